What follows belongs to an exercise in optimizing a design on an open flow for small area; a production flow would make more cautious choices. RTL that was checked went through simulation tests only; none was proved equivalent to the original. Order is by start time. A run may have started before the one above it ended, and the first run may already hold edits. The series may have gaps, and a smaller design here may also do less where the tests do not look. The RTL of run 3 was laid out without a check of its function. In runs 11 to 16 the design's own scripts or RTL, not TritonCTS, make the clock network. The clock input has no modelled driver; a real chip could not lean on it and would need a root buffer or a full tree. Power figures rest on the tool's default switching activity, not on a simulated workload.

$ cat flow/run.sh
#!/bin/bash
# synth_recipe.tcl (not shown) runs the flow's synth.tcl, then flattens the netlist and writes it again
# the make line also repeats each setting of config.mk as NAME=value (left out here)
make -C /OpenROAD-flow-scripts/flow DESIGN_CONFIG=/design/flow/config.mk WORK_HOME=/design/flow/orfs CLKGATE_MAP_FILE= SYNTH_SCRIPT=/design/flow/synth_recipe.tcl finish
$ cat flow/config.mk
export PLATFORM = sky130hd
export DESIGN_NAME = wav_header_parser
export DESIGN_NICKNAME = wav_header_parser
export VERILOG_FILES = /design/flow/design.v
export SDC_FILE = /design/flow/constraint.sdc
export NUM_CORES = 4
export LEC_CHECK = 0
export CAP_MARGIN = 20
export CORE_MARGIN = 2
export CORE_UTILIZATION = 40
export SLEW_MARGIN = 20
$ cat flow/constraint.sdc
create_clock -name core_clock -period 6.0 [get_ports {clock}]
set_input_delay 1.2000 -clock core_clock [delete_from_list [all_inputs] [get_ports {clock}]]
set_output_delay 1.2000 -clock core_clock [all_outputs]
set_load 0.01 [all_outputs]
$ cat flow/design.v
package whp_pkg;
   localparam logic [31:0] TAG_RIFF = 32'h4646_4952;
   localparam logic [31:0] TAG_WAVE = 32'h4556_4157;
   localparam logic [31:0] TAG_FMT  = 32'h2074_6D66;
   localparam logic [31:0] TAG_FACT = 32'h7463_6166;
   localparam logic [31:0] TAG_LIST = 32'h5453_494C;
   localparam logic [31:0] TAG_DATA = 32'h6174_6164;
   localparam logic [31:0] FMT_PCM        = 32'd1;
   localparam logic [31:0] FMT_EXTENSIBLE = 32'd65534;
   localparam logic [31:0] FMT_SIZE_BASE  = 32'd16;
   localparam logic [31:0] FMT_SIZE_MID   = 32'd18;
   localparam logic [31:0] FMT_SIZE_EXT   = 32'd40;
   localparam logic [5:0]  FMT_BASE_LEN   = 6'd16;
   localparam logic [31:0] BITS_8  = 32'd8;
   localparam logic [31:0] BITS_16 = 32'd16;
   localparam logic [31:0] BITS_24 = 32'd24;
   localparam logic [31:0] BITS_32 = 32'd32;
   localparam logic [2:0] MAX_CHANNELS_RESET = 3'd6;
   localparam logic [1:0] STYPE_UINT  = 2'd0;
   localparam logic [1:0] STYPE_SINT  = 2'd1;
   localparam logic [1:0] STYPE_FLOAT = 2'd2;
   localparam logic [3:0] ERR_NONE       = 4'd0;
   localparam logic [3:0] ERR_RIFF_TAG   = 4'd1;
   localparam logic [3:0] ERR_RIFF_SIZE  = 4'd2;
   localparam logic [3:0] ERR_WAVE_TAG   = 4'd3;
   localparam logic [3:0] ERR_FMT_TAG    = 4'd4;
   localparam logic [3:0] ERR_FMT_SIZE   = 4'd5;
   localparam logic [3:0] ERR_FORMAT     = 4'd6;
   localparam logic [3:0] ERR_CHANNELS   = 4'd7;
   localparam logic [3:0] ERR_RATE       = 4'd8;
   localparam logic [3:0] ERR_BITS       = 4'd9;
   localparam logic [3:0] ERR_FACT_SIZE  = 4'd10;
   localparam logic [3:0] ERR_LIST_SIZE  = 4'd11;
   localparam logic [3:0] ERR_CHUNK_TAG  = 4'd12;
   localparam logic [3:0] ERR_DATA_SIZE  = 4'd13;
   localparam logic [3:0] ERR_FLOAT_BITS = 4'd14;
   typedef enum logic [4:0] {
      PH_RIFF_TAG  = 5'd0,
      PH_RIFF_SIZE = 5'd1,
      PH_WAVE_TAG  = 5'd2,
      PH_FMT_TAG   = 5'd3,
      PH_FMT_SIZE  = 5'd4,
      PH_FORMAT    = 5'd5,
      PH_CHANNELS  = 5'd6,
      PH_RATE      = 5'd7,
      PH_BYTERATE  = 5'd8,
      PH_ALIGN     = 5'd9,
      PH_BITS      = 5'd10,
      PH_EXT       = 5'd11,
      PH_TAG_A     = 5'd12,
      PH_FACT_SIZE = 5'd13,
      PH_FACT_SKIP = 5'd14,
      PH_TAG_B     = 5'd15,
      PH_LIST_SIZE = 5'd16,
      PH_LIST_SKIP = 5'd17,
      PH_TAG_C     = 5'd18,
      PH_DATA_SIZE = 5'd19,
      PH_PAYLOAD   = 5'd20,
      PH_DONE      = 5'd21,
      PH_ERROR     = 5'd22
   } phase_type;
   typedef struct packed {
      logic        header_done;
      logic [3:0]  error_code;
      logic        is_payload;
      logic [7:0]  payload_byte;
      logic        last_payload;
      logic [2:0]  num_channels;
      logic [30:0] sample_rate;
      logic [2:0]  bytes_per_sample;
      logic [1:0]  sample_type;
      logic [31:0] data_size;
      logic [31:0] data_offset;
   } rsp_type;
endpackage
import whp_pkg::*;
module wav_header_parser (
   input  logic        clock,
   input  logic        reset,
   input  logic        req_valid,
   output logic        req_ready,
   input  logic [7:0]  req_in_byte,
   input  logic        req_start_of_file,
   output logic        rsp_valid,
   input  logic        rsp_ready,
   output logic        rsp_header_done,
   output logic [3:0]  rsp_error_code,
   output logic        rsp_is_payload,
   output logic [7:0]  rsp_payload_byte,
   output logic        rsp_last_payload,
   output logic [2:0]  rsp_num_channels,
   output logic [30:0] rsp_sample_rate,
   output logic [2:0]  rsp_bytes_per_sample,
   output logic [1:0]  rsp_sample_type,
   output logic [31:0] rsp_data_size,
   output logic [31:0] rsp_data_offset,
   input  logic        csr_valid,
   output logic        csr_ready,
   input  logic [2:0]  csr_max_channels
);
   logic [2:0]  max_chan_ff;
   whp_pkg::phase_type   phase_ff;
   whp_pkg::phase_type   phase_in;
   logic [1:0]  idx_ff,     idx_in;
   logic [31:0] shift_ff,   shift_in;
   logic [31:0] skip_ff,    skip_in;
   logic [31:0] riff_ff,    riff_in;
   logic [5:0]  fmt_ff,     fmt_in;
   logic        float_ff,   float_in;
   logic [2:0]  chan_ff,    chan_in;
   logic [30:0] rate_ff,    rate_in;
   logic [5:0]  bits_ff,    bits_in;
   logic [31:0] payrem_ff,  payrem_in;
   logic [31:0] offset_ff,  offset_in;
   logic [3:0]  err_ff,     err_in;
   logic        rsp_valid_ff;
   whp_pkg::rsp_type     rsp_ff;
   whp_pkg::rsp_type     rsp_in;
   logic        start;
   whp_pkg::phase_type   cur_phase;
   logic [1:0]  cur_idx;
   logic [31:0] cur_shift, cur_skip, cur_riff, cur_payrem, cur_offset;
   logic [5:0]  cur_fmt, cur_bits;
   logic        cur_float;
   logic [2:0]  cur_chan;
   logic [30:0] cur_rate;
   logic [3:0]  cur_err;
   logic        accept;
   logic [31:0] field_word;
   logic        short_field, field_last, field_phase;
   logic [31:0] skip_dec, pay_dec;
   logic        skip_end, pay_end;
   logic        nonpos;
   logic        hdr_done;
   assign accept    = req_valid && req_ready;
   assign req_ready = !rsp_valid_ff || rsp_ready;
   assign csr_ready = 1'b1;
   assign start      = req_start_of_file;
   assign cur_phase  = start ? PH_RIFF_TAG : phase_ff;
   assign cur_idx    = start ? 2'd0  : idx_ff;
   assign cur_shift  = start ? 32'd0 : shift_ff;
   assign cur_skip   = start ? 32'd0 : skip_ff;
   assign cur_riff   = start ? 32'd0 : riff_ff;
   assign cur_fmt    = start ? 6'd0  : fmt_ff;
   assign cur_float  = start ? 1'b0  : float_ff;
   assign cur_chan   = start ? 3'd0  : chan_ff;
   assign cur_rate   = start ? 31'd0 : rate_ff;
   assign cur_bits   = start ? 6'd0  : bits_ff;
   assign cur_payrem = start ? 32'd0 : payrem_ff;
   assign cur_offset = start ? 32'd0 : offset_ff;
   assign cur_err    = start ? ERR_NONE : err_ff;
   assign field_word = cur_shift | ({24'd0, req_in_byte} << {cur_idx, 3'b000});
   assign short_field = (cur_phase == PH_FORMAT) || (cur_phase == PH_CHANNELS) ||
                        (cur_phase == PH_ALIGN)  || (cur_phase == PH_BITS);
   assign field_last  = short_field ? (cur_idx == 2'd1) : (cur_idx == 2'd3);
   assign field_phase = (cur_phase <= PH_DATA_SIZE) && (cur_phase != PH_EXT) &&
                        (cur_phase != PH_FACT_SKIP) && (cur_phase != PH_LIST_SKIP);
   assign skip_dec = cur_skip - 32'd1;
   assign skip_end = (skip_dec == 32'd0);
   assign pay_dec  = cur_payrem - 32'd1;
   assign pay_end  = (pay_dec == 32'd0);
   assign nonpos = (field_word == 32'd0) || field_word[31];
   always_comb begin
      phase_in  = cur_phase;
      idx_in    = cur_idx;
      shift_in  = cur_shift;
      skip_in   = cur_skip;
      riff_in   = cur_riff;
      fmt_in    = cur_fmt;
      float_in  = cur_float;
      chan_in   = cur_chan;
      rate_in   = cur_rate;
      bits_in   = cur_bits;
      payrem_in = cur_payrem;
      offset_in = cur_offset + 32'd1;
      err_in    = cur_err;
      hdr_done  = 1'b0;
      if (field_phase) begin
         idx_in   = field_last ? 2'd0  : cur_idx + 2'd1;
         shift_in = field_last ? 32'd0 : field_word;
      end
      unique case (cur_phase)
         PH_PAYLOAD: begin
            payrem_in = pay_dec;
            if (pay_end) phase_in = PH_DONE;
         end
         PH_EXT: begin
            skip_in = skip_dec;
            if (skip_end) phase_in = PH_TAG_A;
         end
         PH_FACT_SKIP: begin
            skip_in = skip_dec;
            if (skip_end) phase_in = PH_TAG_B;
         end
         PH_LIST_SKIP: begin
            skip_in = skip_dec;
            if (skip_end) phase_in = PH_TAG_C;
         end
         PH_DONE, PH_ERROR: begin
         end
         PH_RIFF_TAG: if (field_last) begin
            if (field_word != TAG_RIFF) begin
               err_in = ERR_RIFF_TAG; phase_in = PH_ERROR;
            end else phase_in = PH_RIFF_SIZE;
         end
         PH_RIFF_SIZE: if (field_last) begin
            if (field_word == 32'd0) begin
               err_in = ERR_RIFF_SIZE; phase_in = PH_ERROR;
            end else begin
               riff_in = field_word; phase_in = PH_WAVE_TAG;
            end
         end
         PH_WAVE_TAG: if (field_last) begin
            if (field_word != TAG_WAVE) begin
               err_in = ERR_WAVE_TAG; phase_in = PH_ERROR;
            end else phase_in = PH_FMT_TAG;
         end
         PH_FMT_TAG: if (field_last) begin
            if (field_word != TAG_FMT) begin
               err_in = ERR_FMT_TAG; phase_in = PH_ERROR;
            end else phase_in = PH_FMT_SIZE;
         end
         PH_FMT_SIZE: if (field_last) begin
            if (field_word != FMT_SIZE_BASE && field_word != FMT_SIZE_MID &&
                field_word != FMT_SIZE_EXT) begin
               err_in = ERR_FMT_SIZE; phase_in = PH_ERROR;
            end else begin
               fmt_in = field_word[5:0]; phase_in = PH_FORMAT;
            end
         end
         PH_FORMAT: if (field_last) begin
            if (field_word != FMT_PCM && field_word != FMT_EXTENSIBLE) begin
               err_in = ERR_FORMAT; phase_in = PH_ERROR;
            end else phase_in = PH_CHANNELS;
         end
         PH_CHANNELS: if (field_last) begin
            if (field_word == 32'd0 || field_word > {29'd0, max_chan_ff}) begin
               err_in = ERR_CHANNELS; phase_in = PH_ERROR;
            end else begin
               chan_in = field_word[2:0]; phase_in = PH_RATE;
            end
         end
         PH_RATE: if (field_last) begin
            if (nonpos) begin
               err_in = ERR_RATE; phase_in = PH_ERROR;
            end else begin
               rate_in = field_word[30:0]; phase_in = PH_BYTERATE;
            end
         end
         PH_BYTERATE: if (field_last) phase_in = PH_ALIGN;
         PH_ALIGN:    if (field_last) phase_in = PH_BITS;
         PH_BITS: if (field_last) begin
            if (field_word != BITS_8 && field_word != BITS_16 &&
                field_word != BITS_24 && field_word != BITS_32) begin
               err_in = ERR_BITS; phase_in = PH_ERROR;
            end else begin
               bits_in = field_word[5:0];
               if (cur_fmt > FMT_BASE_LEN) begin
                  skip_in  = {26'd0, cur_fmt - FMT_BASE_LEN};
                  phase_in = PH_EXT;
               end else phase_in = PH_TAG_A;
            end
         end
         PH_TAG_A: if (field_last) begin
            if (field_word == TAG_FACT)      phase_in = PH_FACT_SIZE;
            else if (field_word == TAG_LIST) phase_in = PH_LIST_SIZE;
            else if (field_word == TAG_DATA) phase_in = PH_DATA_SIZE;
            else begin
               err_in = ERR_CHUNK_TAG; phase_in = PH_ERROR;
            end
         end
         PH_FACT_SIZE: if (field_last) begin
            if (nonpos) begin
               err_in = ERR_FACT_SIZE; phase_in = PH_ERROR;
            end else begin
               skip_in  = field_word + {31'd0, field_word[0]};
               float_in = 1'b1;
               phase_in = PH_FACT_SKIP;
            end
         end
         PH_TAG_B: if (field_last) begin
            if (field_word == TAG_LIST)      phase_in = PH_LIST_SIZE;
            else if (field_word == TAG_DATA) phase_in = PH_DATA_SIZE;
            else begin
               err_in = ERR_CHUNK_TAG; phase_in = PH_ERROR;
            end
         end
         PH_LIST_SIZE: if (field_last) begin
            if (nonpos) begin
               err_in = ERR_LIST_SIZE; phase_in = PH_ERROR;
            end else begin
               skip_in  = field_word + {31'd0, field_word[0]};
               phase_in = PH_LIST_SKIP;
            end
         end
         PH_TAG_C: if (field_last) begin
            if (field_word == TAG_DATA) phase_in = PH_DATA_SIZE;
            else begin
               err_in = ERR_CHUNK_TAG; phase_in = PH_ERROR;
            end
         end
         PH_DATA_SIZE: if (field_last) begin
            if (field_word == 32'd0 || field_word > cur_riff) begin
               err_in = ERR_DATA_SIZE; phase_in = PH_ERROR;
            end else if (cur_float && cur_bits != BITS_32[5:0]) begin
               err_in = ERR_FLOAT_BITS; phase_in = PH_ERROR;
            end else begin
               payrem_in = field_word;
               hdr_done  = 1'b1;
               phase_in  = PH_PAYLOAD;
            end
         end
         default: begin
         end
      endcase
   end
   always_comb begin
      rsp_in            = '0;
      rsp_in.error_code = err_in;
      if (cur_phase == PH_PAYLOAD) begin
         rsp_in.is_payload   = 1'b1;
         rsp_in.payload_byte = req_in_byte;
         rsp_in.last_payload = pay_end;
      end
      if (hdr_done) begin
         rsp_in.header_done      = 1'b1;
         rsp_in.num_channels     = cur_chan;
         rsp_in.sample_rate      = cur_rate;
         rsp_in.bytes_per_sample = cur_bits[5:3];
         rsp_in.sample_type      = cur_float ? STYPE_FLOAT :
                                   (cur_bits > BITS_8[5:0]) ? STYPE_SINT : STYPE_UINT;
         rsp_in.data_size        = field_word;
         rsp_in.data_offset      = offset_in;
      end
   end
   always_ff @(posedge clock) begin
      if (reset) begin
         max_chan_ff <= MAX_CHANNELS_RESET;
      end else if (csr_valid && csr_ready) begin
         max_chan_ff <= csr_max_channels;
      end
   end
   always_ff @(posedge clock) begin
      if (reset) begin
         phase_ff  <= PH_RIFF_TAG;
         idx_ff    <= 2'd0;
         shift_ff  <= 32'd0;
         skip_ff   <= 32'd0;
         riff_ff   <= 32'd0;
         fmt_ff    <= 6'd0;
         float_ff  <= 1'b0;
         chan_ff   <= 3'd0;
         rate_ff   <= 31'd0;
         bits_ff   <= 6'd0;
         payrem_ff <= 32'd0;
         offset_ff <= 32'd0;
         err_ff    <= ERR_NONE;
      end else if (accept) begin
         phase_ff  <= phase_in;
         idx_ff    <= idx_in;
         shift_ff  <= shift_in;
         skip_ff   <= skip_in;
         riff_ff   <= riff_in;
         fmt_ff    <= fmt_in;
         float_ff  <= float_in;
         chan_ff   <= chan_in;
         rate_ff   <= rate_in;
         bits_ff   <= bits_in;
         payrem_ff <= payrem_in;
         offset_ff <= offset_in;
         err_ff    <= err_in;
      end
   end
   always_ff @(posedge clock) begin
      if (reset) begin
         rsp_valid_ff <= 1'b0;
      end else if (accept) begin
         rsp_valid_ff <= 1'b1;
      end else if (rsp_ready) begin
         rsp_valid_ff <= 1'b0;
      end
   end
   always_ff @(posedge clock) begin
      if (accept) begin
         rsp_ff <= rsp_in;
      end
   end
   assign rsp_valid            = rsp_valid_ff;
   assign rsp_header_done      = rsp_ff.header_done;
   assign rsp_error_code       = rsp_ff.error_code;
   assign rsp_is_payload       = rsp_ff.is_payload;
   assign rsp_payload_byte     = rsp_ff.payload_byte;
   assign rsp_last_payload     = rsp_ff.last_payload;
   assign rsp_num_channels     = rsp_ff.num_channels;
   assign rsp_sample_rate      = rsp_ff.sample_rate;
   assign rsp_bytes_per_sample = rsp_ff.bytes_per_sample;
   assign rsp_sample_type      = rsp_ff.sample_type;
   assign rsp_data_size        = rsp_ff.data_size;
   assign rsp_data_offset      = rsp_ff.data_offset;
endmodule
==> impl_metrics.xml, run 1 <==
<?xml version="1.0" encoding="UTF-8"?>
<metrics>
  <group name="status">
    <metric name="outcome" unit="">no timing/DRC/antenna violations</metric>
  </group>
  <group name="placed_design">
    <metric name="routability_driven_placement_congestion_ratio" unit="">1.032</metric>
    <metric name="numPortBuffers" unit="">136</metric>
    <metric name="detailedPlace.worstSlack" unit="ns">0.4463</metric>
    <metric name="dp_hpwl" unit="um">59000</metric>
  </group>
  <group name="logic_synthesis">
    <metric name="synth_largest_area_cell" unit="">dfxtp_1</metric>
    <metric name="post_synth_main_area_contributors" unit="">dfxtp_1 21%, edfxtp_1 17%, nor2_1 6.0%, nand2_1 4.6%, a22oi_1 4.0%</metric>
    <metric name="synth.cell_area" unit="sq um">20690</metric>
    <metric name="synth_top_area_share" unit="%">21.48</metric>
    <metric name="synthesis.yosys.warnings" unit="">1</metric>
    <metric name="synth_area_per_cell" unit="sq um">8.186</metric>
    <metric name="synth_ff_type" unit="">dfxtp_1</metric>
    <metric name="synthDistinctLibCells" unit="">109</metric>
    <metric name="syn-instance-count" unit="">2527</metric>
    <metric name="synth_edf_count" unit="">118</metric>
    <metric name="postSynthNetCount" unit="">2587</metric>
    <metric name="ys_ff_latch" unit="">340</metric>
    <metric name="async_reset_ff_share" unit="%">0</metric>
    <metric name="ys_seq_area_share" unit="%">38.61</metric>
  </group>
  <group name="route">
    <metric name="drt_drc_violations_left" unit="">0</metric>
    <metric name="detail_route.wirelength" unit="um">82170</metric>
    <metric name="first_pass_iters" unit="">6</metric>
    <metric name="wire_per_inst" unit="um">24.66</metric>
    <metric name="detailedRoute.firstIterationViolations" unit="">2503</metric>
    <metric name="route.vias.total" unit="">20884</metric>
    <metric name="ant_nets" unit="">0</metric>
    <metric name="post_drt_via_cell_ratio" unit="">6.268</metric>
  </group>
  <group name="finish">
    <metric name="post_route_cells_drive_above_1_share" unit="%">9.163</metric>
    <metric name="area_overhead_vs_synth" unit="%">17.70</metric>
    <metric name="n_antenna_cell" unit="">0</metric>
    <metric name="final_net_count" unit="">2679</metric>
  </group>
  <group name="timing">
    <metric name="final.setup.worst_slack" unit="ns">0.9302</metric>
    <metric name="timing.final.max_slew_violations" unit="">0</metric>
    <metric name="maxClockFrequency" unit="MHz">197.2</metric>
    <metric name="report.final.setup_viol" unit="">0</metric>
    <metric name="finalCriticalPeriod" unit="ns">5.070</metric>
    <metric name="setup_tns" unit="ns">0</metric>
    <metric name="grt_setup_unrepaired" unit="">no</metric>
    <metric name="slew_headroom" unit="%">28.69</metric>
    <metric name="final_hold_viol_count" unit="">0</metric>
    <metric name="timing_worst_slew_pin_value" unit="ns">1.043</metric>
    <metric name="layout_worst_path_cycle_share" unit="%">84.50</metric>
    <metric name="finClkSkew" unit="ns">0.03113</metric>
  </group>
  <group name="setup_path">
    <metric name="timing.reg2reg.setup_slack" unit="ns">1.16</metric>
    <metric name="cp.arrival" unit="ns">5.55</metric>
    <metric name="timing.critical_path.slowest_stage_cell" unit="">clkdlybuf4s50_1</metric>
    <metric name="crit_path_start_kind" unit="">input port</metric>
    <metric name="critical_path_peak_fanout" unit="">20</metric>
    <metric name="r2r_end" unit="">payrem_ff[28]</metric>
    <metric name="critical_path_required" unit="ns">6.48</metric>
    <metric name="timing_worst_setup_path_type" unit="">in2reg</metric>
    <metric name="worst-r2r-cell-count" unit="">16</metric>
    <metric name="critPathCaptureType" unit="">flip-flop</metric>
    <metric name="slowest_delay" unit="ns">0.64</metric>
    <metric name="reg2reg_from" unit="">idx_ff[1]</metric>
    <metric name="path_cells" unit="">clkdlybuf4s50_1, buf_4, a21oi_1, nor2_1, ha_1, a211oi_1, o21ai_0, a21oi_1, o21ai_0, nor4bb_1, nor2_1, nor2_1, buf_4, o22ai_1, buf_4, a222oi_1, inv_1</metric>
  </group>
  <group name="global_route">
    <metric name="grt_start_max_net_pins" unit="">103</metric>
    <metric name="globalRoute.totalOverflow" unit="">0</metric>
    <metric name="first_global_vias" unit="">19230</metric>
    <metric name="first_pass_grt_wire_length" unit="um">122500</metric>
    <metric name="track_usage" unit="%">29.88</metric>
    <metric name="antenna_found_initial" unit="">2</metric>
  </group>
  <group name="power_and_ir_drop">
    <metric name="power.static_leakage" unit="nW">8.624</metric>
    <metric name="power_density" unit="nW/um^2">248.6</metric>
    <metric name="vdd_drop_max" unit="mV">0.1716</metric>
  </group>
  <group name="floorplan">
    <metric name="die-area" unit="sq um">53550</metric>
    <metric name="die_h" unit="um">231.4</metric>
    <metric name="ios" unit="">138</metric>
    <metric name="dieWidth" unit="um">231.4</metric>
    <metric name="rows" unit="">83</metric>
    <metric name="coreArea" unit="sq um">51200</metric>
    <metric name="start_util" unit="%">40.40</metric>
  </group>
  <group name="worst_hold_path">
    <metric name="hp-start" unit="">shift_ff[26]</metric>
    <metric name="worst_hold_end" unit="">shift_ff[26]</metric>
    <metric name="hold_path_class" unit="">reg2reg</metric>
    <metric name="worstHoldPathCells" unit="">2</metric>
  </group>
  <group name="clock_network">
    <metric name="cts_num_sinks" unit="">340</metric>
    <metric name="cts_buffers" unit="">41</metric>
    <metric name="total_of_hold_buffers_inserted_after_clock_tree_synthesis" unit="">0</metric>
    <metric name="clockBufferDepth" unit="">3</metric>
    <metric name="worst_skew_pair.late_latency" unit="ns">0.60</metric>
    <metric name="cts_setup_buffers" unit="">0</metric>
    <metric name="cts_tree" unit="">built</metric>
    <metric name="cts-resized-gates" unit="">0</metric>
    <metric name="cts.root.buffer_cell" unit="">clkbuf_16</metric>
    <metric name="h-tree-depth" unit="">2</metric>
    <metric name="cts.reportedPaths.clkPinSlew" unit="ns">0.06</metric>
  </group>
  <group name="job">
    <metric name="max_cap_viol_count" unit="">0</metric>
  </group>
</metrics>
worst max-delay path: cells and delay by family:
family / cells / cell delay, ns
simple gates: 4 / 0.79
compound gates: 7 / 1.67
fa+ha+maj: 1 / 0.34
buf+inv: 5 / 1.53
per-stage QoR:
| stage | hold WS [ns] | instance area, sq um | power [W] | util [%] | instances |
|---|---|---|---|---|---|
| after floorplan | 0.4314 | 20690 | 0.003088 | - | 2527 |
| after global placement | 0.4403 | 22920 | 0.003447 | 44.77 | 3256 |
| after detailed placement | 0.4494 | 22920 | 0.003453 | 44.77 | 3256 |
| after CTS | 0.4566 | 24340 | 0.006070 | 47.55 | 3332 |
| after global routing | 0.4868 | 24350 | 0.006246 | 47.55 | 3332 |
| final | 0.4609 | 24350 | 0.006053 | 47.55 | 3332 |
worst max-delay path by stage:
stage	slack, ns	endpoint	depth (start not counted)	from
final	0.93	payrem_ff[28]	17	req_in_byte[7]
after global routing	0.73	payrem_ff[28]	17	req_in_byte[7]
after CTS	1.06	payrem_ff[28]	17	req_in_byte[7]
after detailed placement	0.45	payrem_ff[28]	17	req_in_byte[7]
after global placement	0.51	payrem_ff[28]	17	req_in_byte[7]
after floorplan	0.06	rsp_ff[32]	22	req_start_of_file
report_power, final:
group | total [W] | internal, W | switching (W)
Clock | 0.00262 | 0.00156 | 0.00106
Sequential | 0.00248 | 0.00244 | 0.0000453
Combinational | 0.000948 | 0.000321 | 0.000627
flip-flops by register name, indices dropped and copies added (netlist names):
signal and count:
rate_ff 31, rsp_valid_ff 1, riff_ff 32, bits_ff 6, rsp_ff 118, float_ff 1, err_ff 4, fmt_ff 6
shift_ff 32, offset_ff 32, phase_ff 5, chan_ff 3, max_chan_ff 3, idx_ff 2, skip_ff 32, payrem_ff 32
cells in the final DEF, fill, tap and decap left out, types with 61 or more instances in the layout:
master	synthesis	final
a22oi_1	110	110
buf_4	6	104
nor3_1	73	71
edfxtp_1	118	118
dfxtp_1	222	222
a21oi_1	150	150
nand3_1	81	81
nand2_1	251	249
xnor2_1	74	74
clkdlybuf4s50_1	0	134
and2_1	61	61
nor2_1	329	329
o21ai_0	161	161
cell type report:
class | instances | area (sq um)
timing repair buffer | 244 | 2216
clock inverter | 17 | 249.0
inverter | 53 | 205.2
multi-input combinational | 1939 | 11660
sequential | 340 | 7988
clock buffer | 59 | 1175
tap | 680 | 850.8
fill | 4938 | 26850
per-layer routing:
layer  global-route usage, %  up-vias  share of wire, %
li1                        -     9414                 -
met1                   40.55    10136                42
met2                   46.95     1143                45
met3                   5.696      189               9.0
met4                   11.47        2               3.9
met5                       0        -             0.013
cell families after synthesis:
| group | after synthesis | synth area share [%] |
|---|---|---|
| AND/OR/NAND/NOR | 1076 | 25.98 |
| adder cells (fa/ha/maj) | 43 | 2.601 |
| buffers and inverters | 248 | 5.153 |
| other | 1 | 0.01813 |
| multiplexers | 17 | 0.8649 |
| flip-flops | 340 | 38.61 |
| AO/OA/AOI/OAI | 701 | 22.49 |
| XOR/XNOR | 101 | 4.276 |
Yosys cell counts (28+ instances only):
master,number
clkbuf_1,128
ha_1,43
nand2_1,251
a21oi_1,150
o21ai_0,161
buf_2,36
nand3_1,81
a211oi_1,28
nor3_1,73
edfxtp_1,118
nand4_1,39
dfxtp_1,222
and3_1,28
nor4_1,31
a22oi_1,110
nor2_1,329
xnor2_1,74
nor2b_1,43
inv_1,44
and2_1,61
==> run 2: changes to the inputs <==
==> flow/design.v (replaced) <==
package whp_pkg;
   localparam logic [31:0] TAG_RIFF = 32'h4646_4952;
   localparam logic [31:0] TAG_WAVE = 32'h4556_4157;
   localparam logic [31:0] TAG_FMT  = 32'h2074_6D66;
   localparam logic [31:0] TAG_FACT = 32'h7463_6166;
   localparam logic [31:0] TAG_LIST = 32'h5453_494C;
   localparam logic [31:0] TAG_DATA = 32'h6174_6164;
   localparam logic [2:0] MAX_CHANNELS_RESET = 3'd6;
   localparam logic [3:0] ERR_RIFF_TAG   = 4'd1;
   localparam logic [3:0] ERR_RIFF_SIZE  = 4'd2;
   localparam logic [3:0] ERR_WAVE_TAG   = 4'd3;
   localparam logic [3:0] ERR_FMT_TAG    = 4'd4;
   localparam logic [3:0] ERR_FMT_SIZE   = 4'd5;
   localparam logic [3:0] ERR_FORMAT     = 4'd6;
   localparam logic [3:0] ERR_CHANNELS   = 4'd7;
   localparam logic [3:0] ERR_RATE       = 4'd8;
   localparam logic [3:0] ERR_BITS       = 4'd9;
   localparam logic [3:0] ERR_FACT_SIZE  = 4'd10;
   localparam logic [3:0] ERR_LIST_SIZE  = 4'd11;
   localparam logic [3:0] ERR_CHUNK_TAG  = 4'd12;
   localparam logic [3:0] ERR_DATA_SIZE  = 4'd13;
   localparam logic [3:0] ERR_FLOAT_BITS = 4'd14;
   localparam logic [4:0] PH_HDR    = 5'd0;    
   localparam logic [4:0] PH_TAG_A  = 5'd1;    
   localparam logic [4:0] PH_TAG_B  = 5'd2;    
   localparam logic [4:0] PH_TAG_C  = 5'd3;    
   localparam logic [4:0] PH_TF     = 5'd4;    
   localparam logic [4:0] PH_TL     = 5'd5;    
   localparam logic [4:0] PH_TD     = 5'd6;    
   localparam logic [4:0] PH_SIZEF  = 5'd7;
   localparam logic [4:0] PH_SIZEL  = 5'd8;
   localparam logic [4:0] PH_SIZED  = 5'd9;
   localparam logic [4:0] PH_SKIPF  = 5'd10;
   localparam logic [4:0] PH_SKIPL  = 5'd11;
   localparam logic [4:0] PH_PAYHD  = 5'd12;   
   localparam logic [4:0] PH_PAY    = 5'd13;   
   localparam logic [4:0] PH_LAST   = 5'd14;   
   localparam logic [4:0] PH_DONE   = 5'd16;
endpackage
import whp_pkg::*;
module wav_header_parser (
   input  logic        clock,
   input  logic        reset,
   input  logic        req_valid,
   output logic        req_ready,
   input  logic [7:0]  req_in_byte,
   input  logic        req_start_of_file,
   output logic        rsp_valid,
   input  logic        rsp_ready,
   output logic        rsp_header_done,
   output logic [3:0]  rsp_error_code,
   output logic        rsp_is_payload,
   output logic [7:0]  rsp_payload_byte,
   output logic        rsp_last_payload,
   output logic [2:0]  rsp_num_channels,
   output logic [30:0] rsp_sample_rate,
   output logic [2:0]  rsp_bytes_per_sample,
   output logic [1:0]  rsp_sample_type,
   output logic [31:0] rsp_data_size,
   output logic [31:0] rsp_data_offset,
   input  logic        csr_valid,
   output logic        csr_ready,
   input  logic [2:0]  csr_max_channels
);
   logic [2:0]  max_chan_ff;
   logic        rsp_valid_ff;
   logic [4:0]  ph_ff,   ph_in;
   logic        idx1_ff, idx1_in;
   logic        e_ff,    e_in;
   logic        g_ff,    g_in;
   logic        flt_ff,  flt_in;
   logic [2:0]  chan_ff;
   logic [1:0]  bc_ff;           
   logic [31:0] a_ff, b_ff, o_ff;
   logic [30:0] r_ff;
   logic        accept, start;
   logic [4:0]  cph;
   logic [31:0] cur_o, o_in;
   logic [5:0]  pos;
   logic [7:0]  b;
   logic [1:0]  idx;
   logic        first, cond;
   logic [3:0]  err;
   logic        a_sh, b_sh, b_dec, chan_we, bc_we;
   logic [3:0]  r_we;
   logic        bz1;
   logic [8:0]  cmp;
   logic        hd;
   function automatic logic [7:0] tbyte(input logic [31:0] w, input logic [1:0] i);
      case (i)
         2'd0:    tbyte = w[7:0];
         2'd1:    tbyte = w[15:8];
         2'd2:    tbyte = w[23:16];
         default: tbyte = w[31:24];
      endcase
   endfunction
   assign accept    = req_valid && req_ready;
   assign req_ready = !rsp_valid_ff || rsp_ready;
   assign csr_ready = 1'b1;
   assign start = req_start_of_file;
   assign b     = req_in_byte;
   assign cph   = start ? PH_HDR : ph_ff;
   assign cur_o = start ? 32'd0 : o_ff;
   assign o_in  = cur_o + 32'd1;
   assign pos   = cur_o[5:0];
   assign idx   = {idx1_ff, pos[0]};
   assign bz1   = (b_ff[31:1] == 31'd0);
   assign cmp   = {1'b0, a_ff[7:0]} - {1'b0, b} - {8'd0, g_ff & !first};
   always_comb begin
      ph_in   = cph;
      idx1_in = idx1_ff;
      g_in    = g_ff;
      flt_in  = flt_ff;
      first   = 1'b0;
      cond    = 1'b1;
      err     = 4'd0;
      a_sh    = 1'b0;
      b_sh    = 1'b0;
      b_dec   = 1'b0;
      chan_we = 1'b0;
      bc_we   = 1'b0;
      r_we    = 4'd0;
      case (cph)
         PH_HDR: begin
            first = (pos[1:0] == 2'd0) && (pos[5:2] <= 6'd4 || pos[5:2] == 6'd6) ||
                    pos == 6'd20 || pos == 6'd22 || pos == 6'd34;
            case (pos[5:2])
               4'd0: cond = (b == tbyte(TAG_RIFF, pos[1:0]));
               4'd1: cond = (b == 8'd0);
               4'd2: cond = (b == tbyte(TAG_WAVE, pos[1:0]));
               4'd3: cond = (b == tbyte(TAG_FMT, pos[1:0]));
               4'd4: cond = (pos[1:0] == 2'd0) ? (b == 8'h10 || b == 8'h12 || b == 8'h28)
                                               : (b == 8'd0);
               4'd5: case (pos[1:0])
                        2'd0: cond = (b == 8'h01 || b == 8'hFE);
                        2'd1: cond = g_ff ? (b == 8'h00) : (b == 8'hFF);
                        2'd2: cond = (b[7:3] == 5'd0);
                        default: cond = (b == 8'd0);
                     endcase
               4'd6: cond = (b == 8'd0);
               default: cond = (pos[0] == 1'b0) ? (b[2:0] == 3'd0 && b[7:6] == 2'd0 &&
                                                   b[5:3] != 3'd0 && b[5:3] <= 3'd4)
                                                : (b == 8'd0);
            endcase
         end
         PH_TAG_A, PH_TAG_B, PH_TAG_C: begin
            first = 1'b1;
            cond  = (b == TAG_FACT[7:0] && cph == PH_TAG_A) ||
                    (b == TAG_LIST[7:0] && cph != PH_TAG_C) ||
                    (b == TAG_DATA[7:0]);
         end
         PH_TF: cond = (b == tbyte(TAG_FACT, idx));
         PH_TL: cond = (b == tbyte(TAG_LIST, idx));
         PH_TD: cond = (b == tbyte(TAG_DATA, idx));
         PH_SIZEF, PH_SIZEL, PH_SIZED: begin
            first = (idx == 2'd0);
            cond  = (b == 8'd0);
         end
         default: ;
      endcase
      e_in = (first || e_ff) && cond;
      case (cph)
         PH_HDR: begin
            flt_in  = 1'b0;
            idx1_in = 1'b0;
            case (pos)
               6'd3:  if (!e_in) err = ERR_RIFF_TAG;
               6'd4, 6'd5, 6'd6: a_sh = 1'b1;
               6'd7:  begin a_sh = 1'b1; if (e_in) err = ERR_RIFF_SIZE; end
               6'd11: if (!e_in) err = ERR_WAVE_TAG;
               6'd15: if (!e_in) err = ERR_FMT_TAG;
               6'd16: b_sh = 1'b1;
               6'd19: if (!e_in) err = ERR_FMT_SIZE;
               6'd20: g_in = b[0];
               6'd21: if (!e_in) err = ERR_FORMAT;
               6'd22: chan_we = 1'b1;
               6'd23: if (!e_in || chan_ff == 3'd0 || chan_ff > max_chan_ff) err = ERR_CHANNELS;
               6'd24: r_we[0] = 1'b1;
               6'd25: r_we[1] = 1'b1;
               6'd26: r_we[2] = 1'b1;
               6'd27: begin r_we[3] = 1'b1; if (e_in || b[7]) err = ERR_RATE; end
               6'd34: bc_we = 1'b1;
               6'd35: if (!e_in) err = ERR_BITS;
                      else if (!b_ff[25] && !b_ff[29]) ph_in = PH_TAG_A;
               6'd37: if (b_ff[25]) ph_in = PH_TAG_A;
               6'd59: if (b_ff[29]) ph_in = PH_TAG_A;
               default: ;
            endcase
         end
         PH_TAG_A, PH_TAG_B, PH_TAG_C: begin
            if (b == TAG_FACT[7:0] && cph == PH_TAG_A)      ph_in = PH_TF;
            else if (b == TAG_LIST[7:0] && cph != PH_TAG_C) ph_in = PH_TL;
            else                                            ph_in = PH_TD;
         end
         PH_TF, PH_TL, PH_TD: begin
            idx1_in = idx1_ff ^ pos[0];
            if (idx == 2'd3) begin
               if (!e_in)             err   = ERR_CHUNK_TAG;
               else if (cph == PH_TF) ph_in = PH_SIZEF;
               else if (cph == PH_TL) ph_in = PH_SIZEL;
               else                   ph_in = PH_SIZED;
            end
         end
         PH_SIZEF, PH_SIZEL: begin
            idx1_in = idx1_ff ^ pos[0];
            b_sh    = 1'b1;
            if (idx == 2'd3) begin
               if (e_in || b[7]) err = (cph == PH_SIZEF) ? ERR_FACT_SIZE : ERR_LIST_SIZE;
               else if (cph == PH_SIZEF) begin ph_in = PH_SKIPF; flt_in = 1'b1; end
               else ph_in = PH_SKIPL;
            end
         end
         PH_SIZED: begin
            idx1_in = idx1_ff ^ pos[0];
            b_sh    = 1'b1;
            a_sh    = 1'b1;
            g_in    = cmp[8];
            if (idx == 2'd3) begin
               if (e_in || cmp[8])              err   = ERR_DATA_SIZE;
               else if (flt_ff && bc_ff != 2'd0) err   = ERR_FLOAT_BITS;
               else                             ph_in = PH_PAYHD;
            end
         end
         PH_SKIPF, PH_SKIPL: begin
            b_dec = 1'b1;
            if (bz1 && pos[0]) ph_in = (cph == PH_SKIPF) ? PH_TAG_B : PH_TAG_C;
         end
         PH_PAYHD, PH_PAY: begin
            a_sh  = 1'b1;
            b_dec = 1'b1;
            ph_in = (bz1 && b_ff[0]) ? PH_LAST : PH_PAY;
         end
         PH_LAST: ph_in = PH_DONE;
         default: ;
      endcase
      if (err != 4'd0) ph_in = {1'b1, err};
   end
   always_ff @(posedge clock) begin
      if (reset) begin
         max_chan_ff <= MAX_CHANNELS_RESET;
      end else if (csr_valid) begin
         max_chan_ff <= csr_max_channels;
      end
   end
   always_ff @(posedge clock) begin
      if (reset) begin
         rsp_valid_ff <= 1'b0;
      end else if (accept) begin
         rsp_valid_ff <= 1'b1;
      end else if (rsp_ready) begin
         rsp_valid_ff <= 1'b0;
      end
   end
   always_ff @(posedge clock) begin
      if (reset) begin
         ph_ff <= PH_HDR;
         o_ff  <= 32'd0;
      end else if (accept) begin
         ph_ff <= ph_in;
         o_ff  <= o_in;
      end
   end
   always_ff @(posedge clock) begin
      if (accept) begin
         idx1_ff <= idx1_in;
         e_ff    <= e_in;
         g_ff    <= g_in;
         flt_ff  <= flt_in;
         if (chan_we) chan_ff <= b[2:0];
         if (bc_we)   bc_ff   <= b[4:3];
         if (a_sh)    a_ff    <= {b, a_ff[31:8]};
         if (b_sh)    b_ff    <= {b, b_ff[31:8]};
         else if (b_dec) b_ff <= b_ff - 32'd1;
         if (r_we[0]) r_ff[7:0]   <= b;
         if (r_we[1]) r_ff[15:8]  <= b;
         if (r_we[2]) r_ff[23:16] <= b;
         if (r_we[3]) r_ff[30:24] <= b[6:0];
      end
   end
   assign hd                   = (ph_ff == PH_PAYHD);
   assign rsp_valid            = rsp_valid_ff;
   assign rsp_header_done      = hd;
   assign rsp_error_code       = ph_ff[4] ? ph_ff[3:0] : 4'd0;
   assign rsp_is_payload       = (ph_ff == PH_PAY) || (ph_ff == PH_LAST);
   assign rsp_payload_byte     = rsp_is_payload ? a_ff[31:24] : 8'd0;
   assign rsp_last_payload     = (ph_ff == PH_LAST);
   assign rsp_num_channels     = hd ? chan_ff : 3'd0;
   assign rsp_sample_rate      = hd ? r_ff : 31'd0;
   assign rsp_bytes_per_sample = hd ? {bc_ff == 2'd0, bc_ff} : 3'd0;
   assign rsp_sample_type      = hd ? {flt_ff, !flt_ff && bc_ff != 2'd1} : 2'd0;
   assign rsp_data_size        = hd ? b_ff : 32'd0;
   assign rsp_data_offset      = hd ? o_ff : 32'd0;
endmodule
==> run 2 against run 1 <==
  * Still clean
  * First-iteration DRC count down 76%
  * Synthesized area down 55%
  * Register-to-register slack better by 0.33 ns
  * Clock power down 59%
  * Critical path type unchanged
  * Largest cell class unchanged
  * Largest power group is now sequential cells
==> impl_metrics.xml, run 2 <==
<?xml version="1.0" encoding="UTF-8"?>
<metrics>
  <group name="timing">
    <metric name="final.setup.worst_slack" unit="ns">0.9795</metric>
    <metric name="slew_headroom" unit="%">29.10</metric>
    <metric name="finClkSkew" unit="ns">0.01341</metric>
    <metric name="setup_tns" unit="ns">0</metric>
    <metric name="finalCriticalPeriod" unit="ns">5.021</metric>
    <metric name="timing_worst_slew_pin_value" unit="ns">1.064</metric>
    <metric name="timing.final.max_slew_violations" unit="">0</metric>
    <metric name="report.final.setup_viol" unit="">0</metric>
    <metric name="final_hold_viol_count" unit="">0</metric>
    <metric name="layout_worst_path_cycle_share" unit="%">83.68</metric>
    <metric name="grt_setup_unrepaired" unit="">no</metric>
    <metric name="maxClockFrequency" unit="MHz">199.2</metric>
  </group>
  <group name="finish">
    <metric name="largest_registers" unit="">a_ff (32), b_ff (32), o_ff (32)</metric>
    <metric name="finish.instance_area" unit="sq um">11490</metric>
    <metric name="area_overhead_vs_synth" unit="%">24.33</metric>
    <metric name="n_antenna_cell" unit="">0</metric>
    <metric name="most_used_cells_in_the_layout_excluding_fill_and_tap_cells" unit="">135 x clkdlybuf4s50_1, 123 x nor2_1, 110 x and2_1</metric>
    <metric name="layout_commonest_cell" unit="">clkdlybuf4s50_1</metric>
    <metric name="final.fill_count" unit="">2130</metric>
    <metric name="multi_input_comb_area" unit="sq um">4855</metric>
    <metric name="final-seq-area" unit="sq um">3944</metric>
    <metric name="final_net_count" unit="">1205</metric>
    <metric name="post_route_cells_drive_above_1_share" unit="%">7.350</metric>
  </group>
  <group name="global_route">
    <metric name="track_usage" unit="%">21.52</metric>
    <metric name="first_global_vias" unit="">7634</metric>
    <metric name="antenna_found_initial" unit="">0</metric>
    <metric name="first_pass_grt_wire_length" unit="um">41440</metric>
    <metric name="grt_start_max_net_pins" unit="">58</metric>
    <metric name="globalRoute.totalOverflow" unit="">0</metric>
  </group>
  <group name="clock_network">
    <metric name="cts_buffers" unit="">17</metric>
    <metric name="h-tree-depth" unit="">4</metric>
    <metric name="cts-resized-gates" unit="">0</metric>
    <metric name="cts_setup_buffers" unit="">0</metric>
    <metric name="cts_num_sinks" unit="">145</metric>
    <metric name="cts.root.buffer_cell" unit="">clkbuf_16</metric>
    <metric name="worst_skew_pair.late_latency" unit="ns">0.43</metric>
    <metric name="cts_tree" unit="">built</metric>
    <metric name="clockBufferDepth" unit="">2</metric>
    <metric name="total_of_hold_buffers_inserted_after_clock_tree_synthesis" unit="">0</metric>
    <metric name="cts.reportedPaths.clkPinSlew" unit="ns">0.07</metric>
  </group>
  <group name="logic_synthesis">
    <metric name="synth_largest_area_cell" unit="">edfxtp_1</metric>
    <metric name="synthesis.yosys.warnings" unit="">1</metric>
    <metric name="synth_top_area_share" unit="%">33.79</metric>
    <metric name="synthDistinctLibCells" unit="">83</metric>
    <metric name="post_synth_main_area_contributors" unit="">edfxtp_1 34%, dfxtp_1 8.9%, and2_1 7.4%, nor2_1 5.0%, ha_1 4.2%</metric>
    <metric name="syn-instance-count" unit="">1043</metric>
    <metric name="synth_ff_type" unit="">edfxtp_1</metric>
    <metric name="async_reset_ff_share" unit="%">0</metric>
    <metric name="cell_types_with_the_highest_counts_after_synthesis" unit="">124 x nor2_1, 110 x and2_1, 104 x edfxtp_1, 90 x nand2_1, 63 x a21oi_1</metric>
    <metric name="ys_ff_latch" unit="">145</metric>
    <metric name="synth_edf_count" unit="">104</metric>
    <metric name="postSynthNetCount" unit="">1091</metric>
    <metric name="synth.cell_area" unit="sq um">9243</metric>
    <metric name="ys_seq_area_share" unit="%">42.67</metric>
    <metric name="synth_area_per_cell" unit="sq um">8.862</metric>
    <metric name="synth_most_common_cell" unit="">nor2_1</metric>
  </group>
  <group name="route">
    <metric name="route.vias.total" unit="">8020</metric>
    <metric name="detailedRoute.firstIterationViolations" unit="">600</metric>
    <metric name="post_drt_via_cell_ratio" unit="">5.512</metric>
    <metric name="first_pass_iters" unit="">5</metric>
    <metric name="wire_per_inst" unit="um">17.85</metric>
    <metric name="drt_drc_violations_left" unit="">0</metric>
    <metric name="ant_nets" unit="">0</metric>
    <metric name="detail_route.wirelength" unit="um">25970</metric>
  </group>
  <group name="setup_path">
    <metric name="critical_path_required" unit="ns">6.34</metric>
    <metric name="reg2reg_from" unit="">o_ff[0]</metric>
    <metric name="r2r_end" unit="">ph_ff[3]</metric>
    <metric name="critical_path_peak_fanout" unit="">9</metric>
    <metric name="critPathCaptureType" unit="">flip-flop</metric>
    <metric name="timing_worst_setup_path_type" unit="">in2reg</metric>
    <metric name="path_cells" unit="">buf_2, nand2b_1, inv_1, ha_1, and3_1, a211o_1, a31oi_1, nand2_1, ha_1, a21o_1, ha_1, nand2_1, a31oi_1, o21ai_0, a21oi_1, xnor2_1, nor2b_1, a21oi_1, a31oi_1, and4_1, a221oi_1</metric>
    <metric name="crit_path_start_kind" unit="">input port</metric>
    <metric name="worst-r2r-cell-count" unit="">20</metric>
    <metric name="slowest_delay" unit="ns">0.50</metric>
    <metric name="timing.reg2reg.setup_slack" unit="ns">1.49</metric>
    <metric name="timing.critical_path.slowest_stage_cell" unit="">xnor2_1</metric>
    <metric name="cp.arrival" unit="ns">5.36</metric>
  </group>
  <group name="floorplan">
    <metric name="start_util" unit="%">40.82</metric>
    <metric name="die_h" unit="um">156.0</metric>
    <metric name="ios" unit="">138</metric>
    <metric name="coreArea" unit="sq um">22640</metric>
    <metric name="dieWidth" unit="um">156.0</metric>
    <metric name="die-area" unit="sq um">24340</metric>
    <metric name="rows" unit="">55</metric>
  </group>
  <group name="worst_hold_path">
    <metric name="hold_path_class" unit="">reg2reg</metric>
    <metric name="worst_hold_end" unit="">a_ff[14]</metric>
    <metric name="worstHoldPathCells" unit="">0</metric>
    <metric name="hp-start" unit="">a_ff[22]</metric>
  </group>
  <group name="placed_design">
    <metric name="numPortBuffers" unit="">136</metric>
    <metric name="routability_driven_placement_congestion_ratio" unit="">0.9170</metric>
    <metric name="postPlaceCellArea" unit="sq um">10880</metric>
    <metric name="detailedPlace.worstSlack" unit="ns">0.6311</metric>
    <metric name="dp_hpwl" unit="um">18340</metric>
  </group>
  <group name="power_and_ir_drop">
    <metric name="total_power" unit="W">0.002504</metric>
    <metric name="power_density" unit="nW/um^2">217.9</metric>
    <metric name="power.static_leakage" unit="nW">4.060</metric>
    <metric name="vdd_drop_max" unit="mV">0.1572</metric>
  </group>
  <group name="job">
    <metric name="max_cap_viol_count" unit="">0</metric>
  </group>
  <group name="status">
    <metric name="outcome" unit="">no timing/DRC/antenna violations</metric>
  </group>
</metrics>
## run 2: report_power, final
group	switching [W]	leakage [nW]	total [W]	internal, W
Combinational	0.000188	2.49	0.000306	0.000118
Clock	0.000513	0.296	0.00108	0.000565
Sequential	0.0000311	1.27	0.00112	0.00109
Total	0.000732	4.06	0.00250	0.00177
## run 2: cells by family (layout without fill, tap and decap cells)
| logic type | after synthesis | in the layout | share of synthesized area, % |
|---|---|---|---|
| xor gates and xnor gates | 57 | 57 | 5.401 |
| DFF | 145 | 145 | 42.67 |
| AOI/OAI and AO/OA | 190 | 190 | 13.51 |
| other | 1 | 1 | 0.04057 |
| muxes | 6 | 6 | 0.6633 |
| and+or+nand+nor | 498 | 498 | 28.41 |
| adders and majority gates | 31 | 31 | 4.197 |
| buffers and inverters | 115 | 242 | 5.103 |
## run 2: per-stage QoR
| stage | hold WS [ns] | util (%) | instances |
|---|---|---|---|
| 6_report | 0.4151 | 50.75 | 1455 |
| 5_1_grt | 0.4107 | 50.75 | 1455 |
| 4_1_cts | 0.4156 | 50.75 | 1455 |
| 3_5_place_dp | 0.4080 | 48.05 | 1423 |
| 3_3_place_gp | 0.4052 | 48.05 | 1423 |
| 2_1_floorplan | 0.4003 | - | 1043 |
## run 2: worst max-delay path by stage
| stage | depth (start not counted) | slack, ns | endpoint | from |
|---|---|---|---|---|
| floorplan | 21 | 1.11 | ph_ff[0] | req_start_of_file |
| detailed placement | 20 | 0.63 | ph_ff[0] | req_start_of_file |
| global placement | 21 | 0.74 | ph_ff[3] | req_start_of_file |
| finish | 21 | 0.98 | ph_ff[3] | req_start_of_file |
| global route | 21 | 0.62 | ph_ff[3] | req_start_of_file |
| CTS | 20 | 1.06 | ph_ff[0] | req_start_of_file |
## run 2: area by class of cell
class	count	share of cell area [%]
Clock buffer	17	3.702
Clock inverter	15	1.622
Timing Repair Buffer	160	13.37
Tap cell	285	3.103
Multi-Input combinational cell	783	42.25
Sequential cell	145	34.32
Inverter	50	1.633
## run 2: routing by layer
layer	global-route usage [%]	wire length, um	up-vias
li1	-	-	3907
met1	29.52	11930	3797
met2	35.80	12260	289
met3	2.694	1343	27
met4	6.116	427	0
met5	0	0	-
## run 2: worst max-delay path, delay by kind of cell
kind,cells,cell delay [ns]
compound gates,9,1.51
buf+inv,2,0.32
xor+xnor,1,0.50
simple gates,6,0.94
fa+ha+maj,3,0.89
==> run 3: changes to the inputs <==
--- a/flow/design.v
+++ b/flow/design.v
@@ -76,6 +76,7 @@
    logic        accept, start;
    logic [4:0]  cph;
    logic [31:0] cur_o, o_in;
+   logic        o_clr;
    logic [5:0]  pos;
    logic [7:0]  b;
    logic [1:0]  idx;
@@ -101,87 +102,120 @@
    assign b     = req_in_byte;
    assign cph   = start ? PH_HDR : ph_ff;
    assign cur_o = start ? 32'd0 : o_ff;
-   assign o_in  = cur_o + 32'd1;
+   assign o_clr = reset || (accept && start);
+   assign o_in  = o_clr ? {31'd0, !reset} : (o_ff + {31'd0, accept});
    assign pos   = cur_o[5:0];
    assign idx   = {idx1_ff, pos[0]};
    assign bz1   = (b_ff[31:1] == 31'd0);
    assign cmp   = {1'b0, a_ff[7:0]} - {1'b0, b} - {8'd0, g_ff & !first};
+   logic [7:0]  exp, msk;
+   logic        spec, spec_ok, last, pol, xfail;
+   logic [3:0]  code;
+   logic        fail;
    always_comb begin
-      ph_in   = cph;
-      idx1_in = idx1_ff;
-      g_in    = g_ff;
-      flt_in  = flt_ff;
+      exp     = 8'h00;
+      msk     = 8'hFF;
+      spec    = 1'b0;
+      spec_ok = 1'b0;
       first   = 1'b0;
-      cond    = 1'b1;
-      err     = 4'd0;
-      a_sh    = 1'b0;
-      b_sh    = 1'b0;
-      b_dec   = 1'b0;
-      chan_we = 1'b0;
-      bc_we   = 1'b0;
-      r_we    = 4'd0;
+      last    = 1'b0;
+      pol     = 1'b0;
+      xfail   = 1'b0;
+      code    = ERR_CHUNK_TAG;
       case (cph)
          PH_HDR: begin
-            first = (pos[1:0] == 2'd0) && (pos[5:2] <= 6'd4 || pos[5:2] == 6'd6) ||
-                    pos == 6'd20 || pos == 6'd22 || pos == 6'd34;
-            case (pos[5:2])
-               4'd0: cond = (b == tbyte(TAG_RIFF, pos[1:0]));
-               4'd1: cond = (b == 8'd0);
-               4'd2: cond = (b == tbyte(TAG_WAVE, pos[1:0]));
-               4'd3: cond = (b == tbyte(TAG_FMT, pos[1:0]));
-               4'd4: cond = (pos[1:0] == 2'd0) ? (b == 8'h10 || b == 8'h12 || b == 8'h28)
-                                               : (b == 8'd0);
-               4'd5: case (pos[1:0])
-                        2'd0: cond = (b == 8'h01 || b == 8'hFE);
-                        2'd1: cond = g_ff ? (b == 8'h00) : (b == 8'hFF);
-                        2'd2: cond = (b[7:3] == 5'd0);
-                        default: cond = (b == 8'd0);
-                     endcase
-               4'd6: cond = (b == 8'd0);
-               default: cond = (pos[0] == 1'b0) ? (b[2:0] == 3'd0 && b[7:6] == 2'd0 &&
-                                                   b[5:3] != 3'd0 && b[5:3] <= 3'd4)
-                                                : (b == 8'd0);
+            case (pos)
+               6'd0, 6'd1, 6'd2, 6'd3: begin
+                  exp = tbyte(TAG_RIFF, pos[1:0]); first = (pos == 6'd0); last = (pos == 6'd3);
+                  code = ERR_RIFF_TAG;
+               end
+               6'd4, 6'd5, 6'd6, 6'd7: begin
+                  first = (pos == 6'd4); last = (pos == 6'd7); pol = 1'b1; code = ERR_RIFF_SIZE;
+               end
+               6'd8, 6'd9, 6'd10, 6'd11: begin
+                  exp = tbyte(TAG_WAVE, pos[1:0]); first = (pos == 6'd8); last = (pos == 6'd11);
+                  code = ERR_WAVE_TAG;
+               end
+               6'd12, 6'd13, 6'd14, 6'd15: begin
+                  exp = tbyte(TAG_FMT, pos[1:0]); first = (pos == 6'd12); last = (pos == 6'd15);
+                  code = ERR_FMT_TAG;
+               end
+               6'd16: begin
+                  first = 1'b1; spec = 1'b1;
+                  spec_ok = (b == 8'h10 || b == 8'h12 || b == 8'h28);
+               end
+               6'd17, 6'd18, 6'd19: begin last = (pos == 6'd19); code = ERR_FMT_SIZE; end
+               6'd20: begin
+                  first = 1'b1; spec = 1'b1;
+                  spec_ok = ((b ^ {8{b[7]}}) == 8'h01);
+               end
+               6'd21: begin exp = {8{!g_ff}}; last = 1'b1; code = ERR_FORMAT; end
+               6'd22: begin first = 1'b1; msk = 8'hF8; end
+               6'd23: begin
+                  last = 1'b1; code = ERR_CHANNELS;
+                  xfail = (chan_ff == 3'd0) || (chan_ff > max_chan_ff);
+               end
+               6'd24, 6'd25, 6'd26, 6'd27: begin
+                  first = (pos == 6'd24); last = (pos == 6'd27); pol = 1'b1; code = ERR_RATE;
+                  xfail = b[7];
+               end
+               6'd34: begin
+                  first = 1'b1; spec = 1'b1;
+                  spec_ok = (b[2:0] == 3'd0 && b[7:6] == 2'd0 && b[5:3] != 3'd0 &&
+                             (!b[5] || b[4:3] == 2'd0));
+               end
+               6'd35: begin last = 1'b1; code = ERR_BITS; end
+               default: ;
             endcase
          end
          PH_TAG_A, PH_TAG_B, PH_TAG_C: begin
-            first = 1'b1;
-            cond  = (b == TAG_FACT[7:0] && cph == PH_TAG_A) ||
-                    (b == TAG_LIST[7:0] && cph != PH_TAG_C) ||
-                    (b == TAG_DATA[7:0]);
-         end
-         PH_TF: cond = (b == tbyte(TAG_FACT, idx));
-         PH_TL: cond = (b == tbyte(TAG_LIST, idx));
-         PH_TD: cond = (b == tbyte(TAG_DATA, idx));
+            first = 1'b1; spec = 1'b1;
+            spec_ok = (b == TAG_FACT[7:0] && cph == PH_TAG_A) ||
+                      (b == TAG_LIST[7:0] && cph != PH_TAG_C) ||
+                      (b == TAG_DATA[7:0]);
+         end
+         PH_TF: begin exp = tbyte(TAG_FACT, idx); last = (idx == 2'd3); end
+         PH_TL: begin exp = tbyte(TAG_LIST, idx); last = (idx == 2'd3); end
+         PH_TD: begin exp = tbyte(TAG_DATA, idx); last = (idx == 2'd3); end
          PH_SIZEF, PH_SIZEL, PH_SIZED: begin
-            first = (idx == 2'd0);
-            cond  = (b == 8'd0);
+            first = (idx == 2'd0); last = (idx == 2'd3); pol = 1'b1;
+            xfail = (cph == PH_SIZED) ? cmp[8] : b[7];
+            code  = (cph == PH_SIZEF) ? ERR_FACT_SIZE :
+                    (cph == PH_SIZEL) ? ERR_LIST_SIZE : ERR_DATA_SIZE;
          end
          default: ;
       endcase
+      cond = spec ? spec_ok : (((b ^ exp) & msk) == 8'd0);
       e_in = (first || e_ff) && cond;
+      fail = last && ((pol ? e_in : !e_in) || xfail);
+   end
+   always_comb begin
+      ph_in   = cph;
+      idx1_in = idx1_ff;
+      g_in    = g_ff;
+      flt_in  = flt_ff;
+      a_sh    = 1'b0;
+      b_sh    = 1'b0;
+      b_dec   = 1'b0;
+      chan_we = 1'b0;
+      bc_we   = 1'b0;
+      r_we    = 4'd0;
+      err     = fail ? code : 4'd0;
       case (cph)
          PH_HDR: begin
             flt_in  = 1'b0;
             idx1_in = 1'b0;
             case (pos)
-               6'd3:  if (!e_in) err = ERR_RIFF_TAG;
-               6'd4, 6'd5, 6'd6: a_sh = 1'b1;
-               6'd7:  begin a_sh = 1'b1; if (e_in) err = ERR_RIFF_SIZE; end
-               6'd11: if (!e_in) err = ERR_WAVE_TAG;
-               6'd15: if (!e_in) err = ERR_FMT_TAG;
+               6'd4, 6'd5, 6'd6, 6'd7: a_sh = 1'b1;
                6'd16: b_sh = 1'b1;
-               6'd19: if (!e_in) err = ERR_FMT_SIZE;
                6'd20: g_in = b[0];
-               6'd21: if (!e_in) err = ERR_FORMAT;
                6'd22: chan_we = 1'b1;
-               6'd23: if (!e_in || chan_ff == 3'd0 || chan_ff > max_chan_ff) err = ERR_CHANNELS;
                6'd24: r_we[0] = 1'b1;
                6'd25: r_we[1] = 1'b1;
                6'd26: r_we[2] = 1'b1;
-               6'd27: begin r_we[3] = 1'b1; if (e_in || b[7]) err = ERR_RATE; end
+               6'd27: r_we[3] = 1'b1;
                6'd34: bc_we = 1'b1;
-               6'd35: if (!e_in) err = ERR_BITS;
-                      else if (!b_ff[25] && !b_ff[29]) ph_in = PH_TAG_A;
+               6'd35: if (!b_ff[25] && !b_ff[29]) ph_in = PH_TAG_A;
                6'd37: if (b_ff[25]) ph_in = PH_TAG_A;
                6'd59: if (b_ff[29]) ph_in = PH_TAG_A;
                default: ;
@@ -195,8 +229,7 @@
          PH_TF, PH_TL, PH_TD: begin
             idx1_in = idx1_ff ^ pos[0];
             if (idx == 2'd3) begin
-               if (!e_in)             err   = ERR_CHUNK_TAG;
-               else if (cph == PH_TF) ph_in = PH_SIZEF;
+               if (cph == PH_TF)      ph_in = PH_SIZEF;
                else if (cph == PH_TL) ph_in = PH_SIZEL;
                else                   ph_in = PH_SIZED;
             end
@@ -205,8 +238,7 @@
             idx1_in = idx1_ff ^ pos[0];
             b_sh    = 1'b1;
             if (idx == 2'd3) begin
-               if (e_in || b[7]) err = (cph == PH_SIZEF) ? ERR_FACT_SIZE : ERR_LIST_SIZE;
-               else if (cph == PH_SIZEF) begin ph_in = PH_SKIPF; flt_in = 1'b1; end
+               if (cph == PH_SIZEF) begin ph_in = PH_SKIPF; flt_in = 1'b1; end
                else ph_in = PH_SKIPL;
             end
          end
@@ -216,9 +248,8 @@
             a_sh    = 1'b1;
             g_in    = cmp[8];
             if (idx == 2'd3) begin
-               if (e_in || cmp[8])              err   = ERR_DATA_SIZE;
-               else if (flt_ff && bc_ff != 2'd0) err   = ERR_FLOAT_BITS;
-               else                             ph_in = PH_PAYHD;
+               if (flt_ff && bc_ff != 2'd0) err   = ERR_FLOAT_BITS;
+               else                         ph_in = PH_PAYHD;
             end
          end
          PH_SKIPF, PH_SKIPL: begin
@@ -233,6 +264,7 @@
          PH_LAST: ph_in = PH_DONE;
          default: ;
       endcase
+      if (fail) err = code;
       if (err != 4'd0) ph_in = {1'b1, err};
    end
    always_ff @(posedge clock) begin
@@ -254,13 +286,18 @@
    always_ff @(posedge clock) begin
       if (reset) begin
          ph_ff <= PH_HDR;
-         o_ff  <= 32'd0;
       end else if (accept) begin
          ph_ff <= ph_in;
-         o_ff  <= o_in;
       end
    end
    always_ff @(posedge clock) begin
+      o_ff <= o_in;
+   end
+   always_ff @(posedge clock) begin
+      if (accept && b_sh) b_ff <= {b, b_ff[31:8]};
+      else                b_ff <= b_ff - {31'd0, accept && b_dec};
+   end
+   always_ff @(posedge clock) begin
       if (accept) begin
          idx1_ff <= idx1_in;
          e_ff    <= e_in;
@@ -269,8 +306,6 @@
          if (chan_we) chan_ff <= b[2:0];
          if (bc_we)   bc_ff   <= b[4:3];
          if (a_sh)    a_ff    <= {b, a_ff[31:8]};
-         if (b_sh)    b_ff    <= {b, b_ff[31:8]};
-         else if (b_dec) b_ff <= b_ff - 32'd1;
          if (r_we[0]) r_ff[7:0]   <= b;
          if (r_we[1]) r_ff[15:8]  <= b;
          if (r_we[2]) r_ff[23:16] <= b;
--- a/flow/config.mk
+++ b/flow/config.mk
@@ -8,4 +8,7 @@
 export CAP_MARGIN = 20
 export CORE_MARGIN = 2
 export CORE_UTILIZATION = 40
+export CTS_BUF_LIST = sky130_fd_sc_hd__clkbuf_8
+export CTS_CLUSTER_DIAMETER = 100
+export CTS_CLUSTER_SIZE = 50
 export SLEW_MARGIN = 20
==> run 3 against run 2 <==
  * Still clean on timing, DRC and antenna
  * Worst setup slack got worse by 0.048 ns
  * Largest power group unchanged
  * Clock power decreased by 32%
  * Clock-buffer cell count unchanged
  * Critical path type unchanged
==> impl_metrics.xml, run 3 <==
<?xml version="1.0" encoding="UTF-8"?>
<metrics>
  <group name="status">
    <metric name="outcome" unit="">no timing/DRC/antenna violations</metric>
  </group>
  <group name="placed_design">
    <metric name="dp_hpwl" unit="um">17870</metric>
    <metric name="numPortBuffers" unit="">136</metric>
    <metric name="routability_driven_placement_congestion_ratio" unit="">0.9502</metric>
  </group>
  <group name="logic_synthesis">
    <metric name="cell_types_with_the_highest_counts_after_synthesis" unit="">120 x nor2_1, 107 x and2_1, 73 x dfxtp_1, 72 x edfxtp_1, 61 x nand2_1</metric>
    <metric name="syn-instance-count" unit="">981</metric>
    <metric name="post_synth_main_area_contributors" unit="">edfxtp_1 25%, dfxtp_1 17%, and2_1 7.8%, nor2_1 5.3%, ha_1 3.8%</metric>
    <metric name="postSynthNetCount" unit="">1024</metric>
    <metric name="ys_seq_area_share" unit="%">42.44</metric>
    <metric name="async_reset_ff_share" unit="%">0</metric>
    <metric name="synth_area_per_cell" unit="sq um">8.704</metric>
    <metric name="synth_edf_count" unit="">72</metric>
    <metric name="ys_ff_latch" unit="">145</metric>
    <metric name="synth_top_area_share" unit="%">25.32</metric>
    <metric name="synthesis.yosys.warnings" unit="">1</metric>
    <metric name="synth_largest_area_cell" unit="">edfxtp_1</metric>
    <metric name="synth_ff_type" unit="">dfxtp_1</metric>
    <metric name="synth.cell_area" unit="sq um">8538</metric>
    <metric name="synthDistinctLibCells" unit="">72</metric>
    <metric name="synth_most_common_cell" unit="">nor2_1</metric>
  </group>
  <group name="clock_network">
    <metric name="worst_skew_pair.late_latency" unit="ns">0.47</metric>
    <metric name="cts_setup_buffers" unit="">0</metric>
    <metric name="total_of_hold_buffers_inserted_after_clock_tree_synthesis" unit="">0</metric>
    <metric name="cts_num_sinks" unit="">145</metric>
    <metric name="cts_tree" unit="">built</metric>
    <metric name="cts.root.buffer_cell" unit="">clkbuf_8</metric>
    <metric name="h-tree-depth" unit="">4</metric>
    <metric name="cts.reportedPaths.clkPinSlew" unit="ns">0.09</metric>
    <metric name="clockBufferDepth" unit="">2</metric>
    <metric name="cts-resized-gates" unit="">0</metric>
    <metric name="cts_buffers" unit="">17</metric>
  </group>
  <group name="finish">
    <metric name="n_antenna_cell" unit="">0</metric>
    <metric name="area_overhead_vs_synth" unit="%">23.48</metric>
    <metric name="layout_commonest_cell" unit="">clkdlybuf4s50_1</metric>
    <metric name="final_net_count" unit="">1136</metric>
    <metric name="final.fill_count" unit="">2030</metric>
    <metric name="final_util" unit="%">50.31</metric>
    <metric name="post_route_cells_drive_above_1_share" unit="%">6.510</metric>
    <metric name="most_used_cells_in_the_layout_excluding_fill_and_tap_cells" unit="">136 x clkdlybuf4s50_1, 119 x nor2_1, 107 x and2_1</metric>
    <metric name="largest_registers" unit="">a_ff (32), b_ff (32), o_ff (32)</metric>
  </group>
  <group name="floorplan">
    <metric name="die_h" unit="um">150.1</metric>
    <metric name="dieWidth" unit="um">150.1</metric>
    <metric name="ios" unit="">138</metric>
    <metric name="start_util" unit="%">40.75</metric>
    <metric name="die-area" unit="sq um">22530</metric>
    <metric name="coreArea" unit="sq um">20960</metric>
    <metric name="rows" unit="">53</metric>
  </group>
  <group name="global_route">
    <metric name="track_usage" unit="%">22.33</metric>
    <metric name="globalRoute.totalOverflow" unit="">0</metric>
    <metric name="first_pass_grt_wire_length" unit="um">38960</metric>
    <metric name="grt_start_max_net_pins" unit="">89</metric>
    <metric name="antenna_found_initial" unit="">0</metric>
    <metric name="first_global_vias" unit="">6912</metric>
  </group>
  <group name="worst_hold_path">
    <metric name="hold_path_class" unit="">reg2reg</metric>
    <metric name="worstHoldPathCells" unit="">0</metric>
  </group>
  <group name="setup_path">
    <metric name="cp.arrival" unit="ns">5.43</metric>
    <metric name="critical_path_peak_fanout" unit="">8</metric>
    <metric name="timing_worst_setup_path_type" unit="">in2reg</metric>
    <metric name="critical_path_required" unit="ns">6.36</metric>
    <metric name="critPathCaptureType" unit="">flip-flop</metric>
    <metric name="worst-r2r-cell-count" unit="">18</metric>
    <metric name="crit_path_start_kind" unit="">input port</metric>
  </group>
  <group name="power_and_ir_drop">
    <metric name="cell_internal_power_dissipation" unit="W">0.001638</metric>
    <metric name="power_density" unit="nW/um^2">234.2</metric>
    <metric name="power.net_switching" unit="W">0.0008312</metric>
    <metric name="vdd_drop_max" unit="mV">0.1205</metric>
    <metric name="p_sw_share" unit="%">33.66</metric>
    <metric name="comb_power_share" unit="%">16.2</metric>
    <metric name="sequential_cell_fraction_of_total_power" unit="%">54.0</metric>
    <metric name="power.share.clock" unit="%">29.9</metric>
    <metric name="power.static_leakage" unit="nW">3.743</metric>
  </group>
  <group name="timing">
    <metric name="report.final.setup_viol" unit="">0</metric>
    <metric name="timing.final.max_slew_violations" unit="">0</metric>
    <metric name="timing_worst_slew_pin_value" unit="ns">0.9109</metric>
    <metric name="maxClockFrequency" unit="MHz">197.3</metric>
    <metric name="finalCriticalPeriod" unit="ns">5.069</metric>
    <metric name="setup_tns" unit="ns">0</metric>
    <metric name="finClkSkew" unit="ns">0.01558</metric>
    <metric name="final_hold_viol_count" unit="">0</metric>
    <metric name="layout_worst_path_cycle_share" unit="%">84.48</metric>
    <metric name="grt_setup_unrepaired" unit="">no</metric>
    <metric name="slew_headroom" unit="%">39.19</metric>
  </group>
  <group name="route">
    <metric name="route.vias.total" unit="">7497</metric>
    <metric name="detailedRoute.firstIterationViolations" unit="">707</metric>
    <metric name="wire_per_inst" unit="um">18.06</metric>
    <metric name="ant_nets" unit="">0</metric>
    <metric name="first_pass_iters" unit="">7</metric>
    <metric name="drt_drc_violations_left" unit="">0</metric>
    <metric name="post_drt_via_cell_ratio" unit="">5.429</metric>
    <metric name="detail_route.wirelength" unit="um">24940</metric>
  </group>
  <group name="job">
    <metric name="max_cap_viol_count" unit="">0</metric>
  </group>
</metrics>
[run 3: cell types whose count changed in the layout (fill, tap and decap cells not counted), moves of 6 or more]
cell       before  now
dfxtp_1        41   73
edfxtp_1      104   72
nand2_1        90   61
clkbuf_16      17    0
clkbuf_8        0   17
xor2_1         16   29
or3_1           4   15
a31oi_1        15    7
nand4_1        11   19
xnor2_1        41   33
nand3_1        34   27
nor4_1         16   22
[run 3: layout make-up]
type,instances,area [sq um],share of cell area [%]
clock buffers,17,234.0,2.219
clock inverters,15,127.6,1.211
inverters,46,172.7,1.638
multi-input cells,725,4502,42.70
flip-flops and latches,145,3623,34.37
well taps,275,344.1,3.264
repair buffers,158,1539,14.60
[run 3: power by group through the flow]
stage | clock (W) | sequential [W] | combinational, W
CTS | 0.000753 | 0.00133 | 0.000397
finish | 0.000737 | 0.00133 | 0.000399
detailed placement | 0 | 0.00136 | 0.000394
global placement | 0 | 0.00136 | 0.000395
floorplan | 0 | 0.00126 | 0.000326
global route | 0.000797 | 0.00136 | 0.000446
[run 3: worst paths after layout]
| check | startpoint | end | slack [ns] |
|---|---|---|---|
| min | a_ff[15] | a_ff[7] | 0.41 |
| max reg2reg | o_ff[5] | ph_ff[4] | 1.48 |
| max | req_start_of_file | ph_ff[4] | 0.93 |
| min reg2reg | a_ff[15] | a_ff[7] | 0.41 |
[run 3: logic make-up after synthesis]
group / synth area share, %
adders and majority gates: 3.810
DFF: 42.44
muxes: 0.4690
xor gates and xnor gates: 6.360
AOI/OAI and AO/OA: 12.35
other: 0.04392
buffers and inverters: 5.100
and+or+nand+nor: 29.43
[run 3: routing by layer]
metal | vias up | GRT usage (%) | part of all wire [%]
met3 | 50 | 5.030 | 6.9
met1 | 3490 | 31.50 | 47
met2 | 297 | 33.61 | 44
met5 | - | 0 | 0
met4 | 0 | 7.925 | 2.5
li1 | 3660 | - | -
[run 3: per-stage QoR]
stage / setup slack, ns / cells / total power, W / hold WS (ns) / area, sq um
2_1_floorplan: 1.341 / 981 / 0.001590 / 0.4003 / 8538
3_3_place_gp: 0.5053 / 1349 / 0.001752 / 0.4013 / 10180
3_5_place_dp: 0.4475 / 1349 / 0.001749 / 0.4045 / 10180
4_1_cts: 0.9275 / 1381 / 0.002484 / 0.4144 / 10540
5_1_grt: 0.6224 / 1381 / 0.002602 / 0.4134 / 10540
6_report: 0.9312 / 1381 / 0.002469 / 0.4142 / 10540
[run 3: critical path, cell delays in order]
cell and delay (ns):
clkdlybuf4s50_1 0.58, or3_1 0.47, nor2_1 0.21, nand2_1 0.08, a211o_1 0.31, nand4_1 0.11
ha_1 0.24, a21o_1 0.18, ha_1 0.27, nand2_1 0.07, nand3b_1 0.07, a21oi_1 0.14
o21ai_0 0.10, mux2i_1 0.16, a211o_1 0.35, nand2b_1 0.19, o221ai_4 0.33, nand2_1 0.10
a32o_1 0.26
==> run 4: changes to the inputs <==
--- a/flow/design.v
+++ b/flow/design.v
@@ -72,7 +72,8 @@
    logic [2:0]  chan_ff;
    logic [1:0]  bc_ff;           
    logic [31:0] a_ff, b_ff, o_ff;
-   logic [30:0] r_ff;
+   logic [31:0] bn_ff;    
+   logic [30:0] rn_ff;    
    logic        accept, start;
    logic [4:0]  cph;
    logic [31:0] cur_o, o_in;
@@ -80,7 +81,7 @@
    logic [5:0]  pos;
    logic [7:0]  b;
    logic [1:0]  idx;
-   logic        first, cond;
+   logic        cond;
    logic [3:0]  err;
    logic        a_sh, b_sh, b_dec, chan_we, bc_we;
    logic [3:0]  r_we;
@@ -106,18 +107,18 @@
    assign o_in  = o_clr ? {31'd0, !reset} : (o_ff + {31'd0, accept});
    assign pos   = cur_o[5:0];
    assign idx   = {idx1_ff, pos[0]};
-   assign bz1   = (b_ff[31:1] == 31'd0);
-   assign cmp   = {1'b0, a_ff[7:0]} - {1'b0, b} - {8'd0, g_ff & !first};
+   assign b_ff  = ~bn_ff;
+   assign bz1   = (bn_ff[31:1] == 31'h7FFF_FFFF);
+   assign cmp   = {1'b0, a_ff[7:0]} - {1'b0, b} - {8'd0, g_ff};
    logic [7:0]  exp, msk;
    logic        spec, spec_ok, last, pol, xfail;
    logic [3:0]  code;
-   logic        fail;
+   logic        fail, e_ok;
    always_comb begin
       exp     = 8'h00;
-      msk     = 8'hFF;
+      msk     = 8'h00;
       spec    = 1'b0;
       spec_ok = 1'b0;
-      first   = 1'b0;
       last    = 1'b0;
       pol     = 1'b0;
       xfail   = 1'b0;
@@ -126,59 +127,59 @@
          PH_HDR: begin
             case (pos)
                6'd0, 6'd1, 6'd2, 6'd3: begin
-                  exp = tbyte(TAG_RIFF, pos[1:0]); first = (pos == 6'd0); last = (pos == 6'd3);
+                  exp = tbyte(TAG_RIFF, pos[1:0]); msk = 8'hFF; last = (pos == 6'd3);
                   code = ERR_RIFF_TAG;
                end
                6'd4, 6'd5, 6'd6, 6'd7: begin
-                  first = (pos == 6'd4); last = (pos == 6'd7); pol = 1'b1; code = ERR_RIFF_SIZE;
+                  msk = 8'hFF; last = (pos == 6'd7); pol = 1'b1; code = ERR_RIFF_SIZE;
                end
                6'd8, 6'd9, 6'd10, 6'd11: begin
-                  exp = tbyte(TAG_WAVE, pos[1:0]); first = (pos == 6'd8); last = (pos == 6'd11);
+                  exp = tbyte(TAG_WAVE, pos[1:0]); msk = 8'hFF; last = (pos == 6'd11);
                   code = ERR_WAVE_TAG;
                end
                6'd12, 6'd13, 6'd14, 6'd15: begin
-                  exp = tbyte(TAG_FMT, pos[1:0]); first = (pos == 6'd12); last = (pos == 6'd15);
+                  exp = tbyte(TAG_FMT, pos[1:0]); msk = 8'hFF; last = (pos == 6'd15);
                   code = ERR_FMT_TAG;
                end
                6'd16: begin
-                  first = 1'b1; spec = 1'b1;
+                  spec = 1'b1;
                   spec_ok = (b == 8'h10 || b == 8'h12 || b == 8'h28);
                end
-               6'd17, 6'd18, 6'd19: begin last = (pos == 6'd19); code = ERR_FMT_SIZE; end
+               6'd17, 6'd18, 6'd19: begin msk = 8'hFF; last = (pos == 6'd19); code = ERR_FMT_SIZE; end
                6'd20: begin
-                  first = 1'b1; spec = 1'b1;
+                  spec = 1'b1;
                   spec_ok = ((b ^ {8{b[7]}}) == 8'h01);
                end
-               6'd21: begin exp = {8{!g_ff}}; last = 1'b1; code = ERR_FORMAT; end
-               6'd22: begin first = 1'b1; msk = 8'hF8; end
+               6'd21: begin msk = 8'hFF; exp = {8{!g_ff}}; last = 1'b1; code = ERR_FORMAT; end
+               6'd22: msk = 8'hF8;
                6'd23: begin
-                  last = 1'b1; code = ERR_CHANNELS;
+                  msk = 8'hFF; last = 1'b1; code = ERR_CHANNELS;
                   xfail = (chan_ff == 3'd0) || (chan_ff > max_chan_ff);
                end
                6'd24, 6'd25, 6'd26, 6'd27: begin
-                  first = (pos == 6'd24); last = (pos == 6'd27); pol = 1'b1; code = ERR_RATE;
+                  msk = 8'hFF; last = (pos == 6'd27); pol = 1'b1; code = ERR_RATE;
                   xfail = b[7];
                end
                6'd34: begin
-                  first = 1'b1; spec = 1'b1;
+                  spec = 1'b1;
                   spec_ok = (b[2:0] == 3'd0 && b[7:6] == 2'd0 && b[5:3] != 3'd0 &&
                              (!b[5] || b[4:3] == 2'd0));
                end
-               6'd35: begin last = 1'b1; code = ERR_BITS; end
+               6'd35: begin msk = 8'hFF; last = 1'b1; code = ERR_BITS; end
                default: ;
             endcase
          end
          PH_TAG_A, PH_TAG_B, PH_TAG_C: begin
-            first = 1'b1; spec = 1'b1;
+            spec = 1'b1;
             spec_ok = (b == TAG_FACT[7:0] && cph == PH_TAG_A) ||
                       (b == TAG_LIST[7:0] && cph != PH_TAG_C) ||
                       (b == TAG_DATA[7:0]);
          end
-         PH_TF: begin exp = tbyte(TAG_FACT, idx); last = (idx == 2'd3); end
-         PH_TL: begin exp = tbyte(TAG_LIST, idx); last = (idx == 2'd3); end
-         PH_TD: begin exp = tbyte(TAG_DATA, idx); last = (idx == 2'd3); end
+         PH_TF: begin msk = 8'hFF; exp = tbyte(TAG_FACT, idx); last = (idx == 2'd3); end
+         PH_TL: begin msk = 8'hFF; exp = tbyte(TAG_LIST, idx); last = (idx == 2'd3); end
+         PH_TD: begin msk = 8'hFF; exp = tbyte(TAG_DATA, idx); last = (idx == 2'd3); end
          PH_SIZEF, PH_SIZEL, PH_SIZED: begin
-            first = (idx == 2'd0); last = (idx == 2'd3); pol = 1'b1;
+            msk = 8'hFF; last = (idx == 2'd3); pol = 1'b1;
             xfail = (cph == PH_SIZED) ? cmp[8] : b[7];
             code  = (cph == PH_SIZEF) ? ERR_FACT_SIZE :
                     (cph == PH_SIZEL) ? ERR_LIST_SIZE : ERR_DATA_SIZE;
@@ -186,13 +187,14 @@
          default: ;
       endcase
       cond = spec ? spec_ok : (((b ^ exp) & msk) == 8'd0);
-      e_in = (first || e_ff) && cond;
-      fail = last && ((pol ? e_in : !e_in) || xfail);
+      e_ok = (e_ff || start) && cond;
+      e_in = last || e_ok;
+      fail = last && ((pol ? e_ok : !e_ok) || xfail);
    end
    always_comb begin
       ph_in   = cph;
       idx1_in = idx1_ff;
-      g_in    = g_ff;
+      g_in    = 1'b0;
       flt_in  = flt_ff;
       a_sh    = 1'b0;
       b_sh    = 1'b0;
@@ -294,22 +296,25 @@
       o_ff <= o_in;
    end
    always_ff @(posedge clock) begin
-      if (accept && b_sh) b_ff <= {b, b_ff[31:8]};
-      else                b_ff <= b_ff - {31'd0, accept && b_dec};
+      if (reset)       e_ff <= 1'b1;
+      else if (accept) e_ff <= e_in;
+   end
+   always_ff @(posedge clock) begin
+      if (accept && b_sh) bn_ff <= {~b, bn_ff[31:8]};
+      else                bn_ff <= bn_ff + {31'd0, accept && b_dec};
    end
    always_ff @(posedge clock) begin
       if (accept) begin
          idx1_ff <= idx1_in;
-         e_ff    <= e_in;
          g_ff    <= g_in;
          flt_ff  <= flt_in;
          if (chan_we) chan_ff <= b[2:0];
          if (bc_we)   bc_ff   <= b[4:3];
          if (a_sh)    a_ff    <= {b, a_ff[31:8]};
-         if (r_we[0]) r_ff[7:0]   <= b;
-         if (r_we[1]) r_ff[15:8]  <= b;
-         if (r_we[2]) r_ff[23:16] <= b;
-         if (r_we[3]) r_ff[30:24] <= b[6:0];
+         if (r_we[0]) rn_ff[7:0]   <= ~b;
+         if (r_we[1]) rn_ff[15:8]  <= ~b;
+         if (r_we[2]) rn_ff[23:16] <= ~b;
+         if (r_we[3]) rn_ff[30:24] <= ~b[6:0];
       end
    end
    assign hd                   = (ph_ff == PH_PAYHD);
@@ -320,7 +325,7 @@
    assign rsp_payload_byte     = rsp_is_payload ? a_ff[31:24] : 8'd0;
    assign rsp_last_payload     = (ph_ff == PH_LAST);
    assign rsp_num_channels     = hd ? chan_ff : 3'd0;
-   assign rsp_sample_rate      = hd ? r_ff : 31'd0;
+   assign rsp_sample_rate      = hd ? ~rn_ff : 31'd0;
    assign rsp_bytes_per_sample = hd ? {bc_ff == 2'd0, bc_ff} : 3'd0;
    assign rsp_sample_type      = hd ? {flt_ff, !flt_ff && bc_ff != 2'd1} : 2'd0;
    assign rsp_data_size        = hd ? b_ff : 32'd0;
==> flow/flow/run.sh (new file) <==
#!/bin/bash
# Layout flow: the standard ORFS flow, with two layout choices changed:
#  - each input and output port still gets its own buffer, but a small one
#    (sky130_fd_sc_hd__buf_1) instead of the default pick;
#  - the clock tree is built from clkbuf_8 cells without dummy loads.
# Every ORFS step writes its full log under orfs/logs/; make's own output goes
# to flow_make.log in the work folder.
set -euo pipefail
export BUFFER_PORTS_ARGS="-buffer_cell sky130_fd_sc_hd__buf_1"
export CTS_ARGS="-sink_clustering_enable -repair_clock_nets -dont_use_dummy_load -buf_list sky130_fd_sc_hd__clkbuf_8 -sink_clustering_size 50 -sink_clustering_max_diameter 100"
bash standard.sh finish > flow_make.log 2>&1
==> flow/standard.sh (new file) <==
#!/bin/bash
# synth_recipe.tcl (not shown) runs the flow's synth.tcl, then flattens the netlist and writes it again
# the make line also repeats each setting of config.mk as NAME=value (left out here)
make -C /OpenROAD-flow-scripts/flow DESIGN_CONFIG=/design/flow/config.mk WORK_HOME=/design/flow/orfs CLKGATE_MAP_FILE= SYNTH_SCRIPT=/design/flow/synth_recipe.tcl "${@:-finish}"
--- a/flow/config.mk
+++ b/flow/config.mk
@@ -8,7 +8,6 @@
 export CAP_MARGIN = 20
 export CORE_MARGIN = 2
 export CORE_UTILIZATION = 40
-export CTS_BUF_LIST = sky130_fd_sc_hd__clkbuf_8
-export CTS_CLUSTER_DIAMETER = 100
-export CTS_CLUSTER_SIZE = 50
+export GPL_TIMING_DRIVEN = 0
+export SETUP_SLACK_MARGIN = 0.2
 export SLEW_MARGIN = 20
removed: flow/run.sh
==> run 4 against run 3 <==
  * Synthesized cell count decreased by 4.1%
  * Sequential share of layout area increased by 4.6 points
  * Sequential power decreased by 18%
  * Non-clock buffer count increased by 28
  * Register-to-register slack improved by 0.47 ns
  * Clock skew increased by 0.012 ns
  * Worst hold slack got worse by 0.029 ns
  * Cell count decreased by 1.2%
  * Total power decreased by 24%
  * Critical path type unchanged
==> impl_metrics.xml, run 4 <==
<?xml version="1.0" encoding="UTF-8"?>
<metrics>
  <group name="clock_network">
    <metric name="cts.root.buffer_cell" unit="">clkbuf_8</metric>
    <metric name="cts_setup_buffers" unit="">0</metric>
    <metric name="cts.reportedPaths.clkPinSlew" unit="ns">0.08</metric>
    <metric name="cts_buffers" unit="">17</metric>
    <metric name="cts_tree" unit="">built</metric>
    <metric name="cts_num_sinks" unit="">145</metric>
    <metric name="h-tree-depth" unit="">4</metric>
    <metric name="total_of_hold_buffers_inserted_after_clock_tree_synthesis" unit="">0</metric>
    <metric name="clockBufferDepth" unit="">2</metric>
    <metric name="worst_skew_pair.late_latency" unit="ns">0.45</metric>
    <metric name="cts-resized-gates" unit="">0</metric>
  </group>
  <group name="finish">
    <metric name="most_used_cells_in_the_layout_excluding_fill_and_tap_cells" unit="">183 x nor2_1, 138 x buf_1, 74 x dfxtp_1</metric>
    <metric name="multi_input_comb_area" unit="sq um">4141</metric>
    <metric name="area_overhead_vs_synth" unit="%">13.94</metric>
    <metric name="largest_registers" unit="">a_ff (32), bn_ff (32), o_ff (32)</metric>
    <metric name="layout_commonest_cell" unit="">nor2_1</metric>
    <metric name="final_net_count" unit="">1141</metric>
    <metric name="final.fill_count" unit="">2037</metric>
    <metric name="n_antenna_cell" unit="">0</metric>
    <metric name="final-seq-area" unit="sq um">3613</metric>
    <metric name="post_route_cells_drive_above_1_share" unit="%">4.384</metric>
  </group>
  <group name="floorplan">
    <metric name="dieWidth" unit="um">146.7</metric>
    <metric name="ios" unit="">138</metric>
    <metric name="start_util" unit="%">40.50</metric>
    <metric name="coreArea" unit="sq um">20100</metric>
    <metric name="rows" unit="">52</metric>
    <metric name="die-area" unit="sq um">21510</metric>
    <metric name="die_h" unit="um">146.7</metric>
  </group>
  <group name="timing">
    <metric name="slew_headroom" unit="%">45.60</metric>
    <metric name="layout_worst_path_cycle_share" unit="%">75.72</metric>
    <metric name="timing_worst_slew_pin_value" unit="ns">0.8097</metric>
    <metric name="maxClockFrequency" unit="MHz">220.1</metric>
    <metric name="timing.final.max_slew_violations" unit="">0</metric>
    <metric name="grt_setup_unrepaired" unit="">no</metric>
    <metric name="finalCriticalPeriod" unit="ns">4.543</metric>
    <metric name="final_hold_viol_count" unit="">0</metric>
    <metric name="setup_tns" unit="ns">0</metric>
    <metric name="report.final.setup_viol" unit="">0</metric>
    <metric name="finClkSkew" unit="ns">0.02758</metric>
  </group>
  <group name="route">
    <metric name="post_drt_via_cell_ratio" unit="">5.283</metric>
    <metric name="ant_nets" unit="">0</metric>
    <metric name="route.vias.total" unit="">7211</metric>
    <metric name="wire_per_inst" unit="um">17.13</metric>
    <metric name="first_pass_iters" unit="">5</metric>
    <metric name="drt_drc_violations_left" unit="">0</metric>
    <metric name="detail_route.wirelength" unit="um">23390</metric>
    <metric name="detailedRoute.firstIterationViolations" unit="">584</metric>
  </group>
  <group name="setup_path">
    <metric name="critical_path_required" unit="ns">6.34</metric>
    <metric name="crit_path_start_kind" unit="">input port</metric>
    <metric name="reg2reg_from" unit="">o_ff[0]</metric>
    <metric name="slowest_delay" unit="ns">0.49</metric>
    <metric name="r2r_end" unit="">ph_ff[1]</metric>
    <metric name="cp.arrival" unit="ns">4.88</metric>
    <metric name="worst-r2r-cell-count" unit="">15</metric>
    <metric name="timing.reg2reg.setup_slack" unit="ns">1.95</metric>
    <metric name="timing_worst_setup_path_type" unit="">in2reg</metric>
    <metric name="critical_path_peak_fanout" unit="">10</metric>
    <metric name="timing.critical_path.slowest_stage_cell" unit="">nor4_4</metric>
    <metric name="path_cells" unit="">buf_1, nand2b_1, clkbuf_1, inv_2, ha_1, clkbuf_1, nor2_1, o2111ai_1, nand2_1, xnor2_1, nor4_4, a31oi_1, nor4_4, nor3_2, a2111oi_4</metric>
    <metric name="critPathCaptureType" unit="">flip-flop</metric>
  </group>
  <group name="power_and_ir_drop">
    <metric name="total_power" unit="W">0.001869</metric>
    <metric name="vdd_drop_max" unit="mV">0.1280</metric>
    <metric name="power_density" unit="nW/um^2">201.5</metric>
    <metric name="power.static_leakage" unit="nW">3.438</metric>
  </group>
  <group name="global_route">
    <metric name="track_usage" unit="%">21.87</metric>
    <metric name="first_pass_grt_wire_length" unit="um">36960</metric>
    <metric name="grt_start_max_net_pins" unit="">23</metric>
    <metric name="antenna_found_initial" unit="">0</metric>
    <metric name="globalRoute.totalOverflow" unit="">0</metric>
    <metric name="first_global_vias" unit="">6816</metric>
  </group>
  <group name="status">
    <metric name="outcome" unit="">no timing/DRC/antenna violations</metric>
  </group>
  <group name="placed_design">
    <metric name="dp_hpwl" unit="um">17350</metric>
    <metric name="numPortBuffers" unit="">136</metric>
    <metric name="routability_driven_placement_congestion_ratio" unit="">0.9878</metric>
  </group>
  <group name="logic_synthesis">
    <metric name="ys_seq_area_share" unit="%">44.38</metric>
    <metric name="ys_ff_latch" unit="">145</metric>
    <metric name="post_synth_main_area_contributors" unit="">edfxtp_1 26%, dfxtp_1 18%, nor2_1 8.4%, xor2_1 4.7%, ha_1 4.1%</metric>
    <metric name="synthDistinctLibCells" unit="">75</metric>
    <metric name="synth_top_area_share" unit="%">26.19</metric>
    <metric name="synthesis.yosys.warnings" unit="">1</metric>
    <metric name="synthAdderAreaFrac" unit="%">4.149</metric>
    <metric name="synth_most_common_cell" unit="">nor2_1</metric>
    <metric name="synth_xor_area_share" unit="%">7.315</metric>
    <metric name="async_reset_ff_share" unit="%">0</metric>
    <metric name="syn-instance-count" unit="">941</metric>
    <metric name="synth_area_per_cell" unit="sq um">8.652</metric>
    <metric name="dominant_combinational_cell_family_by_area_after_synthesis" unit="">simple AND/OR/NAND/NOR gates</metric>
    <metric name="post_synth_mux_area_share" unit="%">0.6608</metric>
    <metric name="synth.cell_area" unit="sq um">8142</metric>
    <metric name="synth_ff_type" unit="">dfxtp_1</metric>
    <metric name="cell_types_with_the_highest_counts_after_synthesis" unit="">183 x nor2_1, 74 x dfxtp_1, 71 x edfxtp_1, 59 x nand2_1, 54 x inv_1</metric>
    <metric name="synth_edf_count" unit="">71</metric>
    <metric name="yosys.area_share.simple" unit="%">26.65</metric>
    <metric name="fraction_of_the_mapped_netlist_area_in_compound_gates" unit="%">11.74</metric>
    <metric name="postSynthNetCount" unit="">985</metric>
    <metric name="synth_largest_area_cell" unit="">edfxtp_1</metric>
  </group>
  <group name="worst_hold_path">
    <metric name="hold_path_class" unit="">reg2reg</metric>
    <metric name="worst_hold_end" unit="">a_ff[0]</metric>
    <metric name="hp-start" unit="">a_ff[8]</metric>
    <metric name="worstHoldPathCells" unit="">0</metric>
  </group>
  <group name="job">
    <metric name="max_cap_viol_count" unit="">0</metric>
  </group>
</metrics>
-- run 4: how the worst max path moves through the flow --
stage                           start  endpoint  slack, ns
floorplan           req_start_of_file   a_ff[0]       1.79
finish              req_start_of_file  ph_ff[1]       1.46
detailed placement  req_start_of_file  ph_ff[3]       1.09
global route        req_start_of_file  ph_ff[3]       1.19
global placement    req_start_of_file  a_ff[20]       0.51
CTS                 req_start_of_file  ph_ff[3]       1.53
-- run 4: final cells by class --
type                    count  share of cell area [%]
plain buffers              49                   2.172
flip-flops and latches    145                   38.95
inverters                  56                   2.266
well taps                 270                   3.642
repair buffers            137                   5.800
multi-input cells         691                   44.65
clock buffers              17                   2.522
-- run 4: per-stage QoR --
| stage | hold slack [ns] | util [%] | area [sq um] | setup slack [ns] | std cells |
|---|---|---|---|---|---|
| finish | 0.3857 | 46.14 | 9276 | 1.457 | 1365 |
| global route | 0.4040 | 46.14 | 9276 | 1.194 | 1365 |
| CTS | 0.3862 | 46.12 | 9271 | 1.527 | 1365 |
| detailed placement | 0.4045 | 44.95 | 9037 | 1.093 | 1348 |
| global placement | 0.4014 | 44.72 | 8990 | 0.5050 | 1347 |
| floorplan | 0.4003 | - | 8142 | 1.792 | 941 |
-- run 4: cell families after synthesis --
group           after synthesis
mux                           5
simple gates                444
fa+ha+maj                    27
buf+inv                     105
compound gates              146
xor+xnor                     68
flops                       145
other cells                   1
-- run 4: worst max-delay path, delay by kind of cell --
kind	cells	cell delay, ns
AND/OR/NAND/NOR	6	1.49
adder cells (fa/ha/maj)	1	0.25
buffers and inverters	4	1.14
XOR/XNOR	1	0.10
AO/OA/AOI/OAI	3	0.67
-- run 4: layer usage --
layer	track usage (%)	part of all wire, %
met1	30.15	46
met2	34.39	45
met3	3.750	7.3
met4	8.350	2.5
met5	0	0
-- run 4: report_power, final --
group,leakage [nW],internal [W],switching (W)
logic,2.08,0.0000724,0.000141
clock network,0.122,0.000249,0.000318
registers,1.24,0.00106,0.0000285
==> run 5: changes to the inputs <==
--- a/flow/config.mk
+++ b/flow/config.mk
@@ -8,6 +8,4 @@
 export CAP_MARGIN = 20
 export CORE_MARGIN = 2
 export CORE_UTILIZATION = 40
-export GPL_TIMING_DRIVEN = 0
-export SETUP_SLACK_MARGIN = 0.2
 export SLEW_MARGIN = 20
==> run 5 against run 4 <==
  * Still clean
  * Worst setup slack improved by 0.24 ns
  * Clock skew increased by 0.0018 ns
  * Routed wire length down 4.3%
  * Critical path depth decreased by 10
  * Fmax increased by 5.6%
  * Design area fell by 1.8%
  * First-iteration DRC count grew 1.5%
  * Cell count fell by 3.2%
  * Register-to-register slack better by 0.42 ns
  * Sequential cell count did not move
  * Die area unchanged
  * Worst hold slack improved by 0.013 ns
  * Critical endpoint is now rsp_data_offset[30]
  * Largest power group unchanged
  * Highest routed layer unchanged
==> impl_metrics.xml, run 5 <==
<?xml version="1.0" encoding="UTF-8"?>
<metrics>
  <group name="floorplan">
    <metric name="dieWidth" unit="um">146.7</metric>
    <metric name="die-area" unit="sq um">21510</metric>
    <metric name="ios" unit="">138</metric>
    <metric name="die_h" unit="um">146.7</metric>
    <metric name="start_util" unit="%">40.50</metric>
    <metric name="rows" unit="">52</metric>
    <metric name="coreArea" unit="sq um">20100</metric>
  </group>
  <group name="route">
    <metric name="wire_per_inst" unit="um">16.93</metric>
    <metric name="drt_drc_violations_left" unit="">0</metric>
    <metric name="route.vias.total" unit="">6990</metric>
    <metric name="ant_nets" unit="">0</metric>
    <metric name="detail_route.wirelength" unit="um">22380</metric>
    <metric name="detailedRoute.firstIterationViolations" unit="">593</metric>
    <metric name="post_drt_via_cell_ratio" unit="">5.287</metric>
    <metric name="first_pass_iters" unit="">5</metric>
  </group>
  <group name="clock_network">
    <metric name="worst_skew_pair.late_latency" unit="ns">0.45</metric>
    <metric name="cts_num_sinks" unit="">145</metric>
    <metric name="clockBufferDepth" unit="">2</metric>
    <metric name="cts.reportedPaths.clkPinSlew" unit="ns">0.07</metric>
    <metric name="cts_buffers" unit="">17</metric>
    <metric name="cts_setup_buffers" unit="">0</metric>
    <metric name="total_of_hold_buffers_inserted_after_clock_tree_synthesis" unit="">0</metric>
    <metric name="cts_tree" unit="">built</metric>
    <metric name="cts.root.buffer_cell" unit="">clkbuf_8</metric>
    <metric name="h-tree-depth" unit="">4</metric>
    <metric name="cts-resized-gates" unit="">0</metric>
  </group>
  <group name="global_route">
    <metric name="grt_start_max_net_pins" unit="">73</metric>
    <metric name="global_route_hottest_layer" unit="">met2</metric>
    <metric name="first_global_vias" unit="">6402</metric>
    <metric name="track_usage" unit="%">20.94</metric>
    <metric name="globalRoute.totalOverflow" unit="">0</metric>
    <metric name="antenna_found_initial" unit="">0</metric>
    <metric name="first_pass_grt_wire_length" unit="um">35620</metric>
    <metric name="grt.met1_usage" unit="%">30.23</metric>
    <metric name="grt.met2_usage" unit="%">31.92</metric>
    <metric name="grtUsageMet3" unit="%">4.031</metric>
  </group>
  <group name="finish">
    <metric name="fin_cells" unit="">1322</metric>
    <metric name="n_antenna_cell" unit="">0</metric>
    <metric name="largest_registers" unit="">a_ff (32), bn_ff (32), o_ff (32)</metric>
    <metric name="final_util" unit="%">45.31</metric>
    <metric name="final.fill_count" unit="">2055</metric>
    <metric name="post_route_cells_drive_above_1_share" unit="%">4.563</metric>
    <metric name="layout_commonest_cell" unit="">nor2_1</metric>
    <metric name="most_used_cells_in_the_layout_excluding_fill_and_tap_cells" unit="">183 x nor2_1, 136 x buf_1, 74 x dfxtp_1</metric>
    <metric name="area_overhead_vs_synth" unit="%">11.89</metric>
    <metric name="final_net_count" unit="">1098</metric>
  </group>
  <group name="setup_path">
    <metric name="critical_path_depth" unit="">5</metric>
    <metric name="worst-r2r-cell-count" unit="">12</metric>
    <metric name="critical_path_required" unit="ns">4.80</metric>
    <metric name="critPathCaptureType" unit="">output port</metric>
    <metric name="timing.reg2reg.setup_slack" unit="ns">2.37</metric>
    <metric name="critical_path_peak_fanout" unit="">32</metric>
    <metric name="timing_worst_setup_path_type" unit="">reg2out</metric>
    <metric name="critical_path.top_delay_family" unit="">simple AND/OR/NAND/NOR gates</metric>
    <metric name="cp.buffers_inverters" unit="">2</metric>
    <metric name="reg2reg_from" unit="">o_ff[0]</metric>
    <metric name="crit_path_start_kind" unit="">flip-flop</metric>
    <metric name="slowest_delay" unit="ns">0.73</metric>
    <metric name="cp.arrival" unit="ns">3.10</metric>
    <metric name="path_cells" unit="">or2_1, or3_2, inv_1, and2_1, buf_1</metric>
    <metric name="r2r_end" unit="">ph_ff[3]</metric>
    <metric name="timing.critical_path.slowest_stage_cell" unit="">inv_1</metric>
  </group>
  <group name="logic_synthesis">
    <metric name="synth_edf_count" unit="">71</metric>
    <metric name="synthDistinctLibCells" unit="">75</metric>
    <metric name="synthesis.yosys.warnings" unit="">1</metric>
    <metric name="syn-instance-count" unit="">941</metric>
    <metric name="synth_largest_area_cell" unit="">edfxtp_1</metric>
    <metric name="async_reset_ff_share" unit="%">0</metric>
    <metric name="synth_most_common_cell" unit="">nor2_1</metric>
    <metric name="post_synth_main_area_contributors" unit="">edfxtp_1 26%, dfxtp_1 18%, nor2_1 8.4%, xor2_1 4.7%, ha_1 4.1%</metric>
    <metric name="cell_types_with_the_highest_counts_after_synthesis" unit="">183 x nor2_1, 74 x dfxtp_1, 71 x edfxtp_1, 59 x nand2_1, 54 x inv_1</metric>
    <metric name="ys_seq_area_share" unit="%">44.38</metric>
    <metric name="postSynthNetCount" unit="">985</metric>
    <metric name="synth_area_per_cell" unit="sq um">8.652</metric>
    <metric name="synth_ff_type" unit="">dfxtp_1</metric>
    <metric name="synth.cell_area" unit="sq um">8142</metric>
    <metric name="synth_top_area_share" unit="%">26.19</metric>
    <metric name="ys_ff_latch" unit="">145</metric>
  </group>
  <group name="placed_design">
    <metric name="placed_cells" unit="">1305</metric>
    <metric name="routability_driven_placement_congestion_ratio" unit="">0.9829</metric>
    <metric name="dp_hpwl" unit="um">16200</metric>
    <metric name="numPortBuffers" unit="">136</metric>
  </group>
  <group name="timing">
    <metric name="timing.final.max_slew_violations" unit="">0</metric>
    <metric name="setup_tns" unit="ns">0</metric>
    <metric name="maxClockFrequency" unit="MHz">232.4</metric>
    <metric name="final_hold_viol_count" unit="">0</metric>
    <metric name="hold_slack" unit="ns">0.3985</metric>
    <metric name="grt_setup_unrepaired" unit="">no</metric>
    <metric name="report.final.setup_viol" unit="">0</metric>
    <metric name="finClkSkew" unit="ns">0.02939</metric>
    <metric name="layout_worst_path_cycle_share" unit="%">71.72</metric>
    <metric name="slew_headroom" unit="%">31.73</metric>
    <metric name="timing_worst_slew_pin_value" unit="ns">1.024</metric>
    <metric name="finalCriticalPeriod" unit="ns">4.303</metric>
  </group>
  <group name="power_and_ir_drop">
    <metric name="sequential_cell_fraction_of_total_power" unit="%">59.3</metric>
    <metric name="power.share.clock" unit="%">30.6</metric>
    <metric name="power_density" unit="nW/um^2">204.6</metric>
    <metric name="cell_internal_power_dissipation" unit="W">0.001378</metric>
    <metric name="comb_power_share" unit="%">10.1</metric>
    <metric name="power.net_switching" unit="W">0.0004851</metric>
    <metric name="total_power" unit="W">0.001864</metric>
    <metric name="vdd_drop_max" unit="mV">0.1197</metric>
    <metric name="p_sw_share" unit="%">26.03</metric>
    <metric name="power.static_leakage" unit="nW">3.388</metric>
  </group>
  <group name="worst_hold_path">
    <metric name="worst_hold_end" unit="">a_ff[0]</metric>
    <metric name="hp-start" unit="">a_ff[8]</metric>
    <metric name="worstHoldPathCells" unit="">0</metric>
    <metric name="hold_path_class" unit="">reg2reg</metric>
  </group>
  <group name="status">
    <metric name="outcome" unit="">no timing/DRC/antenna violations</metric>
  </group>
  <group name="job">
    <metric name="max_cap_viol_count" unit="">0</metric>
  </group>
</metrics>
==> run 5: cell counts after synthesis <==
Identical to the previous run, type by type.
==> run 5: layout make-up <==
class                   instances  area (sq um)  area share [%]
clock buffers                  17         234.0           2.568
flip-flops and latches        145          3613           39.66
multi-input cells             691          4151           45.57
repair buffers                143         563.0           6.180
inverters                      56         210.2           2.307
well taps                     270         337.8           3.708
==> run 5: power groups by stage <==
stage               Sequential [W]  Combinational, W  Clock [W]
global placement           0.00113          0.000185          0
floorplan                  0.00110          0.000146          0
detailed placement         0.00113          0.000185          0
CTS                        0.00110          0.000186   0.000585
global route               0.00111          0.000209   0.000621
finish                     0.00111          0.000188   0.000570
==> run 5: worst max path at each step <==
stage	start	to
finish	ph_ff[1]	rsp_data_offset[30]
global route	ph_ff[1]	rsp_data_offset[30]
CTS	ph_ff[1]	rsp_data_offset[31]
detailed placement	req_in_byte[0]	ph_ff[1]
global placement	req_in_byte[0]	ph_ff[1]
floorplan	req_start_of_file	a_ff[0]
==> run 5: worst reg2reg max path, delay by kind of cell (launching register included) <==
kind                       cells  cell delay [ns]
AOI/OAI and AO/OA              4             0.77
DFF                            1             0.59
and+or+nand+nor                5             1.33
buffers and inverters          1             0.22
adders and majority gates      1             0.45
xor gates and xnor gates       1             0.17
==> run 5: per-layer routing <==
| layer | wire length, um | part of all wire [%] |
|---|---|---|
| met1 | 10640 | 48 |
| met2 | 9961 | 45 |
| met3 | 1360 | 6.1 |
| met4 | 416 | 1.9 |
| met5 | 0 | 0 |
==> run 5: logic make-up after synthesis <==
| family | Yosys count | synth area share (%) |
|---|---|---|
| AND/OR/NAND/NOR | 444 | 26.65 |
| AO/OA/AOI/OAI | 146 | 11.74 |
| flip-flops | 145 | 44.38 |
| buffers and inverters | 105 | 5.056 |
| XOR/XNOR | 68 | 7.315 |
| adder cells (fa/ha/maj) | 27 | 4.149 |
| multiplexers | 5 | 0.6608 |
| other | 1 | 0.04606 |
==> run 5: per-stage QoR <==
| step | setup WS [ns] | area [sq um] |
|---|---|---|
| after global routing | 1.463 | 9110 |
| after CTS | 1.655 | 9097 |
| after floorplan | 1.792 | 8142 |
| final | 1.697 | 9110 |
| after detailed placement | 1.584 | 8864 |
| after global placement | 1.634 | 8864 |
==> run 6: changes to the inputs <==
==> flow/flow/run.sh (replaced) <==
#!/bin/bash
# Layout flow: the standard ORFS flow, with two layout choices changed:
#  - each input and output port still gets its own buffer, but a small one
#    (sky130_fd_sc_hd__buf_1) instead of the default pick;
#  - the clock tree is built from clkbuf_4 cells (clkbuf_8 at the root) without dummy loads.
# Every ORFS step writes its full log under orfs/logs/; make's own output goes
# to flow_make.log in the work folder.
set -euo pipefail
export BUFFER_PORTS_ARGS="-buffer_cell sky130_fd_sc_hd__buf_1"
export CTS_ARGS="-sink_clustering_enable -repair_clock_nets -dont_use_dummy_load -buf_list sky130_fd_sc_hd__clkbuf_4 -root_buf sky130_fd_sc_hd__clkbuf_8 -sink_clustering_size 50 -sink_clustering_max_diameter 100"
bash standard.sh finish > flow_make.log 2>&1
--- a/flow/config.mk
+++ b/flow/config.mk
@@ -7,5 +7,6 @@
 export LEC_CHECK = 0
 export CAP_MARGIN = 20
 export CORE_MARGIN = 2
-export CORE_UTILIZATION = 40
+export CORE_UTILIZATION = 60
+export PLACE_DENSITY = 0.7
 export SLEW_MARGIN = 20
==> run 6 against run 5 <==
  * Worst setup slack worse by 0.28 ns
  * Critical path depth increased by 1
  * First-iteration DRC count is 35% higher
==> impl_metrics.xml, run 6 <==
<?xml version="1.0" encoding="UTF-8"?>
<metrics>
  <group name="finish">
    <metric name="final.fill_count" unit="">1153</metric>
    <metric name="post_route_cells_drive_above_1_share" unit="%">4.480</metric>
    <metric name="area_overhead_vs_synth" unit="%">8.975</metric>
    <metric name="final_net_count" unit="">1095</metric>
    <metric name="multi_input_comb_area" unit="sq um">4154</metric>
    <metric name="layout_commonest_cell" unit="">nor2_1</metric>
    <metric name="most_used_cells_in_the_layout_excluding_fill_and_tap_cells" unit="">183 x nor2_1, 136 x buf_1, 74 x dfxtp_1</metric>
    <metric name="final_util" unit="%">67.00</metric>
    <metric name="final-seq-area" unit="sq um">3613</metric>
    <metric name="fin_cells" unit="">1225</metric>
    <metric name="n_antenna_cell" unit="">0</metric>
    <metric name="largest_registers" unit="">a_ff (32), bn_ff (32), o_ff (32)</metric>
  </group>
  <group name="floorplan">
    <metric name="dieWidth" unit="um">120.5</metric>
    <metric name="die_h" unit="um">120.5</metric>
    <metric name="coreArea" unit="sq um">13240</metric>
    <metric name="die-area" unit="sq um">14520</metric>
    <metric name="ios" unit="">138</metric>
    <metric name="rows" unit="">42</metric>
    <metric name="start_util" unit="%">61.48</metric>
  </group>
  <group name="setup_path">
    <metric name="critical_path_required" unit="ns">4.80</metric>
    <metric name="crit_path_start_kind" unit="">flip-flop</metric>
    <metric name="cp.arrival" unit="ns">3.38</metric>
    <metric name="cp.buffers_inverters" unit="">3</metric>
    <metric name="critical_path_peak_fanout" unit="">73</metric>
    <metric name="path_cells" unit="">or2_1, or3_2, buf_4, inv_1, and2_1, buf_1</metric>
    <metric name="critPathCaptureType" unit="">output port</metric>
    <metric name="slowest_delay" unit="ns">0.77</metric>
    <metric name="critical_path.top_delay_family" unit="">buffers and inverters</metric>
    <metric name="timing_worst_setup_path_type" unit="">reg2out</metric>
    <metric name="timing.critical_path.slowest_stage_cell" unit="">dfxtp_1</metric>
  </group>
  <group name="timing">
    <metric name="finalCriticalPeriod" unit="ns">4.583</metric>
    <metric name="hold_slack" unit="ns">0.4101</metric>
    <metric name="final_hold_viol_count" unit="">0</metric>
    <metric name="timing.final.max_slew_violations" unit="">0</metric>
    <metric name="setup_tns" unit="ns">0</metric>
    <metric name="slew_headroom" unit="%">29.79</metric>
    <metric name="maxClockFrequency" unit="MHz">218.2</metric>
    <metric name="timing_worst_slew_pin_value" unit="ns">1.053</metric>
    <metric name="layout_worst_path_cycle_share" unit="%">76.38</metric>
    <metric name="report.final.setup_viol" unit="">0</metric>
    <metric name="grt_setup_unrepaired" unit="">no</metric>
    <metric name="finClkSkew" unit="ns">0.03157</metric>
  </group>
  <group name="power_and_ir_drop">
    <metric name="cell_internal_power_dissipation" unit="W">0.001267</metric>
    <metric name="power.net_switching" unit="W">0.0004508</metric>
    <metric name="power.share.clock" unit="%">24.9</metric>
    <metric name="power.static_leakage" unit="nW">3.331</metric>
    <metric name="sequential_cell_fraction_of_total_power" unit="%">64.2</metric>
    <metric name="comb_power_share" unit="%">10.9</metric>
    <metric name="p_sw_share" unit="%">26.25</metric>
    <metric name="power_density" unit="nW/um^2">193.6</metric>
    <metric name="vdd_drop_max" unit="mV">0.1200</metric>
  </group>
  <group name="placed_design">
    <metric name="dp_hpwl" unit="um">15410</metric>
    <metric name="numPortBuffers" unit="">136</metric>
    <metric name="placed_cells" unit="">1208</metric>
    <metric name="routability_driven_placement_congestion_ratio" unit="">0.9745</metric>
  </group>
  <group name="route">
    <metric name="detailedRoute.firstIterationViolations" unit="">801</metric>
    <metric name="first_pass_iters" unit="">5</metric>
    <metric name="ant_nets" unit="">0</metric>
    <metric name="post_drt_via_cell_ratio" unit="">5.835</metric>
    <metric name="route.vias.total" unit="">7148</metric>
    <metric name="drt_drc_violations_left" unit="">0</metric>
    <metric name="detail_route.wirelength" unit="um">21220</metric>
    <metric name="wire_per_inst" unit="um">17.32</metric>
  </group>
  <group name="logic_synthesis">
    <metric name="synth_ff_type" unit="">dfxtp_1</metric>
    <metric name="synth_largest_area_cell" unit="">edfxtp_1</metric>
    <metric name="ys_seq_area_share" unit="%">44.38</metric>
    <metric name="synthesis.yosys.warnings" unit="">1</metric>
    <metric name="synth_top_area_share" unit="%">26.19</metric>
    <metric name="postSynthNetCount" unit="">985</metric>
    <metric name="synth_most_common_cell" unit="">nor2_1</metric>
    <metric name="syn-instance-count" unit="">941</metric>
    <metric name="cell_types_with_the_highest_counts_after_synthesis" unit="">183 x nor2_1, 74 x dfxtp_1, 71 x edfxtp_1, 59 x nand2_1, 54 x inv_1</metric>
    <metric name="synth_edf_count" unit="">71</metric>
    <metric name="synth.cell_area" unit="sq um">8142</metric>
    <metric name="ys_ff_latch" unit="">145</metric>
    <metric name="post_synth_main_area_contributors" unit="">edfxtp_1 26%, dfxtp_1 18%, nor2_1 8.4%, xor2_1 4.7%, ha_1 4.1%</metric>
    <metric name="async_reset_ff_share" unit="%">0</metric>
    <metric name="synth_area_per_cell" unit="sq um">8.652</metric>
    <metric name="synthDistinctLibCells" unit="">75</metric>
  </group>
  <group name="clock_network">
    <metric name="cts_buffers" unit="">17</metric>
    <metric name="cts.reportedPaths.clkPinSlew" unit="ns">0.11</metric>
    <metric name="cts.root.buffer_cell" unit="">clkbuf_8</metric>
    <metric name="h-tree-depth" unit="">4</metric>
    <metric name="worst_skew_pair.late_latency" unit="ns">0.43</metric>
    <metric name="clockBufferDepth" unit="">2</metric>
    <metric name="cts_num_sinks" unit="">145</metric>
    <metric name="cts_tree" unit="">built</metric>
    <metric name="total_of_hold_buffers_inserted_after_clock_tree_synthesis" unit="">0</metric>
    <metric name="cts-resized-gates" unit="">0</metric>
    <metric name="cts_setup_buffers" unit="">0</metric>
  </group>
  <group name="job">
    <metric name="max_cap_viol_count" unit="">0</metric>
  </group>
  <group name="global_route">
    <metric name="antenna_found_initial" unit="">0</metric>
    <metric name="first_pass_grt_wire_length" unit="um">33230</metric>
    <metric name="globalRoute.totalOverflow" unit="">0</metric>
    <metric name="grt_start_max_net_pins" unit="">74</metric>
    <metric name="first_global_vias" unit="">6224</metric>
    <metric name="track_usage" unit="%">29.66</metric>
  </group>
  <group name="worst_hold_path">
    <metric name="hold_path_class" unit="">reg2reg</metric>
  </group>
  <group name="status">
    <metric name="outcome" unit="">no timing/DRC/antenna violations</metric>
  </group>
</metrics>
run 6: cell counts after synthesis:
Identical to the previous run, type by type.
run 6: through the flow:
stage                     power (W)  instance area [sq um]  setup WS, ns
final                      0.001717                   8872         1.417
after detailed placement   0.001306                   8723         1.611
after CTS                  0.001718                   8857         1.400
after global placement     0.001308                   8723         1.708
after global routing       0.001791                   8872         1.035
after floorplan            0.001247                   8142         1.792
run 6: cell type report:
class | instances | share of cell area, %
clock buffer | 17 | 1.509
inverter | 56 | 2.369
multi-input combinational | 691 | 46.82
timing repair buffer | 140 | 6.092
tap | 176 | 2.482
sequential | 145 | 40.73
run 6: logic make-up after synthesis:
logic type / Yosys count / share of synthesized area, %
compound gates: 146 / 11.74
flops: 145 / 44.38
xor+xnor: 68 / 7.315
mux: 5 / 0.6608
other cells: 1 / 0.04606
simple gates: 444 / 26.65
fa+ha+maj: 27 / 4.149
buf+inv: 105 / 5.056
run 6: worst paths after layout:
check | endpoint | startpoint | depth (start not counted) | slack [ns]
worst max-delay path | rsp_data_offset[2] | ph_ff[1] | 6 | 1.42
worst min register to register | a_ff[8] | a_ff[16] | 0 | 0.41
worst max register to register | ph_ff[1] | o_ff[2] | 10 | 2.33
worst min-delay path | a_ff[8] | a_ff[16] | 0 | 0.41
run 6: power groups by stage:
stage                     registers, W  logic, W  clock network, W
after CTS                      0.00110  0.000183          0.000434
after global routing           0.00111  0.000206          0.000478
final                          0.00110  0.000187          0.000427
after global placement         0.00113  0.000182                 0
after detailed placement       0.00112  0.000182                 0
after floorplan                0.00110  0.000146                 0
run 6: metal layers:
layer	track usage (%)	vias up	share of wire (%)	wire (um)
met3	6.934	46	8.0	1696
met2	43.61	338	44	9334
met4	11.26	0	2.9	616
met5	0	-	0	0
li1	-	3447	-	-
met1	42.61	3317	45	9572
==> run 7: changes to the inputs <==
==> flow/flow/run.sh (replaced) <==
#!/bin/bash
# Layout flow: the standard ORFS flow with these layout choices changed:
#  - after the standard synthesis (run unchanged), the combinational logic
#    between the flip-flops is re-mapped by ABC with an area-oriented script
#    (flow/reopt.sh, flow/area.abc); every flip-flop keeps its instance name
#    and cell;
#  - each input and output port still gets its own buffer, but a small one
#    (sky130_fd_sc_hd__buf_1) instead of the default pick;
#  - the clock tree is built from clkbuf_8 cells without dummy loads.
# Logs: flow_synth.log, flow_reopt.log (with reopt_stat.txt), flow_make.log
# in the work folder, and every ORFS step's own log under orfs/logs/.
set -euo pipefail
W=$(pwd)
R=$W/orfs/results/$FLOW_PLATFORM/wav_header_parser/base
LIB=$FLOW_HOME/platforms/$FLOW_PLATFORM/lib/sky130_fd_sc_hd__tt_025C_1v80.lib
export BUFFER_PORTS_ARGS="-buffer_cell sky130_fd_sc_hd__buf_1"
export CTS_ARGS="-sink_clustering_enable -repair_clock_nets -dont_use_dummy_load -buf_list sky130_fd_sc_hd__clkbuf_8 -sink_clustering_size 50 -sink_clustering_max_diameter 100"
if ! command -v yosys > /dev/null; then
  export PATH="$FLOW_HOME/../tools/install/yosys/bin:$PATH"
fi
bash standard.sh synth > flow_synth.log 2>&1
cp "$R/1_2_yosys.v" "$W/1_2_yosys_standard.v"
bash flow/reopt.sh "$W/1_2_yosys_standard.v" "$R/1_2_yosys.v" "$LIB" "$W/flow/area.abc" > flow_reopt.log 2>&1
rm -f "$R/1_synth.odb" "$R/1_synth.sdc"
bash standard.sh finish > flow_make.log 2>&1
==> flow/flow/area.abc (new file) <==
&get -n
&st
&fraig -x
&syn2
&dch -f
&nf -a
&st
&dc2
&syn2
&dch -f
&nf -a -R 1000
&st
&dc2
&syn2
&dch -f
&nf -a -R 1000
&st
&dc2
&syn2
&dch -f
&nf -a -R 1000
&put
==> flow/flow/reopt.sh (new file) <==
#!/bin/bash
# Re-map the combinational logic of the standard synthesis netlist for area.
# Usage: reopt.sh IN.v OUT.v LIB ABC_SCRIPT
# Every flip-flop instance is kept as it is (same instance name, same cell),
# only the logic between them is re-mapped by ABC with an area-oriented script.
set -euo pipefail
IN=$1; OUT=$2; LIB=$3; SCRIPT=$4
DU=""
for c in probe_p_8 probec_p_8 lpflow_bleeder_1 lpflow_clkbufkapwr_1 lpflow_clkbufkapwr_16 \
  lpflow_clkbufkapwr_2 lpflow_clkbufkapwr_4 lpflow_clkbufkapwr_8 lpflow_clkinvkapwr_1 \
  lpflow_clkinvkapwr_16 lpflow_clkinvkapwr_2 lpflow_clkinvkapwr_4 lpflow_clkinvkapwr_8 \
  lpflow_decapkapwr_12 lpflow_decapkapwr_3 lpflow_decapkapwr_4 lpflow_decapkapwr_6 \
  lpflow_decapkapwr_8 lpflow_inputiso0n_1 lpflow_inputiso0p_1 lpflow_inputiso1n_1 \
  lpflow_inputiso1p_1 lpflow_inputisolatch_1 lpflow_isobufsrc_1 lpflow_isobufsrc_16 \
  lpflow_isobufsrc_2 lpflow_isobufsrc_4 lpflow_isobufsrc_8 lpflow_isobufsrckapwr_16 \
  lpflow_lsbuf_lh_hl_isowell_tap_1 lpflow_lsbuf_lh_hl_isowell_tap_2 \
  lpflow_lsbuf_lh_hl_isowell_tap_4 lpflow_lsbuf_lh_isowell_4 lpflow_lsbuf_lh_isowell_tap_1 \
  lpflow_lsbuf_lh_isowell_tap_2 lpflow_lsbuf_lh_isowell_tap_4; do
  DU="$DU -dont_use sky130_fd_sc_hd__$c"
done
SEQ=$(grep -o 'sky130_fd_sc_hd__[a-z0-9_]*' "$IN" | sort -u | grep -E '__(e?dfx|dfr|dfs|dfb|sdf|sedf|dl)' | tr '\n' ' ')
cat > reopt.ys <<EOY
read_liberty -ignore_miss_func $LIB
read_verilog $IN
hierarchy -top wav_header_parser
setattr -mod -set keep_hierarchy 1 $SEQ
flatten
opt_clean -purge
abc -D 6000 -script $SCRIPT -liberty $LIB $DU
opt_clean -purge
hilomap -singleton -hicell sky130_fd_sc_hd__conb_1 HI -locell sky130_fd_sc_hd__conb_1 LO
splitnets
opt_clean -purge
rename -hide w:*.*
opt_clean -purge
tee -o reopt_stat.txt stat -liberty $LIB
select wav_header_parser
write_verilog -noattr -noexpr -nohex -nodec -selected $OUT
EOY
yosys -s reopt.ys
==> run 7 against run 6 <==
  * Total power up 1.4%
  * Clock-buffer cell count unchanged
  * Cell count down 10%
  * Fmax down 9.8%
  * Critical path type is now in2reg
  * Largest power group unchanged
  * Highest routed layer unchanged
==> impl_metrics.xml, run 7 <==
<?xml version="1.0" encoding="UTF-8"?>
<metrics>
  <group name="timing">
    <metric name="grt_setup_unrepaired" unit="">no</metric>
    <metric name="report.final.setup_viol" unit="">0</metric>
    <metric name="finClkSkew" unit="ns">0.01786</metric>
    <metric name="slew_headroom" unit="%">36.84</metric>
    <metric name="layout_worst_path_cycle_share" unit="%">84.69</metric>
    <metric name="timing.final.max_slew_violations" unit="">0</metric>
    <metric name="setup_tns" unit="ns">0</metric>
    <metric name="finalCriticalPeriod" unit="ns">5.082</metric>
    <metric name="final_hold_viol_count" unit="">0</metric>
    <metric name="timing_worst_slew_pin_value" unit="ns">0.9416</metric>
    <metric name="maxClockFrequency" unit="MHz">196.8</metric>
  </group>
  <group name="placed_design">
    <metric name="routability_driven_placement_congestion_ratio" unit="">1.010</metric>
    <metric name="dp_hpwl" unit="um">13680</metric>
    <metric name="numPortBuffers" unit="">136</metric>
  </group>
  <group name="power_and_ir_drop">
    <metric name="power.static_leakage" unit="nW">2.844</metric>
    <metric name="power_density" unit="nW/um^2">213.2</metric>
    <metric name="vdd_drop_max" unit="mV">0.2048</metric>
  </group>
  <group name="clock_network">
    <metric name="h-tree-depth" unit="">4</metric>
    <metric name="cts_num_sinks" unit="">145</metric>
    <metric name="clockBufferDepth" unit="">2</metric>
    <metric name="cts_setup_buffers" unit="">0</metric>
    <metric name="cts.root.buffer_cell" unit="">clkbuf_8</metric>
    <metric name="total_of_hold_buffers_inserted_after_clock_tree_synthesis" unit="">0</metric>
    <metric name="cts-resized-gates" unit="">0</metric>
    <metric name="worst_skew_pair.late_latency" unit="ns">0.45</metric>
    <metric name="cts.reportedPaths.clkPinSlew" unit="ns">0.07</metric>
    <metric name="cts_buffers" unit="">17</metric>
    <metric name="cts_tree" unit="">built</metric>
  </group>
  <group name="setup_path">
    <metric name="worst-r2r-cell-count" unit="">17</metric>
    <metric name="critical_path_required" unit="ns">6.35</metric>
    <metric name="r2r_end" unit="">o_ff[31]</metric>
    <metric name="critPathCaptureType" unit="">flip-flop</metric>
    <metric name="timing_worst_setup_path_type" unit="">in2reg</metric>
    <metric name="crit_path_start_kind" unit="">input port</metric>
    <metric name="reg2reg_from" unit="">o_ff[2]</metric>
    <metric name="cp.arrival" unit="ns">5.43</metric>
    <metric name="timing.reg2reg.setup_slack" unit="ns">1.01</metric>
    <metric name="critical_path_peak_fanout" unit="">7</metric>
  </group>
  <group name="finish">
    <metric name="largest_registers" unit="">a_ff (32), bn_ff (32), o_ff (32)</metric>
    <metric name="area_overhead_vs_synth" unit="%">15.35</metric>
    <metric name="n_antenna_cell" unit="">0</metric>
    <metric name="most_used_cells_in_the_layout_excluding_fill_and_tap_cells" unit="">141 x nor2_1, 136 x buf_1, 74 x dfxtp_1</metric>
    <metric name="post_route_cells_drive_above_1_share" unit="%">3.962</metric>
    <metric name="layout_commonest_cell" unit="">nor2_1</metric>
    <metric name="final_util" unit="%">71.25</metric>
    <metric name="final_net_count" unit="">978</metric>
  </group>
  <group name="worst_hold_path">
    <metric name="hold_path_class" unit="">reg2reg</metric>
    <metric name="worstHoldPathCells" unit="">0</metric>
    <metric name="hp-start" unit="">a_ff[15]</metric>
    <metric name="worst_hold_end" unit="">a_ff[7]</metric>
  </group>
  <group name="floorplan">
    <metric name="dieWidth" unit="um">112.7</metric>
    <metric name="die-area" unit="sq um">12690</metric>
    <metric name="ios" unit="">138</metric>
    <metric name="die_h" unit="um">112.7</metric>
    <metric name="start_util" unit="%">61.77</metric>
    <metric name="coreArea" unit="sq um">11470</metric>
    <metric name="rows" unit="">39</metric>
  </group>
  <group name="route">
    <metric name="wire_per_inst" unit="um">17.42</metric>
    <metric name="detailedRoute.firstIterationViolations" unit="">647</metric>
    <metric name="post_drt_via_cell_ratio" unit="">6.029</metric>
    <metric name="route.vias.total" unit="">6644</metric>
    <metric name="detail_route.wirelength" unit="um">19200</metric>
    <metric name="ant_nets" unit="">0</metric>
    <metric name="first_pass_iters" unit="">7</metric>
    <metric name="drt_drc_violations_left" unit="">0</metric>
  </group>
  <group name="global_route">
    <metric name="globalRoute.totalOverflow" unit="">0</metric>
    <metric name="grt_start_max_net_pins" unit="">67</metric>
    <metric name="first_pass_grt_wire_length" unit="um">30060</metric>
    <metric name="first_global_vias" unit="">6012</metric>
    <metric name="antenna_found_initial" unit="">0</metric>
    <metric name="track_usage" unit="%">29.94</metric>
  </group>
  <group name="status">
    <metric name="outcome" unit="">no timing/DRC/antenna violations</metric>
  </group>
  <group name="job">
    <metric name="max_cap_viol_count" unit="">0</metric>
  </group>
  <group name="logic_synthesis">
    <metric name="synth.cell_area" unit="sq um">7083</metric>
    <metric name="syn-instance-count" unit="">789</metric>
    <metric name="synthesis.yosys.warnings" unit="">1</metric>
    <metric name="postSynthNetCount" unit="">806</metric>
    <metric name="synth_area_per_cell" unit="sq um">8.977</metric>
  </group>
</metrics>
==> run 7: area by class of cell <==
cell class | instances | area [sq um]
well taps | 143 | 178.9
fillers | 904 | 3297
clock buffers | 17 | 234.0
repair buffers | 153 | 658.1
flip-flops and latches | 145 | 3613
inverters | 23 | 86.33
multi-input cells | 621 | 3400
==> run 7: worst max path at each step <==
| stage | from | end | cells after the start |
|---|---|---|---|
| after floorplan | rsp_ready | o_ff[31] | 18 |
| after global placement | rsp_ready | o_ff[31] | 19 |
| after detailed placement | rsp_ready | o_ff[31] | 19 |
| after CTS | rsp_ready | o_ff[31] | 19 |
| after global routing | rsp_ready | o_ff[30] | 19 |
| final | rsp_ready | o_ff[31] | 19 |
==> run 7: routing by layer <==
metal  global-route usage [%]  part of all wire [%]  vias up
met5                        0                     0        -
met4                    10.08                   2.5        0
met3                    6.371                   7.5       49
met2                    47.27                    46      307
met1                    41.37                    44     3098
li1                         -                     -     3190
==> run 7: per-stage QoR <==
stage / hold slack [ns] / setup slack (ns) / power [W] / cell area (sq um) / cells
finish: 0.4113 / 0.9183 / 0.001742 / 8170 / 1102
global route: 0.4075 / 0.4488 / 0.001794 / 8170 / 1102
CTS: 0.4038 / 0.9548 / 0.001744 / 8139 / 1101
detailed placement: 0.4045 / 0.5349 / 0.001206 / 7905 / 1084
global placement: 0.4024 / 0.7718 / 0.001204 / 7905 / 1084
floorplan: 0.4003 / 0.7929 / 0.001153 / 7083 / 789
==> run 7: where the power goes <==
group | leakage [nW] | internal, W | switching (W)
Combinational | 1.48 | 0.0000422 | 0.0000825
Clock | 0.122 | 0.000249 | 0.000305
Sequential | 1.24 | 0.00105 | 0.0000186
Total | 2.84 | 0.00134 | 0.000406
==> run 7: critical path: stages <==
cell      delay [ns]
buf_1           0.06
nand2b_1        0.13
nand2_1         0.08
nor3_1          0.44
and3_1          0.27
and2_0          0.23
and3_1          0.23
and3_1          0.24
and3_1          0.23
and2_0          0.27
and4_1          0.29
and3_1          0.21
and2_0          0.23
and3_1          0.31
and4_1          0.30
and3_1          0.22
and2_0          0.24
a21oi_1         0.09
nor3_1          0.16
==> run 8: changes to the inputs <==
--- a/flow/flow/run.sh
+++ b/flow/flow/run.sh
@@ -6,7 +6,7 @@
 #    and cell;
 #  - each input and output port still gets its own buffer, but a small one
 #    (sky130_fd_sc_hd__buf_1) instead of the default pick;
-#  - the clock tree is built from clkbuf_8 cells without dummy loads.
+#  - the clock tree is built from clkbuf_4 cells (clkbuf_8 at the root) without dummy loads.
 # Logs: flow_synth.log, flow_reopt.log (with reopt_stat.txt), flow_make.log
 # in the work folder, and every ORFS step's own log under orfs/logs/.
 set -euo pipefail
@@ -14,7 +14,7 @@
 R=$W/orfs/results/$FLOW_PLATFORM/wav_header_parser/base
 LIB=$FLOW_HOME/platforms/$FLOW_PLATFORM/lib/sky130_fd_sc_hd__tt_025C_1v80.lib
 export BUFFER_PORTS_ARGS="-buffer_cell sky130_fd_sc_hd__buf_1"
-export CTS_ARGS="-sink_clustering_enable -repair_clock_nets -dont_use_dummy_load -buf_list sky130_fd_sc_hd__clkbuf_8 -sink_clustering_size 50 -sink_clustering_max_diameter 100"
+export CTS_ARGS="-sink_clustering_enable -repair_clock_nets -dont_use_dummy_load -buf_list sky130_fd_sc_hd__clkbuf_4 -root_buf sky130_fd_sc_hd__clkbuf_8 -sink_clustering_size 50 -sink_clustering_max_diameter 100"
 if ! command -v yosys > /dev/null; then
   export PATH="$FLOW_HOME/../tools/install/yosys/bin:$PATH"
 fi
==> run 8 against run 7 <==
  * Core utilization is 0.87 points lower
  * Clock power is 23% lower
  * Non-clock buffer count stayed put
  * Global-route usage hardly changed
  * Largest power group unchanged
  * Sequential power hardly changed
  * Worst setup slack worse by 0.062 ns
  * Clock skew is 0.012 ns higher
  * Synthesized cell count stayed put
  * Combinational power hardly changed
==> impl_metrics.xml, run 8 <==
<?xml version="1.0" encoding="UTF-8"?>
<metrics>
  <group name="status">
    <metric name="outcome" unit="">no timing/DRC/antenna violations</metric>
  </group>
  <group name="route">
    <metric name="ant_nets" unit="">0</metric>
    <metric name="detailedRoute.firstIterationViolations" unit="">728</metric>
    <metric name="first_pass_iters" unit="">5</metric>
    <metric name="drt_drc_violations_left" unit="">0</metric>
    <metric name="route.vias.total" unit="">6675</metric>
    <metric name="detail_route.wirelength" unit="um">19130</metric>
    <metric name="wire_per_inst" unit="um">17.36</metric>
    <metric name="post_drt_via_cell_ratio" unit="">6.057</metric>
  </group>
  <group name="floorplan">
    <metric name="start_util" unit="%">61.77</metric>
    <metric name="dieWidth" unit="um">112.7</metric>
    <metric name="coreArea" unit="sq um">11470</metric>
    <metric name="rows" unit="">39</metric>
    <metric name="ios" unit="">138</metric>
    <metric name="die_h" unit="um">112.7</metric>
    <metric name="die-area" unit="sq um">12690</metric>
  </group>
  <group name="finish">
    <metric name="area_overhead_vs_synth" unit="%">13.94</metric>
    <metric name="final_net_count" unit="">978</metric>
    <metric name="post_route_cells_drive_above_1_share" unit="%">3.962</metric>
    <metric name="layout_commonest_cell" unit="">nor2_1</metric>
    <metric name="most_used_cells_in_the_layout_excluding_fill_and_tap_cells" unit="">141 x nor2_1, 136 x buf_1, 74 x dfxtp_1</metric>
    <metric name="n_antenna_cell" unit="">0</metric>
    <metric name="finish.instance_area" unit="sq um">8070</metric>
    <metric name="largest_registers" unit="">a_ff (32), bn_ff (32), o_ff (32)</metric>
    <metric name="final.fill_count" unit="">918</metric>
  </group>
  <group name="power_and_ir_drop">
    <metric name="power.static_leakage" unit="nW">2.802</metric>
    <metric name="p_sw_share" unit="%">24.17</metric>
    <metric name="power.net_switching" unit="W">0.0003906</metric>
    <metric name="power.share.clock" unit="%">26.5</metric>
    <metric name="comb_power_share" unit="%">7.7</metric>
    <metric name="vdd_drop_max" unit="mV">0.1758</metric>
    <metric name="power_density" unit="nW/um^2">200.2</metric>
    <metric name="sequential_cell_fraction_of_total_power" unit="%">65.8</metric>
    <metric name="cell_internal_power_dissipation" unit="W">0.001225</metric>
  </group>
  <group name="timing">
    <metric name="finalCriticalPeriod" unit="ns">5.143</metric>
    <metric name="slew_headroom" unit="%">36.97</metric>
    <metric name="finClkSkew" unit="ns">0.03029</metric>
    <metric name="setup_tns" unit="ns">0</metric>
    <metric name="grt_setup_unrepaired" unit="">no</metric>
    <metric name="maxClockFrequency" unit="MHz">194.4</metric>
    <metric name="layout_worst_path_cycle_share" unit="%">85.72</metric>
    <metric name="final_hold_viol_count" unit="">0</metric>
    <metric name="timing_worst_slew_pin_value" unit="ns">0.9397</metric>
    <metric name="report.final.setup_viol" unit="">0</metric>
    <metric name="timing.final.max_slew_violations" unit="">0</metric>
  </group>
  <group name="logic_synthesis">
    <metric name="postSynthNetCount" unit="">806</metric>
    <metric name="synth_area_per_cell" unit="sq um">8.977</metric>
    <metric name="synth.cell_area" unit="sq um">7083</metric>
    <metric name="syn-instance-count" unit="">789</metric>
    <metric name="synthesis.yosys.warnings" unit="">1</metric>
  </group>
  <group name="setup_path">
    <metric name="reg2reg_from" unit="">o_ff[2]</metric>
    <metric name="timing_worst_setup_path_type" unit="">in2reg</metric>
    <metric name="timing.reg2reg.setup_slack" unit="ns">0.98</metric>
    <metric name="crit_path_start_kind" unit="">input port</metric>
    <metric name="r2r_end" unit="">o_ff[31]</metric>
    <metric name="cp.buffers_inverters" unit="">1</metric>
    <metric name="path_cells" unit="">buf_1, nand2b_1, nand2_1, nor3_1, and3_1, and2_0, and3_1, and3_1, and3_1, and2_0, and4_1, and3_1, and2_0, and3_1, and4_1, and3_1, and2_0, a21oi_1, nor3_1</metric>
    <metric name="cp.arrival" unit="ns">5.47</metric>
    <metric name="critical_path_required" unit="ns">6.33</metric>
    <metric name="critical_path_peak_fanout" unit="">7</metric>
    <metric name="timing.critical_path.slowest_stage_cell" unit="">nor3_1</metric>
    <metric name="critPathCaptureType" unit="">flip-flop</metric>
    <metric name="slowest_delay" unit="ns">0.45</metric>
    <metric name="worst-r2r-cell-count" unit="">17</metric>
    <metric name="worst_path_most_repeated_cell" unit="">and3_1</metric>
    <metric name="critical_path.top_delay_family" unit="">simple AND/OR/NAND/NOR gates</metric>
  </group>
  <group name="placed_design">
    <metric name="dp_hpwl" unit="um">13680</metric>
    <metric name="postPlaceCellArea" unit="sq um">7905</metric>
    <metric name="routability_driven_placement_congestion_ratio" unit="">1.010</metric>
    <metric name="numPortBuffers" unit="">136</metric>
  </group>
  <group name="worst_hold_path">
    <metric name="worstHoldPathCells" unit="">0</metric>
    <metric name="hold_path_class" unit="">reg2reg</metric>
    <metric name="worst_hold_end" unit="">a_ff[7]</metric>
    <metric name="hp-start" unit="">a_ff[15]</metric>
  </group>
  <group name="global_route">
    <metric name="grt_start_max_net_pins" unit="">67</metric>
    <metric name="antenna_found_initial" unit="">0</metric>
    <metric name="first_global_vias" unit="">5986</metric>
    <metric name="globalRoute.totalOverflow" unit="">0</metric>
    <metric name="track_usage" unit="%">29.95</metric>
    <metric name="first_pass_grt_wire_length" unit="um">29950</metric>
  </group>
  <group name="clock_network">
    <metric name="h-tree-depth" unit="">4</metric>
    <metric name="clockBufferDepth" unit="">2</metric>
    <metric name="cts.reportedPaths.clkPinSlew" unit="ns">0.11</metric>
    <metric name="total_of_hold_buffers_inserted_after_clock_tree_synthesis" unit="">0</metric>
    <metric name="cts_num_sinks" unit="">145</metric>
    <metric name="cts_tree" unit="">built</metric>
    <metric name="cts_setup_buffers" unit="">0</metric>
    <metric name="cts-resized-gates" unit="">0</metric>
    <metric name="cts_buffers" unit="">17</metric>
    <metric name="worst_skew_pair.late_latency" unit="ns">0.43</metric>
    <metric name="cts.root.buffer_cell" unit="">clkbuf_8</metric>
  </group>
  <group name="job">
    <metric name="max_cap_viol_count" unit="">0</metric>
  </group>
</metrics>
## run 8: layout make-up
cell class | instances | area [sq um] | share of cell area (%)
clock buffers | 17 | 133.9 | 1.659
flip-flops and latches | 145 | 3613 | 44.78
inverters | 23 | 86.33 | 1.070
well taps | 143 | 178.9 | 2.217
multi-input cells | 621 | 3400 | 42.12
repair buffers | 153 | 658.1 | 8.155
## run 8: how the worst max path moves through the flow
stage	from	to	slack (ns)	cells past startpoint
after floorplan	rsp_ready	o_ff[31]	0.79	18
after global placement	rsp_ready	o_ff[31]	0.77	19
after detailed placement	rsp_ready	o_ff[31]	0.53	19
after CTS	rsp_ready	o_ff[31]	0.96	19
after global routing	rsp_ready	o_ff[30]	0.48	19
final	rsp_ready	o_ff[31]	0.86	19
## run 8: routing by layer
layer | track usage, % | share of wire [%] | vias up
met1 | 41.40 | 43 | 3078
li1 | - | - | 3192
met3 | 6.911 | 8.2 | 54
met5 | 0 | 0 | -
met4 | 10.00 | 2.7 | 0
met2 | 46.91 | 46 | 351
## run 8: through the flow
stage | setup slack [ns] | hold slack (ns) | std cells | utilization [%] | total power, W
after floorplan | 0.7929 | 0.4003 | 789 | - | 0.001153
after global placement | 0.7718 | 0.4024 | 1084 | 68.94 | 0.001204
after detailed placement | 0.5349 | 0.4045 | 1084 | 68.94 | 0.001206
after CTS | 0.9562 | 0.3974 | 1101 | 70.10 | 0.001619
after global routing | 0.4753 | 0.3996 | 1102 | 70.38 | 0.001668
final | 0.8567 | 0.4038 | 1102 | 70.38 | 0.001616
## run 8: power by group through the flow
| stage | sequential [W] | combinational (W) | clock [W] |
|---|---|---|---|
| after floorplan | 0.00108 | 0.0000716 | 0 |
| after global placement | 0.00108 | 0.000120 | 0 |
| after detailed placement | 0.00108 | 0.000121 | 0 |
| after CTS | 0.00106 | 0.000121 | 0.000435 |
| after global routing | 0.00106 | 0.000136 | 0.000467 |
| final | 0.00106 | 0.000125 | 0.000429 |
==> run 9: changes to the inputs <==
--- a/flow/design.v
+++ b/flow/design.v
@@ -73,6 +73,8 @@
    logic [1:0]  bc_ff;           
    logic [31:0] a_ff, b_ff, o_ff;
    logic [31:0] bn_ff;    
+   logic [31:0] an_ff;    
+   logic [31:0] on_ff;    
    logic [30:0] rn_ff;    
    logic        accept, start;
    logic [4:0]  cph;
@@ -104,14 +106,16 @@
    assign cph   = start ? PH_HDR : ph_ff;
    assign cur_o = start ? 32'd0 : o_ff;
    assign o_clr = reset || (accept && start);
-   assign o_in  = o_clr ? {31'd0, !reset} : (o_ff + {31'd0, accept});
+   assign o_in  = o_clr ? {31'h7FFF_FFFF, reset} : (on_ff - {31'd0, accept});
+   assign o_ff  = ~on_ff;
    assign pos   = cur_o[5:0];
    assign idx   = {idx1_ff, pos[0]};
    assign b_ff  = ~bn_ff;
+   assign a_ff  = ~an_ff;
    assign bz1   = (bn_ff[31:1] == 31'h7FFF_FFFF);
    assign cmp   = {1'b0, a_ff[7:0]} - {1'b0, b} - {8'd0, g_ff};
    logic [7:0]  exp, msk;
-   logic        spec, spec_ok, last, pol, xfail;
+   logic        spec, spec_ok, xok, last, pol, xfail;
    logic [3:0]  code;
    logic        fail, e_ok;
    always_comb begin
@@ -119,6 +123,7 @@
       msk     = 8'h00;
       spec    = 1'b0;
       spec_ok = 1'b0;
+      xok     = 1'b1;
       last    = 1'b0;
       pol     = 1'b0;
       xfail   = 1'b0;
@@ -142,13 +147,11 @@
                   code = ERR_FMT_TAG;
                end
                6'd16: begin
-                  spec = 1'b1;
-                  spec_ok = (b == 8'h10 || b == 8'h12 || b == 8'h28);
+                  exp = b[5] ? 8'h28 : 8'h10; msk = 8'hFD; xok = !b[5] || !b[1];
                end
                6'd17, 6'd18, 6'd19: begin msk = 8'hFF; last = (pos == 6'd19); code = ERR_FMT_SIZE; end
                6'd20: begin
-                  spec = 1'b1;
-                  spec_ok = ((b ^ {8{b[7]}}) == 8'h01);
+                  exp = {{7{b[7]}}, !b[7]}; msk = 8'hFF;
                end
                6'd21: begin msk = 8'hFF; exp = {8{!g_ff}}; last = 1'b1; code = ERR_FORMAT; end
                6'd22: msk = 8'hF8;
@@ -161,9 +164,7 @@
                   xfail = b[7];
                end
                6'd34: begin
-                  spec = 1'b1;
-                  spec_ok = (b[2:0] == 3'd0 && b[7:6] == 2'd0 && b[5:3] != 3'd0 &&
-                             (!b[5] || b[4:3] == 2'd0));
+                  msk = 8'hC7; xok = (b[5:3] != 3'd0) && (!b[5] || b[4:3] == 2'd0);
                end
                6'd35: begin msk = 8'hFF; last = 1'b1; code = ERR_BITS; end
                default: ;
@@ -186,7 +187,7 @@
          end
          default: ;
       endcase
-      cond = spec ? spec_ok : (((b ^ exp) & msk) == 8'd0);
+      cond = spec ? spec_ok : (xok && (((b ^ exp) & msk) == 8'd0));
       e_ok = (e_ff || start) && cond;
       e_in = last || e_ok;
       fail = last && ((pol ? e_ok : !e_ok) || xfail);
@@ -293,7 +294,7 @@
       end
    end
    always_ff @(posedge clock) begin
-      o_ff <= o_in;
+      on_ff <= o_in;
    end
    always_ff @(posedge clock) begin
       if (reset)       e_ff <= 1'b1;
@@ -310,7 +311,7 @@
          flt_ff  <= flt_in;
          if (chan_we) chan_ff <= b[2:0];
          if (bc_we)   bc_ff   <= b[4:3];
-         if (a_sh)    a_ff    <= {b, a_ff[31:8]};
+         if (a_sh)    an_ff   <= {~b, an_ff[31:8]};
          if (r_we[0]) rn_ff[7:0]   <= ~b;
          if (r_we[1]) rn_ff[15:8]  <= ~b;
          if (r_we[2]) rn_ff[23:16] <= ~b;
==> flow/flow/run.sh (replaced) <==
#!/bin/bash
# Layout flow: the standard ORFS flow with these layout choices changed:
#  - after the standard synthesis (run unchanged), the combinational logic
#    between the flip-flops is re-mapped by ABC for area (flow/reopt.sh with
#    the scripts flow/a*.abc); every flip-flop keeps its instance name and
#    cell. Of the re-mapped netlists whose worst setup slack before placement
#    (flow/slack.tcl) is at least 0.5 ns, the smallest is laid out; if none
#    is, the standard netlist is;
#  - each input and output port still gets its own buffer, but a small one
#    (sky130_fd_sc_hd__buf_1) instead of the default pick;
#  - the clock tree is built from clkbuf_8 cells without dummy loads.
# Logs: flow_synth.log, reopt_*/log.txt and reopt_*/slack.log, choice.log and
# flow_make.log in the work folder, and every ORFS step's own log under
# orfs/logs/.
set -euo pipefail
W=$(pwd)
PLAT=$FLOW_HOME/platforms/$FLOW_PLATFORM
R=$W/orfs/results/$FLOW_PLATFORM/wav_header_parser/base
LIB=$PLAT/lib/sky130_fd_sc_hd__tt_025C_1v80.lib
export BUFFER_PORTS_ARGS="-buffer_cell sky130_fd_sc_hd__buf_1"
export CTS_ARGS="-sink_clustering_enable -repair_clock_nets -dont_use_dummy_load -buf_list sky130_fd_sc_hd__clkbuf_8 -sink_clustering_size 50 -sink_clustering_max_diameter 100"
if ! command -v yosys > /dev/null; then
  export PATH="$FLOW_HOME/../tools/install/yosys/bin:$PATH"
fi

bash standard.sh synth > flow_synth.log 2>&1
cp "$R/1_2_yosys.v" "$W/1_2_yosys_standard.v"

for s in a1 a2 a3 a4; do
  mkdir -p "reopt_$s"
  (cd "reopt_$s" && bash "$W/flow/reopt.sh" "$W/1_2_yosys_standard.v" "$W/reopt_$s/out.v" \
     "$LIB" "$W/flow/$s.abc" > log.txt 2>&1) &
done
wait || true

best=""
best_area=""
: > choice.log
for s in a1 a2 a3 a4; do
  if [[ ! -s "reopt_$s/out.v" ]]; then echo "$s: no netlist" >> choice.log; continue; fi
  area=$(awk '/Chip area for top module/ {print $NF}' "reopt_$s/reopt_stat.txt")
  slack=$(PLAT="$PLAT" LIB="$LIB" NETLIST="$W/reopt_$s/out.v" SDC="$W/constraint.sdc" \
    openroad -no_init -exit "$W/flow/slack.tcl" > "reopt_$s/slack.log" 2>&1 || true;
    awk '/^SLACK/ {print $2}' "reopt_$s/slack.log")
  echo "$s: area $area slack ${slack:-none}" >> choice.log
  if [[ -n "$slack" && -n "$area" ]] && awk -v s="$slack" 'BEGIN { exit !(s >= 0.5e-9) }'; then
    if [[ -z "$best" ]] || awk -v a="$area" -v b="$best_area" 'BEGIN { exit !(a < b) }'; then
      best=$s
      best_area=$area
    fi
  fi
done
if [[ -n "$best" ]]; then
  echo "chosen: $best" >> choice.log
  cp "reopt_$best/out.v" "$R/1_2_yosys.v"
  rm -f "$R/1_synth.odb" "$R/1_synth.sdc"
else
  echo "chosen: standard netlist" >> choice.log
fi

bash standard.sh finish > flow_make.log 2>&1
==> flow/flow/a1.abc (new file) <==
&get -n
&st
&fraig -x
&syn2
&deepsyn -T 60
&st
&if -g -K 6
&synch2
&nf -R 1000
&put
==> flow/flow/a2.abc (new file) <==
&get -n
&st
&fraig -x
&syn2
&dch -f
&nf -a
&st
&dc2
&syn2
&dch -f
&nf -a -R 1000
&st
&dc2
&syn2
&dch -f
&nf -a -R 1000
&st
&dc2
&syn2
&dch -f
&nf -a -R 1000
&st
&if -g -K 6
&synch2
&nf -R 1000
&put
==> flow/flow/a3.abc (new file) <==
&get -n
&st
&fraig -x
&syn2
&dch -f
&nf -a
&st
&dc2
&syn2
&dch -f
&nf -a -R 1000
&st
&dc2
&syn2
&dch -f
&nf -a -R 1000
&st
&dc2
&syn2
&dch -f
&nf -a -R 1000
&put
==> flow/flow/a4.abc (new file) <==
&get -n
&st
&fraig -x
&syn2
&dch -f
&nf -p -R 1000
&st
&syn2
&if -g -K 6
&synch2
&nf -p -R 1000
&st
&syn2
&if -g -K 6
&synch2
&nf -p -R 1000
&st
&syn2
&if -g -K 6
&synch2
&nf -p -R 1000
&put
==> flow/flow/slack.tcl (new file) <==
# Worst setup slack of a netlist before placement (no wires), for choosing
# among re-mapped netlists. Reads PLAT, LIB, NETLIST and SDC from the environment.
read_lef $::env(PLAT)/lef/sky130_fd_sc_hd.tlef
read_lef $::env(PLAT)/lef/sky130_fd_sc_hd_merged.lef
read_liberty $::env(LIB)
read_verilog $::env(NETLIST)
link_design wav_header_parser
read_sdc $::env(SDC)
puts "SLACK [sta::worst_slack_cmd max]"
removed: flow/flow/area.abc
==> run 9 against run 8 <==
  * Sequential cell count did not move
  * Clock skew fell by 0.0059 ns
  * Worst setup slack improved by 0.20 ns
  * Still clean
==> impl_metrics.xml, run 9 <==
<?xml version="1.0" encoding="UTF-8"?>
<metrics>
  <group name="clock_network">
    <metric name="cts-resized-gates" unit="">0</metric>
    <metric name="cts_num_sinks" unit="">145</metric>
    <metric name="cts.root.buffer_cell" unit="">clkbuf_8</metric>
    <metric name="worst_skew_pair.late_latency" unit="ns">0.46</metric>
    <metric name="h-tree-depth" unit="">4</metric>
    <metric name="cts_setup_buffers" unit="">0</metric>
    <metric name="clockBufferDepth" unit="">2</metric>
    <metric name="cts_buffers" unit="">17</metric>
    <metric name="cts_tree" unit="">built</metric>
    <metric name="total_of_hold_buffers_inserted_after_clock_tree_synthesis" unit="">0</metric>
    <metric name="cts.reportedPaths.clkPinSlew" unit="ns">0.08</metric>
  </group>
  <group name="finish">
    <metric name="final.fill_count" unit="">892</metric>
    <metric name="most_used_cells_in_the_layout_excluding_fill_and_tap_cells" unit="">172 x nor2_1, 136 x buf_1, 74 x dfxtp_1</metric>
    <metric name="largest_registers" unit="">an_ff (32), bn_ff (32), on_ff (32)</metric>
    <metric name="post_route_cells_drive_above_1_share" unit="%">3.463</metric>
    <metric name="layout_commonest_cell" unit="">nor2_1</metric>
    <metric name="final-seq-area" unit="sq um">3613</metric>
    <metric name="n_antenna_cell" unit="">0</metric>
    <metric name="final_util" unit="%">70.05</metric>
    <metric name="area_overhead_vs_synth" unit="%">15.23</metric>
    <metric name="multi_input_comb_area" unit="sq um">3213</metric>
    <metric name="final_net_count" unit="">943</metric>
    <metric name="finish.instance_area" unit="sq um">7896</metric>
  </group>
  <group name="power_and_ir_drop">
    <metric name="power_density" unit="nW/um^2">281.9</metric>
    <metric name="p_sw_share" unit="%">30.20</metric>
    <metric name="power.share.clock" unit="%">25.3</metric>
    <metric name="power.static_leakage" unit="nW">2.651</metric>
    <metric name="cell_internal_power_dissipation" unit="W">0.001554</metric>
    <metric name="vdd_drop_max" unit="mV">0.2871</metric>
    <metric name="power.net_switching" unit="W">0.0006723</metric>
    <metric name="comb_power_share" unit="%">15.1</metric>
    <metric name="sequential_cell_fraction_of_total_power" unit="%">59.6</metric>
  </group>
  <group name="setup_path">
    <metric name="reg2reg_from" unit="">ph_ff[4]</metric>
    <metric name="worst-r2r-cell-count" unit="">17</metric>
    <metric name="critical_path_required" unit="ns">6.35</metric>
    <metric name="crit_path_start_kind" unit="">input port</metric>
    <metric name="critical_path.top_delay_family" unit="">simple AND/OR/NAND/NOR gates</metric>
    <metric name="worst_path_most_repeated_cell" unit="">nor3_1</metric>
    <metric name="critical_path_peak_fanout" unit="">7</metric>
    <metric name="slowest_delay" unit="ns">0.53</metric>
    <metric name="cp.buffers_inverters" unit="">1</metric>
    <metric name="timing.critical_path.slowest_stage_cell" unit="">nor3_1</metric>
    <metric name="timing.reg2reg.setup_slack" unit="ns">1.42</metric>
    <metric name="timing_worst_setup_path_type" unit="">in2reg</metric>
    <metric name="r2r_end" unit="">ph_ff[1]</metric>
    <metric name="cp.arrival" unit="ns">5.29</metric>
    <metric name="critPathCaptureType" unit="">flip-flop</metric>
    <metric name="path_cells" unit="">buf_1, or2_0, nor3_1, nand2_1, or3_1, nor3_1, nor3_1, xnor2_1, nor4_1, o211ai_1, a221oi_1, nor3_1, a211oi_1, nor4_1, a211o_1, o2111ai_1, o21ai_0, a221oi_1</metric>
  </group>
  <group name="route">
    <metric name="detailedRoute.firstIterationViolations" unit="">611</metric>
    <metric name="first_pass_iters" unit="">7</metric>
    <metric name="route.vias.total" unit="">6400</metric>
    <metric name="detail_route.wirelength" unit="um">19020</metric>
    <metric name="ant_nets" unit="">0</metric>
    <metric name="post_drt_via_cell_ratio" unit="">5.998</metric>
    <metric name="wire_per_inst" unit="um">17.82</metric>
    <metric name="drt_drc_violations_left" unit="">0</metric>
  </group>
  <group name="floorplan">
    <metric name="ios" unit="">138</metric>
    <metric name="coreArea" unit="sq um">11270</metric>
    <metric name="rows" unit="">39</metric>
    <metric name="die_h" unit="um">110.9</metric>
    <metric name="start_util" unit="%">60.79</metric>
    <metric name="dieWidth" unit="um">110.9</metric>
    <metric name="die-area" unit="sq um">12290</metric>
  </group>
  <group name="worst_hold_path">
    <metric name="worstHoldPathCells" unit="">0</metric>
    <metric name="worst_hold_end" unit="">an_ff[13]</metric>
    <metric name="hold_path_class" unit="">reg2reg</metric>
    <metric name="hp-start" unit="">an_ff[21]</metric>
  </group>
  <group name="timing">
    <metric name="slew_headroom" unit="%">34.02</metric>
    <metric name="layout_worst_path_cycle_share" unit="%">82.31</metric>
    <metric name="grt_setup_unrepaired" unit="">no</metric>
    <metric name="setup_tns" unit="ns">0</metric>
    <metric name="finalCriticalPeriod" unit="ns">4.938</metric>
    <metric name="final.setup.worst_slack" unit="ns">1.062</metric>
    <metric name="final_hold_viol_count" unit="">0</metric>
    <metric name="timing.final.max_slew_violations" unit="">0</metric>
    <metric name="timing_worst_slew_pin_value" unit="ns">0.9760</metric>
    <metric name="finClkSkew" unit="ns">0.02441</metric>
    <metric name="report.final.setup_viol" unit="">0</metric>
    <metric name="maxClockFrequency" unit="MHz">202.5</metric>
    <metric name="hold_slack" unit="ns">0.4030</metric>
  </group>
  <group name="global_route">
    <metric name="antenna_found_initial" unit="">0</metric>
    <metric name="grt_start_max_net_pins" unit="">98</metric>
    <metric name="track_usage" unit="%">31.33</metric>
    <metric name="globalRoute.totalOverflow" unit="">0</metric>
    <metric name="first_pass_grt_wire_length" unit="um">30460</metric>
    <metric name="first_global_vias" unit="">6055</metric>
  </group>
  <group name="placed_design">
    <metric name="postPlaceCellArea" unit="sq um">7645</metric>
    <metric name="dp_hpwl" unit="um">13530</metric>
    <metric name="numPortBuffers" unit="">136</metric>
    <metric name="routability_driven_placement_congestion_ratio" unit="">0.9772</metric>
    <metric name="detailedPlace.worstSlack" unit="ns">0.6905</metric>
  </group>
  <group name="logic_synthesis">
    <metric name="synthesis.yosys.warnings" unit="">1</metric>
    <metric name="synth.cell_area" unit="sq um">6853</metric>
    <metric name="postSynthNetCount" unit="">779</metric>
    <metric name="synth_area_per_cell" unit="sq um">8.993</metric>
    <metric name="syn-instance-count" unit="">762</metric>
  </group>
  <group name="status">
    <metric name="outcome" unit="">no timing/DRC/antenna violations</metric>
  </group>
  <group name="job">
    <metric name="max_cap_viol_count" unit="">0</metric>
  </group>
</metrics>
-- run 9: how the worst max path moves through the flow --
stage / from / slack [ns] / endpoint / depth (start not counted)
3_5_place_dp: req_start_of_file / 0.69 / ph_ff[1] / 18
6_report: req_start_of_file / 1.06 / ph_ff[1] / 18
2_1_floorplan: rsp_ready / 0.98 / on_ff[31] / 13
4_1_cts: req_start_of_file / 1.15 / ph_ff[1] / 18
5_1_grt: req_start_of_file / 0.74 / ph_ff[1] / 19
3_3_place_gp: req_start_of_file / 0.90 / ph_ff[1] / 19
-- run 9: per-stage QoR --
stage / cells / power (W)
2_1_floorplan: 762 / 0.001540
3_3_place_gp: 1050 / 0.001647
3_5_place_dp: 1050 / 0.001669
4_1_cts: 1067 / 0.002218
5_1_grt: 1067 / 0.002313
6_report: 1067 / 0.002226
-- run 9: layout make-up --
type                    instances  area share (%)
clock buffers                  17           2.963
inverters                      21          0.9983
multi-input cells             596           40.69
flip-flops and latches        145           45.76
well taps                     143           2.266
repair buffers                145           7.321
-- run 9: routing by layer --
metal,share of wire [%],track usage [%]
met3,6.7,6.342
met2,48,50.92
met4,2.3,12.17
met1,43,41.61
met5,0,0
-- run 9: power groups by stage --
stage                     combinational [W]  sequential (W)  clock, W
after global routing               0.000374         0.00134  0.000597
after detailed placement           0.000329         0.00134         0
final                              0.000336         0.00133  0.000563
after floorplan                    0.000247         0.00129         0
after global placement             0.000320         0.00133         0
after CTS                          0.000333         0.00132  0.000566
-- run 9: worst reg2reg max path: cells and delay by family, from the launching register on --
family	cells	cell delay (ns)
AOI/OAI and AO/OA	7	1.58
and+or+nand+nor	9	2.28
DFF	1	0.44
xor gates and xnor gates	1	0.20
==> run 10: changes to the inputs <==
==> flow/flow/run.sh (replaced) <==
#!/bin/bash
# Layout flow: the standard ORFS flow with these layout choices changed:
#  - after the standard synthesis (run unchanged), the combinational logic
#    between the flip-flops is re-mapped by ABC for area (flow/reopt.sh with
#    each of the scripts flow/c*.abc); every flip-flop keeps its instance name
#    and cell. Each re-mapped netlist is checked before placement
#    (flow/check.tcl: buffering and sizing as the layout flow would, then
#    slack and area); of those that reach a worst setup slack of at least
#    0.2 ns, the one with the smallest area is laid out; if none does, the
#    standard netlist is;
#  - each input and output port still gets its own buffer, but a small one
#    (sky130_fd_sc_hd__buf_1) instead of the default pick;
#  - the clock tree is built from clkbuf_8 cells without dummy loads.
# Logs: flow_synth.log, reopt_*/log.txt and reopt_*/check.log, choice.log and
# flow_make.log in the work folder, and every ORFS step's own log under
# orfs/logs/.
set -euo pipefail
W=$(pwd)
PLAT=$FLOW_HOME/platforms/$FLOW_PLATFORM
R=$W/orfs/results/$FLOW_PLATFORM/wav_header_parser/base
LIB=$PLAT/lib/sky130_fd_sc_hd__tt_025C_1v80.lib
export BUFFER_PORTS_ARGS="-buffer_cell sky130_fd_sc_hd__buf_1"
export CTS_ARGS="-sink_clustering_enable -repair_clock_nets -dont_use_dummy_load -buf_list sky130_fd_sc_hd__clkbuf_8 -sink_clustering_size 50 -sink_clustering_max_diameter 100"
if ! command -v yosys > /dev/null; then
  export PATH="$FLOW_HOME/../tools/install/yosys/bin:$PATH"
fi
NP=${NUM_CORES:-4}

bash standard.sh synth > flow_synth.log 2>&1
cp "$R/1_2_yosys.v" "$W/1_2_yosys_standard.v"

remap() {
  local s=$1
  mkdir -p "reopt_$s"
  cd "reopt_$s"
  if bash "$W/flow/reopt.sh" "$W/1_2_yosys_standard.v" "$W/reopt_$s/out.v" "$LIB" \
       "$W/flow/$s.abc" > log.txt 2>&1; then
    PLAT="$PLAT" LIB="$LIB" NETLIST="$W/reopt_$s/out.v" SDC="$W/constraint.sdc" \
      openroad -no_init -exit "$W/flow/check.tcl" > check.log 2>&1 || true
  fi
}

CANDS=$(cd flow && ls c*.abc | sed 's/\.abc$//')
n=0
for s in $CANDS; do
  remap "$s" &
  n=$((n + 1))
  if (( n % NP == 0 )); then wait; fi
done
wait

best=""
best_area=""
: > choice.log
for s in $CANDS; do
  res=$(awk '/^RESULT/ {print $2, $3}' "reopt_$s/check.log" 2>/dev/null || true)
  echo "$s: ${res:-failed}" >> choice.log
  [[ -n "$res" ]] || continue
  slack=${res% *}
  area=${res#* }
  if awk -v s="$slack" 'BEGIN { exit !(s >= 0.2e-9) }'; then
    if [[ -z "$best" ]] || awk -v a="$area" -v b="$best_area" 'BEGIN { exit !(a < b) }'; then
      best=$s
      best_area=$area
    fi
  fi
done
if [[ -n "$best" ]]; then
  echo "chosen: $best" >> choice.log
  cp "reopt_$best/out.v" "$R/1_2_yosys.v"
  rm -f "$R/1_synth.odb" "$R/1_synth.sdc"
else
  echo "chosen: standard netlist" >> choice.log
fi

bash standard.sh finish > flow_make.log 2>&1
==> flow/flow/c1.abc (new file) <==
&get -n
&st
&fraig -x
&syn2
&deepsyn -T 60 -S 0
&st
&if -g -K 6
&synch2
&nf -R 1000
&put
==> flow/flow/c2.abc (new file) <==
&get -n
&st
&fraig -x
&syn2
&deepsyn -T 60 -S 0
&dch -f
&nf -a -R 1000
&st
&if -g -K 6
&synch2
&nf -R 1000
&put
==> flow/flow/c3.abc (new file) <==
&get -n
&st
&fraig -x
&syn2
&deepsyn -T 60 -S 1
&st
&if -g -K 6
&synch2
&nf -R 1000
&put
==> flow/flow/c4.abc (new file) <==
&get -n
&st
&fraig -x
&syn2
&deepsyn -T 60 -S 1
&dch -f
&nf -a -R 1000
&st
&if -g -K 6
&synch2
&nf -R 1000
&put
==> flow/flow/c5.abc (new file) <==
&get -n
&st
&fraig -x
&syn2
&deepsyn -T 60 -S 2
&st
&if -g -K 6
&synch2
&nf -R 1000
&put
==> flow/flow/c6.abc (new file) <==
&get -n
&st
&fraig -x
&syn2
&deepsyn -T 60 -S 2
&dch -f
&nf -a -R 1000
&st
&if -g -K 6
&synch2
&nf -R 1000
&put
==> flow/flow/c7.abc (new file) <==
&get -n
&st
&fraig -x
&syn2
&deepsyn -T 60 -S 3
&st
&if -g -K 6
&synch2
&nf -R 1000
&put
==> flow/flow/c8.abc (new file) <==
&get -n
&st
&fraig -x
&syn2
&deepsyn -T 60 -S 3
&dch -f
&nf -a -R 1000
&st
&if -g -K 6
&synch2
&nf -R 1000
&put
==> flow/flow/check.tcl (new file) <==
# Estimate, before placement (no wires), how a re-mapped netlist fares once
# the layout flow has repaired it: buffer high fanout nets and size cells for
# setup, then print the worst setup slack and the cell area.
# Reads PLAT, LIB, NETLIST and SDC from the environment.
read_lef $::env(PLAT)/lef/sky130_fd_sc_hd.tlef
read_lef $::env(PLAT)/lef/sky130_fd_sc_hd_merged.lef
read_liberty $::env(LIB)
read_verilog $::env(NETLIST)
link_design wav_header_parser
read_sdc $::env(SDC)
source $::env(PLAT)/setRC.tcl
puts "BEFORE [sta::worst_slack_cmd max] [rsz::design_area]"
repair_design
repair_timing -setup -setup_margin 0.2
puts "RESULT [sta::worst_slack_cmd max] [rsz::design_area]"
removed: flow/flow/a1.abc
removed: flow/flow/a2.abc
removed: flow/flow/a3.abc
removed: flow/flow/a4.abc
removed: flow/flow/slack.tcl
==> run 10 against run 9 <==
  * First-iteration DRC count fell by 19%
  * Cell count fell by 2.2%
  * Total power fell by 4.0%
  * Synthesized area fell by 1.9%
  * Fmax fell by 4.1%
  * Worst hold slack improved by 0.019 ns
  * Critical path depth fell by 1
  * Design area fell by 0.86%
  * Core utilization rose by 1.9 points
  * Clock power barely moved
  * Largest power group unchanged
  * Highest routed layer unchanged
==> impl_metrics.xml, run 10 <==
<?xml version="1.0" encoding="UTF-8"?>
<metrics>
  <group name="status">
    <metric name="outcome" unit="">no timing/DRC/antenna violations</metric>
  </group>
  <group name="timing">
    <metric name="timing.final.max_slew_violations" unit="">0</metric>
    <metric name="setup_tns" unit="ns">0</metric>
    <metric name="timing_worst_slew_pin_value" unit="ns">1.100</metric>
    <metric name="final_hold_viol_count" unit="">0</metric>
    <metric name="layout_worst_path_cycle_share" unit="%">85.82</metric>
    <metric name="report.final.setup_viol" unit="">0</metric>
    <metric name="finClkSkew" unit="ns">0.02602</metric>
    <metric name="finalCriticalPeriod" unit="ns">5.149</metric>
    <metric name="maxClockFrequency" unit="MHz">194.2</metric>
    <metric name="grt_setup_unrepaired" unit="">no</metric>
    <metric name="slew_headroom" unit="%">25.61</metric>
  </group>
  <group name="finish">
    <metric name="most_used_cells_in_the_layout_excluding_fill_and_tap_cells" unit="">157 x nor2_1, 136 x buf_1, 85 x nand2_1</metric>
    <metric name="final_net_count" unit="">922</metric>
    <metric name="largest_registers" unit="">an_ff (32), bn_ff (32), on_ff (32)</metric>
    <metric name="area_overhead_vs_synth" unit="%">16.47</metric>
    <metric name="n_antenna_cell" unit="">0</metric>
    <metric name="layout_commonest_cell" unit="">nor2_1</metric>
    <metric name="final.fill_count" unit="">884</metric>
    <metric name="multi_input_comb_area" unit="sq um">3089</metric>
    <metric name="post_route_cells_drive_above_1_share" unit="%">4.430</metric>
    <metric name="final-seq-area" unit="sq um">3613</metric>
  </group>
  <group name="clock_network">
    <metric name="h-tree-depth" unit="">4</metric>
    <metric name="cts_buffers" unit="">17</metric>
    <metric name="total_of_hold_buffers_inserted_after_clock_tree_synthesis" unit="">0</metric>
    <metric name="cts.reportedPaths.clkPinSlew" unit="ns">0.08</metric>
    <metric name="cts_setup_buffers" unit="">0</metric>
    <metric name="cts-resized-gates" unit="">0</metric>
    <metric name="cts_num_sinks" unit="">145</metric>
    <metric name="clockBufferDepth" unit="">2</metric>
    <metric name="worst_skew_pair.late_latency" unit="ns">0.46</metric>
    <metric name="cts_tree" unit="">built</metric>
    <metric name="cts.root.buffer_cell" unit="">clkbuf_8</metric>
  </group>
  <group name="floorplan">
    <metric name="ios" unit="">138</metric>
    <metric name="die-area" unit="sq um">12060</metric>
    <metric name="die_h" unit="um">109.8</metric>
    <metric name="dieWidth" unit="um">109.8</metric>
    <metric name="start_util" unit="%">61.73</metric>
    <metric name="coreArea" unit="sq um">10890</metric>
    <metric name="rows" unit="">38</metric>
  </group>
  <group name="placed_design">
    <metric name="dp_hpwl" unit="um">12710</metric>
    <metric name="numPortBuffers" unit="">136</metric>
    <metric name="routability_driven_placement_congestion_ratio" unit="">0.9954</metric>
  </group>
  <group name="logic_synthesis">
    <metric name="synth_area_per_cell" unit="sq um">9.195</metric>
    <metric name="syn-instance-count" unit="">731</metric>
    <metric name="synth.cell_area" unit="sq um">6721</metric>
    <metric name="postSynthNetCount" unit="">748</metric>
    <metric name="synthesis.yosys.warnings" unit="">1</metric>
  </group>
  <group name="setup_path">
    <metric name="critical_path_required" unit="ns">6.34</metric>
    <metric name="crit_path_start_kind" unit="">flip-flop</metric>
    <metric name="timing_worst_setup_path_type" unit="">reg2reg</metric>
    <metric name="critPathCaptureType" unit="">flip-flop</metric>
    <metric name="cp.arrival" unit="ns">5.48</metric>
    <metric name="critical_path_peak_fanout" unit="">13</metric>
  </group>
  <group name="power_and_ir_drop">
    <metric name="power.static_leakage" unit="nW">2.600</metric>
    <metric name="total_power" unit="W">0.002136</metric>
    <metric name="power_density" unit="nW/um^2">272.8</metric>
    <metric name="vdd_drop_max" unit="mV">0.2643</metric>
  </group>
  <group name="route">
    <metric name="detail_route.wirelength" unit="um">18040</metric>
    <metric name="detailroute.wirelength.met3" unit="um">1520</metric>
    <metric name="first_pass_iters" unit="">6</metric>
    <metric name="maxUsedRoutingLayer" unit="">met4</metric>
    <metric name="met1Wirelength" unit="um">7528</metric>
    <metric name="drt_drc_violations_left" unit="">0</metric>
    <metric name="wire_per_inst" unit="um">17.30</metric>
    <metric name="detailedRoute.firstIterationViolations" unit="">494</metric>
    <metric name="ant_nets" unit="">0</metric>
    <metric name="met2_wirelength" unit="um">8681</metric>
    <metric name="route.vias.total" unit="">6140</metric>
    <metric name="post_drt_via_cell_ratio" unit="">5.887</metric>
  </group>
  <group name="global_route">
    <metric name="globalRoute.totalOverflow" unit="">0</metric>
    <metric name="antenna_found_initial" unit="">0</metric>
    <metric name="track_usage" unit="%">30.38</metric>
    <metric name="grt_start_max_net_pins" unit="">98</metric>
    <metric name="first_pass_grt_wire_length" unit="um">27710</metric>
    <metric name="first_global_vias" unit="">5561</metric>
  </group>
  <group name="job">
    <metric name="max_cap_viol_count" unit="">0</metric>
  </group>
  <group name="worst_hold_path">
    <metric name="hold_path_class" unit="">reg2reg</metric>
  </group>
</metrics>
## run 10: final timing paths
kind | start | end | slack (ns) | cells after the start
setup / recovery | on_ff[3] | ph_ff[1] | 0.85 | 17
setup reg to reg | on_ff[3] | ph_ff[1] | 0.85 | 17
hold reg to reg | an_ff[11] | an_ff[3] | 0.42 | 0
hold / removal | an_ff[11] | an_ff[3] | 0.42 | 0
## run 10: worst max-delay path: stages (launching register included)
cell,delay [ns]
dfxtp_1,0.58
nor2_1,0.13
a22oi_1,0.26
a21oi_1,0.12
a2111oi_1,0.74
o21ai_0,0.31
a211oi_1,0.34
xnor2_1,0.11
a2111oi_0,0.48
o21ai_0,0.14
a21oi_1,0.14
o21ai_0,0.09
a21oi_1,0.23
xnor2_1,0.08
o21ai_0,0.69
nor3_1,0.11
a31o_1,0.22
a221oi_1,0.25
## run 10: stage by stage
step | area (sq um) | hold WS [ns] | cells | util, % | worst slack, ns
final | 7829 | 0.4222 | 1043 | 71.90 | 0.8509
after global routing | 7829 | 0.4276 | 1043 | 71.90 | 0.5037
after CTS | 7828 | 0.4220 | 1043 | 71.89 | 0.8541
after detailed placement | 7594 | 0.4045 | 1026 | 69.74 | 0.4969
after global placement | 7594 | 0.4014 | 1026 | 69.74 | 0.6538
after floorplan | 6728 | 0.4003 | 731 | - | 0.9642
## run 10: report_power, final
part           switching, W  total [W]  internal (W)
clock network      0.000311   0.000560      0.000249
registers          0.000147    0.00129       0.00114
logic              0.000163   0.000290      0.000127
## run 10: area by class of cell
class,instances,share of cell area [%]
multi-input combinational,569,39.46
sequential,145,46.16
tap,140,2.237
timing repair buffer,155,8.343
inverter,17,0.8151
clock buffer,17,2.989
## run 10: metal layers
metal | global-route usage [%] | vias up
met3 | 7.291 | 29
met2 | 48.86 | 274
li1 | - | 2961
met4 | 10.40 | 0
met5 | 0 | -
met1 | 40.26 | 2876
==> run 11: changes to the inputs <==
--- a/flow/flow/run.sh
+++ b/flow/flow/run.sh
@@ -10,7 +10,11 @@
 #    standard netlist is;
 #  - each input and output port still gets its own buffer, but a small one
 #    (sky130_fd_sc_hd__buf_1) instead of the default pick;
-#  - the clock tree is built from clkbuf_8 cells without dummy loads.
+#  - the clock tree: CTS builds it from clkbuf_8 cells without dummy loads,
+#    then flow/flat_cts.tcl (run at the end of the CTS step, before its
+#    result is written) replaces it by a flat balanced one with fewer
+#    buffers: the clock port drives one clkbuf_4, which drives 10 clkbuf_8,
+#    each placed at the centre of a cluster of about 15 flip-flops.
 # Logs: flow_synth.log, reopt_*/log.txt and reopt_*/check.log, choice.log and
 # flow_make.log in the work folder, and every ORFS step's own log under
 # orfs/logs/.
@@ -21,6 +25,11 @@
 LIB=$PLAT/lib/sky130_fd_sc_hd__tt_025C_1v80.lib
 export BUFFER_PORTS_ARGS="-buffer_cell sky130_fd_sc_hd__buf_1"
 export CTS_ARGS="-sink_clustering_enable -repair_clock_nets -dont_use_dummy_load -buf_list sky130_fd_sc_hd__clkbuf_8 -sink_clustering_size 50 -sink_clustering_max_diameter 100"
+export POST_CTS_TCL=$W/flow/flat_cts.tcl
+export CTS_FLAT_CLOCK=clock
+export CTS_FLAT_N=10
+export CTS_FLAT_BUF=sky130_fd_sc_hd__clkbuf_8
+export CTS_FLAT_ROOT=sky130_fd_sc_hd__clkbuf_4
 if ! command -v yosys > /dev/null; then
   export PATH="$FLOW_HOME/../tools/install/yosys/bin:$PATH"
 fi
==> flow/flow/flat_cts.tcl (new file) <==
# Replace the clock tree that CTS built by a flat, balanced one: the clock
# port drives a root buffer (CTS_FLAT_ROOT; without it, the leaves directly),
# which drives CTS_FLAT_N leaf buffers (CTS_FLAT_BUF), each placed at the
# centre of a cluster of flip-flops and driving that cluster's clock pins.
# The clusters come from cutting the flip-flops' placement into parts of near
# equal size. Sourced by ORFS's CTS step (POST_CTS_TCL) before it writes its
# result.
proc flat_cts_collect {net bufs_var sinks_var} {
  upvar $bufs_var bufs
  upvar $sinks_var sinks
  foreach it [$net getITerms] {
    if {![$it isInputSignal] && [$it getIoType] != "INPUT"} { continue }
    set inst [$it getInst]
    set m [[$inst getMaster] getName]
    if {[string match "*clkbuf*" $m] || [string match "*clkinv*" $m] || [string match "*buf_*" $m]} {
      lappend bufs $inst
      foreach ot [$inst getITerms] {
        if {[$ot getIoType] == "OUTPUT" && [$ot getNet] != "NULL"} {
          flat_cts_collect [$ot getNet] bufs sinks
        }
      }
    } else {
      lappend sinks $it
    }
  }
}

proc flat_cts_split {items k} {
  # items: list of {x y iterm}; split into k groups of near equal size by
  # recursively cutting across the wider spread
  if {$k <= 1} { return [list $items] }
  set xs [lmap i $items {lindex $i 0}]
  set ys [lmap i $items {lindex $i 1}]
  set dx [expr {[tcl::mathfunc::max {*}$xs] - [tcl::mathfunc::min {*}$xs]}]
  set dy [expr {[tcl::mathfunc::max {*}$ys] - [tcl::mathfunc::min {*}$ys]}]
  set idx [expr {$dx >= $dy ? 0 : 1}]
  set sorted [lsort -real -index $idx $items]
  set k1 [expr {$k / 2}]
  set k2 [expr {$k - $k1}]
  set h [expr {int(round([llength $sorted] * double($k1) / $k))}]
  set a [lrange $sorted 0 [expr {$h - 1}]]
  set b [lrange $sorted $h end]
  return [concat [flat_cts_split $a $k1] [flat_cts_split $b $k2]]
}

set block [ord::get_db_block]
set clk_net [$block findNet $::env(CTS_FLAT_CLOCK)]
set bufs {}
set sinks {}
flat_cts_collect $clk_net bufs sinks
puts "flat_cts: removing [llength $bufs] clock buffers, [llength $sinks] sinks"
set items {}
foreach it $sinks {
  set inst [$it getInst]
  set loc [$inst getLocation]
  lappend items [list [lindex $loc 0] [lindex $loc 1] $it]
}
# disconnect sinks, delete old buffers and their nets
foreach it $sinks { $it disconnect }
set oldnets {}
foreach inst $bufs {
  foreach ot [$inst getITerms] {
    if {[$ot getIoType] == "OUTPUT" && [$ot getNet] != "NULL"} { lappend oldnets [$ot getNet] }
  }
}
foreach inst $bufs { odb::dbInst_destroy $inst }
foreach n [lsort -unique $oldnets] { if {[$n getName] != [$clk_net getName]} { odb::dbNet_destroy $n } }
set master [[ord::get_db] findMaster $::env(CTS_FLAT_BUF)]
set groups [flat_cts_split $items $::env(CTS_FLAT_N)]
# optional root buffer between the clock port and the leaf buffers
set src_net $clk_net
if {[info exists ::env(CTS_FLAT_ROOT)] && $::env(CTS_FLAT_ROOT) != ""} {
  set rinst [odb::dbInst_create $block [[ord::get_db] findMaster $::env(CTS_FLAT_ROOT)] "clkbuf_flat_root"]
  set src_net [odb::dbNet_create $block "clknet_flat_root"]
  $src_net setSigType CLOCK
  [$rinst findITerm A] connect $clk_net
  [$rinst findITerm X] connect $src_net
  set sx 0; set sy 0
  foreach i $items { set sx [expr {$sx + [lindex $i 0]}]; set sy [expr {$sy + [lindex $i 1]}] }
  $rinst setLocation [expr {int($sx / [llength $items])}] [expr {int($sy / [llength $items])}]
  $rinst setPlacementStatus PLACED
}
set g 0
foreach grp $groups {
  set sx 0; set sy 0
  foreach i $grp { set sx [expr {$sx + [lindex $i 0]}]; set sy [expr {$sy + [lindex $i 1]}] }
  set n [llength $grp]
  set inst [odb::dbInst_create $block $master "clkbuf_flat_$g"]
  set net [odb::dbNet_create $block "clknet_flat_$g"]
  $net setSigType CLOCK
  [$inst findITerm A] connect $src_net
  [$inst findITerm X] connect $net
  foreach i $grp { [lindex $i 2] connect $net }
  $inst setLocation [expr {int($sx / $n)}] [expr {int($sy / $n)}]
  $inst setPlacementStatus PLACED
  puts "flat_cts: clkbuf_flat_$g drives $n sinks"
  incr g
}
detailed_placement
==> run 11 against run 10 <==
  * Clock power fell by 19%
  * Register-to-register slack barely moved
  * Global-route usage fell by 1.1 points
  * Clock skew fell by 0.0092 ns
  * Highest routed layer unchanged
  * Synthesized cell count did not move
  * Fmax fell by 0.20%
  * Worst setup slack got worse by 0.010 ns
  * Sequential share of layout area rose by 0.53 points
  * First-iteration DRC count rose by 1.0%
  * Worst hold slack improved by 0.0052 ns
  * Critical path type unchanged
  * Combinational power barely moved
  * Synthesized area did not move
==> impl_metrics.xml, run 11 <==
<?xml version="1.0" encoding="UTF-8"?>
<metrics>
  <group name="power_and_ir_drop">
    <metric name="comb_power_share" unit="%">14.3</metric>
    <metric name="vdd_drop_max" unit="mV">0.2477</metric>
    <metric name="power.share.clock" unit="%">22.3</metric>
    <metric name="sequential_cell_fraction_of_total_power" unit="%">63.5</metric>
    <metric name="power_density" unit="nW/um^2">261.9</metric>
    <metric name="power.net_switching" unit="W">0.0006077</metric>
    <metric name="p_sw_share" unit="%">29.98</metric>
    <metric name="cell_internal_power_dissipation" unit="W">0.001419</metric>
    <metric name="power.static_leakage" unit="nW">2.554</metric>
  </group>
  <group name="timing">
    <metric name="final.setup.worst_slack" unit="ns">0.8405</metric>
    <metric name="finClkSkew" unit="ns">0.01678</metric>
    <metric name="slew_headroom" unit="%">22.80</metric>
    <metric name="setup_tns" unit="ns">0</metric>
    <metric name="finalCriticalPeriod" unit="ns">5.159</metric>
    <metric name="final_hold_viol_count" unit="">0</metric>
    <metric name="timing_worst_slew_pin_value" unit="ns">1.142</metric>
    <metric name="maxClockFrequency" unit="MHz">193.8</metric>
    <metric name="grt_setup_unrepaired" unit="">no</metric>
    <metric name="timing.final.max_slew_violations" unit="">0</metric>
    <metric name="layout_worst_path_cycle_share" unit="%">85.99</metric>
    <metric name="report.final.setup_viol" unit="">0</metric>
  </group>
  <group name="setup_path">
    <metric name="worst-r2r-cell-count" unit="">17</metric>
    <metric name="r2r_end" unit="">ph_ff[1]</metric>
    <metric name="cp.arrival" unit="ns">5.62</metric>
    <metric name="timing.critical_path.slowest_stage_cell" unit="">a2111oi_1</metric>
    <metric name="crit_path_start_kind" unit="">flip-flop</metric>
    <metric name="critPathCaptureType" unit="">flip-flop</metric>
    <metric name="cp-endpoint" unit="">ph_ff[1]</metric>
    <metric name="timing_worst_setup_path_type" unit="">reg2reg</metric>
    <metric name="path_cells" unit="">nor2_1, a22oi_1, a21oi_1, a2111oi_1, o21ai_0, a211oi_1, xnor2_1, a2111oi_0, o21ai_0, a21oi_1, o21ai_0, a21oi_1, xnor2_1, o21ai_0, nor3_1, a31o_1, a221oi_1</metric>
    <metric name="slowest_delay" unit="ns">0.80</metric>
    <metric name="crit_path_start" unit="">on_ff[3]</metric>
    <metric name="critical_path_required" unit="ns">6.46</metric>
    <metric name="worst_path_most_repeated_cell" unit="">o21ai_0</metric>
    <metric name="critical_path_peak_fanout" unit="">13</metric>
    <metric name="timing.reg2reg.setup_slack" unit="ns">0.84</metric>
    <metric name="reg2reg_from" unit="">on_ff[3]</metric>
  </group>
  <group name="route">
    <metric name="detailedRoute.firstIterationViolations" unit="">499</metric>
    <metric name="detail_route.wirelength" unit="um">17960</metric>
    <metric name="ant_nets" unit="">0</metric>
    <metric name="post_drt_via_cell_ratio" unit="">5.849</metric>
    <metric name="wire_per_inst" unit="um">17.32</metric>
    <metric name="first_pass_iters" unit="">5</metric>
    <metric name="drt_drc_violations_left" unit="">0</metric>
    <metric name="route.vias.total" unit="">6065</metric>
  </group>
  <group name="placed_design">
    <metric name="dp_hpwl" unit="um">12710</metric>
    <metric name="detailedPlace.worstSlack" unit="ns">0.4969</metric>
    <metric name="numPortBuffers" unit="">136</metric>
    <metric name="routability_driven_placement_congestion_ratio" unit="">0.9954</metric>
  </group>
  <group name="global_route">
    <metric name="first_pass_grt_wire_length" unit="um">27750</metric>
    <metric name="grt_start_max_net_pins" unit="">98</metric>
    <metric name="antenna_found_initial" unit="">0</metric>
    <metric name="globalRoute.totalOverflow" unit="">0</metric>
    <metric name="first_global_vias" unit="">5580</metric>
    <metric name="track_usage" unit="%">29.31</metric>
  </group>
  <group name="worst_hold_path">
    <metric name="worstHoldPathCells" unit="">0</metric>
    <metric name="hold_path_class" unit="">reg2reg</metric>
  </group>
  <group name="floorplan">
    <metric name="start_util" unit="%">61.73</metric>
    <metric name="dieWidth" unit="um">109.8</metric>
    <metric name="coreArea" unit="sq um">10890</metric>
    <metric name="die_h" unit="um">109.8</metric>
    <metric name="rows" unit="">38</metric>
    <metric name="ios" unit="">138</metric>
    <metric name="die-area" unit="sq um">12060</metric>
  </group>
  <group name="finish">
    <metric name="area_overhead_vs_synth" unit="%">15.15</metric>
    <metric name="post_route_cells_drive_above_1_share" unit="%">3.790</metric>
    <metric name="most_used_cells_in_the_layout_excluding_fill_and_tap_cells" unit="">157 x nor2_1, 136 x buf_1, 85 x nand2_1</metric>
    <metric name="final.fill_count" unit="">879</metric>
    <metric name="final_net_count" unit="">916</metric>
    <metric name="n_antenna_cell" unit="">0</metric>
    <metric name="largest_registers" unit="">an_ff (32), bn_ff (32), on_ff (32)</metric>
    <metric name="layout_commonest_cell" unit="">nor2_1</metric>
  </group>
  <group name="logic_synthesis">
    <metric name="synth_area_per_cell" unit="sq um">9.195</metric>
    <metric name="syn-instance-count" unit="">731</metric>
    <metric name="postSynthNetCount" unit="">748</metric>
    <metric name="synth.cell_area" unit="sq um">6721</metric>
    <metric name="synthesis.yosys.warnings" unit="">1</metric>
  </group>
  <group name="status">
    <metric name="outcome" unit="">no timing/DRC/antenna violations</metric>
  </group>
  <group name="clock_network">
    <metric name="cts_num_sinks" unit="">145</metric>
    <metric name="cts.reportedPaths.clkPinSlew" unit="ns">0.10</metric>
    <metric name="worst_skew_pair.late_latency" unit="ns">0.55</metric>
  </group>
  <group name="job">
    <metric name="max_cap_viol_count" unit="">0</metric>
  </group>
</metrics>
[run 11: through the flow]
step	utilization [%]	hold slack, ns	power [W]	cell area, sq um	cells
after floorplan	-	0.4003	0.001467	6728	731
after global routing	71.09	0.4360	0.002113	7740	1037
after global placement	69.74	0.4014	0.001571	7594	1026
final	71.09	0.4274	0.002027	7740	1037
after detailed placement	69.74	0.4045	0.001591	7594	1026
[run 11: how the worst min path moves through the flow]
stage               from        end
2_1_floorplan   an_ff[8]   an_ff[0]
3_3_place_gp   an_ff[12]   an_ff[4]
3_5_place_dp   an_ff[21]  an_ff[13]
5_1_grt        an_ff[23]  an_ff[15]
6_report       an_ff[20]  an_ff[12]
[run 11: layout make-up]
| cell class | instances | area, sq um | area share (%) |
|---|---|---|---|
| repair buffers | 155 | 653.1 | 8.438 |
| plain buffers | 11 | 145.1 | 1.875 |
| inverters | 17 | 63.81 | 0.8244 |
| well taps | 140 | 175.2 | 2.263 |
| multi-input cells | 569 | 3089 | 39.91 |
| flip-flops and latches | 145 | 3613 | 46.69 |
[run 11: power by group through the flow]
stage          clock network, W  registers (W)  logic [W]
6_report               0.000452        0.00129   0.000289
5_1_grt                0.000485        0.00131   0.000323
3_5_place_dp                  0        0.00131   0.000285
3_3_place_gp                  0        0.00130   0.000275
2_1_floorplan                 0        0.00127   0.000199
[run 11: metal layers]
metal  up-vias  wire length (um)  GRT usage, %
met5         -                 0             0
met4         0               352         6.962
met3        33              1363         5.039
met2       242              8616         49.47
met1      2836              7624         39.39
li1       2954                 -             -
[run 11: critical path: cells and delay by family, from the launching register on]
| family | cells | cell delay, ns |
|---|---|---|
| compound gates | 13 | 4.04 |
| flops | 1 | 0.58 |
| simple gates | 2 | 0.25 |
| xor+xnor | 2 | 0.20 |
==> run 12: changes to the inputs <==
--- a/flow/config.mk
+++ b/flow/config.mk
@@ -8,5 +8,6 @@
 export CAP_MARGIN = 20
 export CORE_MARGIN = 2
 export CORE_UTILIZATION = 60
+export GPL_TIMING_DRIVEN = 0
 export PLACE_DENSITY = 0.7
 export SLEW_MARGIN = 20
==> run 12 against run 11 <==
  * Synthesized cell count unchanged
  * Total power is 0.54% lower
  * Worst hold slack got worse by 0.0075 ns
==> impl_metrics.xml, run 12 <==
<?xml version="1.0" encoding="UTF-8"?>
<metrics>
  <group name="finish">
    <metric name="fin_cells" unit="">1024</metric>
    <metric name="final.fill_count" unit="">875</metric>
    <metric name="multi_input_comb_area" unit="sq um">3107</metric>
    <metric name="most_used_cells_in_the_layout_excluding_fill_and_tap_cells" unit="">157 x nor2_1, 136 x buf_1, 85 x nand2_1</metric>
    <metric name="n_antenna_cell" unit="">0</metric>
    <metric name="finish.instance_area" unit="sq um">7726</metric>
    <metric name="layout_commonest_cell" unit="">nor2_1</metric>
    <metric name="largest_registers" unit="">an_ff (32), bn_ff (32), on_ff (32)</metric>
    <metric name="area_overhead_vs_synth" unit="%">14.95</metric>
    <metric name="final_net_count" unit="">903</metric>
    <metric name="final_util" unit="%">70.96</metric>
    <metric name="final-seq-area" unit="sq um">3613</metric>
    <metric name="post_route_cells_drive_above_1_share" unit="%">2.602</metric>
  </group>
  <group name="timing">
    <metric name="grt_setup_unrepaired" unit="">no</metric>
    <metric name="maxClockFrequency" unit="MHz">184.8</metric>
    <metric name="timing_worst_slew_pin_value" unit="ns">1.101</metric>
    <metric name="hold_slack" unit="ns">0.4199</metric>
    <metric name="timing.final.max_slew_violations" unit="">0</metric>
    <metric name="slew_headroom" unit="%">25.59</metric>
    <metric name="finalCriticalPeriod" unit="ns">5.411</metric>
    <metric name="setup_tns" unit="ns">0</metric>
    <metric name="finClkSkew" unit="ns">0.007828</metric>
    <metric name="layout_worst_path_cycle_share" unit="%">90.18</metric>
    <metric name="final_hold_viol_count" unit="">0</metric>
    <metric name="report.final.setup_viol" unit="">0</metric>
  </group>
  <group name="setup_path">
    <metric name="path_cells" unit="">or2_0, nor4_1, nand2_1, a21oi_1, a2111oi_2, nand3_1, o21ai_0, a211oi_1, xnor2_1, a2111oi_0, o21ai_0, a21oi_1, o21ai_0, a21oi_1, xnor2_1, o21ai_1, nor3_1, a31o_1, a221oi_1</metric>
    <metric name="cp-endpoint" unit="">ph_ff[1]</metric>
    <metric name="crit_path_start_kind" unit="">flip-flop</metric>
    <metric name="timing.reg2reg.setup_slack" unit="ns">0.59</metric>
    <metric name="crit_path_start" unit="">ph_ff[1]</metric>
    <metric name="timing_worst_setup_path_type" unit="">reg2reg</metric>
    <metric name="cp.arrival" unit="ns">5.85</metric>
    <metric name="critical_path_required" unit="ns">6.44</metric>
    <metric name="critPathCaptureType" unit="">flip-flop</metric>
    <metric name="timing.critical_path.slowest_stage_cell" unit="">nor4_1</metric>
    <metric name="slowest_delay" unit="ns">0.82</metric>
    <metric name="worst-r2r-cell-count" unit="">19</metric>
    <metric name="r2r_end" unit="">ph_ff[1]</metric>
    <metric name="critical_path_peak_fanout" unit="">16</metric>
    <metric name="reg2reg_from" unit="">ph_ff[1]</metric>
  </group>
  <group name="job">
    <metric name="max_cap_viol_count" unit="">0</metric>
  </group>
  <group name="power_and_ir_drop">
    <metric name="power_density" unit="nW/um^2">260.9</metric>
    <metric name="vdd_drop_max" unit="mV">0.2807</metric>
    <metric name="power.static_leakage" unit="nW">2.517</metric>
  </group>
  <group name="route">
    <metric name="drt_drc_violations_left" unit="">0</metric>
    <metric name="route.vias.total" unit="">6078</metric>
    <metric name="ant_nets" unit="">0</metric>
    <metric name="wire_per_inst" unit="um">16.96</metric>
    <metric name="detail_route.wirelength" unit="um">17370</metric>
    <metric name="detailedRoute.firstIterationViolations" unit="">495</metric>
    <metric name="first_pass_iters" unit="">5</metric>
    <metric name="post_drt_via_cell_ratio" unit="">5.936</metric>
  </group>
  <group name="global_route">
    <metric name="antenna_found_initial" unit="">0</metric>
    <metric name="grt_start_max_net_pins" unit="">79</metric>
    <metric name="first_global_vias" unit="">5438</metric>
    <metric name="globalRoute.totalOverflow" unit="">0</metric>
    <metric name="track_usage" unit="%">28.40</metric>
    <metric name="first_pass_grt_wire_length" unit="um">27040</metric>
  </group>
  <group name="floorplan">
    <metric name="dieWidth" unit="um">109.8</metric>
    <metric name="ios" unit="">138</metric>
    <metric name="rows" unit="">38</metric>
    <metric name="die_h" unit="um">109.8</metric>
    <metric name="start_util" unit="%">61.73</metric>
    <metric name="die-area" unit="sq um">12060</metric>
    <metric name="coreArea" unit="sq um">10890</metric>
  </group>
  <group name="status">
    <metric name="outcome" unit="">no timing/DRC/antenna violations</metric>
  </group>
  <group name="worst_hold_path">
    <metric name="hold_path_class" unit="">reg2reg</metric>
    <metric name="worstHoldPathCells" unit="">0</metric>
  </group>
  <group name="placed_design">
    <metric name="placed_cells" unit="">1013</metric>
    <metric name="routability_driven_placement_congestion_ratio" unit="">0.9415</metric>
    <metric name="postPlaceCellArea" unit="sq um">7576</metric>
    <metric name="numPortBuffers" unit="">136</metric>
    <metric name="dp_hpwl" unit="um">12200</metric>
  </group>
  <group name="clock_network">
    <metric name="cts.reportedPaths.clkPinSlew" unit="ns">0.09</metric>
    <metric name="cts_num_sinks" unit="">145</metric>
    <metric name="worst_skew_pair.late_latency" unit="ns">0.53</metric>
  </group>
  <group name="logic_synthesis">
    <metric name="postSynthNetCount" unit="">748</metric>
    <metric name="synth.cell_area" unit="sq um">6721</metric>
    <metric name="synth_area_per_cell" unit="sq um">9.195</metric>
    <metric name="synthesis.yosys.warnings" unit="">1</metric>
    <metric name="syn-instance-count" unit="">731</metric>
  </group>
</metrics>
-- run 12: final cells by class --
class / count / share of cell area [%]
Buffer: 11 / 1.879
Inverter: 17 / 0.8259
Multi-Input combinational cell: 569 / 40.21
Sequential cell: 145 / 46.77
Tap cell: 140 / 2.267
Timing Repair Buffer: 142 / 8.049
-- run 12: worst min-delay path by stage --
stage                     startpoint        end  slack, ns
after floorplan             an_ff[8]   an_ff[0]       0.40
after global placement     an_ff[20]  an_ff[12]       0.40
after detailed placement   an_ff[12]   an_ff[4]       0.40
after global routing       an_ff[12]   an_ff[4]       0.42
final                      an_ff[12]   an_ff[4]       0.42
-- run 12: power breakdown --
| group | switching [W] | internal, W |
|---|---|---|
| clock network | 0.000288 | 0.000155 |
| logic | 0.000151 | 0.000125 |
| registers | 0.000159 | 0.00114 |
-- run 12: stage by stage --
| step | setup WS, ns | total power (W) |
|---|---|---|
| floorplan | 0.9642 | 0.001467 |
| global placement | -0.1369 | 0.001558 |
| detailed placement | 0.2905 | 0.001588 |
| global route | 0.1433 | 0.002103 |
| finish | 0.5890 | 0.002016 |
-- run 12: worst max-delay path: cells and delay by family, from the launching register on --
family / cells / cell delay, ns
AND/OR/NAND/NOR: 5 / 1.62
XOR/XNOR: 2 / 0.22
flip-flops: 1 / 0.48
AO/OA/AOI/OAI: 12 / 2.97
-- run 12: per-layer routing --
layer / GRT usage [%] / part of all wire (%) / vias up
li1: - / - / 2924
met1: 40.23 / 44 / 2882
met2: 46.32 / 47 / 245
met3: 4.386 / 7.4 / 27
met4: 6.058 / 1.5 / 0
met5: 0 / 0 / -
==> run 13: changes to the inputs <==
--- a/flow/config.mk
+++ b/flow/config.mk
@@ -5,9 +5,8 @@
 export SDC_FILE = /design/flow/constraint.sdc
 export NUM_CORES = 4
 export LEC_CHECK = 0
-export CAP_MARGIN = 20
+export CAP_MARGIN = 5
 export CORE_MARGIN = 2
 export CORE_UTILIZATION = 60
-export GPL_TIMING_DRIVEN = 0
 export PLACE_DENSITY = 0.7
-export SLEW_MARGIN = 20
+export SLEW_MARGIN = 5
==> run 13 against run 12 <==
  * Die area unchanged
  * Sequential share of layout area decreased by 0.076 points
  * Synthesized area did not move
  * Design area up 0.16%
  * Worst hold slack better by 0.0073 ns
  * Sequential power about the same
  * Sequential cell count did not move
  * Core utilization increased by 0.11 points
  * Highest routed layer unchanged
  * Fmax is 2.9% higher
  * Critical path depth is 2 lower
  * Combinational power is 5% higher
  * Cell count increased by 1.3%
==> impl_metrics.xml, run 13 <==
<?xml version="1.0" encoding="UTF-8"?>
<metrics>
  <group name="worst_hold_path">
    <metric name="worstHoldPathCells" unit="">0</metric>
    <metric name="hp-start" unit="">an_ff[20]</metric>
    <metric name="worst_hold_end" unit="">an_ff[12]</metric>
    <metric name="hold_path_class" unit="">reg2reg</metric>
  </group>
  <group name="status">
    <metric name="outcome" unit="">no timing/DRC/antenna violations</metric>
  </group>
  <group name="global_route">
    <metric name="first_global_vias" unit="">5580</metric>
    <metric name="antenna_found_initial" unit="">0</metric>
    <metric name="first_pass_grt_wire_length" unit="um">27750</metric>
    <metric name="globalRoute.totalOverflow" unit="">0</metric>
    <metric name="grt_start_max_net_pins" unit="">98</metric>
    <metric name="track_usage" unit="%">29.31</metric>
  </group>
  <group name="route">
    <metric name="detail_route.wirelength" unit="um">17990</metric>
    <metric name="post_drt_via_cell_ratio" unit="">5.821</metric>
    <metric name="drt_drc_violations_left" unit="">0</metric>
    <metric name="detailedRoute.firstIterationViolations" unit="">511</metric>
    <metric name="ant_nets" unit="">0</metric>
    <metric name="route.vias.total" unit="">6036</metric>
    <metric name="first_pass_iters" unit="">6</metric>
    <metric name="wire_per_inst" unit="um">17.34</metric>
  </group>
  <group name="clock_network">
    <metric name="worst_skew_pair.late_latency" unit="ns">0.56</metric>
    <metric name="cts_num_sinks" unit="">145</metric>
    <metric name="cts.reportedPaths.clkPinSlew" unit="ns">0.10</metric>
  </group>
  <group name="setup_path">
    <metric name="critical_path_peak_fanout" unit="">13</metric>
    <metric name="crit_path_start_kind" unit="">flip-flop</metric>
    <metric name="reg2reg_from" unit="">on_ff[3]</metric>
    <metric name="r2r_end" unit="">ph_ff[1]</metric>
    <metric name="timing.reg2reg.setup_slack" unit="ns">0.74</metric>
    <metric name="worst-r2r-cell-count" unit="">17</metric>
    <metric name="critPathCaptureType" unit="">flip-flop</metric>
    <metric name="timing_worst_setup_path_type" unit="">reg2reg</metric>
    <metric name="cp.arrival" unit="ns">5.73</metric>
    <metric name="critical_path_required" unit="ns">6.47</metric>
  </group>
  <group name="timing">
    <metric name="report.final.setup_viol" unit="">0</metric>
    <metric name="finClkSkew" unit="ns">0.01566</metric>
    <metric name="hold_slack" unit="ns">0.4272</metric>
    <metric name="maxClockFrequency" unit="MHz">190.2</metric>
    <metric name="finalCriticalPeriod" unit="ns">5.258</metric>
    <metric name="timing_worst_slew_pin_value" unit="ns">1.193</metric>
    <metric name="grt_setup_unrepaired" unit="">no</metric>
    <metric name="layout_worst_path_cycle_share" unit="%">87.63</metric>
    <metric name="slew_headroom" unit="%">19.36</metric>
    <metric name="setup_tns" unit="ns">0</metric>
    <metric name="timing.final.max_slew_violations" unit="">0</metric>
    <metric name="final_hold_viol_count" unit="">0</metric>
  </group>
  <group name="power_and_ir_drop">
    <metric name="vdd_drop_max" unit="mV">0.2478</metric>
    <metric name="power_density" unit="nW/um^2">261.7</metric>
    <metric name="power.static_leakage" unit="nW">2.555</metric>
    <metric name="total_power" unit="W">0.002025</metric>
  </group>
  <group name="logic_synthesis">
    <metric name="postSynthNetCount" unit="">748</metric>
    <metric name="synthesis.yosys.warnings" unit="">1</metric>
    <metric name="synth_area_per_cell" unit="sq um">9.195</metric>
    <metric name="syn-instance-count" unit="">731</metric>
    <metric name="synth.cell_area" unit="sq um">6721</metric>
  </group>
  <group name="floorplan">
    <metric name="dieWidth" unit="um">109.8</metric>
    <metric name="coreArea" unit="sq um">10890</metric>
    <metric name="start_util" unit="%">61.73</metric>
    <metric name="die_h" unit="um">109.8</metric>
    <metric name="rows" unit="">38</metric>
    <metric name="die-area" unit="sq um">12060</metric>
    <metric name="ios" unit="">138</metric>
  </group>
  <group name="job">
    <metric name="max_cap_viol_count" unit="">0</metric>
  </group>
  <group name="finish">
    <metric name="largest_registers" unit="">an_ff (32), bn_ff (32), on_ff (32)</metric>
    <metric name="area_overhead_vs_synth" unit="%">15.13</metric>
    <metric name="most_used_cells_in_the_layout_excluding_fill_and_tap_cells" unit="">157 x nor2_1, 136 x buf_1, 85 x nand2_1</metric>
    <metric name="post_route_cells_drive_above_1_share" unit="%">3.790</metric>
    <metric name="layout_commonest_cell" unit="">nor2_1</metric>
    <metric name="final.fill_count" unit="">877</metric>
    <metric name="multi_input_comb_area" unit="sq um">3088</metric>
    <metric name="n_antenna_cell" unit="">0</metric>
    <metric name="final_net_count" unit="">916</metric>
    <metric name="final-seq-area" unit="sq um">3613</metric>
  </group>
  <group name="placed_design">
    <metric name="routability_driven_placement_congestion_ratio" unit="">0.9954</metric>
    <metric name="dp_hpwl" unit="um">12710</metric>
    <metric name="numPortBuffers" unit="">136</metric>
  </group>
</metrics>
[run 13: cell types whose count changed in the layout (fill, tap and decap cells not counted), sizes merged]
cell,previous run,this run
buf,142,155
[run 13: stage by stage]
stage | cells | worst slack [ns] | utilization, % | instance area [sq um]
final | 1037 | 0.7419 | 71.08 | 7739
after floorplan | 731 | 0.9642 | - | 6728
after detailed placement | 1026 | 0.4969 | 69.74 | 7594
after global routing | 1037 | 0.3143 | 71.08 | 7739
after global placement | 1026 | 0.6538 | 69.74 | 7594
[run 13: cell type report]
cell class / count / share of cell area (%)
sequential: 145 / 46.69
inverter: 17 / 0.8246
multi-input combinational: 569 / 39.90
tap: 140 / 2.264
timing repair buffer: 155 / 8.440
buffer: 11 / 1.876
[run 13: worst max path at each step]
stage | startpoint | endpoint | slack [ns] | cells after the start
5_1_grt | on_ff[3] | ph_ff[1] | 0.31 | 17
6_report | on_ff[3] | ph_ff[1] | 0.74 | 17
3_3_place_gp | req_start_of_file | ph_ff[1] | 0.65 | 15
2_1_floorplan | rsp_ready | on_ff[31] | 0.96 | 15
3_5_place_dp | req_start_of_file | ph_ff[1] | 0.50 | 15
[run 13: per-layer routing]
layer	vias up	part of all wire (%)	wire length [um]	global-route usage (%)
met4	0	1.9	343	6.962
met3	36	8.2	1472	5.039
li1	2941	-	-	-
met1	2809	42	7515	39.39
met2	250	48	8654	49.47
met5	-	0	0	0
[run 13: worst max-delay path: stages, from the launching register on]
cell       delay [ns]
dfxtp_1          0.58
nor2_1           0.13
a22oi_1          0.24
a21oi_1          0.10
a2111oi_0        0.90
o21ai_0          0.33
a211oi_1         0.35
xnor2_1          0.12
a2111oi_0        0.46
o21ai_0          0.15
a21oi_1          0.14
o21ai_0          0.09
a21oi_1          0.24
xnor2_1          0.09
o21ai_0          0.66
nor3_1           0.12
a31o_1           0.21
a221oi_1         0.26
[run 13: power by group]
part           switching (W)  internal [W]
logic               0.000162      0.000127
clock network       0.000295      0.000155
registers           0.000148       0.00114
==> run 14: changes to the inputs <==
--- a/flow/flow/run.sh
+++ b/flow/flow/run.sh
@@ -8,6 +8,8 @@
 #    slack and area); of those that reach a worst setup slack of at least
 #    0.2 ns, the one with the smallest area is laid out; if none does, the
 #    standard netlist is;
+#  - after global routing, ORFS's power recovery (RECOVER_POWER) downsizes
+#    cells on paths with positive slack;
 #  - each input and output port still gets its own buffer, but a small one
 #    (sky130_fd_sc_hd__buf_1) instead of the default pick;
 #  - the clock tree: CTS builds it from clkbuf_8 cells without dummy loads,
@@ -25,6 +27,7 @@
 LIB=$PLAT/lib/sky130_fd_sc_hd__tt_025C_1v80.lib
 export BUFFER_PORTS_ARGS="-buffer_cell sky130_fd_sc_hd__buf_1"
 export CTS_ARGS="-sink_clustering_enable -repair_clock_nets -dont_use_dummy_load -buf_list sky130_fd_sc_hd__clkbuf_8 -sink_clustering_size 50 -sink_clustering_max_diameter 100"
+export RECOVER_POWER=100
 export POST_CTS_TCL=$W/flow/flat_cts.tcl
 export CTS_FLAT_CLOCK=clock
 export CTS_FLAT_N=10
--- a/flow/config.mk
+++ b/flow/config.mk
@@ -5,8 +5,8 @@
 export SDC_FILE = /design/flow/constraint.sdc
 export NUM_CORES = 4
 export LEC_CHECK = 0
-export CAP_MARGIN = 5
+export CAP_MARGIN = 20
 export CORE_MARGIN = 2
 export CORE_UTILIZATION = 60
 export PLACE_DENSITY = 0.7
-export SLEW_MARGIN = 5
+export SLEW_MARGIN = 20
==> run 14 against run 13 <==
  * The layout now fails its checks (capacitance limit, slew limit)
  * Core utilization fell by 0.55 points
  * Sequential cell count did not move
  * Total power barely moved
  * Highest routed layer unchanged
  * Critical path type unchanged
  * Combinational power fell by 1%
  * Worst hold slack barely moved
  * Critical endpoint unchanged
  * Fmax rose by 3.2%
==> impl_metrics.xml, run 14 <==
<?xml version="1.0" encoding="UTF-8"?>
<metrics>
  <group name="timing">
    <metric name="hold_slack" unit="ns">0.4276</metric>
    <metric name="setup_tns" unit="ns">0</metric>
    <metric name="timing.final.max_slew_violations" unit="">196</metric>
    <metric name="timing_worst_slew_pin_value" unit="ns">2.254</metric>
    <metric name="maxClockFrequency" unit="MHz">196.3</metric>
    <metric name="final_hold_viol_count" unit="">0</metric>
    <metric name="layout_worst_path_cycle_share" unit="%">84.91</metric>
    <metric name="grt_setup_unrepaired" unit="">no</metric>
    <metric name="report.final.setup_viol" unit="">0</metric>
    <metric name="finalCriticalPeriod" unit="ns">5.095</metric>
    <metric name="finClkSkew" unit="ns">0.01641</metric>
    <metric name="slew_headroom" unit="%">-50.24</metric>
  </group>
  <group name="route">
    <metric name="post_drt_via_cell_ratio" unit="">5.871</metric>
    <metric name="route.vias.total" unit="">6088</metric>
    <metric name="drt_drc_violations_left" unit="">0</metric>
    <metric name="ant_nets" unit="">0</metric>
    <metric name="detailedRoute.firstIterationViolations" unit="">457</metric>
    <metric name="detail_route.wirelength" unit="um">17970</metric>
    <metric name="wire_per_inst" unit="um">17.33</metric>
    <metric name="first_pass_iters" unit="">7</metric>
  </group>
  <group name="finish">
    <metric name="n_antenna_cell" unit="">0</metric>
    <metric name="most_used_cells_in_the_layout_excluding_fill_and_tap_cells" unit="">157 x nor2_1, 129 x buf_1, 85 x nand2_1</metric>
    <metric name="final.fill_count" unit="">889</metric>
    <metric name="layout_commonest_cell" unit="">nor2_1</metric>
    <metric name="final-seq-area" unit="sq um">3613</metric>
    <metric name="final_net_count" unit="">916</metric>
    <metric name="largest_registers" unit="">an_ff (32), bn_ff (32), on_ff (32)</metric>
    <metric name="post_route_cells_drive_above_1_share" unit="%">2.453</metric>
    <metric name="multi_input_comb_area" unit="sq um">3065</metric>
    <metric name="area_overhead_vs_synth" unit="%">14.24</metric>
  </group>
  <group name="global_route">
    <metric name="grt_start_max_net_pins" unit="">98</metric>
    <metric name="antenna_found_initial" unit="">0</metric>
    <metric name="globalRoute.totalOverflow" unit="">0</metric>
    <metric name="track_usage" unit="%">29.31</metric>
    <metric name="first_pass_grt_wire_length" unit="um">27750</metric>
    <metric name="global_route_hottest_layer" unit="">met2</metric>
    <metric name="first_global_vias" unit="">5580</metric>
    <metric name="grtUsageMet3" unit="%">5.039</metric>
    <metric name="grt.met2_usage" unit="%">49.47</metric>
    <metric name="grt.met1_usage" unit="%">39.39</metric>
  </group>
  <group name="logic_synthesis">
    <metric name="synthesis.yosys.warnings" unit="">1</metric>
    <metric name="synth.cell_area" unit="sq um">6721</metric>
    <metric name="postSynthNetCount" unit="">748</metric>
    <metric name="syn-instance-count" unit="">731</metric>
    <metric name="synth_area_per_cell" unit="sq um">9.195</metric>
  </group>
  <group name="power_and_ir_drop">
    <metric name="comb_power_share" unit="%">14.1</metric>
    <metric name="power.share.clock" unit="%">22.3</metric>
    <metric name="cell_internal_power_dissipation" unit="W">0.001417</metric>
    <metric name="p_sw_share" unit="%">29.97</metric>
    <metric name="power.net_switching" unit="W">0.0006064</metric>
    <metric name="sequential_cell_fraction_of_total_power" unit="%">63.6</metric>
    <metric name="vdd_drop_max" unit="mV">0.2476</metric>
    <metric name="power.static_leakage" unit="nW">2.508</metric>
    <metric name="power_density" unit="nW/um^2">263.5</metric>
  </group>
  <group name="worst_hold_path">
    <metric name="hold_path_class" unit="">reg2reg</metric>
    <metric name="hp-start" unit="">an_ff[20]</metric>
    <metric name="worst_hold_end" unit="">an_ff[12]</metric>
    <metric name="worstHoldPathCells" unit="">0</metric>
  </group>
  <group name="setup_path">
    <metric name="critPathCaptureType" unit="">flip-flop</metric>
    <metric name="slowest_delay" unit="ns">0.78</metric>
    <metric name="crit_path_start_kind" unit="">flip-flop</metric>
    <metric name="worst-r2r-cell-count" unit="">17</metric>
    <metric name="path_cells" unit="">nor2_1, a22oi_1, a21oi_1, a2111oi_1, o21ai_0, a211oi_1, xnor2_1, a2111oi_0, o21ai_0, a21oi_1, o21ai_0, a21oi_1, xnor2_1, o21ai_0, nor3_1, a31o_1, a221oi_1</metric>
    <metric name="crit_path_start" unit="">on_ff[3]</metric>
    <metric name="worst_path_most_repeated_cell" unit="">o21ai_0</metric>
    <metric name="timing.reg2reg.setup_slack" unit="ns">0.91</metric>
    <metric name="critical_path_peak_fanout" unit="">13</metric>
    <metric name="cp.arrival" unit="ns">5.56</metric>
    <metric name="critical_path_required" unit="ns">6.47</metric>
    <metric name="r2r_end" unit="">ph_ff[1]</metric>
    <metric name="timing.critical_path.slowest_stage_cell" unit="">a2111oi_1</metric>
    <metric name="timing_worst_setup_path_type" unit="">reg2reg</metric>
    <metric name="reg2reg_from" unit="">on_ff[3]</metric>
  </group>
  <group name="status">
    <metric name="outcome" unit="">failed layout checks</metric>
    <metric name="violated_checks" unit="">capacitance limit, slew limit</metric>
  </group>
  <group name="floorplan">
    <metric name="ios" unit="">138</metric>
    <metric name="dieWidth" unit="um">109.8</metric>
    <metric name="die_h" unit="um">109.8</metric>
    <metric name="start_util" unit="%">61.73</metric>
    <metric name="die-area" unit="sq um">12060</metric>
    <metric name="coreArea" unit="sq um">10890</metric>
    <metric name="rows" unit="">38</metric>
  </group>
  <group name="clock_network">
    <metric name="cts_num_sinks" unit="">145</metric>
    <metric name="cts.reportedPaths.clkPinSlew" unit="ns">0.10</metric>
    <metric name="worst_skew_pair.late_latency" unit="ns">0.56</metric>
  </group>
  <group name="placed_design">
    <metric name="numPortBuffers" unit="">136</metric>
    <metric name="dp_hpwl" unit="um">12710</metric>
    <metric name="routability_driven_placement_congestion_ratio" unit="">0.9954</metric>
  </group>
  <group name="job">
    <metric name="max_cap_viol_count" unit="">3</metric>
  </group>
</metrics>
==> run 14: cell types whose count changed in the layout (fill, tap and decap cells not counted), sizes merged <==
cell	before	now
buf	155	138
clkbuf	11	28
==> run 14: power groups by stage <==
stage	logic, W	registers (W)	clock network, W
after floorplan	0.000199	0.00127	0
after global placement	0.000275	0.00130	0
after detailed placement	0.000285	0.00131	0
after global routing	0.000320	0.00131	0.000485
final	0.000285	0.00129	0.000451
==> run 14: worst max path at each step <==
stage,endpoint,slack [ns],cells after the start
3_5_place_dp,ph_ff[1],0.50,15
6_report,ph_ff[1],0.91,17
5_1_grt,ph_ff[1],0.48,17
3_3_place_gp,ph_ff[1],0.65,15
2_1_floorplan,on_ff[31],0.96,15
==> run 14: layout make-up <==
| class | count | share of cell area [%] |
|---|---|---|
| Tap cell | 140 | 2.281 |
| Inverter | 17 | 0.8310 |
| Multi-Input combinational cell | 569 | 39.92 |
| Timing Repair Buffer | 155 | 8.017 |
| Buffer | 11 | 1.890 |
| Sequential cell | 145 | 47.06 |
==> run 14: worst max-delay path, delay by kind of cell, from the launching register on <==
kind | cells | cell delay (ns)
AND/OR/NAND/NOR | 2 | 0.25
XOR/XNOR | 2 | 0.19
flip-flops | 1 | 0.59
AO/OA/AOI/OAI | 13 | 3.96
==> run 14: layer usage <==
| layer | part of all wire (%) | vias up |
|---|---|---|
| met4 | 1.8 | 0 |
| li1 | - | 2949 |
| met3 | 8.0 | 31 |
| met5 | 0 | - |
| met2 | 48 | 281 |
| met1 | 42 | 2827 |
==> run 14: through the flow <==
| step | setup slack (ns) | cells | utilization (%) | instance area [sq um] | total power (W) |
|---|---|---|---|---|---|
| global placement | 0.6538 | 1026 | 69.74 | 7594 | 0.001571 |
| floorplan | 0.9642 | 731 | - | 6728 | 0.001467 |
| detailed placement | 0.4969 | 1026 | 69.74 | 7594 | 0.001591 |
| global route | 0.4809 | 1037 | 70.52 | 7679 | 0.002111 |
| finish | 0.9052 | 1037 | 70.52 | 7679 | 0.002024 |
==> run 15: changes to the inputs <==
--- a/flow/design.v
+++ b/flow/design.v
@@ -71,7 +71,7 @@
    logic        flt_ff,  flt_in;
    logic [2:0]  chan_ff;
    logic [1:0]  bc_ff;           
-   logic [31:0] a_ff, b_ff, o_ff;
+   logic [31:0] a_ff, b_ff, o_ff;    
    logic [31:0] bn_ff;    
    logic [31:0] an_ff;    
    logic [31:0] on_ff;    
--- a/flow/flow/run.sh
+++ b/flow/flow/run.sh
@@ -8,8 +8,6 @@
 #    slack and area); of those that reach a worst setup slack of at least
 #    0.2 ns, the one with the smallest area is laid out; if none does, the
 #    standard netlist is;
-#  - after global routing, ORFS's power recovery (RECOVER_POWER) downsizes
-#    cells on paths with positive slack;
 #  - each input and output port still gets its own buffer, but a small one
 #    (sky130_fd_sc_hd__buf_1) instead of the default pick;
 #  - the clock tree: CTS builds it from clkbuf_8 cells without dummy loads,
@@ -27,7 +25,6 @@
 LIB=$PLAT/lib/sky130_fd_sc_hd__tt_025C_1v80.lib
 export BUFFER_PORTS_ARGS="-buffer_cell sky130_fd_sc_hd__buf_1"
 export CTS_ARGS="-sink_clustering_enable -repair_clock_nets -dont_use_dummy_load -buf_list sky130_fd_sc_hd__clkbuf_8 -sink_clustering_size 50 -sink_clustering_max_diameter 100"
-export RECOVER_POWER=100
 export POST_CTS_TCL=$W/flow/flat_cts.tcl
 export CTS_FLAT_CLOCK=clock
 export CTS_FLAT_N=10
--- a/flow/config.mk
+++ b/flow/config.mk
@@ -7,6 +7,6 @@
 export LEC_CHECK = 0
 export CAP_MARGIN = 20
 export CORE_MARGIN = 2
-export CORE_UTILIZATION = 60
-export PLACE_DENSITY = 0.7
+export CORE_UTILIZATION = 55
+export PLACE_DENSITY = 0.65
 export SLEW_MARGIN = 20
==> run 15 against run 14 <==
  * The run now finishes clean
  * Combinational power hardly changed
  * Register-to-register slack worse by 0.19 ns
  * Synthesized cell count is the same
==> impl_metrics.xml, run 15 <==
<?xml version="1.0" encoding="UTF-8"?>
<metrics>
  <group name="finish">
    <metric name="final.fill_count" unit="">1042</metric>
    <metric name="layout_commonest_cell" unit="">nor2_1</metric>
    <metric name="most_used_cells_in_the_layout_excluding_fill_and_tap_cells" unit="">157 x nor2_1, 136 x buf_1, 85 x nand2_1</metric>
    <metric name="largest_registers" unit="">an_ff (32), bn_ff (32), on_ff (32)</metric>
    <metric name="final-seq-area" unit="sq um">3613</metric>
    <metric name="final_net_count" unit="">914</metric>
    <metric name="multi_input_comb_area" unit="sq um">3089</metric>
    <metric name="n_antenna_cell" unit="">0</metric>
    <metric name="area_overhead_vs_synth" unit="%">15.06</metric>
    <metric name="post_route_cells_drive_above_1_share" unit="%">3.575</metric>
  </group>
  <group name="global_route">
    <metric name="globalRoute.totalOverflow" unit="">0</metric>
    <metric name="track_usage" unit="%">26.62</metric>
    <metric name="first_global_vias" unit="">5598</metric>
    <metric name="grt_start_max_net_pins" unit="">98</metric>
    <metric name="antenna_found_initial" unit="">0</metric>
    <metric name="first_pass_grt_wire_length" unit="um">28070</metric>
  </group>
  <group name="route">
    <metric name="detailedRoute.firstIterationViolations" unit="">425</metric>
    <metric name="ant_nets" unit="">0</metric>
    <metric name="route.vias.total" unit="">6033</metric>
    <metric name="detail_route.wirelength" unit="um">17790</metric>
    <metric name="wire_per_inst" unit="um">17.07</metric>
    <metric name="drt_drc_violations_left" unit="">0</metric>
    <metric name="post_drt_via_cell_ratio" unit="">5.790</metric>
    <metric name="first_pass_iters" unit="">5</metric>
  </group>
  <group name="timing">
    <metric name="finalCriticalPeriod" unit="ns">5.289</metric>
    <metric name="setup_tns" unit="ns">0</metric>
    <metric name="timing_worst_slew_pin_value" unit="ns">1.134</metric>
    <metric name="grt_setup_unrepaired" unit="">no</metric>
    <metric name="maxClockFrequency" unit="MHz">189.1</metric>
    <metric name="finClkSkew" unit="ns">0.01091</metric>
    <metric name="hold_slack" unit="ns">0.4215</metric>
    <metric name="layout_worst_path_cycle_share" unit="%">88.15</metric>
    <metric name="slew_headroom" unit="%">23.35</metric>
    <metric name="timing.final.max_slew_violations" unit="">0</metric>
    <metric name="final_hold_viol_count" unit="">0</metric>
    <metric name="report.final.setup_viol" unit="">0</metric>
  </group>
  <group name="logic_synthesis">
    <metric name="synth.cell_area" unit="sq um">6721</metric>
    <metric name="syn-instance-count" unit="">731</metric>
    <metric name="postSynthNetCount" unit="">748</metric>
    <metric name="synth_area_per_cell" unit="sq um">9.195</metric>
    <metric name="synthesis.yosys.warnings" unit="">1</metric>
  </group>
  <group name="placed_design">
    <metric name="dp_hpwl" unit="um">12610</metric>
    <metric name="routability_driven_placement_congestion_ratio" unit="">1.012</metric>
    <metric name="numPortBuffers" unit="">136</metric>
  </group>
  <group name="setup_path">
    <metric name="critPathCaptureType" unit="">flip-flop</metric>
    <metric name="critical_path_required" unit="ns">6.44</metric>
    <metric name="timing_worst_setup_path_type" unit="">reg2reg</metric>
    <metric name="timing.reg2reg.setup_slack" unit="ns">0.71</metric>
    <metric name="crit_path_start_kind" unit="">flip-flop</metric>
    <metric name="critical_path_peak_fanout" unit="">16</metric>
    <metric name="cp.arrival" unit="ns">5.73</metric>
  </group>
  <group name="worst_hold_path">
    <metric name="hold_path_class" unit="">reg2reg</metric>
  </group>
  <group name="clock_network">
    <metric name="cts_num_sinks" unit="">145</metric>
    <metric name="worst_skew_pair.late_latency" unit="ns">0.53</metric>
    <metric name="cts.reportedPaths.clkPinSlew" unit="ns">0.09</metric>
  </group>
  <group name="floorplan">
    <metric name="die_h" unit="um">114.5</metric>
    <metric name="rows" unit="">40</metric>
    <metric name="die-area" unit="sq um">13120</metric>
    <metric name="start_util" unit="%">56.19</metric>
    <metric name="dieWidth" unit="um">114.5</metric>
    <metric name="ios" unit="">138</metric>
    <metric name="coreArea" unit="sq um">11960</metric>
  </group>
  <group name="status">
    <metric name="outcome" unit="">no timing/DRC/antenna violations</metric>
  </group>
  <group name="power_and_ir_drop">
    <metric name="power.static_leakage" unit="nW">2.545</metric>
    <metric name="total_power" unit="W">0.002017</metric>
    <metric name="power_density" unit="nW/um^2">260.8</metric>
    <metric name="vdd_drop_max" unit="mV">0.2429</metric>
  </group>
  <group name="job">
    <metric name="max_cap_viol_count" unit="">0</metric>
  </group>
</metrics>
## run 15: where the power goes
part / internal [W] / total (W) / switching [W]
Clock: 0.000155 / 0.000447 / 0.000292
Combinational: 0.000126 / 0.000284 / 0.000158
Sequential: 0.00114 / 0.00129 / 0.000148
## run 15: metal layers
layer  up-vias  wire length, um  global-route usage, %
met5         -                0                      0
met1      2839             7937                  37.65
li1       2943                -                      -
met4         0              363                  7.642
met3        33             1245                  4.764
met2       218             8246                  42.17
## run 15: path summary, 6_finish.rpt
kind,start,depth (start not counted),to
worst max-delay path,ph_ff[1],18,ph_ff[1]
worst min-delay path,an_ff[22],0,an_ff[14]
worst max register to register,ph_ff[1],18,ph_ff[1]
worst min register to register,an_ff[22],0,an_ff[14]
## run 15: metrics by stage
stage / worst slack (ns) / instance area [sq um] / util (%) / instances
after floorplan: 0.9642 / 6728 / - / 731
after global placement: 0.5525 / 7587 / 63.43 / 1031
after detailed placement: 0.4330 / 7587 / 63.43 / 1031
after global routing: 0.08765 / 7734 / 64.65 / 1042
final: 0.7113 / 7734 / 64.65 / 1042
## run 15: area by class of cell
| cell class | count | share of cell area (%) |
|---|---|---|
| plain buffers | 11 | 1.877 |
| inverters | 17 | 0.8251 |
| multi-input cells | 569 | 39.94 |
| flip-flops and latches | 145 | 46.72 |
| well taps | 147 | 2.378 |
| repair buffers | 153 | 8.251 |
## run 15: critical path: stages (launching register included)
cell and delay [ns]:
dfxtp_1 0.67, or2_0 0.26, nor4_1 0.09, nand2_1 0.12
a21oi_1 0.06, a2111oi_1 0.72, o21ai_0 0.29, a211oi_1 0.34
xnor2_1 0.12, a2111oi_0 0.50, o21ai_0 0.15, a21oi_1 0.14
o21ai_0 0.10, a21oi_1 0.23, xnor2_1 0.09, o21ai_0 0.75
nor3_1 0.11, a31o_1 0.22, a221oi_1 0.24
==> run 16: changes to the inputs <==
--- a/flow/flow/run.sh
+++ b/flow/flow/run.sh
@@ -13,8 +13,8 @@
 #  - the clock tree: CTS builds it from clkbuf_8 cells without dummy loads,
 #    then flow/flat_cts.tcl (run at the end of the CTS step, before its
 #    result is written) replaces it by a flat balanced one with fewer
-#    buffers: the clock port drives one clkbuf_4, which drives 10 clkbuf_8,
-#    each placed at the centre of a cluster of about 15 flip-flops.
+#    buffers: the clock port drives one clkbuf_4, which drives 9 clkbuf_8,
+#    each placed at the centre of a cluster of about 16 flip-flops.
 # Logs: flow_synth.log, reopt_*/log.txt and reopt_*/check.log, choice.log and
 # flow_make.log in the work folder, and every ORFS step's own log under
 # orfs/logs/.
@@ -27,7 +27,7 @@
 export CTS_ARGS="-sink_clustering_enable -repair_clock_nets -dont_use_dummy_load -buf_list sky130_fd_sc_hd__clkbuf_8 -sink_clustering_size 50 -sink_clustering_max_diameter 100"
 export POST_CTS_TCL=$W/flow/flat_cts.tcl
 export CTS_FLAT_CLOCK=clock
-export CTS_FLAT_N=10
+export CTS_FLAT_N=9
 export CTS_FLAT_BUF=sky130_fd_sc_hd__clkbuf_8
 export CTS_FLAT_ROOT=sky130_fd_sc_hd__clkbuf_4
 if ! command -v yosys > /dev/null; then
--- a/flow/config.mk
+++ b/flow/config.mk
@@ -7,6 +7,6 @@
 export LEC_CHECK = 0
 export CAP_MARGIN = 20
 export CORE_MARGIN = 2
-export CORE_UTILIZATION = 55
-export PLACE_DENSITY = 0.65
+export CORE_UTILIZATION = 65
+export PLACE_DENSITY = 0.75
 export SLEW_MARGIN = 20
==> run 16 against run 15 <==
  * Largest cell class unchanged
  * Synthesized cell count stayed put
  * Sequential share of layout area is 0.13 points higher
  * Core utilization is 11 points higher
  * Global-route usage is 6.4 points higher
  * Total power is 0.27% lower
==> impl_metrics.xml, run 16 <==
<?xml version="1.0" encoding="UTF-8"?>
<metrics>
  <group name="setup_path">
    <metric name="slowest_delay" unit="ns">0.73</metric>
    <metric name="critical_path_peak_fanout" unit="">13</metric>
    <metric name="worst_path_most_repeated_cell" unit="">o21ai_0</metric>
    <metric name="cp.buffers_inverters" unit="">0</metric>
    <metric name="critPathCaptureType" unit="">flip-flop</metric>
    <metric name="critical_path.top_delay_family" unit="">compound AO/OA/AOI/OAI gates</metric>
    <metric name="timing.critical_path.slowest_stage_cell" unit="">a2111oi_1</metric>
    <metric name="cp.arrival" unit="ns">5.44</metric>
    <metric name="critical_path_required" unit="ns">6.41</metric>
    <metric name="crit_path_start_kind" unit="">flip-flop</metric>
    <metric name="timing_worst_setup_path_type" unit="">reg2reg</metric>
    <metric name="path_cells" unit="">nor2_1, a22oi_1, a21oi_1, a2111oi_1, o21ai_0, a211oi_1, xnor2_1, a2111oi_0, o21ai_0, a21oi_1, o21ai_0, a21oi_1, xnor2_1, o21ai_0, nor3_1, a31o_1, a221oi_1</metric>
  </group>
  <group name="timing">
    <metric name="maxClockFrequency" unit="MHz">198.6</metric>
    <metric name="setup_tns" unit="ns">0</metric>
    <metric name="finClkSkew" unit="ns">0.009670</metric>
    <metric name="grt_setup_unrepaired" unit="">no</metric>
    <metric name="slew_headroom" unit="%">32.65</metric>
    <metric name="final.setup.worst_slack" unit="ns">0.9650</metric>
    <metric name="finalCriticalPeriod" unit="ns">5.035</metric>
    <metric name="timing.final.max_slew_violations" unit="">0</metric>
    <metric name="hold_slack" unit="ns">0.4287</metric>
    <metric name="report.final.setup_viol" unit="">0</metric>
    <metric name="timing_worst_slew_pin_value" unit="ns">1.010</metric>
    <metric name="final_hold_viol_count" unit="">0</metric>
    <metric name="layout_worst_path_cycle_share" unit="%">83.92</metric>
  </group>
  <group name="worst_hold_path">
    <metric name="hold_path_class" unit="">reg2reg</metric>
  </group>
  <group name="global_route">
    <metric name="grt_start_max_net_pins" unit="">98</metric>
    <metric name="first_pass_grt_wire_length" unit="um">29590</metric>
    <metric name="antenna_found_initial" unit="">0</metric>
    <metric name="first_global_vias" unit="">5864</metric>
    <metric name="track_usage" unit="%">33.06</metric>
    <metric name="globalRoute.totalOverflow" unit="">0</metric>
  </group>
  <group name="logic_synthesis">
    <metric name="synth_area_per_cell" unit="sq um">9.195</metric>
    <metric name="postSynthNetCount" unit="">748</metric>
    <metric name="syn-instance-count" unit="">731</metric>
    <metric name="synth.cell_area" unit="sq um">6721</metric>
    <metric name="synthesis.yosys.warnings" unit="">1</metric>
  </group>
  <group name="finish">
    <metric name="final_net_count" unit="">913</metric>
    <metric name="most_used_cells_in_the_layout_excluding_fill_and_tap_cells" unit="">157 x nor2_1, 136 x buf_1, 85 x nand2_1</metric>
    <metric name="post_route_cells_drive_above_1_share" unit="%">3.579</metric>
    <metric name="n_antenna_cell" unit="">0</metric>
    <metric name="area_overhead_vs_synth" unit="%">14.74</metric>
    <metric name="largest_registers" unit="">an_ff (32), bn_ff (32), on_ff (32)</metric>
    <metric name="finish.instance_area" unit="sq um">7712</metric>
    <metric name="layout_commonest_cell" unit="">nor2_1</metric>
  </group>
  <group name="power_and_ir_drop">
    <metric name="total_power" unit="W">0.002011</metric>
    <metric name="power.static_leakage" unit="nW">2.538</metric>
    <metric name="vdd_drop_max" unit="mV">0.2152</metric>
    <metric name="power_density" unit="nW/um^2">260.8</metric>
  </group>
  <group name="placed_design">
    <metric name="numPortBuffers" unit="">136</metric>
    <metric name="routability_driven_placement_congestion_ratio" unit="">1.005</metric>
    <metric name="detailedPlace.worstSlack" unit="ns">0.5756</metric>
    <metric name="postPlaceCellArea" unit="sq um">7574</metric>
    <metric name="dp_hpwl" unit="um">13410</metric>
  </group>
  <group name="floorplan">
    <metric name="dieWidth" unit="um">105.7</metric>
    <metric name="start_util" unit="%">66.00</metric>
    <metric name="rows" unit="">37</metric>
    <metric name="ios" unit="">138</metric>
    <metric name="die-area" unit="sq um">11170</metric>
    <metric name="die_h" unit="um">105.7</metric>
    <metric name="coreArea" unit="sq um">10180</metric>
  </group>
  <group name="route">
    <metric name="detail_route.wirelength" unit="um">18800</metric>
    <metric name="ant_nets" unit="">0</metric>
    <metric name="drt_drc_violations_left" unit="">0</metric>
    <metric name="first_pass_iters" unit="">5</metric>
    <metric name="route.vias.total" unit="">6270</metric>
    <metric name="post_drt_via_cell_ratio" unit="">6.087</metric>
    <metric name="detailedRoute.firstIterationViolations" unit="">746</metric>
    <metric name="wire_per_inst" unit="um">18.25</metric>
  </group>
  <group name="status">
    <metric name="outcome" unit="">no timing/DRC/antenna violations</metric>
  </group>
  <group name="clock_network">
    <metric name="cts_num_sinks" unit="">145</metric>
    <metric name="worst_skew_pair.late_latency" unit="ns">0.50</metric>
    <metric name="cts.reportedPaths.clkPinSlew" unit="ns">0.10</metric>
  </group>
  <group name="job">
    <metric name="max_cap_viol_count" unit="">0</metric>
  </group>
</metrics>
-- run 16: metrics by stage --
step | utilization (%) | instances
finish | 75.72 | 1030
global route | 75.72 | 1030
detailed placement | 74.36 | 1020
global placement | 74.36 | 1020
floorplan | - | 731
-- run 16: layout make-up --
class	count	area, sq um
flip-flops and latches	145	3613
multi-input cells	569	3095
fillers	731	2472
repair buffers	153	638.1
well taps	136	170.2
plain buffers	10	131.4
inverters	17	63.81
-- run 16: path summary, 6_finish.rpt --
path	from	end	depth (start not counted)	slack [ns]
setup reg to reg	on_ff[3]	ph_ff[1]	17	0.96
hold reg to reg	an_ff[13]	an_ff[5]	0	0.43
hold / removal	an_ff[13]	an_ff[5]	0	0.43
setup / recovery	on_ff[3]	ph_ff[1]	17	0.96
-- run 16: routing by layer --
metal / GRT usage [%] / vias to the layer above / routed length [um] / share of wire [%]
li1: - / 2940 / - / -
met1: 44.63 / 2952 / 7596 / 40
met2: 55.85 / 334 / 9102 / 48
met3: 5.133 / 44 / 1637 / 8.7
met4: 9.117 / 0 / 460 / 2.4
met5: 0 / - / 0 / 0
-- run 16: report_power, final --
part           switching, W  total, W  internal, W
clock network      0.000282  0.000423     0.000141
registers          0.000149   0.00129      0.00114
logic              0.000174  0.000301     0.000127

-- static timing again, ports no longer ideal --
How much do the figures lean on ideal ports? The routed layouts below were timed once more, with nothing changed but the port constraints.
Step 1, drivers: a clkbuf_16 drives clock and a buf_2 each remaining input, both assumed.
Step 2 adds t to the input delays and takes it off the output delays; t is the mean of the earliest and latest rising clock arrival at the registers after step 1. Input paths then give back, and output paths get back, about the clock's delay inside the block.
Slacks: ideal / step 1 / step 2; pairs: ideal / step 1.
| run | t, ns | slack for setup (ns) | hold slack, ns | latest minus earliest clock arrival (ns) | pins driven straight from the clock port |
|---|---|---|---|---|---|
| run 1 | 0.641 | 0.930 / 0.967 / 0.326 | 0.461 / 0.461 / 0.461 | 0.032 / 0.031 | 1 |
| run 2 | 0.476 | 0.979 / 0.988 / 0.512 | 0.415 / 0.415 / 0.415 | 0.014 / 0.014 | 1 |
| run 3 | 0.504 | 0.931 / 0.954 / 0.451 | 0.414 / 0.414 / 0.414 | 0.015 / 0.015 | 1 |
| run 4 | 0.484 | 1.457 / 1.456 / 0.972 | 0.386 / 0.386 / 0.386 | 0.035 / 0.034 | 1 |
| run 5 | 0.473 | 1.697 / 1.655 / 1.544 | 0.398 / 0.398 / 0.398 | 0.029 / 0.030 | 1 |
| run 6 | 0.454 | 1.417 / 1.379 / 1.503 | 0.410 / 0.410 / 0.410 | 0.034 / 0.033 | 1 |
| run 7 | 0.474 | 0.918 / 0.930 / 0.456 | 0.411 / 0.411 / 0.411 | 0.018 / 0.019 | 1 |
| run 8 | 0.454 | 0.857 / 0.869 / 0.415 | 0.404 / 0.404 / 0.404 | 0.031 / 0.031 | 1 |
| run 9 | 0.483 | 1.062 / 1.076 / 0.592 | 0.403 / 0.403 / 0.403 | 0.025 / 0.025 | 1 |
| run 10 | 0.480 | 0.851 / 0.851 / 0.494 | 0.422 / 0.422 / 0.422 | 0.026 / 0.026 | 1 |
| run 11 | 0.579 | 0.841 / 0.840 / 0.487 | 0.427 / 0.427 / 0.427 | 0.018 / 0.019 | 1 |
| run 12 | 0.562 | 0.589 / 0.589 / 0.214 | 0.420 / 0.420 / 0.420 | 0.008 / 0.008 | 1 |
| run 13 | 0.583 | 0.742 / 0.742 / 0.369 | 0.427 / 0.427 / 0.427 | 0.018 / 0.017 | 1 |
| run 14 | 0.581 | 0.905 / 0.905 / 0.562 | 0.428 / 0.428 / 0.428 | 0.017 / 0.018 | 1 |
| run 15 | 0.556 | 0.711 / 0.711 / 0.420 | 0.422 / 0.422 / 0.422 | 0.014 / 0.015 | 1 |
| run 16 | 0.533 | 0.965 / 0.965 / 0.616 | 0.429 / 0.429 / 0.429 | 0.013 / 0.014 | 1 |
The setup slack of run 1, which loses most, moves by +0.037 ns with the drivers and by -0.604 ns with both steps.
